This design comes from an exercise in tuning for small area, a short achievable clock period and few clock cycles per item on the open sky130 flow, not from production work.
Where RTL was checked, it was by simulation tests only, not by an equivalence proof against the original.
Runs are listed by start time; runs that overlapped did not see each other's results, and the first one shown may already differ from the original design.
Some runs may be left out. An edit can pass the tests and still lose a function that they never use.
For runs 3, 4, 12 and 21, only the layout was checked, not whether the RTL still works.
The clock cells of runs 11 to 21 come from the design's own scripts or RTL, not from TritonCTS.
The clock input has no modelled driver; a real chip could not lean on it and would need a root buffer or a full tree.

$ cat flow/config.mk
export PLATFORM = sky130hd
export DESIGN_NAME = poly_basemul_ctrl
export DESIGN_NICKNAME = poly_basemul_ctrl
export VERILOG_FILES = /design/flow/design.v
export SDC_FILE = /design/flow/constraint.sdc
export NUM_CORES = 4
export LEC_CHECK = 0
export CAP_MARGIN = 20
export CORE_MARGIN = 2
export CORE_UTILIZATION = 40
export SLEW_MARGIN = 20
$ cat flow/constraint.sdc
create_clock -name core_clock -period 52.0 [get_ports {clk}]
set_input_delay 10.4000 -clock core_clock [delete_from_list [all_inputs] [get_ports {clk}]]
set_output_delay 10.4000 -clock core_clock [all_outputs]
set_load 0.01 [all_outputs]
$ cat flow/design.v
package poly_basemul_ctrl_pkg;
  localparam int unsigned KYBER_Q       = 3329;
  localparam int unsigned KYBER_N_PAIRS = 128;
  localparam int unsigned PAIR_ADDR_W   = 7;
  localparam int unsigned COEF_W        = 12;
  localparam int unsigned WORD_W        = 2 * COEF_W;
  typedef enum logic [1:0] {
    ST_IDLE  = 2'd0,
    ST_RUN   = 2'd1,
    ST_DRAIN = 2'd2,
    ST_DONE  = 2'd3
  } state_t;
endpackage
import poly_basemul_ctrl_pkg::*;
module basemul_unit
(
  input  logic [WORD_W-1:0] a,
  input  logic [WORD_W-1:0] b,
  input  logic [COEF_W-1:0] g,
  output logic [WORD_W-1:0] c
);
  function automatic [COEF_W-1:0] mod_add;
    input [COEF_W-1:0] x;
    input [COEF_W-1:0] y;
    reg [COEF_W:0] s;
    reg [COEF_W:0] q;
    q = KYBER_Q;
    s = {1'b0, x} + {1'b0, y};
    if (s >= q) s = s - q;
    mod_add = s[COEF_W-1:0];
  endfunction
  localparam int unsigned PROD_W = 2 * COEF_W;
  logic [PROD_W-1:0] p00, p11, p01, p10, pg;
  logic [COEF_W-1:0] r00, r11, r01, r10, rg;
  always_comb begin
    p00 = PROD_W'(a[COEF_W-1:0])      * PROD_W'(b[COEF_W-1:0]);
    p11 = PROD_W'(a[WORD_W-1:COEF_W]) * PROD_W'(b[WORD_W-1:COEF_W]);
    p01 = PROD_W'(a[COEF_W-1:0])      * PROD_W'(b[WORD_W-1:COEF_W]);
    p10 = PROD_W'(a[WORD_W-1:COEF_W]) * PROD_W'(b[COEF_W-1:0]);
    r00 = COEF_W'(p00 % PROD_W'(KYBER_Q));
    r11 = COEF_W'(p11 % PROD_W'(KYBER_Q));
    r01 = COEF_W'(p01 % PROD_W'(KYBER_Q));
    r10 = COEF_W'(p10 % PROD_W'(KYBER_Q));
    pg  = PROD_W'(g) * PROD_W'(r11);
    rg  = COEF_W'(pg % PROD_W'(KYBER_Q));
    c   = {mod_add(r01, r10), mod_add(r00, rg)};
  end
endmodule
import poly_basemul_ctrl_pkg::*;
module poly_basemul_ctrl
#(
  parameter int unsigned N_PAIRS = KYBER_N_PAIRS,
  parameter int unsigned ADDR_W  = PAIR_ADDR_W
) (
  input  logic              clk,
  input  logic              rst,
  input  logic              start,
  input  logic              acc_en,
  output logic              busy,
  output logic              done,
  output logic [ADDR_W-1:0] rd_addr,
  output logic              rd_en,
  input  logic [23:0]       a_rdata,
  input  logic [23:0]       b_rdata,
  input  logic [11:0]       g_rdata,
  input  logic [23:0]       c_rdata,
  output logic              wr_en,
  output logic [ADDR_W-1:0] wr_addr,
  output logic [23:0]       wr_data
);
  function automatic [COEF_W-1:0] mod_add;
    input [COEF_W-1:0] x;
    input [COEF_W-1:0] y;
    reg [COEF_W:0] s;
    reg [COEF_W:0] q;
    q = KYBER_Q;
    s = {1'b0, x} + {1'b0, y};
    if (s >= q) s = s - q;
    mod_add = s[COEF_W-1:0];
  endfunction
  localparam logic [ADDR_W-1:0] LAST_K = ADDR_W'(N_PAIRS - 1);
  poly_basemul_ctrl_pkg::state_t state;
  logic [ADDR_W-1:0] k;
  logic              acc_q;
  logic              drain_cnt;
  logic              v1;
  logic [ADDR_W-1:0] addr1;
  logic [23:0]       bm_c;
  logic [23:0]       res;
  always_ff @(posedge clk or posedge rst) begin
    if (rst) begin
      state     <= ST_IDLE;
      k         <= '0;
      acc_q     <= 1'b0;
      drain_cnt <= 1'b0;
      busy      <= 1'b0;
      done      <= 1'b0;
      rd_en     <= 1'b0;
      rd_addr   <= '0;
    end else begin
      done <= 1'b0;
      case (state)
        ST_IDLE: begin
          if (start) begin
            acc_q   <= acc_en;
            k       <= '0;
            rd_addr <= '0;
            rd_en   <= 1'b1;
            busy    <= 1'b1;
            state   <= ST_RUN;
          end
        end
        ST_RUN: begin
          if (k == LAST_K) begin
            rd_en     <= 1'b0;
            drain_cnt <= 1'b0;
            state     <= ST_DRAIN;
          end else begin
            k       <= k + ADDR_W'(1);
            rd_addr <= k + ADDR_W'(1);
          end
        end
        ST_DRAIN: begin
          if (drain_cnt) begin
            busy  <= 1'b0;
            done  <= 1'b1;
            state <= ST_DONE;
          end else begin
            drain_cnt <= 1'b1;
          end
        end
        ST_DONE: state <= ST_IDLE;
        default: state <= ST_IDLE;
      endcase
    end
  end
  always_ff @(posedge clk or posedge rst) begin
    if (rst) begin
      v1    <= 1'b0;
      addr1 <= '0;
    end else begin
      v1    <= rd_en;
      addr1 <= rd_addr;
    end
  end
  basemul_unit u_basemul (
    .a (a_rdata),
    .b (b_rdata),
    .g (g_rdata),
    .c (bm_c)
  );
  always_comb begin
    res = bm_c;
    if (acc_q) begin
      res = {mod_add(bm_c[23:12], c_rdata[23:12]), mod_add(bm_c[11:0], c_rdata[11:0])};
    end
  end
  always_ff @(posedge clk or posedge rst) begin
    if (rst) begin
      wr_en   <= 1'b0;
      wr_addr <= '0;
      wr_data <= '0;
    end else begin
      wr_en <= v1;
      if (v1) begin
        wr_addr <= addr1;
        wr_data <= res;
      end
    end
  end
endmodule
$ cat flow/run.sh
#!/bin/bash
# synth_recipe.tcl (not shown) runs the flow's synth.tcl, then flattens the netlist and writes it again
# the make line also repeats each setting of config.mk as NAME=value (left out here)
make -C /OpenROAD-flow-scripts/flow DESIGN_CONFIG=/design/flow/config.mk WORK_HOME=/design/flow/orfs CLKGATE_MAP_FILE= SYNTH_SCRIPT=/design/flow/synth_recipe.tcl finish
==> run summary, run 1 <==
- The flow ran to the end and the layout has no timing, DRC or antenna violations.
- The count of port buffers added during placement is 129.
- Along the worst path, the maximum fanout reaches 24.
- TritonCTS built the clock tree.
- The routed wire length per instance is 17.7 µm.
- For this run, the post-layout net count is 8,872.
- Setup violations remaining at the end of the flow were counted as 0.
- For this run, the leading register cell type out of synthesis is sky130_fd_sc_hd__dfrtp_1.
- The global-route total usage across every layer is 23.2%.
- For this run, the number of standard cells in the final layout without fillers is 9,689.
- For the worst-skew pair, the clock arrives at the later sink with an insertion delay of 300 ps.
- Based on the critical path, the design can be clocked at up to 0.0200 GHz.
- Dividing the synthesized area by the synthesized cell count gives 7.30 µm².
- The critical path data arrival time is 50,240 ps.
- Subtracting the final worst setup slack from the clock period gives 50,060 ps.
- The leftover overflow at the end of global routing is 0.
- The via count of the first global-routing pass is 56,200.
- For this design the top-level I/O count stands at 130.
- The peak per-stage delay on the critical path is 600 ps.
- The horizontal die dimension is 377 µm.
- The total count of max-transition violations in the final report is 0.
- The worst setup slack before clock tree synthesis is -533 ps.
- In this run, CTS created clock tree buffers numbering 5.
- The number of standard-cell rows in the floorplan is 136.
- The area of the die is 0.142 mm².
- The remaining number of nets flagged by the antenna check after routing is 0.
- The worst register-to-register path has a depth of 8.
- Detailed routing inserted a total of 57,300 vias.
- The worst register-to-register path ends at rd_addr[5]$_DFFE_PP0P_.
- The layout cell share with drive strength beyond 1 is 11.0%.
- The overall die height is 377 µm.
- The half-perimeter wire length after placement is 139 mm.
- The initial antenna violation count is 8.
- The post-layout instance area is 0.0628 mm².
- The average via count per standard cell is 5.92.
- The pin count of the biggest net entering global routing is 55.
- The leading cell type in the layout, fill and taps excluded is sky130_fd_sc_hd__nand2_1.
- Once the floorplan was initialized, standard cells occupied 40.4% of the core.
- The number of placed instances, taps included, is 9,619.
- The critical path endpoint category is a register.
- The routability-driven placement congestion ratio is 0.947.
- The endpoint required time on the critical path is 52,180 ps.
- The actual transition at the worst max-transition pin is 1120 ps.
- The mapped cell area is 0.0557 mm².
- The level count of the clock H-tree is 2.
- The first global-routing pass estimated 284 mm of wire.
- The worst setup path is launched from a primary input.
- The area share of the leading cell type in the synthesized netlist is 18.1%.
- The post-synthesis sequential element count is 54.
- Max-cap violations in this run came to 0.
- The cell area reported after detailed placement is 0.0607 mm².
- In the routed design, unresolved DRC markers number 0.
- When the netlist entered floorplanning its net count stood at 8,608.
- Clock-pin slew was measured on the worst setup and hold paths at 60 ps.
- The final wirelength is 171 mm.
- The most area-hungry cell type in the Yosys netlist is sky130_fd_sc_hd__fa_1.
- The core footprint is 0.138 mm².
- The startpoint identified for the worst register-to-register timing path is state[0]$_DFFE_PP0P_.
- The worst hold path was traced through 0 stages.
- The type of the worst setup path is in -> reg.
- Measured against its own limit, the worst slew margin works out to 24.9%.
- The synthesized netlist cell count is 7,624.
- The startpoint identified for the worst hold timing path is rd_en$_DFFE_PP0P_.
- The final count of hold timing violations came to 0.
- Setup slack on the worst reg-to-reg path comes out at 49,790 ps.
- By area the synthesized netlist is led by sky130_fd_sc_hd__fa_1, sky130_fd_sc_hd__ha_1, sky130_fd_sc_hd__nand2_1.
- The total iterations of the first detailed-routing run is 6.
- In the layout the commonest cells are sky130_fd_sc_hd__nand2_1, sky130_fd_sc_hd__inv_1, sky130_fd_sc_hd__fa_1.
- For the final database, setup skew stands at 7.02 ps.
- The number of clock sinks seen by CTS is 54.
- The period utilization is 96.3%.
- Summed over all failing endpoints, the final setup total negative slack is 0 ps.
- The number of fillers in the final layout is 14,000.
- Setup slack closes at 1940 ps.
- The area overhead of the layout relative to synthesis is 12.8%.
- The worst hold path terminates at v1$_DFF_PP0_.
- Sequential elements use 2.43% of the synthesized area.
- The total number of yosys warnings is 2.
- The slowest stage of the critical path is the sky130_fd_sc_hd__or4_4 cell.
- The count of cell types in the netlist is 134.
- The root buffer cell is sky130_fd_sc_hd__clkbuf_16.
- For this run, asynchronously set or reset flops after synthesis account for 100%.
- The first-iteration detailed-routing DRC count is 4,225.
- No sink is reached through more buffers than the 2 on the longest clock path.
- In this run the worst hold path is classified as reg -> reg.
- The synthesized design contains 0 enable-type register cells.
==> worst max-delay path, delay by kind of cell <==
family | cells | cell delay (ps)
adders and majority gates | 18 | 7260
and+or+nand+nor | 49 | 11430
xor gates and xnor gates | 16 | 3050
muxes | 5 | 1350
AOI/OAI and AO/OA | 61 | 13390
buffers and inverters | 22 | 3290
==> cell usage after synthesis, types with 55 or more instances <==
library cell               instances
sky130_fd_sc_hd__nor2_1          499
sky130_fd_sc_hd__clkbuf_1        219
sky130_fd_sc_hd__or3_1            85
sky130_fd_sc_hd__mux2i_1          67
sky130_fd_sc_hd__and2_1          312
sky130_fd_sc_hd__a21o_1          107
sky130_fd_sc_hd__o21bai_1         69
sky130_fd_sc_hd__xnor2_1         403
sky130_fd_sc_hd__o21a_1           68
sky130_fd_sc_hd__ha_1            392
sky130_fd_sc_hd__nor3_1          219
sky130_fd_sc_hd__nand4_1          86
sky130_fd_sc_hd__inv_1           761
sky130_fd_sc_hd__o22ai_1          62
sky130_fd_sc_hd__nand2b_1         55
sky130_fd_sc_hd__xor2_1          173
sky130_fd_sc_hd__a21oi_1         422
sky130_fd_sc_hd__a31oi_1          95
sky130_fd_sc_hd__nor4_1           78
sky130_fd_sc_hd__o21ai_0         311
sky130_fd_sc_hd__a211oi_1         91
sky130_fd_sc_hd__nand2_1         950
sky130_fd_sc_hd__and3_1           77
sky130_fd_sc_hd__o211ai_1         96
sky130_fd_sc_hd__o31ai_1          57
sky130_fd_sc_hd__fa_1            504
sky130_fd_sc_hd__nand3_1         229
sky130_fd_sc_hd__mux2_2           55
==> per-layer routing <==
metal,vias up,wire [µm],part of all wire (%),GRT usage (%)
li1,27800,-,-,-
met1,28000,78600,46,31.5
met2,1392,83600,49,41.0
met3,207,6560,3.8,1.25
met4,2,2550,1.5,3.93
met5,-,13,0.0076,0
==> registers in the layout, indices dropped and copies added (netlist names), 2 cells and up <==
register	cells
rd_addr	7
wr_addr	7
wr_data	24
addr1	7
state	2
==> layout make-up <==
class                   instances  area (µm²)  share of cell area (%)
repair buffers                527        4390                    6.99
well taps                    1794        2240                    3.58
diodes                          6        15.0                  0.0239
flip-flops and latches         54        1350                    2.15
multi-input cells            6538       51700                    82.4
inverters                     762        2860                    4.56
clock inverters                 3        40.0                  0.0638
clock buffers                   5         125                   0.199
==> per-stage QoR <==
step                      hold WS, ps  util [%]
final                             465      45.5
after global routing              479      45.5
after CTS                         461      44.1
after detailed placement          446      44.0
after global placement            433      44.0
after floorplan                   352         -
==> worst max path at each step <==
stage | from | endpoint | slack (ps) | cells past startpoint
after detailed placement | a_rdata[20] | wr_data[6]$_DFFE_PP0P_ | -530 | 165
after global routing | a_rdata[15] | wr_data[7]$_DFFE_PP0P_ | -310 | 175
after CTS | b_rdata[17] | wr_data[6]$_DFFE_PP0P_ | 20 | 167
final | a_rdata[15] | wr_data[7]$_DFFE_PP0P_ | 1940 | 171
after floorplan | b_rdata[17] | wr_data[6]$_DFFE_PP0P_ | 230 | 180
after global placement | a_rdata[19] | wr_data[6]$_DFFE_PP0P_ | -20 | 170
==> cells by family after synthesis <==
kind of cell	after synthesis	share of synthesized area [%]
buf+inv	1033	7.18
compound gates	2064	26.4
xor+xnor	581	9.21
mux	123	2.34
simple gates	2860	25.3
fa+ha+maj	909	27.2
flops	54	2.43
==> repair_timing <==
action,in CTS,in global routing
pin swaps,0,66
resized for setup,5,310
gates cloned,0,4
endpoints found under the setup margin,12,12
hold buffers,0,0
setup buffers,0,52
Testbench counts, summed over its fixed seeds: cycles 6,336, jobs 48.
Power of run 1 is not shown: default switching activity piles up to over one toggle a cycle in this logic, so the estimate is an artifact.
==> run 2, diff against run 1 <==
==> flow/design.v (replaced) <==
package poly_basemul_ctrl_pkg;
  localparam int unsigned KYBER_Q       = 3329;
  localparam int unsigned KYBER_N_PAIRS = 128;
  localparam int unsigned PAIR_ADDR_W   = 7;
  localparam int unsigned COEF_W        = 12;
  localparam int unsigned WORD_W        = 2 * COEF_W;
endpackage
module basemul_barrett #(
  parameter int unsigned YW = 25,
  parameter int unsigned SH = 11,
  parameter int unsigned S2 = 14
) (
  input  logic [YW-1:0] y,
  output logic [12:0]   r
);
  localparam int unsigned HW = YW - SH;
  logic [HW-1:0]    h;
  logic [HW+13:0]   hm;
  logic [12:0]      qt;
  always_comb begin
    h  = y[YW-1:SH];
    hm = ({h, 13'd0} + {2'd0, h, 11'd0}) - ({h, 7'd0} + {h, 5'd0} + (HW+14)'(h));
    qt = hm[S2+12:S2];
    r  = y[12:0] - ({qt[1:0], 11'd0} + {qt[2:0], 10'd0} + {qt[4:0], 8'd0} + qt);
  end
endmodule
module basemul_csub (
  input  logic [12:0] r,
  output logic [11:0] c
);
  logic [13:0] d;
  always_comb begin
    d = {1'b0, r} - 14'd3329;
    c = d[13] ? r[11:0] : d[11:0];
  end
endmodule
module basemul_unit
(
  input  logic        clk,
  input  logic [23:0] a,
  input  logic [23:0] b,
  input  logic [11:0] g,
  input  logic [23:0] cin,
  input  logic        acc,
  output logic [23:0] c
);
  logic [11:0] a0, a1, b0, b1, c0a, c1a;
  logic [23:0] p00, p11;
  logic [25:0] x1w;
  logic [24:0] x1;
  logic [23:0] x0;
  logic [12:0] t, r1;
  logic [11:0] c1;
  always_comb begin
    a0  = a[11:0];
    a1  = a[23:12];
    b0  = b[11:0];
    b1  = b[23:12];
    c0a = acc ? cin[11:0]  : 12'd0;
    c1a = acc ? cin[23:12] : 12'd0;
    p00 = a0 * b0;
    p11 = a1 * b1;
    x1w = ({13'd0, ({1'b0, a0} + {1'b0, a1})} * {13'd0, ({1'b0, b0} + {1'b0, b1})})
          - {2'd0, p00} - {2'd0, p11} + {14'd0, c1a};
    x1  = x1w[24:0];
    x0  = p00 + {12'd0, c0a};
  end
  basemul_barrett #(.YW(24), .SH(11), .S2(14)) u_red_t  (.y(p11), .r(t));
  basemul_barrett #(.YW(25), .SH(11), .S2(14)) u_red_c1 (.y(x1),  .r(r1));
  basemul_csub u_csub_c1 (.r(r1), .c(c1));
  logic [11:0] g_q;
  logic [12:0] t_q;
  logic [23:0] x0_q;
  logic [11:0] c1_q;
  always_ff @(posedge clk) begin
    g_q  <= g;
    t_q  <= t;
    x0_q <= x0;
    c1_q <= c1;
  end
  logic [24:0] y0;
  logic [12:0] r0;
  logic [11:0] c0;
  always_comb y0 = {13'd0, g_q} * {12'd0, t_q} + {1'b0, x0_q};
  basemul_barrett #(.YW(25), .SH(10), .S2(15)) u_red_c0 (.y(y0), .r(r0));
  basemul_csub u_csub_c0 (.r(r0), .c(c0));
  always_comb c = {c1_q, c0};
endmodule
import poly_basemul_ctrl_pkg::*;
module poly_basemul_ctrl
#(
  parameter int unsigned N_PAIRS = KYBER_N_PAIRS,
  parameter int unsigned ADDR_W  = PAIR_ADDR_W
) (
  input  logic              clk,
  input  logic              rst,
  input  logic              start,
  input  logic              acc_en,
  output logic              busy,
  output logic              done,
  output logic [ADDR_W-1:0] rd_addr,
  output logic              rd_en,
  input  logic [23:0]       a_rdata,
  input  logic [23:0]       b_rdata,
  input  logic [11:0]       g_rdata,
  input  logic [23:0]       c_rdata,
  output logic              wr_en,
  output logic [ADDR_W-1:0] wr_addr,
  output logic [23:0]       wr_data
);
  localparam logic [ADDR_W-1:0] LAST_K = ADDR_W'(N_PAIRS - 1);
  logic acc_q;
  logic v1, v2, v3;
  always_ff @(posedge clk or posedge rst) begin
    if (rst) begin
      acc_q   <= 1'b0;
      busy    <= 1'b0;
      done    <= 1'b0;
      rd_en   <= 1'b0;
      rd_addr <= '0;
      v1      <= 1'b0;
      v2      <= 1'b0;
      v3      <= 1'b0;
      wr_en   <= 1'b0;
      wr_addr <= '0;
    end else begin
      done <= 1'b0;
      if (start && !busy && !done) begin
        acc_q <= acc_en;
        busy  <= 1'b1;
        rd_en <= 1'b1;
      end
      if (rd_en) begin
        rd_addr <= rd_addr + ADDR_W'(1);
        if (rd_addr == LAST_K) rd_en <= 1'b0;
      end
      v1    <= rd_en;
      v2    <= v1;
      v3    <= v2;
      wr_en <= v3;
      if (wr_en) begin
        wr_addr <= wr_addr + ADDR_W'(1);
        if (wr_addr == LAST_K) begin
          busy <= 1'b0;
          done <= 1'b1;
        end
      end
    end
  end
  logic [23:0] a_q, b_q, c_q;
  logic [11:0] g_q;
  always_ff @(posedge clk) begin
    a_q <= a_rdata;
    b_q <= b_rdata;
    g_q <= g_rdata;
    c_q <= c_rdata;
  end
  logic [23:0] res;
  basemul_unit u_basemul (
    .clk (clk),
    .a   (a_q),
    .b   (b_q),
    .g   (g_q),
    .cin (c_q),
    .acc (acc_q),
    .c   (res)
  );
  always_ff @(posedge clk) wr_data <= res;
endmodule
==> run summary, run 2 <==
- The run finished with no timing, DRC or antenna violations.
- In this run the cell area measured after placement is 0.0395 mm².
- For this run the aggregate overflow at the end of global routing stands at 0.
- The synthesized netlist devotes 8.44% of its cell area to compound gates.
- The critical path data arrival time is 19,190 ps.
- The setup fix buffers added after clock tree synthesis is 0.
- The area overhead of the layout relative to synthesis is 8.61%.
- A synthesized cell averages 9.01 µm².
- met2 is the most crowded layer.
- The initial antenna violation count is 5.
- The top-level port count is 130.
- The setup TNS after final layout is 0 ps.
- The worst hold-check slack is 319 ps.
- The period utilization is 36.2%.
- The total of endpoints with negative setup slack in the final report is 0.
- The clock tree from TritonCTS is done.
- The count of port buffers added during placement is 129.
- For this run, design rule violations remaining after detail routing come to 0.
- The leading cell type in the layout, fill and taps excluded is sky130_fd_sc_hd__inv_1.
- Measured along the x axis, the die boundary spans 308 µm.
- The total iterations of the first detailed-routing run is 5.
- The total inserted antenna cells is 0.
- The detail route stage leaves a number of antenna-violating nets equal to 0.
- The global-route met3 utilization is 2.32%.
- The cell sitting at the root of the clock tree is a sky130_fd_sc_hd__clkbuf_16.
- The post-synthesis async set-or-reset flop share is 11.5%.
- The tree built by TritonCTS fans out to 191 sinks.
- At the end of the flow, the number of nets in the layout was 5,392.
- Among all stages on the critical path, the largest delay is contributed by sky130_fd_sc_hd__xor2_1.
- The clock reaches the later pin of the worst-skew pair after 510 ps.
- The total count of max-transition violations in the final report is 0.
- Yosys attributes the largest share of cell area to sky130_fd_sc_hd__fa_1, sky130_fd_sc_hd__ha_1, sky130_fd_sc_hd__inv_1.
- The most repeated cell in the gate-level netlist after synthesis is sky130_fd_sc_hd__inv_1.
- The post-synthesis share of cell area spent on full adders, half adders and majority gates is 50.9%.
- The share of synthesized area in the top cell type comes to 33.0%.
- The first-iteration detailed-routing DRC count is 1,172.
- Counting the buffers created by CTS gives 17.
- The clock period minus final worst setup slack is 18,800 ps.
- After detailed routing, the average wire length per cell comes to 16.3 µm.
- The synthesized netlist cell count is 4,098.
- The commonest cells after synthesis are sky130_fd_sc_hd__inv_1, sky130_fd_sc_hd__fa_1, sky130_fd_sc_hd__ha_1.
- The final wirelength is 87.4 mm.
- The Yosys step of the flow raised 6 warnings.
- The endpoint required time on the critical path is 52,390 ps.
- The critical path endpoint category is a register.
- The clock skew after layout is 14.8 ps.
- The quantity of gates resized following cts is 0.
- The class of the tightest hold or removal check is reg -> reg.
- The global-route wire length before repair is 144 mm.
- The final count of hold timing violations came to 0.
- The post-synthesis sequential area ratio is 10.7%.
- Among all flip-flop cells after synthesis, the most frequent one is sky130_fd_sc_hd__dfxtp_1.
- In the layout the commonest cells are sky130_fd_sc_hd__inv_1, sky130_fd_sc_hd__fa_1, sky130_fd_sc_hd__ha_1.
- The clock slew at the register clock pins of the worst setup and hold paths is 90 ps.
- When the netlist entered floorplanning its net count stood at 5,324.
- Global routing used 19.2% of the available tracks.
- The most common cell type on the critical path is sky130_fd_sc_hd__fa_1.
- The H-tree generated during clock tree synthesis spans 4 levels.
- The largest family of logic cells by synthesized area is adder cells.
- Setup repair after global routing left no endpoint under its margin.
- The worst slew margin relative to its limit is 29.7%.
- After filler insertion, the fill cell instance count of the layout stands at 8,950.
- The actual transition at the worst max-transition pin is 1040 ps.
- The overall die height is 308 µm.
- The post-synthesis sequential element count is 191.
- The xor-xnor portion of the synthesized cell area is 6.30%.
- Detailed placement ended at an HPWL of 76.5 mm.
- The count of cell types in the netlist is 86.
- The area of the die is 0.0947 mm².
- The startpoint identified for the worst register-to-register timing path is b_q[15]$_DFF_P_.
- The global routing usage on met1 is 25.8%.
- Across the run, the number of max-cap violations was 0.
- Setup slack on the worst reg-to-reg path comes out at 33,200 ps.
- The core footprint is 0.0915 mm².
- The number of enable-type register cells in the synthesized netlist is 0.
- The via count of the first global-routing pass is 27,300.
- Cells fill 43.8% of the core in the end.
- The most area-hungry cell type in the Yosys netlist is sky130_fd_sc_hd__fa_1.
- In the final layout, the share of cells above drive strength 1 is 2.49%.
- The sequential cell area in the final layout is 0.00393 mm².
- The pin count of the biggest net entering global routing is 26.
- In the final layout, the multi-input gates occupy 0.0291 mm².
- After routing the design area is 0.0401 mm².
- The path with the worst hold slack has its endpoint at u_basemul.g_q[5]$_DFF_P_.
- The mux cell area share after synthesis is 0.207%.
- The number of standard-cell rows in the floorplan is 111.
- Counting cells, the worst reg-to-reg path comes to 67.
- In the routed layout, each cell is associated on average with a via count of 4.90.
- For this run, the slowest stage of the critical path takes 820 ps.
- The clock passes through at most 2 buffers.
- The total number of vias is 26,300.
- The mapped cell area is 0.0369 mm².
- Based on the critical path, the design can be clocked at up to 0.0532 GHz.
- The met2 track demand over resource in global routing is 32.8%.
- The count of hold-fix buffers inserted at cts is 0.
- The routability-driven placement congestion ratio is 0.875.
- Along the worst path, the maximum fanout reaches 13.
- The source of the worst hold timing path is g_q[5]$_DFF_P_.
- The worst register-to-register path ends at u_basemul.c1_q[5]$_DFF_P_.
- The initial cell density of the core is 40.3%.
- The cell depth of the worst hold path is 0.
- The type of element launching the critical path is a register.
- The critical path in this run is classified as reg -> reg.
- The share of synthesized cell area in and, or, nand and nor gates is 12.9%.
==> run 2: routing by layer <==
layer  vias up  part of all wire [%]
li1      12800                     -
met1     13000                    46
met2       447                    48
met3        60                   3.7
met4         0                   2.0
met5         -                     0
==> run 2: logic make-up (layout without fill, tap and decap cells) <==
group | count (synthesis) | in the layout
AOI/OAI and AO/OA | 468 | 468
xor gates and xnor gates | 249 | 249
adders and majority gates | 1138 | 1138
buffers and inverters | 1034 | 1115
DFF | 191 | 191
muxes | 7 | 7
and+or+nand+nor | 1011 | 1011
==> run 2: through the flow <==
stage,std cells,worst slack (ps)
6_report,5365,33200
2_1_floorplan,4098,35190
3_3_place_gp,5333,33560
3_5_place_dp,5333,33320
5_1_grt,5365,32160
4_1_cts,5365,33220
==> run 2: area by class of cell <==
class	instances	share of cell area (%)
multi-input cells	2873	72.5
flip-flops and latches	191	9.81
inverters	933	8.74
well taps	1186	3.70
repair buffers	150	3.61
clock buffers	17	1.06
clock inverters	15	0.524
==> run 2: worst max path at each step <==
stage | to | depth (start not counted) | start | slack (ps)
floorplan | u_basemul.c1_q[9]$_DFF_P_ | 73 | a_q[21]$_DFF_P_ | 35190
global placement | u_basemul.c1_q[5]$_DFF_P_ | 67 | a_q[19]$_DFF_P_ | 33560
detailed placement | u_basemul.c1_q[5]$_DFF_P_ | 67 | a_q[19]$_DFF_P_ | 33320
CTS | u_basemul.c1_q[5]$_DFF_P_ | 67 | b_q[15]$_DFF_P_ | 33220
global route | u_basemul.c1_q[5]$_DFF_P_ | 68 | b_q[12]$_DFF_P_ | 32160
finish | u_basemul.c1_q[5]$_DFF_P_ | 67 | b_q[15]$_DFF_P_ | 33200
==> run 2: worst max-delay path: cells and delay by family (launching register included) <==
kind | cells | cell delay, ps
buffers and inverters | 8 | 540
XOR/XNOR | 8 | 2590
AO/OA/AOI/OAI | 21 | 4670
AND/OR/NAND/NOR | 9 | 1380
flip-flops | 1 | 660
adder cells (fa/ha/maj) | 21 | 8860
Testbench counts for the RTL of run 2, summed over its fixed seeds: cycles 6,432, jobs 48.
Power of run 2 is left out for the same reason.
==> run 3: too many edits to list; what changed since run 2 <==
flow/design.v: 169 -> 3442 lines; modules unchanged: 0
  basemul_s1: new, 1916 lines, shown in part
  basemul_s2: new, 1413 lines, not shown
  basemul_s3: new, 16 lines
  poly_basemul_ctrl: edited, 80 -> 89 lines
  removed: basemul_barrett, basemul_csub, basemul_unit
==> module basemul_s1 as of run 3, first 66 of 1916 lines <==
module basemul_s1 (
  input  logic [23:0] a,
  input  logic [23:0] b,
  input  logic [23:0] c,
  output logic [13:0] t,
  output logic [14:0] z1
);
  function automatic [11:0] ft_t0;
    input [3:0] i;
    case (i)
      4'd0: ft_t0 = 12'd0;
      4'd1: ft_t0 = 12'd767;
      4'd2: ft_t0 = 12'd1534;
      4'd3: ft_t0 = 12'd2301;
      4'd4: ft_t0 = 12'd3068;
      4'd5: ft_t0 = 12'd506;
      4'd6: ft_t0 = 12'd1273;
      4'd7: ft_t0 = 12'd2040;
      4'd8: ft_t0 = 12'd2807;
      4'd9: ft_t0 = 12'd245;
      4'd10: ft_t0 = 12'd1012;
      4'd11: ft_t0 = 12'd1779;
      4'd12: ft_t0 = 12'd2546;
      4'd13: ft_t0 = 12'd3313;
      4'd14: ft_t0 = 12'd751;
      4'd15: ft_t0 = 12'd1518;
      default: ft_t0 = 12'd0;
    endcase
  endfunction
  function automatic [11:0] ft_t1;
    input [3:0] i;
    case (i)
      4'd0: ft_t1 = 12'd0;
      4'd1: ft_t1 = 12'd2285;
      4'd2: ft_t1 = 12'd1241;
      4'd3: ft_t1 = 12'd197;
      4'd4: ft_t1 = 12'd2482;
      4'd5: ft_t1 = 12'd1438;
      4'd6: ft_t1 = 12'd394;
      4'd7: ft_t1 = 12'd2679;
      4'd8: ft_t1 = 12'd1635;
      4'd9: ft_t1 = 12'd591;
      4'd10: ft_t1 = 12'd2876;
      4'd11: ft_t1 = 12'd1832;
      4'd12: ft_t1 = 12'd788;
      4'd13: ft_t1 = 12'd3073;
      4'd14: ft_t1 = 12'd2029;
      4'd15: ft_t1 = 12'd985;
      default: ft_t1 = 12'd0;
    endcase
  endfunction
  function automatic [11:0] ft_t2;
    input [3:0] i;
    case (i)
      4'd0: ft_t2 = 12'd0;
      4'd1: ft_t2 = 12'd3270;
      4'd2: ft_t2 = 12'd3211;
      4'd3: ft_t2 = 12'd3152;
      4'd4: ft_t2 = 12'd3093;
      4'd5: ft_t2 = 12'd3034;
      4'd6: ft_t2 = 12'd2975;
      4'd7: ft_t2 = 12'd2916;
      4'd8: ft_t2 = 12'd2857;
      4'd9: ft_t2 = 12'd2798;
      4'd10: ft_t2 = 12'd2739;
      4'd11: ft_t2 = 12'd2680;
==> module basemul_s3 as of run 3 <==
module basemul_s3 (
  input  logic [14:0] z0,
  output logic [11:0] c0
);
  logic n1;
  logic n2;
  logic n3;
  logic n4;
  logic [11:0] n5;
  assign n1 = z0 >= 15'd3329;
  assign n2 = z0 >= 15'd6658;
  assign n3 = z0 >= 15'd9987;
  assign n4 = z0 >= 15'd13316;
  assign n5 = (n4 ? 12'd1028 : (n3 ? 12'd1795 : (n2 ? 12'd2562 : (n1 ? 12'd3329 : 12'd0))));
  assign c0 = z0[11:0] - n5;
endmodule
==> module poly_basemul_ctrl as of run 3 <==
module poly_basemul_ctrl
#(
  parameter int unsigned N_PAIRS = KYBER_N_PAIRS,
  parameter int unsigned ADDR_W  = PAIR_ADDR_W
) (
  input  logic              clk,
  input  logic              rst,
  input  logic              start,
  input  logic              acc_en,
  output logic              busy,
  output logic              done,
  output logic [ADDR_W-1:0] rd_addr,
  output logic              rd_en,
  input  logic [23:0]       a_rdata,
  input  logic [23:0]       b_rdata,
  input  logic [11:0]       g_rdata,
  input  logic [23:0]       c_rdata,
  output logic              wr_en,
  output logic [ADDR_W-1:0] wr_addr,
  output logic [23:0]       wr_data
);
  localparam logic [ADDR_W-1:0] LAST_K = ADDR_W'(N_PAIRS - 1);
  logic acc_q;
  logic v1, v2, v3, v4;
  always_ff @(posedge clk or posedge rst) begin
    if (rst) begin
      acc_q   <= 1'b0;
      busy    <= 1'b0;
      done    <= 1'b0;
      rd_en   <= 1'b0;
      rd_addr <= '0;
      v1      <= 1'b0;
      v2      <= 1'b0;
      v3      <= 1'b0;
      v4      <= 1'b0;
      wr_en   <= 1'b0;
      wr_addr <= '0;
    end else begin
      done <= 1'b0;
      if (start && !busy && !done) begin
        acc_q <= acc_en;
        busy  <= 1'b1;
        rd_en <= 1'b1;
      end
      if (rd_en) begin
        rd_addr <= rd_addr + ADDR_W'(1);
        if (rd_addr == LAST_K) rd_en <= 1'b0;
      end
      v1    <= rd_en;
      v2    <= v1;
      v3    <= v2;
      v4    <= v3;
      wr_en <= v4;
      if (wr_en) begin
        wr_addr <= wr_addr + ADDR_W'(1);
        if (wr_addr == LAST_K) begin
          busy <= 1'b0;
          done <= 1'b1;
        end
      end
    end
  end
  logic [23:0] a_q, b_q, c_q;
  logic [11:0] g_q, g_q2, a0_q2, b0_q2, c0_q2;
  logic [13:0] t, t_q;
  logic [14:0] z1, z1_q, z0, z0_q;
  logic [11:0] c1, c1_q, c0;
  logic [23:0] ca;
  always_comb ca = acc_q ? c_q : 24'd0;
  basemul_s1 u_s1 (.a(a_q), .b(b_q), .c(ca), .t(t), .z1(z1));
  basemul_s2 u_s2 (.g(g_q2), .t(t_q), .a0(a0_q2), .b0(b0_q2), .c0(c0_q2), .z1(z1_q),
                   .z0(z0), .c1(c1));
  basemul_s3 u_s3 (.z0(z0_q), .c0(c0));
  always_ff @(posedge clk) begin
    a_q     <= a_rdata;
    b_q     <= b_rdata;
    g_q     <= g_rdata;
    c_q     <= c_rdata;
    g_q2    <= g_q;
    a0_q2   <= a_q[11:0];
    b0_q2   <= b_q[11:0];
    c0_q2   <= ca[11:0];
    t_q     <= t;
    z1_q    <= z1;
    z0_q    <= z0;
    c1_q    <= c1;
    wr_data <= {c1_q, c0};
  end
endmodule
==> run summary, run 3 <==
- The period utilization is 23.3%.
- Walking the worst path, the cells encountered are clkdlybuf4s50_1.
- The buffer depth of the longest clock path is 3.
- The post-synthesis sequential element count is 235.
- Setup violations remaining at the end of the flow were counted as 0.
- Summing the areas of all fa, ha and maj instances in the mapped netlist gives 48.1% of the synthesized area.
- The reg-to-reg critical path startpoint is a_q[8]$_DFF_P_.
- Across all layers, the routed design uses 25,600 vias.
- The prevailing post-synth register cell is sky130_fd_sc_hd__dfxtp_1.
- The worst slew margin relative to its limit is 27.6%.
- The peak-usage layer in the global routing report is met2.
- The largest fanout of any net on the critical path is 9.
- The clock period minus final worst setup slack is 12,140 ps.
- The core footprint is 0.0897 mm².
- The total count of max-transition violations in the final report came to 0.
- The mux cell area share after synthesis is 1.21%.
- Post-CTS repair changed the size of 0 cells.
- The initial cell density of the core is 40.2%.
- For this design the top-level I/O count stands at 130.
- The clock latency on the worst-skew pair is 620 ps.
- The type of the worst setup path is reg -> out.
- The xor-xnor portion of the synthesized cell area is 3.34%.
- CTS built an H-tree with a depth of 1.
- STA puts the critical path data required time at 41,600 ps.
- The leftover overflow at the end of global routing is 0.
- The area share of the leading cell type in the synthesized netlist is 39.4%.
- The remaining number of nets flagged by the antenna check after routing is 0.
- Global routing consumed, on the met2 layer, 37.9% of the routing resources.
- The synthesized design contains 0 enable-type register cells.
- The mapped cell area is 0.0361 mm².
- After Yosys synthesis, and, or, nand and nor cells account for 16.2% of the synthesized area.
- For the pin with the worst max-slew slack, the measured transition is 1080 ps.
- By area, the combinational part of the netlist is dominated by adder cells.
- The endpoint identified for the worst register-to-register timing path is z1_q[14]$_DFF_P_.
- The synthesized net count is 4,913.
- In this design, the stage delay of the slowest critical-path cell is 600 ps.
- The post-synthesis async set-or-reset flop share is 9.79%.
- Synthesis instantiated 85 different standard cells from the library.
- In the layout the commonest cells are sky130_fd_sc_hd__inv_1, sky130_fd_sc_hd__fa_1, sky130_fd_sc_hd__and2_1.
- The critical path depth is 1.
- The setup fix buffers added after clock tree synthesis is 0.
- The count of port buffers added during placement is 129.
- The floorplan step set the die height to 304 µm.
- The die is 304 µm wide.
- The leading cell type in the layout, fill and taps excluded is sky130_fd_sc_hd__inv_1.
- The HPWL after detailed placement is 73.4 mm.
- The post-synthesis sequential area ratio is 13.4%.
- The clock tree from TritonCTS is done.
- The count of nets after finishing is 4,970.
- The class of the tightest hold or removal check is reg -> reg.
- From synthesis to final layout, the design area changed by 9.92%.
- The total iterations of the first detailed-routing run is 5.
- The layout cell share with drive strength beyond 1 is 3.60%.
- In the synthesized netlist, the cells that appear most often are sky130_fd_sc_hd__inv_1, sky130_fd_sc_hd__fa_1, sky130_fd_sc_hd__and2_1.
- The setup TNS after final layout is 0 ps.
- The capture point of the critical path is rd_en.
- The number of cell instances on the worst register-to-register path is 34.
- The run finished with no timing, DRC or antenna violations.
- The via count of the first global-routing pass is 27,400.
- The number of standard-cell rows in the floorplan is 110.
- Across all hold checks on the routed design, the worst slack comes to 323 ps.
- In the post-synthesis netlist, the biggest area contributors are sky130_fd_sc_hd__fa_1, sky130_fd_sc_hd__dfxtp_1, sky130_fd_sc_hd__and2_1.
- The routability-driven placement congestion ratio is 0.897.
- The worst register-to-register path has a setup slack of 41,150 ps.
- Wires add up to 95.0 mm.
- The total CTS buffers is 30.
- The synthesized netlist devotes 7.69% of its cell area to compound gates.
- The first-iteration detailed-routing DRC count is 1,546.
- Clock-pin slew was measured on the worst setup and hold paths at 60 ps.
- The highest-delay cell along the critical path is sky130_fd_sc_hd__clkdlybuf4s50_1.
- The global routing usage on met1 is 26.7%.
- After detailed routing, the number of remaining DRC violations is 0.
- STA classifies the critical path startpoint as a register.
- CTS saw 235 sinks.
- The total number of yosys warnings is 3.
- The top achievable clock speed is 0.0824 GHz.
- Dividing the detail-routed wire length by the instance count gives 18.5 µm.
- The final count of hold timing violations was 0.
- The clock arrives with 25.7 ps of skew.
- Data on the critical path arrives at its endpoint at 1740 ps.
- The biggest area contributor in the post-synthesis netlist is sky130_fd_sc_hd__fa_1.
- The synthesized netlist cell count is 3,863.
- The most critical setup path has its startpoint at rd_en$_DFF_PP0_.
- Together, buffers and inverters on the worst path number 1.
- Among cell families on the critical path, the largest total delay comes from buffers and inverters.
- The area of the die is 0.0926 mm².
- For this run, the total global-route usage over all layers was measured as 21.2%.
- The initial antenna violation count is 1.
- Setup repair after global routing left no endpoint under its margin.
- The root buffer cell is sky130_fd_sc_hd__clkbuf_16.
- A synthesized cell averages 9.34 µm².
- The global-route met3 utilization is 3.07%.
- Entering global routing, the biggest net connects 26 pins.
- Max-cap violations in this run came to 0.
- The first global-routing pass estimated 154 mm of wire.
- The count of hold-fix buffers inserted at cts is 0.
- The cell depth of the worst hold path is 0.
- The critical path endpoint category is an output pin.
- sky130_fd_sc_hd__inv_1 is the most common cell in the netlist.
- The average via count per standard cell is 4.99.
[run 3: changes by cell type in the layout (fill, tap and decap cells not counted), sizes merged, moves of 22 or more]
cell	delta
xnor2	-67
dfxtp	+43
nand2	-145
nor2	-32
fa	+101
a21oi	-23
and2	+339
clkbuf	+22
ha	-277
xor2	-44
inv	-129
a21o	-29
[run 3: final cells by class]
type / instances / area (µm²)
diodes: 3 / 7.51
flip-flops and latches: 235 / 4820
clock inverters: 17 / 176
well taps: 1176 / 1470
clock buffers: 39 / 878
fillers: 8770 / 50100
inverters: 813 / 3050
repair buffers: 171 / 1610
multi-input cells: 2669 / 27600
[run 3: per-layer routing]
metal  up-vias  wire length (µm)
met5         -                 0
met3       167              5590
met4         0              2910
met2       713             48100
li1      11700                 -
met1     12900             38400
[run 3: how the worst min path moves through the flow]
| stage | start | to | slack (ps) |
|---|---|---|---|
| after global routing | g_q[9]$_DFF_P_ | g_q2[9]$_DFF_P_ | 330 |
| after CTS | g_q[8]$_DFF_P_ | g_q2[8]$_DFF_P_ | 330 |
| after global placement | c1_q[8]$_DFF_P_ | wr_data[20]$_DFF_P_ | 320 |
| after detailed placement | g_q[8]$_DFF_P_ | g_q2[8]$_DFF_P_ | 310 |
| final | g_q[8]$_DFF_P_ | g_q2[8]$_DFF_P_ | 320 |
| after floorplan | g_q[0]$_DFF_P_ | g_q2[0]$_DFF_P_ | 310 |
[run 3: metrics by stage]
step | setup slack (ps) | utilization [%] | instance area [µm²] | instances
finish | 39860 | 44.2 | 39600 | 5123
detailed placement | 40250 | 43.0 | 38600 | 5064
CTS | 39820 | 44.2 | 39600 | 5120
global route | 39790 | 44.2 | 39600 | 5120
global placement | 40280 | 43.0 | 38600 | 5064
floorplan | 40900 | - | 36100 | 3863
[run 3: kinds of logic after synthesis]
kind of cell | Yosys count
buffers and inverters | 959
XOR/XNOR | 132
multiplexers | 38
AO/OA/AOI/OAI | 420
flip-flops | 235
AND/OR/NAND/NOR | 1117
adder cells (fa/ha/maj) | 962
Power of run 3 is left out for the same reason.
==> run 4, diff against run 3 <==
==> flow/flow/run.sh (new file) <==
#!/bin/bash
# Own layout flow: the standard layout, except that Yosys's synth command runs
# without its internal "abc -fast" pass, so that the explicit full-adder trees of the
# RTL reach extract_fa unchanged (fewer inverters around the adder cells). The
# registers, their names and cell types are those of the standard synthesis.
set -euo pipefail
W=$(pwd)
sed 's/yosys synth -nofsm -noshare /yosys synth -nofsm -noshare -noabc /' synth_recipe.tcl > own_synth.tcl
grep -q -- '-noabc' own_synth.tcl
sed "s|SYNTH_SCRIPT=[^ ]*synth_recipe.tcl|SYNTH_SCRIPT=$W/own_synth.tcl|" standard.sh > own_standard.sh
grep -q 'own_synth.tcl' own_standard.sh
bash own_standard.sh > own_flow.log 2>&1
==> flow/standard.sh (new file) <==
#!/bin/bash
# synth_recipe.tcl (not shown) runs the flow's synth.tcl, then flattens the netlist and writes it again
# the make line also repeats each setting of config.mk as NAME=value (left out here)
make -C /OpenROAD-flow-scripts/flow DESIGN_CONFIG=/design/flow/config.mk WORK_HOME=/design/flow/orfs CLKGATE_MAP_FILE= SYNTH_SCRIPT=/design/flow/synth_recipe.tcl "${@:-finish}"
removed: flow/run.sh
==> run summary, run 4 <==
- The post-synthesis sequential area ratio is 14.4%.
- The most area-hungry cell type in the Yosys netlist is sky130_fd_sc_hd__fa_1.
- The start point of the critical path is rd_en$_DFF_PP0_.
- The leading cell type in the layout, fill and taps excluded is sky130_fd_sc_hd__and2_1.
- Setup repair after global routing left no endpoint under its margin.
- The root buffer cell is sky130_fd_sc_hd__clkbuf_16.
- The first TritonRoute pass finished after 7 iterations.
- The clock slew at the register clock pins of the worst setup and hold paths is 60 ps.
- The final wirelength is 90.2 mm.
- The count of port buffers added during placement is 129.
- The critical path data arrival time is 1750 ps.
- In the routed design, unresolved DRC markers number 0.
- For this run, the post-layout net count is 4,174.
- Counting every instance in the synthesized netlist gives 3,145.
- The final count of hold timing violations came to 0.
- The post-synthesis average cell area is 10.7 µm².
- The highest-delay cell along the critical path is sky130_fd_sc_hd__clkdlybuf4s50_1.
- Counting flops with a built-in enable in the synthesized netlist gives 0.
- 0 antenna diodes ended up in the layout.
- Counting distinct cell types in the post-synthesis netlist gives 77.
- The global-route total usage across every layer is 21.5%.
- The initial cell density of the core is 40.2%.
- The top achievable clock speed is 0.0823 GHz.
- The total of max-cap violations is 0.
- On the worst path, the slowest cell contributes a delay of 620 ps.
- The actual transition at the worst max-transition pin is 1060 ps.
- The number of nets in the synthesized netlist is 4,132.
- The routability-driven placement congestion ratio is 0.874.
- In this run the number of cells on the critical path is 1.
- The largest fanout of any net on the critical path is 9.
- The via count of the first global-routing pass was 25,200.
- Walking the worst path, the cells encountered are clkdlybuf4s50_1.
- The post-synthesis async set-or-reset flop share is 9.79%.
- The run finished with no timing, DRC or antenna violations.
- The die is 293 µm tall.
- Detailed placement finished with a half-perimeter wire length of 69.9 mm.
- Ranked by instance count, the synthesized netlist is headed by sky130_fd_sc_hd__and2_1, sky130_fd_sc_hd__fa_1, sky130_fd_sc_hd__dfxtp_1.
- After synthesis the cells add up to 0.0335 mm².
- The clock period minus final worst setup slack is 12,150 ps.
- From synthesis to final layout, the design area changed by 10.0%.
- The total count of max-transition violations in the final report is 0.
- Among cell families on the critical path, the largest total delay comes from buffers and inverters.
- The post-synthesis sequential element count is 235.
- Cells fill 44.3% of the core in the end.
- The area share of the leading cell type in the synthesized netlist is 42.4%.
- The reg-to-reg critical path startpoint is g_q2[5]$_DFF_P_.
- After the first detailed-routing iteration, the DRC count stood at 1,541.
- The layout cell share with drive strength beyond 1 is 4.21%.
- The worst path uses 23.4% of the clock period.
- After clock tree synthesis, the setup repair step added 0 buffers.
- The total number of vias is 23,000.
- For this run, the leading register cell type out of synthesis is sky130_fd_sc_hd__dfxtp_1.
- The region available for standard cell placement spans 0.0833 mm².
- During I/O placement, the number of pins put on the boundary was 130.
- The number of standard-cell rows in the floorplan is 106.
- The count of nets left with antenna violations once routing finished came out at 0.
- At the worst endpoint, the required time is 41,600 ps.
- The capture instance of the worst register-to-register path is z0_q[14]$_DFF_P_.
- Measured against its own limit, the worst slew margin works out to 29.4%.
- The number of cell instances on the worst register-to-register path is 29.
- Summed over all layers, the global routing overflow is 0.
- Leaving out fill and tap cells, the most frequent cells in the layout are sky130_fd_sc_hd__and2_1, sky130_fd_sc_hd__fa_1, sky130_fd_sc_hd__dfxtp_1.
- The global-route wire length before repair is 143 mm.
- TritonCTS built the clock tree.
- Buffers inserted to repair hold after CTS numbered 0.
- The tree built by TritonCTS fans out to 235 sinks.
- The die covers 0.0861 mm².
- The type of element launching the critical path is a register.
- The total CTS buffers is 29.
- The horizontal die dimension is 293 µm.
- The worst setup path is captured at an output pin.
- The clock skew after layout is 28.2 ps.
- The total of endpoints with negative setup slack in the final report is 0.
- The buffer and inverter count on the worst path is 1.
- The level count of the clock H-tree is 1.
- The routed wire length per instance is 21.0 µm.
- Yosys printed 3 warnings.
- The worst setup path is of the reg -> out kind.
- The path class of the tightest hold or removal check is reg -> reg.
- Summed over all failing endpoints, the final setup total negative slack is 0 ps.
- The setup slack of the worst register-to-register path is 41,400 ps.
- The initial antenna violation count is 5.
- At the later pin of the worst-skew pair, clock insertion delay measures 600 ps.
- Following the worst setup path forward leads to its endpoint at rd_en.
- The most repeated cell in the gate-level netlist after synthesis is sky130_fd_sc_hd__and2_1.
- In this run, post-CTS repair resized a total of 0 instances.
- By area the synthesized netlist is led by sky130_fd_sc_hd__fa_1, sky130_fd_sc_hd__and2_1, sky130_fd_sc_hd__dfxtp_1.
- Using the TritonRoute via totals, the vias-per-cell ratio works out to 5.36.
- The buffer depth of the longest clock path is 3.
- Entering global routing, the biggest net connects 25 pins.
-- run 4: cells by family after synthesis --
kind of cell,after synthesis,synth area share [%]
multiplexers,24,0.739
AND/OR/NAND/NOR,1189,20.4
adder cells (fa/ha/maj),900,49.5
buffers and inverters,210,2.36
AO/OA/AOI/OAI,435,8.57
flip-flops,235,14.4
XOR/XNOR,152,4.05
-- run 4: worst min-delay path by stage --
stage,slack [ps],startpoint,cells after the start,to
2_1_floorplan,310,g_q[0]$_DFF_P_,0,g_q2[0]$_DFF_P_
3_3_place_gp,310,c1_q[11]$_DFF_P_,0,wr_data[23]$_DFF_P_
3_5_place_dp,310,g_q[7]$_DFF_P_,0,g_q2[7]$_DFF_P_
4_1_cts,320,g_q[7]$_DFF_P_,0,g_q2[7]$_DFF_P_
5_1_grt,330,g_q[7]$_DFF_P_,0,g_q2[7]$_DFF_P_
6_report,320,g_q[7]$_DFF_P_,0,g_q2[7]$_DFF_P_
-- run 4: area by class of cell --
class / count / area, µm²
flip-flops and latches: 235 / 4820
fillers: 7911 / 46400
well taps: 1080 / 1350
clock buffers: 34 / 785
clock inverters: 20 / 230
repair buffers: 169 / 1590
inverters: 52 / 195
multi-input cells: 2700 / 27900
-- run 4: metrics by stage --
step / setup slack [ps] / instance area (µm²) / instances / hold slack [ps]
3_3_place_gp: 40310 / 35900 / 4236 / 313
4_1_cts: 39820 / 36900 / 4290 / 324
6_report: 39850 / 36900 / 4290 / 324
5_1_grt: 39770 / 36900 / 4290 / 329
3_5_place_dp: 40340 / 35900 / 4236 / 313
2_1_floorplan: 40900 / 33500 / 3145 / 310
-- run 4: per-layer routing --
metal	part of all wire [%]	vias to the layer above	wire length (µm)	track usage, %
met2	48	661	43700	36.3
met3	5.7	128	5150	3.46
met1	43	11800	39200	28.8
met4	2.4	0	2200	5.54
li1	-	10400	-	-
met5	0	-	0	0
Power of run 4 is left out for the same reason.
--- run 5: outline of the changes from run 4 ---
flow/design.v: 3442 -> 3464 lines; modules unchanged: 1
  basemul_s1: edited, 1916 -> 1822 lines, shown in part
  basemul_s2: edited, 1413 -> 1446 lines
  basemul_s3: edited, 16 -> 99 lines
==> module basemul_s1 as of run 5, first 132 of 1822 lines <==
module basemul_s1 (
  input  logic [23:0] a,
  input  logic [23:0] b,
  input  logic [23:0] c,
  output logic [13:0] t,
  output logic [14:0] z1
);
  logic [23:0] n1;
  logic n2;
  logic n3;
  logic n4;
  logic n5;
  logic n6;
  logic n7;
  logic n8;
  logic n9;
  logic n10;
  logic n11;
  logic n12;
  logic n13;
  logic n14;
  logic n15;
  logic n16;
  logic n17;
  logic n18;
  logic n19;
  logic n20;
  logic n21;
  logic n22;
  logic n23;
  logic n24;
  logic n25;
  logic n26;
  logic n27;
  logic n28;
  logic n29;
  logic n30;
  logic n31;
  logic n32;
  logic n33;
  logic n34;
  logic n35;
  logic n36;
  logic n37;
  logic n38;
  logic n39;
  logic n40;
  logic n41;
  logic n42;
  logic n43;
  logic n44;
  logic n45;
  logic n46;
  logic n47;
  logic n48;
  logic n49;
  logic n50;
  logic n51;
  logic n52;
  logic n53;
  logic n54;
  logic n55;
  logic n56;
  logic n57;
  logic n58;
  logic n59;
  logic n60;
  logic n61;
  logic n62;
  logic n63;
  logic n64;
  logic n65;
  logic n66;
  logic n67;
  logic n68;
  logic n69;
  logic n70;
  logic n71;
  logic n72;
  logic n73;
  logic n74;
  logic n75;
  logic n76;
  logic n77;
  logic n78;
  logic n79;
  logic n80;
  logic n81;
  logic n82;
  logic n83;
  logic n84;
  logic n85;
  logic n86;
  logic n87;
  logic n88;
  logic n89;
  logic n90;
  logic n91;
  logic n92;
  logic n93;
  logic n94;
  logic n95;
  logic n96;
  logic n97;
  logic n98;
  logic n99;
  logic n100;
  logic n101;
  logic n102;
  logic n103;
  logic n104;
  logic n105;
  logic n106;
  logic n107;
  logic n108;
  logic n109;
  logic n110;
  logic n111;
  logic n112;
  logic n113;
  logic n114;
  logic n115;
  logic n116;
  logic n117;
  logic n118;
  logic n119;
  logic n120;
  logic n121;
  logic n122;
  logic n123;
  logic n124;
  logic n125;
==> module basemul_s2, changes in run 5 <==
@@ -8,82 +8,6 @@
   output logic [14:0] z0,
   output logic [11:0] c1
 );
-  function automatic [11:0] f0_t0;
-    input [3:0] i;
-    case (i)
-      4'd0: f0_t0 = 12'd0;
-      4'd1: f0_t0 = 12'd767;
-      4'd2: f0_t0 = 12'd1534;
-      4'd3: f0_t0 = 12'd2301;
-      4'd4: f0_t0 = 12'd3068;
-      4'd5: f0_t0 = 12'd506;
-      4'd6: f0_t0 = 12'd1273;
-      4'd7: f0_t0 = 12'd2040;
-      4'd8: f0_t0 = 12'd2807;
-      4'd9: f0_t0 = 12'd245;
-      4'd10: f0_t0 = 12'd1012;
-      4'd11: f0_t0 = 12'd1779;
-      4'd12: f0_t0 = 12'd2546;
-      4'd13: f0_t0 = 12'd3313;
-      4'd14: f0_t0 = 12'd751;
-      4'd15: f0_t0 = 12'd1518;
-      default: f0_t0 = 12'd0;
-    endcase
-  endfunction
-  function automatic [11:0] f0_t1;
-    input [3:0] i;
-    case (i)
-      4'd0: f0_t1 = 12'd0;
-      4'd1: f0_t1 = 12'd2285;
-      4'd2: f0_t1 = 12'd1241;
-      4'd3: f0_t1 = 12'd197;
-      4'd4: f0_t1 = 12'd2482;
-      4'd5: f0_t1 = 12'd1438;
-      4'd6: f0_t1 = 12'd394;
-      4'd7: f0_t1 = 12'd2679;
-      4'd8: f0_t1 = 12'd1635;
-      4'd9: f0_t1 = 12'd591;
-      4'd10: f0_t1 = 12'd2876;
-      4'd11: f0_t1 = 12'd1832;
-      4'd12: f0_t1 = 12'd788;
-      4'd13: f0_t1 = 12'd3073;
-      4'd14: f0_t1 = 12'd2029;
-      4'd15: f0_t1 = 12'd985;
-      default: f0_t1 = 12'd0;
-    endcase
-  endfunction
-  function automatic [11:0] f0_t2;
-    input [3:0] i;
-    case (i)
-      4'd0: f0_t2 = 12'd0;
-      4'd1: f0_t2 = 12'd3270;
-      4'd2: f0_t2 = 12'd3211;
-      4'd3: f0_t2 = 12'd3152;
-      4'd4: f0_t2 = 12'd3093;
-      4'd5: f0_t2 = 12'd3034;
-      4'd6: f0_t2 = 12'd2975;
-      4'd7: f0_t2 = 12'd2916;
-      4'd8: f0_t2 = 12'd2857;
-      4'd9: f0_t2 = 12'd2798;
-      4'd10: f0_t2 = 12'd2739;
-      4'd11: f0_t2 = 12'd2680;
-      4'd12: f0_t2 = 12'd2621;
-      4'd13: f0_t2 = 12'd2562;
-      4'd14: f0_t2 = 12'd2503;
-      4'd15: f0_t2 = 12'd2444;
-      default: f0_t2 = 12'd0;
-    endcase
-  endfunction
-  function automatic [11:0] f0_t3;
-    input [1:0] i;
-    case (i)
-      2'd0: f0_t3 = 12'd0;
-      2'd1: f0_t3 = 12'd2385;
-      2'd2: f0_t3 = 12'd1441;
-      2'd3: f0_t3 = 12'd497;
-      default: f0_t3 = 12'd0;
-    endcase
-  endfunction
   logic [25:0] n1;
   logic n2;
   logic n3;
@@ -663,10 +587,10 @@
   logic n577;
   logic n578;
   logic n579;
-  logic [11:0] n580;
-  logic [11:0] n581;
-  logic [11:0] n582;
-  logic [11:0] n583;
+  logic n580;
+  logic n581;
+  logic n582;
+  logic n583;
   logic n584;
   logic n585;
   logic n586;
@@ -745,7 +669,56 @@
   logic n659;
   logic n660;
   logic n661;
-  logic [11:0] n662;
+  logic n662;
+  logic n663;
+  logic n664;
+  logic n665;
+  logic n666;
+  logic n667;
+  logic n668;
+  logic n669;
+  logic n670;
+  logic n671;
+  logic n672;
+  logic n673;
+  logic n674;
+  logic n675;
+  logic [11:0] n676;
+  logic n677;
+  logic n678;
+  logic n679;
+  logic n680;
+  logic n681;
+  logic n682;
+  logic n683;
+  logic n684;
+  logic n685;
+  logic n686;
+  logic n687;
+  logic n688;
+  logic n689;
+  logic n690;
+  logic n691;
+  logic n692;
+  logic n693;
+  logic n694;
+  logic n695;
+  logic n696;
+  logic n697;
+  logic n698;
+  logic n699;
+  logic n700;
+  logic n701;
+  logic n702;
+  logic n703;
+  logic n704;
+  logic n705;
+  logic n706;
+  logic n707;
+  logic n708;
+  logic n709;
+  logic n710;
+  logic n711;
   assign n2 = (g[9] & t[0]) ^ (g[8] & t[1]) ^ (g[7] & t[2]);
   assign n3 = ((g[9] & t[0]) & (g[8] & t[1])) | ((g[9] & t[0]) & (g[7] & t[2])) | ((g[8] & t[1]) & (g[7] & t[2]));
   assign n4 = (g[10] & t[0]) ^ (g[9] & t[1]) ^ (g[8] & t[2]);
@@ -1325,89 +1298,149 @@
   assign n578 = (g[11] & t[13]) ^ n529;
   assign n579 = (g[11] & t[13]) & n529;
   assign n1 = {n579, n577, n575, n573, n571, n569, n567, n565, n563, n561, n559, n557, n555, n553, n551, n549, n547, n545, n543, n541, n539, n537, n535, n533, n531, c0[0]} + {1'b0, n578, n576, n574, n572, n570, n568, n566, n564, n562, n560, n558, n556, n554, n552, n550, n548, n546, n544, n542, n540, n538, n536, n534, n532, n530};
-  assign n580 = f0_t0(n1[15:12]);
-  assign n581 = f0_t1(n1[19:16]);
-  assign n582 = f0_t2(n1[23:20]);
-  assign n583 = f0_t3(n1[25:24]);
-  assign n584 = n1[0] ^ n580[0];
-  assign n585 = n1[0] & n580[0];
-  assign n586 = n1[1] ^ n580[1] ^ n581[1];
-  assign n587 = (n1[1] & n580[1]) | (n1[1] & n581[1]) | (n580[1] & n581[1]);
-  assign n588 = n1[2] ^ n580[2] ^ n581[2];
-  assign n589 = (n1[2] & n580[2]) | (n1[2] & n581[2]) | (n580[2] & n581[2]);
-  assign n590 = n1[3] ^ n580[3] ^ n581[3];
-  assign n591 = (n1[3] & n580[3]) | (n1[3] & n581[3]) | (n580[3] & n581[3]);
-  assign n592 = n1[4] ^ n580[4] ^ n581[4];
-  assign n593 = (n1[4] & n580[4]) | (n1[4] & n581[4]) | (n580[4] & n581[4]);
-  assign n594 = n1[5] ^ n580[5] ^ n581[5];
-  assign n595 = (n1[5] & n580[5]) | (n1[5] & n581[5]) | (n580[5] & n581[5]);
-  assign n596 = n1[6] ^ n580[6] ^ n581[6];
-  assign n597 = (n1[6] & n580[6]) | (n1[6] & n581[6]) | (n580[6] & n581[6]);
-  assign n598 = n1[7] ^ n580[7] ^ n581[7];
-  assign n599 = (n1[7] & n580[7]) | (n1[7] & n581[7]) | (n580[7] & n581[7]);
-  assign n600 = n1[8] ^ n580[8] ^ n581[8];
-  assign n601 = (n1[8] & n580[8]) | (n1[8] & n581[8]) | (n580[8] & n581[8]);
-  assign n602 = n1[9] ^ n580[9] ^ n581[9];
-  assign n603 = (n1[9] & n580[9]) | (n1[9] & n581[9]) | (n580[9] & n581[9]);
-  assign n604 = n1[10] ^ n580[10] ^ n581[10];
-  assign n605 = (n1[10] & n580[10]) | (n1[10] & n581[10]) | (n580[10] & n581[10]);
-  assign n606 = n1[11] ^ n580[11] ^ n581[11];
-  assign n607 = (n1[11] & n580[11]) | (n1[11] & n581[11]) | (n580[11] & n581[11]);
-  assign n608 = n581[0] ^ n582[0];
-  assign n609 = n581[0] & n582[0];
-  assign n610 = n582[1] ^ n583[1] ^ n585;
-  assign n611 = (n582[1] & n583[1]) | (n582[1] & n585) | (n583[1] & n585);
-  assign n612 = n582[2] ^ n583[2] ^ n587;
-  assign n613 = (n582[2] & n583[2]) | (n582[2] & n587) | (n583[2] & n587);
-  assign n614 = n582[3] ^ n583[3] ^ n589;
-  assign n615 = (n582[3] & n583[3]) | (n582[3] & n589) | (n583[3] & n589);
-  assign n616 = n582[4] ^ n583[4] ^ n591;
-  assign n617 = (n582[4] & n583[4]) | (n582[4] & n591) | (n583[4] & n591);
-  assign n618 = n582[5] ^ n583[5] ^ n593;
-  assign n619 = (n582[5] & n583[5]) | (n582[5] & n593) | (n583[5] & n593);
-  assign n620 = n582[6] ^ n583[6] ^ n595;
-  assign n621 = (n582[6] & n583[6]) | (n582[6] & n595) | (n583[6] & n595);
-  assign n622 = n582[7] ^ n583[7] ^ n597;
-  assign n623 = (n582[7] & n583[7]) | (n582[7] & n597) | (n583[7] & n597);
-  assign n624 = n582[8] ^ n583[8] ^ n599;
-  assign n625 = (n582[8] & n583[8]) | (n582[8] & n599) | (n583[8] & n599);
-  assign n626 = n582[9] ^ n583[9] ^ n601;
-  assign n627 = (n582[9] & n583[9]) | (n582[9] & n601) | (n583[9] & n601);
-  assign n628 = n582[10] ^ n583[10] ^ n603;
-  assign n629 = (n582[10] & n583[10]) | (n582[10] & n603) | (n583[10] & n603);
-  assign n630 = n582[11] ^ n583[11] ^ n605;
-  assign n631 = (n582[11] & n583[11]) | (n582[11] & n605) | (n583[11] & n605);
-  assign n632 = n583[0] ^ n584;
-  assign n633 = n583[0] & n584;
-  assign n634 = n586 ^ n609 ^ n610;
-  assign n635 = (n586 & n609) | (n586 & n610) | (n609 & n610);
-  assign n636 = n588 ^ n611 ^ n612;
-  assign n637 = (n588 & n611) | (n588 & n612) | (n611 & n612);
-  assign n638 = n590 ^ n613 ^ n614;
-  assign n639 = (n590 & n613) | (n590 & n614) | (n613 & n614);
-  assign n640 = n592 ^ n615 ^ n616;
-  assign n641 = (n592 & n615) | (n592 & n616) | (n615 & n616);
-  assign n642 = n594 ^ n617 ^ n618;
-  assign n643 = (n594 & n617) | (n594 & n618) | (n617 & n618);
-  assign n644 = n596 ^ n619 ^ n620;
-  assign n645 = (n596 & n619) | (n596 & n620) | (n619 & n620);
-  assign n646 = n598 ^ n621 ^ n622;
-  assign n647 = (n598 & n621) | (n598 & n622) | (n621 & n622);
-  assign n648 = n600 ^ n623 ^ n624;
-  assign n649 = (n600 & n623) | (n600 & n624) | (n623 & n624);
-  assign n650 = n602 ^ n625 ^ n626;
-  assign n651 = (n602 & n625) | (n602 & n626) | (n625 & n626);
-  assign n652 = n604 ^ n627 ^ n628;
-  assign n653 = (n604 & n627) | (n604 & n628) | (n627 & n628);
-  assign n654 = n606 ^ n629 ^ n630;
-  assign n655 = (n606 & n629) | (n606 & n630) | (n629 & n630);
-  assign n656 = n607 ^ n631;
-  assign n657 = n607 & n631;
-  assign z0 = {1'b0, n657, n655, n653, n651, n649, n647, n645, n643, n641, n639, n637, n635, n633, n608} + {1'b0, 1'b0, n656, n654, n652, n650, n648, n646, n644, n642, n640, n638, n636, n634, n632};
-  assign n658 = z1 >= 15'd3329;
-  assign n659 = z1 >= 15'd6658;
-  assign n660 = z1 >= 15'd9987;
-  assign n661 = z1 >= 15'd13316;
-  assign n662 = (n661 ? 12'd1028 : (n660 ? 12'd1795 : (n659 ? 12'd2562 : (n658 ? 12'd3329 : 12'd0))));
-  assign c1 = z1[11:0] - n662;
+  assign n580 = n1[0] ^ ~n1[12];
+  assign n581 = n1[0] & ~n1[12];
+  assign n582 = n1[1] ^ ~n1[13] ^ ~n1[15];
+  assign n583 = (n1[1] & ~n1[13]) | (n1[1] & ~n1[15]) | (~n1[13] & ~n1[15]);
+  assign n584 = n1[19] ^ n1[21];
+  assign n585 = n1[19] & n1[21];
+  assign n586 = n1[2] ^ ~n1[14] ^ ~n1[16];
+  assign n587 = (n1[2] & ~n1[14]) | (n1[2] & ~n1[16]) | (~n1[14] & ~n1[16]);
+  assign n588 = n1[20] ^ n1[22] ^ 1'b1;
+  assign n589 = (n1[20] & n1[22]) | (n1[20] & 1'b1) | (n1[22] & 1'b1);
+  assign n590 = n1[3] ^ ~n1[15] ^ ~n1[17];
+  assign n591 = (n1[3] & ~n1[15]) | (n1[3] & ~n1[17]) | (~n1[15] & ~n1[17]);
+  assign n592 = n1[21] ^ n1[23];
+  assign n593 = n1[21] & n1[23];
+  assign n594 = n1[4] ^ ~n1[16] ^ ~n1[18];
+  assign n595 = (n1[4] & ~n1[16]) | (n1[4] & ~n1[18]) | (~n1[16] & ~n1[18]);
+  assign n596 = n1[22] ^ n1[24];
+  assign n597 = n1[22] & n1[24];
+  assign n598 = n1[5] ^ ~n1[17] ^ ~n1[19];
+  assign n599 = (n1[5] & ~n1[17]) | (n1[5] & ~n1[19]) | (~n1[17] & ~n1[19]);
+  assign n600 = n1[23] ^ n1[25];
+  assign n601 = n1[23] & n1[25];
+  assign n602 = n1[6] ^ ~n1[18] ^ ~n1[20];
+  assign n603 = (n1[6] & ~n1[18]) | (n1[6] & ~n1[20]) | (~n1[18] & ~n1[20]);
+  assign n604 = n1[7] ^ ~n1[19];
+  assign n605 = n1[7] & ~n1[19];
+  assign n606 = n1[8] ^ ~n1[12] ^ ~n1[14];
+  assign n607 = (n1[8] & ~n1[12]) | (n1[8] & ~n1[14]) | (~n1[12] & ~n1[14]);
+  assign n608 = n1[18] ^ ~n1[22];
+  assign n609 = n1[18] & ~n1[22];
+  assign n610 = n1[9] ^ ~n1[13] ^ ~n1[15];
+  assign n611 = (n1[9] & ~n1[13]) | (n1[9] & ~n1[15]) | (~n1[13] & ~n1[15]);
+  assign n612 = n1[19] ^ ~n1[23];
+  assign n613 = n1[19] & ~n1[23];
+  assign n614 = n1[10] ^ n1[12] ^ ~n1[16];
+  assign n615 = (n1[10] & n1[12]) | (n1[10] & ~n1[16]) | (n1[12] & ~n1[16]);
+  assign n616 = ~n1[18] ^ ~n1[24] ^ 1'b1;
+  assign n617 = (~n1[18] & ~n1[24]) | (~n1[18] & 1'b1) | (~n1[24] & 1'b1);
+  assign n618 = n1[11] ^ n1[13] ^ ~n1[17];
+  assign n619 = (n1[11] & n1[13]) | (n1[11] & ~n1[17]) | (n1[13] & ~n1[17]);
+  assign n620 = ~n1[19] ^ ~n1[25];
+  assign n621 = ~n1[19] & ~n1[25];
+  assign n622 = ~n1[14] ^ n1[18];
+  assign n623 = ~n1[14] & n1[18];
+  assign n624 = 1'b1 ^ n581 ^ n582;
+  assign n625 = (1'b1 & n581) | (1'b1 & n582) | (n581 & n582);
+  assign n626 = n583 ^ n585 ^ n586;
+  assign n627 = (n583 & n585) | (n583 & n586) | (n585 & n586);
+  assign n628 = n587 ^ n589 ^ n590;
+  assign n629 = (n587 & n589) | (n587 & n590) | (n589 & n590);
+  assign n630 = n591 ^ n593 ^ n594;
+  assign n631 = (n591 & n593) | (n591 & n594) | (n593 & n594);
+  assign n632 = n595 ^ n597 ^ n598;
+  assign n633 = (n595 & n597) | (n595 & n598) | (n597 & n598);
+  assign n634 = n1[24] ^ n599 ^ n601;
+  assign n635 = (n1[24] & n599) | (n1[24] & n601) | (n599 & n601);
+  assign n636 = ~n1[21] ^ n1[25] ^ n603;
+  assign n637 = (~n1[21] & n1[25]) | (~n1[21] & n603) | (n1[25] & n603);
+  assign n638 = 1'b1 ^ n605 ^ n606;
+  assign n639 = (1'b1 & n605) | (1'b1 & n606) | (n605 & n606);
+  assign n640 = n607 ^ n609 ^ n610;
+  assign n641 = (n607 & n609) | (n607 & n610) | (n609 & n610);
+  assign n642 = n611 ^ n613 ^ n614;
+  assign n643 = (n611 & n613) | (n611 & n614) | (n613 & n614);
+  assign n644 = n615 ^ n617 ^ n618;
+  assign n645 = (n615 & n617) | (n615 & n618) | (n617 & n618);
+  assign n646 = n1[20] ^ n580;
+  assign n647 = n1[20] & n580;
+  assign n648 = n584 ^ n623 ^ n624;
+  assign n649 = (n584 & n623) | (n584 & n624) | (n623 & n624);
+  assign n650 = n588 ^ n625 ^ n626;
+  assign n651 = (n588 & n625) | (n588 & n626) | (n625 & n626);
+  assign n652 = n592 ^ n627 ^ n628;
+  assign n653 = (n592 & n627) | (n592 & n628) | (n627 & n628);
+  assign n654 = n596 ^ n629 ^ n630;
+  assign n655 = (n596 & n629) | (n596 & n630) | (n629 & n630);
+  assign n656 = n600 ^ n631 ^ n632;
+  assign n657 = (n600 & n631) | (n600 & n632) | (n631 & n632);
+  assign n658 = n602 ^ n633 ^ n634;
+  assign n659 = (n602 & n633) | (n602 & n634) | (n633 & n634);
+  assign n660 = n604 ^ n635 ^ n636;
+  assign n661 = (n604 & n635) | (n604 & n636) | (n635 & n636);
+  assign n662 = n608 ^ n637 ^ n638;
+  assign n663 = (n608 & n637) | (n608 & n638) | (n637 & n638);
+  assign n664 = n612 ^ n639 ^ n640;
+  assign n665 = (n612 & n639) | (n612 & n640) | (n639 & n640);
+  assign n666 = n616 ^ n641 ^ n642;
+  assign n667 = (n616 & n641) | (n616 & n642) | (n641 & n642);
+  assign n668 = n620 ^ n643 ^ n644;
+  assign n669 = (n620 & n643) | (n620 & n644) | (n643 & n644);
+  assign n670 = n619 ^ n621 ^ n645;
+  assign n671 = (n619 & n621) | (n619 & n645) | (n621 & n645);
+  assign z0 = {1'b0, n671, n669, n667, n665, n663, n661, n659, n657, n655, n653, n651, n649, n647, n622} + {1'b0, 1'b0, n670, n668, n666, n664, n662, n660, n658, n656, n654, n652, n650, n648, n646};
+  assign n672 = z1 >= 15'd3329;
+  assign n673 = z1 >= 15'd6658;
+  assign n674 = z1 >= 15'd9987;
+  assign n675 = z1 >= 15'd13316;
+  assign n676 = (n675 ? 12'd1028 : (n674 ? 12'd1795 : (n673 ? 12'd2562 : (n672 ? 12'd3329 : 12'd0))));
+  assign n677 = z1[0] ^ ~n676[0];
+  assign n678 = z1[0] & ~n676[0];
+  assign n679 = z1[1] ^ ~n676[1];
+  assign n680 = z1[1] & ~n676[1];
+  assign n681 = z1[2] ^ ~n676[2];
+  assign n682 = z1[2] & ~n676[2];
+  assign n683 = z1[3] ^ ~n676[3];
+  assign n684 = z1[3] & ~n676[3];
+  assign n685 = z1[4] ^ ~n676[4];
+  assign n686 = z1[4] & ~n676[4];
+  assign n687 = z1[5] ^ ~n676[5];
+  assign n688 = z1[5] & ~n676[5];
+  assign n689 = z1[6] ^ ~n676[6];
+  assign n690 = z1[6] & ~n676[6];
+  assign n691 = z1[7] ^ ~n676[7];
+  assign n692 = z1[7] & ~n676[7];
+  assign n693 = z1[8] ^ ~n676[8];
+  assign n694 = z1[8] & ~n676[8];
+  assign n695 = z1[9] ^ ~n676[9];
+  assign n696 = z1[9] & ~n676[9];
+  assign n697 = z1[10] ^ ~n676[10];
+  assign n698 = z1[10] & ~n676[10];
+  assign n699 = z1[11] ^ ~n676[11];
+  assign n700 = z1[11] & ~n676[11];
+  assign c1[0] = 1'b1 ^ n677;
+  assign n701 = 1'b1 & n677;
+  assign c1[1] = n678 ^ n679 ^ n701;
+  assign n702 = (n678 & n679) | (n678 & n701) | (n679 & n701);
+  assign c1[2] = n680 ^ n681 ^ n702;
+  assign n703 = (n680 & n681) | (n680 & n702) | (n681 & n702);
+  assign c1[3] = n682 ^ n683 ^ n703;
+  assign n704 = (n682 & n683) | (n682 & n703) | (n683 & n703);
+  assign c1[4] = n684 ^ n685 ^ n704;
+  assign n705 = (n684 & n685) | (n684 & n704) | (n685 & n704);
+  assign c1[5] = n686 ^ n687 ^ n705;
+  assign n706 = (n686 & n687) | (n686 & n705) | (n687 & n705);
+  assign c1[6] = n688 ^ n689 ^ n706;
+  assign n707 = (n688 & n689) | (n688 & n706) | (n689 & n706);
+  assign c1[7] = n690 ^ n691 ^ n707;
+  assign n708 = (n690 & n691) | (n690 & n707) | (n691 & n707);
+  assign c1[8] = n692 ^ n693 ^ n708;
+  assign n709 = (n692 & n693) | (n692 & n708) | (n693 & n708);
+  assign c1[9] = n694 ^ n695 ^ n709;
+  assign n710 = (n694 & n695) | (n694 & n709) | (n695 & n709);
+  assign c1[10] = n696 ^ n697 ^ n710;
+  assign n711 = (n696 & n697) | (n696 & n710) | (n697 & n710);
+  assign c1[11] = n698 ^ n699 ^ n711;
 endmodule
==> module basemul_s3 as of run 5 <==
module basemul_s3 (
  input  logic [14:0] z0,
  output logic [11:0] c0
);
  logic n1;
  logic n2;
  logic n3;
  logic n4;
  logic n5;
  logic [11:0] n6;
  logic n7;
  logic n8;
  logic n9;
  logic n10;
  logic n11;
  logic n12;
  logic n13;
  logic n14;
  logic n15;
  logic n16;
  logic n17;
  logic n18;
  logic n19;
  logic n20;
  logic n21;
  logic n22;
  logic n23;
  logic n24;
  logic n25;
  logic n26;
  logic n27;
  logic n28;
  logic n29;
  logic n30;
  logic n31;
  logic n32;
  logic n33;
  logic n34;
  logic n35;
  logic n36;
  logic n37;
  logic n38;
  logic n39;
  logic n40;
  logic n41;
  assign n1 = z0 >= 15'd3329;
  assign n2 = z0 >= 15'd6658;
  assign n3 = z0 >= 15'd9987;
  assign n4 = z0 >= 15'd13316;
  assign n5 = z0 >= 15'd16645;
  assign n6 = (n5 ? 12'd261 : (n4 ? 12'd1028 : (n3 ? 12'd1795 : (n2 ? 12'd2562 : (n1 ? 12'd3329 : 12'd0)))));
  assign n7 = z0[0] ^ ~n6[0];
  assign n8 = z0[0] & ~n6[0];
  assign n9 = z0[1] ^ ~n6[1];
  assign n10 = z0[1] & ~n6[1];
  assign n11 = z0[2] ^ ~n6[2];
  assign n12 = z0[2] & ~n6[2];
  assign n13 = z0[3] ^ ~n6[3];
  assign n14 = z0[3] & ~n6[3];
  assign n15 = z0[4] ^ ~n6[4];
  assign n16 = z0[4] & ~n6[4];
  assign n17 = z0[5] ^ ~n6[5];
  assign n18 = z0[5] & ~n6[5];
  assign n19 = z0[6] ^ ~n6[6];
  assign n20 = z0[6] & ~n6[6];
  assign n21 = z0[7] ^ ~n6[7];
  assign n22 = z0[7] & ~n6[7];
  assign n23 = z0[8] ^ ~n6[8];
  assign n24 = z0[8] & ~n6[8];
  assign n25 = z0[9] ^ ~n6[9];
  assign n26 = z0[9] & ~n6[9];
  assign n27 = z0[10] ^ ~n6[10];
  assign n28 = z0[10] & ~n6[10];
  assign n29 = z0[11] ^ ~n6[11];
  assign n30 = z0[11] & ~n6[11];
  assign c0[0] = 1'b1 ^ n7;
  assign n31 = 1'b1 & n7;
  assign c0[1] = n8 ^ n9 ^ n31;
  assign n32 = (n8 & n9) | (n8 & n31) | (n9 & n31);
  assign c0[2] = n10 ^ n11 ^ n32;
  assign n33 = (n10 & n11) | (n10 & n32) | (n11 & n32);
  assign c0[3] = n12 ^ n13 ^ n33;
  assign n34 = (n12 & n13) | (n12 & n33) | (n13 & n33);
  assign c0[4] = n14 ^ n15 ^ n34;
  assign n35 = (n14 & n15) | (n14 & n34) | (n15 & n34);
  assign c0[5] = n16 ^ n17 ^ n35;
  assign n36 = (n16 & n17) | (n16 & n35) | (n17 & n35);
  assign c0[6] = n18 ^ n19 ^ n36;
  assign n37 = (n18 & n19) | (n18 & n36) | (n19 & n36);
  assign c0[7] = n20 ^ n21 ^ n37;
  assign n38 = (n20 & n21) | (n20 & n37) | (n21 & n37);
  assign c0[8] = n22 ^ n23 ^ n38;
  assign n39 = (n22 & n23) | (n22 & n38) | (n23 & n38);
  assign c0[9] = n24 ^ n25 ^ n39;
  assign n40 = (n24 & n25) | (n24 & n39) | (n25 & n39);
  assign c0[10] = n26 ^ n27 ^ n40;
  assign n41 = (n26 & n27) | (n26 & n40) | (n27 & n40);
  assign c0[11] = n28 ^ n29 ^ n41;
endmodule
==> run summary, run 5 <==
- The run finished with no timing, DRC or antenna violations.
- Max-cap violations in this run came to 0.
- The total of endpoints with negative setup slack in the final report is 0.
- The half-perimeter wire length after placement is 67.1 mm.
- Summing the areas of all fa, ha and maj instances in the mapped netlist gives 54.1% of the synthesized area.
- The xor-xnor portion of the synthesized cell area is 3.19%.
- The final count of hold timing violations was 0.
- The clock slew at the register clock pins of the worst setup and hold paths is 60 ps.
- Fill cells in the final layout number 7,350.
- The synthesized netlist devotes 5.62% of its cell area to compound gates.
- The worst setup path is of the reg -> out kind.
- The first global-routing pass estimated 138 mm of wire.
- The highest-delay cell along the critical path is sky130_fd_sc_hd__clkdlybuf4s50_1.
- The worst setup path is captured at an output pin.
- The post-synthesis sequential element count is 235.
- The pin count of the biggest net entering global routing is 25.
- The post-layout instance area is 0.0355 mm².
- The total number of vias is 21,300.
- The initial antenna violation count is 4.
- TritonCTS built the clock tree.
- The period utilization is 23.4%.
- The area of the die is 0.0827 mm².
- CTS built an H-tree with a depth of 1.
- After synthesis, the cell types taking the most area are sky130_fd_sc_hd__fa_1, sky130_fd_sc_hd__and2_1, sky130_fd_sc_hd__dfxtp_1.
- The count of cell types in the netlist is 66.
- The post-synthesis async set-or-reset flop share is 9.79%.
- The residual DRC count is 0.
- After synthesis, the largest area contributor takes up 45.8% of total cell area.
- The total number of yosys warnings is 1.
- The buffer depth of the longest clock path is 3.
- The average via count per standard cell is 5.31.
- The most repeated cell in the gate-level netlist after synthesis is sky130_fd_sc_hd__and2_1.
- The actual transition at the worst max-transition pin is 1060 ps.
- The root buffer cell is sky130_fd_sc_hd__clkbuf_16.
- The signal on the critical path passes through clkdlybuf4s50_1.
- Together, buffers and inverters on the worst path number 1.
- The portion of synthesized area spent on multiplexers is 0.140%.
- The first-iteration detailed-routing DRC count is 1,226.
- The setup fix buffers added after clock tree synthesis is 0.
- For this configuration, the core starts out at a cell density of 40.6%.
- Sequential cells were found to cover 15.0% of the synthesized design area.
- Counting every net in the synthesized netlist gives 3,913.
- In this run, CTS created clock tree buffers numbering 30.
- For this design, the sink count on the clock tree is 235.
- Once detail routing completed, the nets flagged for antenna violations numbered 0.
- The clock period minus final worst setup slack is 12,160 ps.
- Buffers placed on the I/O ports in this run total 129.
- Leaving out fill and tap cells, the most frequent cell in the layout is sky130_fd_sc_hd__and2_1.
- Summing all placed instances gives a cell area of 0.0346 mm².
- The first detailed-routing pass ran for 5 iterations.
- The final wirelength is 87.3 mm.
- In the final design database the tool counted 3,984 nets.
- In this run the core area contains 103 standard-cell rows.
- In the layout the commonest cells are sky130_fd_sc_hd__and2_1, sky130_fd_sc_hd__fa_1, sky130_fd_sc_hd__ha_1.
- In the post-route analysis, the smallest setup slack over all paths is 39,840 ps.
- The total overflow left after global routing is 0.
- Setup repair after global routing left no endpoint under its margin.
- The routability-driven placement congestion ratio is 0.955.
- The number of enable-type register cells in the synthesized netlist is 0.
- STA classifies the critical path startpoint as a register.
- After detailed routing, the average wire length per cell comes to 21.7 µm.
- Once the clock tree was built, the resizer swapped 0 gates to a different size.
- The cell family contributing the most delay on the critical path is buffers and inverters.
- The post-synthesis average cell area is 11.2 µm².
- The layout cell share with drive strength beyond 1 is 3.64%.
- The floorplan step set the die height to 288 µm.
- In this run the worst hold path is classified as reg -> reg.
- The total count of max-transition violations in the final report is 0.
- The horizontal die dimension is 288 µm.
- Summing every instance area after synthesis gives 0.0322 mm².
- The setup TNS after final layout is 0 ps.
- The via count of the first global-routing pass is 24,500.
- The clock latency on the worst-skew pair is 610 ps.
- Across the routed clock network, the largest skew measured is 14.7 ps.
- The core footprint is 0.0793 mm².
- The share of synthesized cell area in and, or, nand and nor gates is 18.6%.
- For the worst setup path, the data required time is 41,600 ps.
- The largest fanout of any net on the critical path is 9.
- The number of hold buffers added after CTS was 0.
- In this design, the stage delay of the slowest critical-path cell is 620 ps.
- Synthesis produced a netlist whose cell count is 2,875.
- The largest family of logic cells by synthesized area is adder cells.
- Of all cell types, the one taking the most synthesized area is sky130_fd_sc_hd__fa_1.
- The top-level port count is 130.
- The global-route total usage across every layer is 21.7%.
- OpenSTA, run right after detailed placement, puts the worst setup slack at 40,270 ps.
- The area growth from synthesis to layout is 10.4%.
- Data arrives at the worst endpoint at 1760 ps.
- The top achievable clock speed is 0.0823 GHz.
- In the synthesized netlist, the cells that appear most often are sky130_fd_sc_hd__and2_1, sky130_fd_sc_hd__fa_1, sky130_fd_sc_hd__ha_1.
- The worst slew margin relative to its limit is 29.1%.
- The prevailing post-synth register cell is sky130_fd_sc_hd__dfxtp_1.
[run 5: changes by cell type in the layout (fill, tap and decap cells not counted), sizes merged, moves of 14 or more]
cell and delta:
nand2 -41, o21ai -28, inv +104, xnor2 -16, a21oi -52, nand2b -16
xor2 -19, and3 -14, ha +24, nor2 -54, mux2i -18, fa +27
[run 5: worst reg2reg max path, delay by kind of cell (launching register included)]
kind                     cells  cell delay [ps]
flip-flops                   1              830
AO/OA/AOI/OAI               12             2870
adder cells (fa/ha/maj)     11             5560
XOR/XNOR                     1              480
AND/OR/NAND/NOR              3              450
[run 5: layer usage]
| metal | track usage [%] | up-vias | wire length, µm |
|---|---|---|---|
| li1 | - | 9239 | - |
| met1 | 28.0 | 11300 | 36100 |
| met2 | 37.9 | 686 | 43900 |
| met3 | 3.37 | 145 | 5310 |
| met4 | 5.52 | 2 | 2060 |
| met5 | 0 | - | 12 |
[run 5: area by class of cell]
class	count	area [µm²]	share of cell area (%)
clock inverter	11	133	0.373
inverter	157	589	1.66
timing repair buffer	165	1560	4.39
sequential	235	4820	13.6
tap	1050	1310	3.70
antenna	2	5.00	0.0141
multi-input combinational	2357	26300	74.0
clock buffer	43	820	2.31
[run 5: worst paths after layout]
| kind | from | end | slack [ps] | cells after the start |
|---|---|---|---|---|
| max | rd_en$_DFF_PP0_ | rd_en | 39840 | 1 |
| min | c1_q[7]$_DFF_P_ | wr_data[19]$_DFF_P_ | 320 | 0 |
| max reg2reg | a_q[11]$_DFF_P_ | z1_q[14]$_DFF_P_ | 41680 | 27 |
| min reg2reg | c1_q[7]$_DFF_P_ | wr_data[19]$_DFF_P_ | 320 | 0 |
| max in group asynchronous | rst | v1$_DFF_PP0_ | 41190 | 2 |
| min in group asynchronous | rst | busy$_DFF_PP0_ | 10260 | 2 |
[run 5: cell families (layout without fill, tap and decap cells)]
| group | after synthesis | count (layout) |
|---|---|---|
| adders and majority gates | 950 | 950 |
| other | 0 | 2 |
| buffers and inverters | 283 | 376 |
| muxes | 4 | 4 |
| AOI/OAI and AO/OA | 270 | 270 |
| DFF | 235 | 235 |
| xor gates and xnor gates | 117 | 117 |
| and+or+nand+nor | 1016 | 1016 |
[run 5: per-stage QoR]
step | utilization (%) | instances | hold WS, ps
detailed placement | 43.6 | 3964 | 313
floorplan | - | 2875 | 310
global placement | 43.6 | 3964 | 310
CTS | 44.8 | 4018 | 324
finish | 44.8 | 4020 | 321
global route | 44.8 | 4018 | 328
Testbench counts for the RTL of run 5, summed over its fixed seeds: cycles 6,480, jobs 48.
Power of run 5 is left out for the same reason.
==> run 6, diff against run 5 <==
==> flow/flow/run.sh (replaced) <==
#!/bin/bash
# Own layout flow: the standard layout with two changes.
# 1. Yosys's synth command runs without its internal "abc -fast" pass, so that the
#    explicit full-adder trees of the RTL reach extract_fa unchanged (fewer inverters
#    around the adder cells). Registers, their names and cell types are unchanged.
# 2. The port buffers that global placement inserts are buf_1 cells instead of the
#    default delay buffers.
set -euo pipefail
W=$(pwd)
sed 's/yosys synth -nofsm -noshare /yosys synth -nofsm -noshare -noabc /' synth_recipe.tcl > own_synth.tcl
grep -q -- '-noabc' own_synth.tcl
sed "s|SYNTH_SCRIPT=[^ ]*synth_recipe.tcl|SYNTH_SCRIPT=$W/own_synth.tcl|" standard.sh > own_standard.sh
grep -q 'own_synth.tcl' own_standard.sh
bash own_standard.sh "BUFFER_PORTS_ARGS=-buffer_cell sky130_fd_sc_hd__buf_1" finish > own_flow.log 2>&1
--- a/flow/config.mk
+++ b/flow/config.mk
@@ -8,4 +8,5 @@
 export CAP_MARGIN = 20
 export CORE_MARGIN = 2
 export CORE_UTILIZATION = 40
+export CTS_BUF_LIST = sky130_fd_sc_hd__clkbuf_4 sky130_fd_sc_hd__clkbuf_8
 export SLEW_MARGIN = 20
==> run summary, run 6 <==
- The first-iteration detailed-routing DRC count is 1,197.
- After floorplanning, the core was sized to cover 0.0793 mm².
- The final count of hold timing violations is 0.
- During I/O placement, the number of pins put on the boundary was 130.
- The routed layout has 21,400 vias.
- The critical path is of the reg -> out type.
- Across the routed clock network, the largest skew measured is 72.1 ps.
- The type of element launching the critical path is a register.
- After clock tree synthesis, the clock-pin slew on the worst setup and hold paths is 60 ps.
- The leftover overflow at the end of global routing is 0.
- The endpoint required time on the critical path is 41,600 ps.
- For this run, design rule violations remaining after detail routing come to 0.
- Leaving out fill and tap cells, the most frequent cells in the layout are sky130_fd_sc_hd__and2_1, sky130_fd_sc_hd__fa_1, sky130_fd_sc_hd__ha_1.
- The setup fix buffers added after clock tree synthesis is 0.
- The clock net in this run drives a total of 235 sinks.
- The post-route core utilization is 43.8%.
- The share of synthesized cell area in and, or, nand and nor gates is 18.6%.
- In this run the tool buffered the top-level ports with 129 buffer cells.
- Together, buffers and inverters on the worst path number 1.
- The longest clock path from root to sink contains 3 buffers.
- The class of the tightest hold or removal check is reg -> reg.
- The clock period minus final worst setup slack is 11,790 ps.
- The xor-xnor portion of the synthesized cell area is 3.19%.
- The worst register-to-register path has a setup slack of 41,580 ps.
- The count of hold-fix buffers inserted at cts is 0.
- The area of the die is 0.0827 mm².
- The pin count of the biggest net entering global routing is 25.
- Sequential cells were found to cover 15.0% of the synthesized design area.
- CTS built an H-tree with a depth of 2.
- For the worst setup path, the data arrival time is 1390 ps.
- Counting flops with a built-in enable in the synthesized netlist gives 0.
- The total count of max-transition violations in the final report was 0.
- The tree is rooted in a sky130_fd_sc_hd__clkbuf_8.
- For this run, the slowest stage of the critical path takes 520 ps.
- The worst-case hold path end point is wr_data[17]$_DFF_P_.
- The critical path goes through buf_1.
- The total of endpoints with negative setup slack in the final report is 0.
- The total number of yosys warnings is 1.
- The routed wire length per instance is 21.7 µm.
- The tool flagged a number of max-cap violations equal to 0.
- The period utilization is 22.7%.
- The overall die height is 288 µm.
- The initial antenna violation count is 2.
- The first global-routing pass estimated 139 mm of wire.
- The critical path depth is 1.
- By area the synthesized netlist is led by sky130_fd_sc_hd__fa_1, sky130_fd_sc_hd__and2_1, sky130_fd_sc_hd__dfxtp_1.
- The total CTS buffers is 43.
- After synthesis the netlist holds a flip-flop and latch count of 235.
- Synthesis handed over a netlist of 2,875 instances.
- The mapped cell area is 0.0322 mm².
- The largest family of logic cells by synthesized area is adder cells.
- The portion of synthesized area spent on multiplexers is 0.140%.
- The kind of cell adding the most delay to the critical path is flip-flops.
- Setup repair after global routing left no endpoint under its margin.
- Measured against its own limit, the worst slew margin works out to 35.2%.
- sky130_fd_sc_hd__and2_1 is the most common cell in the netlist.
- The worst register-to-register path begins at a_q[11]$_DFF_P_.
- Static timing analysis puts the maximum clock frequency at 0.0848 GHz.
- Wires add up to 87.8 mm.
- In the synthesized netlist, the cells that appear most often are sky130_fd_sc_hd__and2_1, sky130_fd_sc_hd__fa_1, sky130_fd_sc_hd__ha_1.
- The routability-driven placement congestion ratio is 0.940.
- Counting instances, the worst hold path has a depth of 0.
- The worst setup path is captured at an output pin.
- Among all stages on the critical path, the largest delay is contributed by sky130_fd_sc_hd__dfrtp_1.
- The setup TNS after final layout is 0 ps.
- The synthesized net count is 3,913.
- The total iterations of the first detailed-routing run is 5.
- The initial cell density of the core is 40.6%.
- The number of placed instances with taps included is 3,962.
- The start point of the critical path is rd_en$_DFF_PP0_.
- The source of the worst hold timing path is c1_q[5]$_DFF_P_.
- The count of nets after finishing is 3,995.
- The largest fanout of any net on the critical path is 9.
- The detail route stage leaves a number of antenna-violating nets equal to 0.
- The post-synthesis share of cell area spent on full adders, half adders and majority gates is 54.1%.
- The area overhead of the layout relative to synthesis is 7.94%.
- The quantity of gates resized following cts is 0.
- The number of cells in the finished layout apart from fillers is 4,042.
- The horizontal die dimension is 288 µm.
- After detailed routing, the number of vias per cell comes to 5.31.
- The post-synthesis average cell area is 11.2 µm².
- Cells with a size suffix above 1 make up 4.75% of the layout.
- After synthesis, the share of flip-flops with an asynchronous set or reset is 9.79%.
- The leading cell type in the layout, fill and taps excluded is sky130_fd_sc_hd__and2_1.
- Across every metal layer, demand over resource in global routing totals 21.9%.
- The actual transition at the worst max-transition pin is 971 ps.
- The flow ran to the end and the layout has no timing, DRC or antenna violations.
- TritonCTS built the clock tree.
- The area share of the leading cell type in the synthesized netlist is 45.8%.
- The capture instance of the worst register-to-register path is z1_q[14]$_DFF_P_.
- The prevailing post-synth register cell is sky130_fd_sc_hd__dfxtp_1.
- The via count of the first global-routing pass is 24,600.
- Summing the areas of all compound-gate instances in the mapped netlist gives 5.62% of the synthesized area.
- The number of cell instances on the worst register-to-register path is 28.
- The number of standard-cell rows in the floorplan is 103.
- Of all cell types, the one taking the most synthesized area is sky130_fd_sc_hd__fa_1.
- The half-perimeter wire length after placement is 67.4 mm.
- The clock latency on the worst-skew pair is 690 ps.
- The count of cell types in the netlist is 66.
- The number of fillers in the final layout is 7,460.
run 6: cell counts after synthesis:
No cell type changed its count.
run 6: final cells by class:
class / count / area [µm²] / area share, %
Multi-Input combinational cell: 2357 / 26300 / 75.7
Sequential cell: 235 / 4820 / 13.9
Inverter: 157 / 589 / 1.70
Clock inverter: 16 / 193 / 0.555
Tap cell: 1050 / 1310 / 3.78
Timing Repair Buffer: 163 / 739 / 2.13
Clock buffer: 63 / 779 / 2.24
Antenna cell: 1 / 2.50 / 0.00721
run 6: how the worst max path moves through the flow:
stage,slack [ps],end
floorplan,40900,acc_q$_DFFE_PP0P_
global placement,40750,acc_q$_DFFE_PP0P_
detailed placement,40670,acc_q$_DFFE_PP0P_
CTS,40160,rd_en
global route,40110,rd_en
finish,40210,rd_en
run 6: routing by layer:
layer  GRT usage (%)  vias to the layer above  share of wire (%)
met3            4.84                      217                6.7
met5               0                        -              0.018
met2            37.5                      772                 50
li1                -                     9240                  -
met1            27.3                    11200                 40
met4            7.32                        2                3.1
run 6: logic make-up (layout without fill, tap and decap cells):
logic type | after synthesis | in the layout
buffers and inverters | 283 | 399
and+or+nand+nor | 1016 | 1016
other | 0 | 1
adders and majority gates | 950 | 950
muxes | 4 | 4
xor gates and xnor gates | 117 | 117
AOI/OAI and AO/OA | 270 | 270
DFF | 235 | 235
run 6: stage by stage:
stage | hold WS, ps | instance area (µm²) | setup WS, ps
detailed placement | 312 | 33800 | 40670
finish | 298 | 34700 | 40210
global route | 293 | 34700 | 40110
floorplan | 310 | 32200 | 40900
CTS | 286 | 34700 | 40160
global placement | 310 | 33800 | 40750
run 6: worst register-to-register path, delay by kind of cell, from the launching register on:
kind | cells | cell delay (ps)
simple gates | 3 | 590
flops | 1 | 840
fa+ha+maj | 12 | 5840
xor+xnor | 1 | 390
compound gates | 10 | 2340
buf+inv | 2 | 280
Power of run 6 is left out for the same reason.
==> run 7: too many edits to list; what changed since run 6 <==
flow/design.v: 3464 -> 3464 lines; modules unchanged: 1
  basemul_s1: edited, 1822 -> 1822 lines, shown in part
  basemul_s2: edited, 1446 -> 1446 lines, not shown
  poly_basemul_ctrl: edited, 89 -> 89 lines
==> module basemul_s1 as of run 7, first 132 of 1822 lines <==
module basemul_s1 (
  input  logic [23:0] an,
  input  logic [23:0] bn,
  input  logic [23:0] c,
  output logic [13:0] t,
  output logic [14:0] z1
);
  logic [23:0] n1;
  logic n2;
  logic n3;
  logic n4;
  logic n5;
  logic n6;
  logic n7;
  logic n8;
  logic n9;
  logic n10;
  logic n11;
  logic n12;
  logic n13;
  logic n14;
  logic n15;
  logic n16;
  logic n17;
  logic n18;
  logic n19;
  logic n20;
  logic n21;
  logic n22;
  logic n23;
  logic n24;
  logic n25;
  logic n26;
  logic n27;
  logic n28;
  logic n29;
  logic n30;
  logic n31;
  logic n32;
  logic n33;
  logic n34;
  logic n35;
  logic n36;
  logic n37;
  logic n38;
  logic n39;
  logic n40;
  logic n41;
  logic n42;
  logic n43;
  logic n44;
  logic n45;
  logic n46;
  logic n47;
  logic n48;
  logic n49;
  logic n50;
  logic n51;
  logic n52;
  logic n53;
  logic n54;
  logic n55;
  logic n56;
  logic n57;
  logic n58;
  logic n59;
  logic n60;
  logic n61;
  logic n62;
  logic n63;
  logic n64;
  logic n65;
  logic n66;
  logic n67;
  logic n68;
  logic n69;
  logic n70;
  logic n71;
  logic n72;
  logic n73;
  logic n74;
  logic n75;
  logic n76;
  logic n77;
  logic n78;
  logic n79;
  logic n80;
  logic n81;
  logic n82;
  logic n83;
  logic n84;
  logic n85;
  logic n86;
  logic n87;
  logic n88;
  logic n89;
  logic n90;
  logic n91;
  logic n92;
  logic n93;
  logic n94;
  logic n95;
  logic n96;
  logic n97;
  logic n98;
  logic n99;
  logic n100;
  logic n101;
  logic n102;
  logic n103;
  logic n104;
  logic n105;
  logic n106;
  logic n107;
  logic n108;
  logic n109;
  logic n110;
  logic n111;
  logic n112;
  logic n113;
  logic n114;
  logic n115;
  logic n116;
  logic n117;
  logic n118;
  logic n119;
  logic n120;
  logic n121;
  logic n122;
  logic n123;
  logic n124;
  logic n125;
==> module poly_basemul_ctrl, changes in run 7 <==
@@ -60,27 +60,27 @@
       end
     end
   end
-  logic [23:0] a_q, b_q, c_q;
-  logic [11:0] g_q, g_q2, a0_q2, b0_q2, c0_q2;
-  logic [13:0] t, t_q;
+  logic [23:0] a_n_q, b_n_q, c_q;
+  logic [11:0] g_n_q, g_n_q2, a0_n_q2, b0_n_q2, c0_q2;
+  logic [13:0] t, t_n_q;
   logic [14:0] z1, z1_q, z0, z0_q;
   logic [11:0] c1, c1_q, c0;
   logic [23:0] ca;
   always_comb ca = acc_q ? c_q : 24'd0;
-  basemul_s1 u_s1 (.a(a_q), .b(b_q), .c(ca), .t(t), .z1(z1));
-  basemul_s2 u_s2 (.g(g_q2), .t(t_q), .a0(a0_q2), .b0(b0_q2), .c0(c0_q2), .z1(z1_q),
-                   .z0(z0), .c1(c1));
+  basemul_s1 u_s1 (.an(a_n_q), .bn(b_n_q), .c(ca), .t(t), .z1(z1));
+  basemul_s2 u_s2 (.gn(g_n_q2), .tn(t_n_q), .a0n(a0_n_q2), .b0n(b0_n_q2), .c0(c0_q2),
+                   .z1(z1_q), .z0(z0), .c1(c1));
   basemul_s3 u_s3 (.z0(z0_q), .c0(c0));
   always_ff @(posedge clk) begin
-    a_q     <= a_rdata;
-    b_q     <= b_rdata;
-    g_q     <= g_rdata;
+    a_n_q   <= ~a_rdata;
+    b_n_q   <= ~b_rdata;
+    g_n_q   <= ~g_rdata;
     c_q     <= c_rdata;
-    g_q2    <= g_q;
-    a0_q2   <= a_q[11:0];
-    b0_q2   <= b_q[11:0];
+    g_n_q2  <= g_n_q;
+    a0_n_q2 <= a_n_q[11:0];
+    b0_n_q2 <= b_n_q[11:0];
     c0_q2   <= ca[11:0];
-    t_q     <= t;
+    t_n_q   <= ~t;
     z1_q    <= z1;
     z0_q    <= z0;
     c1_q    <= c1;
==> run summary, run 7 <==
- The critical path is of the reg -> out type.
- After global routing the overflow that remains totals 0.
- Summed over all layers, the routed wires come to 82.2 mm.
- The first routing iteration left 1,524 violations.
- The remaining number of nets flagged by the antenna check after routing is 0.
- Port buffering added 129 buffers.
- The top cell type by area accounts for 47.9% of the synthesized area.
- The library cell used most frequently in the layout, excluding fill and tap cells, is sky130_fd_sc_hd__nor2_1.
- The total of max-cap violations is 0.
- The synthesized netlist cell count is 2,968.
- Dividing the detail-routed via count by the number of cells gives 5.26.
- The synthesized net count is 4,006.
- In this run the horizontal extent of the chip is 281 µm.
- The via count of the first global-routing pass was 23,400.
- The layout cell share with drive strength beyond 1 is 4.70%.
- The clock tree from TritonCTS is done.
- From synthesis to final layout, the design area changed by 8.57%.
- The overall die height is 281 µm.
- Setup violations remaining at the end of the flow were counted as 0.
- Dividing the detail-routed wire length by the instance count gives 20.0 µm.
- The worst pin sits at a relative slew slack of 24.8%.
- The cell sitting at the root of the clock tree is a sky130_fd_sc_hd__clkbuf_8.
- The clock skew after layout is 45.7 ps.
- Yosys attributes the largest share of cell area to sky130_fd_sc_hd__fa_1, sky130_fd_sc_hd__dfxtp_1, sky130_fd_sc_hd__nor2_1.
- For this run, design rule violations remaining after detail routing come to 0.
- The final route contains 21,600 vias.
- Post-CTS repair changed the size of 0 cells.
- The setup fix buffers added after clock tree synthesis is 0.
- The floorplan step defined a die boundary enclosing 0.0791 mm².
- For this run, the number of Yosys warnings is 1.
- The largest fanout of any net on the critical path is 9.
- The number of fillers in the final layout is 7,387.
- For this design the top-level I/O count stands at 130.
- The prevailing post-synth register cell is sky130_fd_sc_hd__dfxtp_1.
- The post-synthesis sequential element count is 235.
- For this design, the sink count on the clock tree is 235.
- The peak per-stage delay on the critical path is 520 ps.
- The critical path depth is 1.
- The pin count of the biggest net entering global routing is 25.
- Leaving out fill and tap cells, the most frequent cells in the layout are sky130_fd_sc_hd__nor2_1, sky130_fd_sc_hd__fa_1, sky130_fd_sc_hd__ha_1.
- The number of standard-cell rows in the floorplan is 101.
- The post-synthesis sequential area ratio is 15.7%.
- The class of the tightest hold or removal check is reg -> reg.
- The top achievable clock speed is 0.0849 GHz.
- The total iterations of the first detailed-routing run is 6.
- The flow ran to the end and the layout has no timing, DRC or antenna violations.
- STA classifies the critical path endpoint as an output pin.
- The buffer and inverter count on the worst path is 1.
- The global-route wire length before repair is 132 mm.
- STA classifies the critical path startpoint as a register.
- The mapped cell area is 0.0308 mm².
- The clock latency on the worst-skew pair is 670 ps.
- The critical path data arrival time is 1380 ps.
- The count of hold-fix buffers inserted at cts is 0.
- The clock period minus final worst setup slack is 11,780 ps.
- Counting distinct cell types in the post-synthesis netlist gives 71.
- The total CTS buffers is 43.
- The number of enable-type register cells in the synthesized netlist is 0.
- The cell depth of the worst hold path is 0.
- In the finished design, the share of the clock period the worst path needs comes to 22.7%.
- The actual transition at the worst max-transition pin is 1130 ps.
- Data on the critical path is required at its endpoint by 41,600 ps.
- Walking the worst path, the cells encountered are buf_1.
- Routability-driven placement finished with a final weighted congestion of 0.896.
- The worst register-to-register path has a depth of 30.
- The post-synthesis average cell area is 10.4 µm².
- The clock slew at the register clock pins of the worst setup and hold paths is 60 ps.
- The level count of the clock H-tree is 2.
- Setup repair after global routing left no endpoint under its margin.
- In the global route stage, overall resource usage came out at 21.7%.
- The floorplan step defined a core boundary enclosing 0.0761 mm².
- On the critical path, the stage with the largest delay is an instance of sky130_fd_sc_hd__dfrtp_1.
- The kind of cell with the highest combined delay along the critical path is flip-flops.
- The biggest area contributor in the post-synthesis netlist is sky130_fd_sc_hd__fa_1.
- In the post-synthesis netlist, the cell with the most instances is sky130_fd_sc_hd__nor2_1.
- For this run, asynchronously set or reset flops after synthesis account for 9.79%.
- Once the floorplan was initialized, standard cells occupied 40.4% of the core.
- The setup TNS after final layout is 0 ps.
- The total count of max-transition violations in the final report came to 0.
- The initial antenna violation count is 1.
- After synthesis, the most frequently instantiated cells are sky130_fd_sc_hd__nor2_1, sky130_fd_sc_hd__fa_1, sky130_fd_sc_hd__ha_1.
- The final count of hold timing violations is 0.
- The count of nets after finishing is 4,091.
- The HPWL after detailed placement is 62.8 mm.
- The buffer depth of the longest clock path is 3.
## run 7: cell count changes after synthesis, sizes merged, moves of 12 or more
cell,change
nor2,+746
and2,-747
xnor2,-22
xor2,+21
a21oi,+12
inv,+56
## run 7: through the flow
| stage | utilization (%) | instance area (µm²) | cells | hold WS [ps] | setup WS (ps) |
|---|---|---|---|---|---|
| after floorplan | - | 30800 | 2968 | 310 | 40900 |
| after global placement | 42.5 | 32400 | 4038 | 310 | 40720 |
| after detailed placement | 42.5 | 32400 | 4038 | 314 | 40700 |
| after CTS | 43.9 | 33400 | 4117 | 331 | 40160 |
| after global routing | 43.9 | 33400 | 4118 | 333 | 40140 |
| final | 43.9 | 33400 | 4118 | 327 | 40220 |
## run 7: logic make-up after synthesis
kind of cell / Yosys count / share of synthesized area, %
simple gates: 997 / 13.2
xor+xnor: 116 / 3.30
flops: 235 / 15.7
mux: 3 / 0.110
buf+inv: 345 / 4.22
compound gates: 322 / 6.89
fa+ha+maj: 950 / 56.6
## run 7: cell type report
| class | count | area [µm²] | area share (%) |
|---|---|---|---|
| diodes | 1 | 2.50 | 0.00749 |
| clock buffers | 64 | 825 | 2.47 |
| clock inverters | 15 | 214 | 0.641 |
| inverters | 213 | 800 | 2.39 |
| multi-input cells | 2388 | 24600 | 73.8 |
| flip-flops and latches | 235 | 4820 | 14.4 |
| well taps | 1030 | 1290 | 3.86 |
| repair buffers | 172 | 807 | 2.42 |
## run 7: final timing paths
path	slack, ps	startpoint	end
setup / recovery	40220	rd_en$_DFF_PP0_	rd_en
hold / removal	330	c1_q[7]$_DFF_P_	wr_data[19]$_DFF_P_
setup reg to reg	41810	g_n_q2[9]$_DFF_P_	z0_q[14]$_DFF_P_
hold reg to reg	330	c1_q[7]$_DFF_P_	wr_data[19]$_DFF_P_
max in group asynchronous	41570	rst	v1$_DFF_PP0_
min in group asynchronous	9880	rst	wr_en$_DFF_PP0_
## run 7: metal layers
metal  vias to the layer above  wire [µm]  GRT usage, %
li1                       9555          -             -
met1                     11100      34100          28.9
met2                       841      39800          36.2
met3                       168       5880          3.31
met4                         0       2490          7.01
met5                         -          0             0
Testbench counts for the RTL of run 7, summed over its fixed seeds: cycles 6,480, jobs 48.
Power of run 7 is left out for the same reason.
==> run 8, diff against run 7 <==
--- a/flow/config.mk
+++ b/flow/config.mk
@@ -8,5 +8,7 @@
 export CAP_MARGIN = 20
 export CORE_MARGIN = 2
 export CORE_UTILIZATION = 40
-export CTS_BUF_LIST = sky130_fd_sc_hd__clkbuf_4 sky130_fd_sc_hd__clkbuf_8
+export CTS_BUF_LIST = sky130_fd_sc_hd__clkbuf_16
+export CTS_CLUSTER_DIAMETER = 100
+export CTS_CLUSTER_SIZE = 30
 export SLEW_MARGIN = 20
==> run summary, run 8 <==
- The synthesized net count is 4,006.
- Clock tree synthesis inserted a total of 17 buffers.
- After detailed routing, the number of vias per cell comes to 5.28.
- Pin placement for this block handled 130 I/O pins.
- The synthesized netlist cell count is 2,968.
- The clock passes through at most 3 buffers.
- Once the floorplan was initialized, standard cells occupied 40.4% of the core.
- The pin count of the biggest net entering global routing is 31.
- The post-route core utilization is 43.4%.
- The root buffer cell is sky130_fd_sc_hd__clkbuf_16.
- The critical path depth is 1.
- In the final layout, the share of cells above drive strength 1 is 3.09%.
- The post-synthesis async set-or-reset flop share is 9.79%.
- Sorting the synthesized cells by how often they occur yields sky130_fd_sc_hd__nor2_1, sky130_fd_sc_hd__fa_1, sky130_fd_sc_hd__ha_1.
- Averaged over all synthesized cells, the footprint is 10.4 µm².
- Once the clock tree was built, the setup fixing pass inserted 0 buffers.
- The quantity of gates resized following cts is 0.
- The period utilization is 22.5%.
- The half-perimeter wire length after placement is 62.8 mm.
- The number of cells in the finished layout apart from fillers is 4,068.
- The routability-driven placement congestion ratio is 0.896.
- The number of cell instances on the worst register-to-register path is 30.
- The count of nets after finishing is 4,065.
- Summing every instance area after synthesis gives 0.0308 mm².
- Clock-pin slew was measured on the worst setup and hold paths at 110 ps.
- The clock skew after layout is 36.4 ps.
- The area overhead of the layout relative to synthesis is 7.35%.
- The core footprint is 0.0761 mm².
- The buffer and inverter count on the worst path is 1.
- Yosys instantiated no cell more often than sky130_fd_sc_hd__nor2_1.
- At the pin with the least slew margin, the transition time is 1090 ps.
- For the worst-skew pair, the clock arrives at the later sink with an insertion delay of 570 ps.
- The number of placed instances with taps included is 4,038.
- The setup path with the least slack is of type reg -> out.
- The largest fanout of any net on the critical path is 9.
- The worst register-to-register path ends at z0_q[14]$_DFF_P_.
- The via count of the first global-routing pass is 23,100.
- The worst setup path is launched from a register.
- The count of cell types in the netlist is 71.
- Synthesis inferred 235 register bits.
- The count of port buffers added during placement is 129.
- In the final timing run, aggregate negative setup slack is 0 ps.
- The worst pin sits at a relative slew slack of 27.5%.
- The area share of the leading cell type in the synthesized netlist is 47.9%.
- Across every metal layer, demand over resource in global routing totals 21.4%.
- The startpoint identified for the worst register-to-register timing path is g_n_q2[9]$_DFF_P_.
- The total count of max-transition violations in the final report was 0.
- For this block, the initial DRC count from the detailed router was 1,491.
- STA classifies the critical path endpoint as an output pin.
- The run finished with no timing, DRC or antenna violations.
- In the routed design, unresolved DRC markers number 0.
- Measured along the y axis, the die boundary spans 281 µm.
- The horizontal die dimension is 281 µm.
- For this run, the detailed router's first-pass iteration total came to 6.
- Sorting the synthesized cells by area gives the leading types as sky130_fd_sc_hd__fa_1, sky130_fd_sc_hd__dfxtp_1, sky130_fd_sc_hd__nor2_1.
- In this run the worst setup path begins at rd_en$_DFF_PP0_.
- Across the run, the number of max-cap violations was 0.
- The library cells used most frequently in the layout, excluding fill and tap cells, are sky130_fd_sc_hd__nor2_1, sky130_fd_sc_hd__fa_1, sky130_fd_sc_hd__inv_1, sky130_fd_sc_hd__ha_1, sky130_fd_sc_hd__dfxtp_1.
- Setup violations remaining at the end of the flow were counted as 0.
- The biggest area contributor in the post-synthesis netlist is sky130_fd_sc_hd__fa_1.
- For this run, the number of Yosys warnings is 1.
- Among all stages on the critical path, the largest delay is contributed by sky130_fd_sc_hd__dfrtp_1.
- Based on the critical path, the design can be clocked at up to 0.0853 GHz.
- The worst path needs 11,720 ps of the cycle, external delays included.
- The global-route wire length before repair is 130 mm.
- Setup repair after global routing left no endpoint under its margin.
- Traced cell by cell, the critical path runs through buf_1.
- The setup slack of the worst register-to-register path is 41,780 ps.
- The count of hold-fix buffers inserted at cts is 0.
- Data arrives at the worst endpoint at 1320 ps.
- Once detail routing completed, the nets flagged for antenna violations numbered 0.
- The number of standard-cell rows in the floorplan is 101.
- The most used flip-flop cell after synthesis is sky130_fd_sc_hd__dfxtp_1.
- The area of the die is 0.0791 mm².
- After detailed routing, the average wire length per cell comes to 20.1 µm.
- The number of enable-type register cells in the synthesized netlist is 0.
- The clock tree from TritonCTS is done.
- The capture point of the critical path is rd_en.
- CTS built an H-tree with a depth of 1.
- The final count of hold timing violations came to 0.
- Among cell families on the critical path, the largest total delay comes from flip-flops.
- The number of clock sinks seen by CTS is 235.
- The largest single stage delay on the critical path is 550 ps.
- The path class of the tightest hold or removal check is reg -> reg.
- The total number of vias is 21,500.
- The library cell used most frequently in the layout, excluding fill and tap cells, is sky130_fd_sc_hd__nor2_1.
- The initial antenna violation count is 0.
- The total inserted antenna cells is 0.
- At the worst endpoint, the required time is 41,600 ps.
- After detailed routing, the total wire length is 81.7 mm.
- Summed over all layers, the global routing overflow is 0.
- The post-synthesis sequential area ratio is 15.7%.
run 8: cell count changes in the layout (fill, tap and decap cells not counted), moves of 2 or more:
cell | before | now
sky130_fd_sc_hd__clkbuf_16 | 0 | 17
sky130_fd_sc_hd__bufinv_16 | 4 | 0
sky130_fd_sc_hd__clkinv_4 | 2 | 0
sky130_fd_sc_hd__clkinvlp_4 | 3 | 0
sky130_fd_sc_hd__clkbuf_4 | 9 | 0
sky130_fd_sc_hd__clkbuf_8 | 55 | 0
sky130_fd_sc_hd__clkinv_2 | 3 | 1
sky130_fd_sc_hd__inv_8 | 2 | 0
sky130_fd_sc_hd__clkinv_16 | 0 | 5
run 8: cells by family (layout without fill, tap and decap cells):
logic type | after synthesis | count (layout) | share of synthesized area (%)
and+or+nand+nor | 997 | 997 | 13.2
buffers and inverters | 345 | 415 | 4.22
AOI/OAI and AO/OA | 322 | 322 | 6.89
DFF | 235 | 235 | 15.7
muxes | 3 | 3 | 0.110
adders and majority gates | 950 | 950 | 56.6
xor gates and xnor gates | 116 | 116 | 3.30
run 8: worst min path at each step:
stage | cells past startpoint | to | start | slack [ps]
2_1_floorplan | 0 | g_n_q2[0]$_DFF_P_ | g_n_q[0]$_DFF_P_ | 310
3_3_place_gp | 0 | wr_data[22]$_DFF_P_ | c1_q[10]$_DFF_P_ | 310
3_5_place_dp | 0 | wr_data[21]$_DFF_P_ | c1_q[9]$_DFF_P_ | 310
4_1_cts | 0 | wr_data[21]$_DFF_P_ | c1_q[9]$_DFF_P_ | 340
5_1_grt | 0 | wr_data[19]$_DFF_P_ | c1_q[7]$_DFF_P_ | 340
6_report | 0 | wr_data[21]$_DFF_P_ | c1_q[9]$_DFF_P_ | 330
run 8: layer usage:
layer / GRT usage (%) / part of all wire (%) / up-vias
li1: - / - / 9474
met5: 0 / 0 / -
met1: 28.7 / 42 / 11100
met2: 35.9 / 48 / 764
met3: 3.23 / 6.7 / 152
met4: 6.25 / 3.1 / 0
run 8: layout make-up:
cell class,instances,area [µm²]
clock buffer,17,425
clock inverter,13,240
fill,7410,43100
inverter,213,800
multi-input combinational,2388,24600
sequential,235,4820
tap,1030,1290
timing repair buffer,172,807
run 8: per-stage QoR:
stage	instance area (µm²)	hold WS, ps	setup slack, ps
2_1_floorplan	30800	310	40900
3_3_place_gp	32400	310	40720
3_5_place_dp	32400	314	40700
4_1_cts	33000	336	40250
5_1_grt	33000	345	40210
6_report	33000	332	40280
Power of run 8 is left out for the same reason.
==> run 9, diff against run 8 <==
==> flow/flow/run.sh (replaced) <==
#!/bin/bash
# Own layout flow: the standard layout with two changes.
# 1. Yosys's synth command runs without its internal "abc -fast" pass, so that the
#    explicit full-adder trees of the RTL reach extract_fa unchanged (fewer inverters
#    around the adder cells). Registers, their names and cell types are unchanged.
# 2. The port buffers that global placement inserts are buf_1 cells instead of the
#    default delay buffers; after the placement resizer, flow/upsize_outputs.tcl gives
#    the output ports buf_2 buffers and their flip-flops drive strength 4.
set -euo pipefail
W=$(pwd)
sed 's/yosys synth -nofsm -noshare /yosys synth -nofsm -noshare -noabc /' synth_recipe.tcl > own_synth.tcl
grep -q -- '-noabc' own_synth.tcl
sed "s|SYNTH_SCRIPT=[^ ]*synth_recipe.tcl|SYNTH_SCRIPT=$W/own_synth.tcl|" standard.sh > own_standard.sh
grep -q 'own_synth.tcl' own_standard.sh
bash own_standard.sh "BUFFER_PORTS_ARGS=-buffer_cell sky130_fd_sc_hd__buf_1" "POST_RESIZE_TCL=$W/flow/upsize_outputs.tcl" finish > own_flow.log 2>&1
==> flow/flow/upsize_outputs.tcl (new file) <==
# Hook run after the placement resizer (POST_RESIZE_TCL): each output port's buffer
# becomes buf_2, and the flip-flop that drives that buffer gets a stronger drive
# (same function, drive strength 4), so the output paths settle sooner.
set block [ord::get_db_block]
set n 0
foreach bterm [$block getBTerms] {
  if {[$bterm getIoType] != "OUTPUT"} { continue }
  set net [$bterm getNet]
  if {$net == "NULL"} { continue }
  foreach it [$net getITerms] {
    if {![$it isOutputSignal]} { continue }
    set buf [$it getInst]
    set bm [[$buf getMaster] getName]
    if {[regexp {^sky130_fd_sc_hd__buf_1$} $bm]} {
      replace_cell [$buf getName] sky130_fd_sc_hd__buf_2
      incr n
    }
    set a [$buf findITerm A]
    if {$a == "NULL"} { continue }
    set inet [$a getNet]
    if {$inet == "NULL"} { continue }
    foreach it2 [$inet getITerms] {
      if {![$it2 isOutputSignal]} { continue }
      set ff [$it2 getInst]
      set fm [[$ff getMaster] getName]
      if {[regexp {^(sky130_fd_sc_hd__(dfrtp|dfxtp|dfstp))_[12]$} $fm -> base]} {
        replace_cell [$ff getName] ${base}_4
        incr n
      }
    }
  }
}
puts "upsize_outputs: replaced $n cells"
==> run summary, run 9 <==
- After the last flow step, the layout net total stands at 4,065.
- The worst slew margin relative to its limit is 24.9%.
- The count of port buffers added during placement is 129.
- The largest fanout of any net on the critical path is 9.
- The congestion estimate from routability-driven global placement came to 0.896.
- The via count of the first global-routing pass is 23,400.
- The repair_antennas step left the layout with diodes totalling 0.
- The global-route total usage across every layer is 21.5%.
- Ranked by instance count, the synthesized netlist is headed by sky130_fd_sc_hd__nor2_1, sky130_fd_sc_hd__fa_1, sky130_fd_sc_hd__ha_1.
- The critical path endpoint category is an output pin.
- The setup TNS after final layout is 0 ps.
- The half-perimeter wire length after placement is 63.1 mm.
- The most repeated cell in the gate-level netlist after synthesis is sky130_fd_sc_hd__nor2_1.
- The total count of max-transition violations in the final report came to 0.
- The clock latency on the worst-skew pair is 570 ps.
- The post-synthesis sequential area ratio is 15.7%.
- CTS placed an instance of sky130_fd_sc_hd__clkbuf_16 at the clock tree root.
- The buffer and inverter count on the worst path is 1.
- The floorplan has 101 rows.
- Of all flip-flops after synthesis, the portion carrying an async set or reset was 9.79%.
- The number of clock sinks seen by CTS is 235.
- For this run, the number of Yosys warnings is 1.
- In this run the mean area of a mapped cell was 10.4 µm².
- The post-route netlist has 5.89% of its cells at a drive strength greater than 1.
- The mapped cell area is 0.0308 mm².
- The final count of hold timing violations is 0.
- The die is 281 µm tall.
- The clock slew at the register clock pins of the worst setup and hold paths is 110 ps.
- Yosys mapped the design onto 71 distinct sky130hd cell types.
- The critical path data arrival time is 1270 ps.
- The final wirelength is 81.8 mm.
- By area the synthesized netlist is led by sky130_fd_sc_hd__fa_1, sky130_fd_sc_hd__dfxtp_1, sky130_fd_sc_hd__nor2_1.
- TritonCTS created 17 clock buffers.
- Counting every net in the synthesized netlist gives 4,006.
- The leftover overflow at the end of global routing is 0.
- The type of element launching the critical path is a register.
- For this configuration, the core starts out at a cell density of 40.4%.
- In the synthesized netlist, the number of instances is 2,968.
- For this design the top-level I/O count stands at 130.
- The setup fix buffers added after clock tree synthesis is 0.
- The routed wire length per instance is 20.1 µm.
- The top cell types in the final layout, fill and taps aside, are sky130_fd_sc_hd__nor2_1, sky130_fd_sc_hd__fa_1, sky130_fd_sc_hd__ha_1.
- The initial antenna violation count is 0.
- CTS built an H-tree with a depth of 1.
- The residual DRC count is 0.
- The clock tree from TritonCTS is done.
- In this run the biggest area consumer among cell types represents 47.9% of the synthesized area.
- On the critical path the largest part of the delay comes from flip-flops.
- Setup repair after global routing left no endpoint under its margin.
- The area of the die is 0.0791 mm².
- The clock period minus final worst setup slack is 11,670 ps.
- After floorplanning, the core was sized to cover 0.0761 mm².
- The flow ran to the end and the layout has no timing, DRC or antenna violations.
- Derived from the worst setup path, the maximum achievable clock frequency is 0.0857 GHz.
- The total of max-cap violations is 0.
- In this run the deepest clock path goes through 3 buffers.
- From synthesis to final layout, the design area changed by 8.06%.
- For this run, the leading register cell type out of synthesis is sky130_fd_sc_hd__dfxtp_1.
- The number of enable-type register cells in the synthesized netlist is 0.
- The class of the tightest hold or removal check is reg -> reg.
- Buffers inserted to repair hold after CTS numbered 0.
- Traced cell by cell, the critical path runs through buf_2.
- The average via count per standard cell is 5.27.
- At the pin with the least slew margin, the transition time is 1120 ps.
- The most area-hungry cell type in the Yosys netlist is sky130_fd_sc_hd__fa_1.
- The library cell used most frequently in the layout, excluding fill and tap cells, is sky130_fd_sc_hd__nor2_1.
- The post-route core utilization is 43.7%.
- The first detailed-routing pass ran for 5 iterations.
- The first global-routing pass estimated 131 mm of wire.
- Synthesis inferred 235 register bits.
- At the worst endpoint, the required time is 41,600 ps.
- The total of endpoints with negative setup slack in the final report is 0.
- The critical path is of the reg -> out type.
- The pin count of the biggest net entering global routing is 31.
- The highest-delay cell along the critical path is sky130_fd_sc_hd__dfrtp_4.
- The remaining number of nets flagged by the antenna check after routing is 0.
- For this block, the via count after detailed routing is 21,400.
- Clock skew on the completed layout was measured at 30.2 ps.
- For this block, the initial DRC count from the detailed router was 1,362.
- The number of gates resized after CTS was 0.
- The period utilization is 22.5%.
- The horizontal die dimension is 281 µm.
- In this design, the stage delay of the slowest critical-path cell is 540 ps.
==> run 9: layout make-up <==
cell class,count,area [µm²]
clock buffer,17,425
clock inverter,13,248
fill,7330,42800
inverter,213,800
multi-input combinational,2388,24600
sequential,235,4980
tap,1030,1290
timing repair buffer,172,860
==> run 9: routing by layer <==
metal  routed length (µm)  GRT usage, %  share of wire [%]
met4                 2440          5.99                3.0
met2                39800          36.3                 49
met3                 5350          2.95                6.5
met1                34300          29.0                 42
met5                    0             0                  0
==> run 9: cells by family (layout without fill, tap and decap cells) <==
group / Yosys count / after routing / synth area share (%)
AOI/OAI and AO/OA: 322 / 322 / 6.89
DFF: 235 / 235 / 15.7
buffers and inverters: 345 / 415 / 4.22
xor gates and xnor gates: 116 / 116 / 3.30
adders and majority gates: 950 / 950 / 56.6
muxes: 3 / 3 / 0.110
and+or+nand+nor: 997 / 997 / 13.2
==> run 9: per-stage QoR <==
step / instances / hold slack (ps) / area, µm² / worst slack, ps
after floorplan: 2968 / 310 / 30800 / 40900
final: 4068 / 314 / 33200 / 40330
after global placement: 4038 / 310 / 32400 / 40720
after CTS: 4068 / 317 / 33200 / 40290
after detailed placement: 4038 / 312 / 32600 / 40690
after global routing: 4068 / 309 / 33200 / 40270
==> run 9: final timing paths <==
kind                                   startpoint  cells after the start                endpoint  slack (ps)
worst min register to register    c1_q[9]$_DFF_P_                      0     wr_data[21]$_DFF_P_         310
worst max register to register  g_n_q2[9]$_DFF_P_                     30        z0_q[14]$_DFF_P_       41830
max in group asynchronous                     rst                      2  rd_addr[1]$_DFFE_PP0P_       41370
min in group asynchronous                     rst                      2  rd_addr[5]$_DFFE_PP0P_        9970
worst max-delay path              rd_en$_DFF_PP0_                      1                   rd_en       40330
worst min-delay path              c1_q[9]$_DFF_P_                      0     wr_data[21]$_DFF_P_         310
Power of run 9 is left out for the same reason.
==> run 10: too many edits to list; what changed since run 9 <==
flow/design.v: 3464 -> 4822 lines; modules unchanged: 1
  basemul_s1: edited, 1822 -> 2712 lines, shown in part
  basemul_s2: edited, 1446 -> 1913 lines, not shown
  poly_basemul_ctrl: edited, 89 -> 90 lines
==> module basemul_s1, changes in run 10, first 117 of 2296 lines <==
@@ -300,7 +300,7 @@
   logic n293;
   logic n294;
   logic n295;
-  logic [24:0] n296;
+  logic n296;
   logic n297;
   logic n298;
   logic n299;
@@ -500,7 +500,7 @@
   logic n493;
   logic n494;
   logic n495;
-  logic n496;
+  logic [24:0] n496;
   logic n497;
   logic n498;
   logic n499;
@@ -911,6 +911,414 @@
   logic n904;
   logic n905;
   logic n906;
+  logic n907;
+  logic n908;
+  logic n909;
+  logic n910;
+  logic n911;
+  logic n912;
+  logic n913;
+  logic n914;
+  logic n915;
+  logic n916;
+  logic n917;
+  logic n918;
+  logic n919;
+  logic n920;
+  logic n921;
+  logic n922;
+  logic n923;
+  logic n924;
+  logic n925;
+  logic n926;
+  logic n927;
+  logic n928;
+  logic n929;
+  logic n930;
+  logic n931;
+  logic n932;
+  logic n933;
+  logic n934;
+  logic n935;
+  logic n936;
+  logic n937;
+  logic n938;
+  logic n939;
+  logic n940;
+  logic n941;
+  logic n942;
+  logic n943;
+  logic n944;
+  logic n945;
+  logic n946;
+  logic n947;
+  logic n948;
+  logic n949;
+  logic n950;
+  logic n951;
+  logic n952;
+  logic n953;
+  logic n954;
+  logic n955;
+  logic n956;
+  logic n957;
+  logic n958;
+  logic n959;
+  logic n960;
+  logic n961;
+  logic n962;
+  logic n963;
+  logic n964;
+  logic n965;
+  logic n966;
+  logic n967;
+  logic n968;
+  logic n969;
+  logic n970;
+  logic n971;
+  logic n972;
+  logic n973;
+  logic n974;
+  logic n975;
+  logic n976;
+  logic n977;
+  logic n978;
+  logic n979;
+  logic n980;
+  logic n981;
+  logic n982;
+  logic n983;
+  logic n984;
+  logic n985;
+  logic n986;
+  logic n987;
+  logic n988;
+  logic n989;
+  logic n990;
+  logic n991;
+  logic n992;
+  logic n993;
+  logic n994;
+  logic n995;
+  logic n996;
+  logic n997;
+  logic n998;
+  logic n999;
+  logic n1000;
+  logic n1001;
==> module poly_basemul_ctrl, changes in run 10 <==
@@ -28,13 +28,11 @@
       busy    <= 1'b0;
       done    <= 1'b0;
       rd_en   <= 1'b0;
-      rd_addr <= '0;
       v1      <= 1'b0;
       v2      <= 1'b0;
       v3      <= 1'b0;
       v4      <= 1'b0;
       wr_en   <= 1'b0;
-      wr_addr <= '0;
     end else begin
       done <= 1'b0;
       if (start && !busy && !done) begin
@@ -42,22 +40,25 @@
         busy  <= 1'b1;
         rd_en <= 1'b1;
       end
-      if (rd_en) begin
-        rd_addr <= rd_addr + ADDR_W'(1);
-        if (rd_addr == LAST_K) rd_en <= 1'b0;
-      end
+      if (rd_en && rd_addr == LAST_K) rd_en <= 1'b0;
       v1    <= rd_en;
       v2    <= v1;
       v3    <= v2;
       v4    <= v3;
       wr_en <= v4;
-      if (wr_en) begin
-        wr_addr <= wr_addr + ADDR_W'(1);
-        if (wr_addr == LAST_K) begin
-          busy <= 1'b0;
-          done <= 1'b1;
-        end
+      if (wr_en && wr_addr == LAST_K) begin
+        busy <= 1'b0;
+        done <= 1'b1;
       end
+    end
+  end
+  always_ff @(posedge clk) begin
+    if (start && !busy && !done) begin
+      rd_addr <= '0;
+      wr_addr <= '0;
+    end else begin
+      if (rd_en) rd_addr <= rd_addr + ADDR_W'(1);
+      if (wr_en) wr_addr <= wr_addr + ADDR_W'(1);
     end
   end
   logic [23:0] a_n_q, b_n_q, c_q;
==> run summary, run 10 <==
- The post-synthesis sequential element count is 235.
- The initial antenna violation count is 2.
- The post-synthesis average cell area is 11.0 µm².
- Clock tree synthesis inserted a total of 15 buffers.
- Together, buffers and inverters on the worst path number 1.
- Clock-pin slew was measured on the worst setup and hold paths at 110 ps.
- The routed wire length per instance is 21.7 µm.
- The leading cell type in the layout, fill and taps excluded is sky130_fd_sc_hd__fa_1.
- Of all flip-flops after synthesis, the portion carrying an async set or reset was 3.83%.
- STA puts the critical path data arrival time at 1240 ps.
- The worst hold-check slack is 329 ps.
- The highest-delay cell along the critical path is sky130_fd_sc_hd__dfrtp_4.
- Yosys instantiated no cell more often than sky130_fd_sc_hd__fa_1.
- The run finished with no timing, DRC or antenna violations.
- The class of the tightest hold or removal check is reg -> reg.
- The startpoint identified for the worst hold timing path is g_n_q[9]$_DFF_P_.
- The count of nets after finishing is 3,831.
- Setup repair after global routing left no endpoint under its margin.
- The area growth from synthesis to layout is 7.53%.
- The startpoint identified for the worst register-to-register timing path is g_n_q2[9]$_DFF_P_.
- The clock net in this run drives a total of 235 sinks.
- The first-iteration detailed-routing DRC count is 1,474.
- The die covers 0.0764 mm².
- STA classifies the critical path startpoint as a register.
- The setup slack of the worst register-to-register path is 41,170 ps.
- At the end of the flow the core is filled with cells to 43.6%.
- For this configuration, the core starts out at a cell density of 40.5%.
- The via count of the first global-routing pass is 23,100.
- The setup TNS after final layout is 0 ps.
- The global-route total usage across every layer is 21.9%.
- The total inserted antenna cells is 0.
- The half-perimeter wire length after placement is 62.1 mm.
- The critical path is of the reg -> out type.
- The average via count per standard cell is 5.39.
- The kind of cell adding the most delay to the critical path is flip-flops.
- At the pin with the least slew margin, the transition time is 1020 ps.
- The routed layout has 20,000 vias.
- The total number of yosys warnings is 1.
- The count of port buffers added during placement is 129.
- The clock latency on the worst-skew pair is 550 ps.
- The worst-case hold path end point is g_n_q2[9]$_DFF_P_.
- The count of hold-fix buffers inserted at cts is 0.
- The number of nets handed over by synthesis was 3,777.
- CTS placed an instance of sky130_fd_sc_hd__clkbuf_16 at the clock tree root.
- The total of endpoints with negative setup slack in the final report is 0.
- The core footprint is 0.0732 mm².
- Derived from the worst setup path, the maximum achievable clock frequency is 0.0859 GHz.
- sky130_fd_sc_hd__fa_1 takes more of the synthesized area than any other cell.
- The clock skew after layout is 26.8 ps.
- After synthesis, the cell types taking the most area are sky130_fd_sc_hd__fa_1, sky130_fd_sc_hd__dfxtp_1, sky130_fd_sc_hd__nor2_1.
- The final count of hold timing violations is 0.
- The buffer depth of the longest clock path is 3.
- The critical path endpoint category is an output pin.
- The endpoint required time on the critical path is 41,600 ps.
- From bottom edge to top edge, the die measures 276 µm.
- The total iterations of the first detailed-routing run is 7.
- The level count of the clock H-tree is 1.
- In this design, the stage delay of the slowest critical-path cell is 540 ps.
- The global-route wire length before repair is 130 mm.
- The top cell types in the final layout, fill and taps aside, are sky130_fd_sc_hd__fa_1, sky130_fd_sc_hd__nor2_1, sky130_fd_sc_hd__inv_1.
- After layout, the worst path uses 22.4% of the clock period.
- Counting flops with a built-in enable in the synthesized netlist gives 0.
- The capture instance of the worst register-to-register path is z0_q[13]$_DFF_P_.
- Buffers added to address setup during post-CTS repair amount to 0.
- The area share of the leading cell type in the synthesized netlist is 53.1%.
- The top-level port count is 130.
- The count of cell types in the netlist is 56.
- The largest fanout of any net on the critical path is 9.
- After floorplanning, the core was divided into 99 placement rows.
- The synthesized netlist cell count is 2,696.
- The quantity of gates resized following cts is 0.
- The residual DRC count is 0.
- The worst slew margin relative to its limit is 31.7%.
- The clock period minus final worst setup slack is 11,640 ps.
- Routability-driven placement finished with a final weighted congestion of 0.909.
- From left edge to right edge, the die measures 276 µm.
- The leftover overflow at the end of global routing is 0.
- The remaining number of nets flagged by the antenna check after routing is 0.
- Max-cap violations in this run came to 0.
- The post-synthesis sequential area ratio is 16.0%.
- The synthesized netlist occupies a cell area of 0.0297 mm².
- OpenSTA, run right after detailed placement, puts the worst setup slack at 40,240 ps.
- The prevailing post-synth register cell is sky130_fd_sc_hd__dfxtp_1.
- The critical path goes through buf_2.
- Entering global routing, the biggest net connects 31 pins.
- The cell depth of the worst hold path is 0.
- Counting the fill cells in the layout gives 6,798.
- The worst register-to-register path has a depth of 33.
- The final wirelength is 80.8 mm.
- By count the netlist is led by sky130_fd_sc_hd__fa_1, sky130_fd_sc_hd__nor2_1, sky130_fd_sc_hd__dfxtp_1.
- The total count of max-transition violations in the final report is 0.
- The slack of the critical path is 40,360 ps.
- TritonCTS built the clock tree.
- In the final layout, the share of cells above drive strength 1 is 5.62%.
==> run 10: cell types whose count changed in the layout (fill, tap and decap cells not counted), moves of 11 or more <==
cell                       change
sky130_fd_sc_hd__o21ai_0      -36
sky130_fd_sc_hd__a31oi_1      -11
sky130_fd_sc_hd__o21a_1       -16
sky130_fd_sc_hd__nand2_1      -18
sky130_fd_sc_hd__dfxtp_4      +14
sky130_fd_sc_hd__a211oi_1     -16
sky130_fd_sc_hd__xor2_1       -17
sky130_fd_sc_hd__fa_1         +51
sky130_fd_sc_hd__a21oi_1      -56
sky130_fd_sc_hd__nor2_1       -43
sky130_fd_sc_hd__dfrtp_4      -14
sky130_fd_sc_hd__xnor2_1      -34
==> run 10: area by class of cell <==
class / count / area [µm²] / area share, %
Timing Repair Buffer: 164 / 800 / 2.51
Tap cell: 959 / 1200 / 3.76
Inverter: 223 / 837 / 2.62
Clock buffer: 15 / 375 / 1.18
Clock inverter: 11 / 173 / 0.541
Multi-Input combinational cell: 2111 / 23600 / 74.0
Sequential cell: 235 / 4910 / 15.4
==> run 10: cell families (layout without fill, tap and decap cells) <==
| family | Yosys count | in the layout | synth area share (%) |
|---|---|---|---|
| AND/OR/NAND/NOR | 890 | 890 | 12.0 |
| multiplexers | 3 | 3 | 0.105 |
| XOR/XNOR | 65 | 65 | 1.92 |
| adder cells (fa/ha/maj) | 993 | 993 | 61.8 |
| AO/OA/AOI/OAI | 160 | 160 | 3.75 |
| flip-flops | 235 | 235 | 16.0 |
| buffers and inverters | 350 | 413 | 4.43 |
==> run 10: worst max path at each step <==
stage | to | slack (ps) | cells after the start | from
3_3_place_gp | acc_q$_DFFE_PP0P_ | 40270 | 3 | start
5_1_grt | rd_en | 40310 | 1 | rd_en$_DFFE_PP0P_
6_report | rd_en | 40360 | 1 | rd_en$_DFFE_PP0P_
4_1_cts | rd_en | 40330 | 1 | rd_en$_DFFE_PP0P_
2_1_floorplan | rd_addr[0]$_SDFFE_PP0P_ | 40600 | 3 | start
3_5_place_dp | acc_q$_DFFE_PP0P_ | 40240 | 3 | start
==> run 10: per-layer routing <==
metal	part of all wire [%]	wire, µm	vias to the layer above	track usage, %
met3	7.9	6420	225	4.64
met5	0	0	-	0
met4	5.0	4010	0	9.18
met1	38	30900	10600	27.4
li1	-	-	8326	-
met2	49	39400	921	36.8
==> run 10: metrics by stage <==
step | std cells | cell area (µm²)
floorplan | 2696 | 29700
global placement | 3692 | 31100
detailed placement | 3692 | 31300
CTS | 3718 | 31900
global route | 3718 | 31900
finish | 3718 | 31900
Testbench counts for the RTL of run 10, summed over its fixed seeds: cycles 6,480, jobs 48.
Power of run 10 is left out for the same reason.
==> run 11, diff against run 10 <==
--- a/flow/design.v
+++ b/flow/design.v
@@ -4754,44 +4754,42 @@
   localparam logic [ADDR_W-1:0] LAST_K = ADDR_W'(N_PAIRS - 1);
   logic acc_q;
   logic v1, v2, v3, v4;
+  logic rd_on_n;    
+  logic last_wr;    
+  logic start_ok;
+  always_comb start_ok = start && !busy && !done;
   always_ff @(posedge clk or posedge rst) begin
     if (rst) begin
-      acc_q   <= 1'b0;
       busy    <= 1'b0;
       done    <= 1'b0;
       rd_en   <= 1'b0;
+      rd_on_n <= 1'b1;
       v1      <= 1'b0;
       v2      <= 1'b0;
       v3      <= 1'b0;
       v4      <= 1'b0;
       wr_en   <= 1'b0;
+      last_wr <= 1'b0;
     end else begin
-      done <= 1'b0;
-      if (start && !busy && !done) begin
-        acc_q <= acc_en;
-        busy  <= 1'b1;
-        rd_en <= 1'b1;
-      end
-      if (rd_en && rd_addr == LAST_K) rd_en <= 1'b0;
-      v1    <= rd_en;
-      v2    <= v1;
-      v3    <= v2;
-      v4    <= v3;
-      wr_en <= v4;
-      if (wr_en && wr_addr == LAST_K) begin
-        busy <= 1'b0;
-        done <= 1'b1;
-      end
+      rd_en   <= start_ok || (!rd_on_n && rd_addr != LAST_K);
+      rd_on_n <= !(start_ok || (!rd_on_n && rd_addr != LAST_K));
+      v1      <= !rd_on_n;
+      v2      <= v1;
+      v3      <= v2;
+      v4      <= v3;
+      wr_en   <= v4;
+      last_wr <= v4 && wr_addr == LAST_K - ADDR_W'(1);
+      busy    <= start_ok || (busy && !last_wr);
+      done    <= last_wr;
     end
   end
+  always_ff @(posedge clk or posedge rst) begin
+    if (rst) acc_q <= 1'b0;
+    else if (!busy) acc_q <= acc_en;
+  end
   always_ff @(posedge clk) begin
-    if (start && !busy && !done) begin
-      rd_addr <= '0;
-      wr_addr <= '0;
-    end else begin
-      if (rd_en) rd_addr <= rd_addr + ADDR_W'(1);
-      if (wr_en) wr_addr <= wr_addr + ADDR_W'(1);
-    end
+    rd_addr <= rd_on_n ? '0 : rd_addr + ADDR_W'(1);
+    wr_addr <= v4 ? wr_addr + ADDR_W'(1) : LAST_K;
   end
   logic [23:0] a_n_q, b_n_q, c_q;
   logic [11:0] g_n_q, g_n_q2, a0_n_q2, b0_n_q2, c0_q2;
==> flow/flow/run.sh (replaced) <==
#!/bin/bash
# Own layout flow: the standard layout with three changes.
# 1. Yosys's synth command runs without its internal "abc -fast" pass, so that the
#    explicit full-adder trees of the RTL reach extract_fa unchanged (fewer inverters
#    around the adder cells). Registers, their names and cell types are unchanged.
# 2. The port buffers that global placement inserts are buf_1 cells instead of the
#    default delay buffers; after the placement resizer, flow/upsize_outputs.tcl gives
#    the output ports buf_2 buffers and their flip-flops drive strength 4.
# 3. The clock tree is flow/manual_cts.tcl's balanced two-level tree (sourced before
#    CTS, in place of TritonCTS), which is shallower than TritonCTS's three levels.
set -euo pipefail
W=$(pwd)
sed 's/yosys synth -nofsm -noshare /yosys synth -nofsm -noshare -noabc /' synth_recipe.tcl > own_synth.tcl
grep -q -- '-noabc' own_synth.tcl
sed "s|SYNTH_SCRIPT=[^ ]*synth_recipe.tcl|SYNTH_SCRIPT=$W/own_synth.tcl|" standard.sh > own_standard.sh
grep -q 'own_synth.tcl' own_standard.sh
bash own_standard.sh "BUFFER_PORTS_ARGS=-buffer_cell sky130_fd_sc_hd__buf_1" "POST_RESIZE_TCL=$W/flow/upsize_outputs.tcl" "PRE_CTS_TCL=$W/flow/manual_cts.tcl" finish > own_flow.log 2>&1
==> flow/flow/manual_cts.tcl (new file) <==
# Hook sourced before CTS (PRE_CTS_TCL). It replaces TritonCTS's clock tree with a
# balanced two-level tree: the clock port drives four clkbuf_16 buffers (one per
# quarter of the flip-flops, split by position: halves by x, then each half by y),
# and each of these drives four clkbuf_16 buffers, one per quarter of its quarter
# (again halves by x, then by y).
# Every register gets its clock through the same two buffer kinds with about the
# same load, so the tree is balanced; it is just shallower than TritonCTS's.
rename clock_tree_synthesis tritoncts_clock_tree_synthesis
proc mcts_split {items idx parts} {
  set s [lsort -integer -index $idx $items]
  set n [llength $s]
  set out {}
  for {set i 0} {$i < $parts} {incr i} {
    set a [expr {($n * $i) / $parts}]
    set b [expr {($n * ($i + 1)) / $parts - 1}]
    lappend out [lrange $s $a $b]
  }
  return $out
}
proc mcts_center {items} {
  set sx 0; set sy 0
  foreach s $items { incr sx [lindex $s 1]; incr sy [lindex $s 2] }
  set n [llength $items]
  return [list [expr {$sx / $n}] [expr {$sy / $n}]]
}
proc mcts_buffer {block master name innet items} {
  set buf [odb::dbInst_create $block $master $name]
  set net [odb::dbNet_create $block "net_$name"]
  $net setSigType CLOCK
  [$buf findITerm A] connect $innet
  [$buf findITerm X] connect $net
  foreach s $items {
    set it [lindex $s 0]
    $it disconnect
    $it connect $net
  }
  set c [mcts_center $items]
  $buf setLocation [lindex $c 0] [lindex $c 1]
  $buf setPlacementStatus PLACED
  return [list [[$buf findITerm A] getNet] $buf $c]
}
proc clock_tree_synthesis {args} {
  set db [ord::get_db]
  set block [ord::get_db_block]
  set clknet [$block findNet clk]
  set top [$db findMaster sky130_fd_sc_hd__clkbuf_16]
  set leaf [$db findMaster sky130_fd_sc_hd__clkbuf_16]
  set sinks {}
  foreach it [$clknet getITerms] {
    set bb [[$it getInst] getBBox]
    lappend sinks [list $it [expr {([$bb xMin] + [$bb xMax]) / 2}] [expr {([$bb yMin] + [$bb yMax]) / 2}]]
  }
  set q 0
  foreach half [mcts_split $sinks 1 2] {
    foreach quarter [mcts_split $half 2 2] {
      # level 1 buffer first, connected to clk; its load is set below
      set l1 [odb::dbInst_create $block $top "clkbuf_man_$q"]
      set l1net [odb::dbNet_create $block "net_clkbuf_man_$q"]
      $l1net setSigType CLOCK
      [$l1 findITerm A] connect $clknet
      [$l1 findITerm X] connect $l1net
      set leafs {}
      set j 0
      foreach col [mcts_split $quarter 1 2] {
        foreach part [mcts_split $col 2 2] {
          set r [mcts_buffer $block $leaf "clkbuf_man_${q}_$j" $l1net $part]
          set c [lindex $r 2]
          lappend leafs [list [[lindex $r 1] findITerm A] [lindex $c 0] [lindex $c 1]]
          puts "manual_cts: clkbuf_man_${q}_$j drives [llength $part] clock pins"
          incr j
        }
      }
      set c [mcts_center $leafs]
      $l1 setLocation [lindex $c 0] [lindex $c 1]
      $l1 setPlacementStatus PLACED
      incr q
    }
  }
  set_propagated_clock [all_clocks]
}
--- a/flow/config.mk
+++ b/flow/config.mk
@@ -8,7 +8,4 @@
 export CAP_MARGIN = 20
 export CORE_MARGIN = 2
 export CORE_UTILIZATION = 40
-export CTS_BUF_LIST = sky130_fd_sc_hd__clkbuf_16
-export CTS_CLUSTER_DIAMETER = 100
-export CTS_CLUSTER_SIZE = 30
 export SLEW_MARGIN = 20
==> run summary, run 11 <==
- The horizontal die dimension is 277 µm.
- Setup repair after global routing left no endpoint under its margin.
- The initial antenna violation count is 1.
- The clock skew after layout is 31.2 ps.
- Leaving out fill and tap cells, the most frequent cells in the layout are sky130_fd_sc_hd__fa_1, sky130_fd_sc_hd__nor2_1, sky130_fd_sc_hd__inv_1.
- The routed wire length per instance is 21.9 µm.
- Summing the areas of all compound-gate instances in the mapped netlist gives 3.91% of the synthesized area.
- Summing all placed instances gives a cell area of 0.0315 mm².
- The layout cell share with drive strength beyond 1 is 5.19%.
- After clock tree synthesis, the setup repair step added 0 buffers.
- The setup TNS after final layout is 0 ps.
- The total count of max-transition violations in the final report came to 0.
- The area growth from synthesis to layout is 7.17%.
- The quantity of gates resized following cts is 0.
- Entering global routing, the biggest net connects 25 pins.
- The class of the tightest hold or removal check is reg -> reg.
- The via count of the first global-routing pass is 23,100.
- The mux cell area share after synthesis is 0.0378%.
- Port buffering added 129 buffers.
- The initial cell density of the core is 40.3%.
- The final wirelength is 81.9 mm.
- The flow ran to the end and the layout has no timing, DRC or antenna violations.
- The first-iteration detailed-routing DRC count is 1,281.
- The library cell used most frequently in the layout, excluding fill and tap cells, is sky130_fd_sc_hd__fa_1.
- After layout, the minimum clock period comes to 11,330 ps.
- For this run, design rule violations remaining after detail routing come to 0.
- The post-synthesis share of cell area spent on full adders, half adders and majority gates is 61.5%.
- The post-synthesis sequential area ratio is 16.1%.
- The area of the die is 0.0768 mm².
- The mapped cell area is 0.0298 mm².
- The number of buffers and inverters on the critical path is 1.
- The later pin in the worst-skew pair is clocked with a latency of 330 ps.
- The most area-hungry cell type in the Yosys netlist is sky130_fd_sc_hd__fa_1.
- The critical path endpoint category is an output pin.
- The xor-xnor portion of the synthesized cell area is 1.88%.
- The type of element launching the critical path is a register.
- At the pin with the least slew margin, the transition time is 1020 ps.
- The global-route wire length before repair is 129 mm.
- The area share of the leading cell type in the synthesized netlist is 52.8%.
- The highest-delay cell along the critical path is sky130_fd_sc_hd__dfrtp_4.
- Derived from the worst setup path, the maximum achievable clock frequency is 0.0883 GHz.
- The region available for standard cell placement spans 0.0741 mm².
- The synthesized net count is 3,803.
- Data on the critical path is required at its endpoint by 41,600 ps.
- Across the run, the number of max-cap violations was 0.
- The clock slew at the register clock pins of the worst setup and hold paths is 80 ps.
- The routability-driven placement congestion ratio is 0.906.
- The worst pin sits at a relative slew slack of 31.9%.
- Global routing used 21.7% of the available tracks across all layers.
- The peak per-stage delay on the critical path is 480 ps.
- The average via count per standard cell is 5.44.
- The final count of hold timing violations is 0.
- The count of hold-fix buffers inserted at cts is 0.
- Hold timing on the final database bottoms out at a slack of 314 ps.
- Setup violations remaining at the end of the flow were counted as 0.
- Counting flops with a built-in enable in the synthesized netlist gives 0.
- The synthesized netlist devotes 12.1% of its cell area to simple gates.
- The total number of vias is 20,300.
- The floorplan step set the die height to 277 µm.
- Detailed placement finished with a half-perimeter wire length of 62.9 mm.
- The post-synthesis async set-or-reset flop share is 4.64%.
- The synthesized netlist cell count is 2,722.
- The largest fanout of any net on the critical path is 3.
- The largest family of logic cells by synthesized area is adder cells.
- After synthesis the netlist holds a flip-flop and latch count of 237.
- In this design, the largest share of critical-path delay is due to flip-flops.
- The net count of the finished layout is 3,855.
- In the synthesized netlist the dominant register cell turns out to be sky130_fd_sc_hd__dfxtp_1.
- sky130_fd_sc_hd__fa_1 is the most common cell in the netlist.
- The first detailed-routing pass took 5 iterations.
- 130 I/O pins were placed.
- Dividing the synthesized area by the synthesized cell count gives 11.0 µm².
- Counting distinct cell types in the post-synthesis netlist gives 67.
- The post-layout instance area is 0.0320 mm².
- The critical path goes through buf_2.
- Ranked by instance count, the synthesized netlist is headed by sky130_fd_sc_hd__fa_1, sky130_fd_sc_hd__nor2_1, sky130_fd_sc_hd__inv_1.
- For this run the aggregate overflow at the end of global routing stands at 0.
- For this run, the number of Yosys warnings is 1.
- Row generation in the floorplan step produced 100 rows.
- The critical path data arrival time is 930 ps.
- After synthesis, the cell types taking the most area are sky130_fd_sc_hd__fa_1, sky130_fd_sc_hd__dfxtp_1, sky130_fd_sc_hd__nor2_1.
- The remaining number of nets flagged by the antenna check after routing is 0.
- The period utilization is 21.8%.
- The type of the worst setup path is reg -> out.
## run 11: cell count changes in the layout (fill, tap and decap cells not counted), sizes merged, moves of 5 or more
cell    before  now
a21o        47   34
o21ai       23   34
buf        164  156
clkbuf      15   20
nand3        8   13
## run 11: area by class of cell
cell class / count / area (µm²)
plain buffers: 20 / 500
repair buffers: 156 / 739
inverters: 234 / 878
well taps: 969 / 1210
diodes: 1 / 2.50
flip-flops and latches: 237 / 4960
multi-input cells: 2125 / 23700
fillers: 6988 / 42100
## run 11: cells by family after synthesis
logic type / after synthesis
AOI/OAI and AO/OA: 170
xor gates and xnor gates: 64
adders and majority gates: 993
buffers and inverters: 360
DFF: 237
muxes: 1
and+or+nand+nor: 897
## run 11: worst reg2reg max path: cells and delay by family, from the launching register on
family,cells,cell delay [ps]
flops,1,820
xor+xnor,2,530
compound gates,5,1580
fa+ha+maj,14,6800
buf+inv,4,420
simple gates,3,410
## run 11: path summary, 6_finish.rpt
kind / start / to / cells past startpoint / slack (ps)
setup / recovery: busy$_DFF_PP0_ / busy / 1 / 40670
hold / removal: g_n_q[11]$_DFF_P_ / g_n_q2[11]$_DFF_P_ / 0 / 310
setup reg to reg: g_n_q2[10]$_DFF_P_ / z0_q[11]$_DFF_P_ / 28 / 41300
hold reg to reg: g_n_q[11]$_DFF_P_ / g_n_q2[11]$_DFF_P_ / 0 / 310
max in group asynchronous: rst / busy$_DFF_PP0_ / 2 / 41620
min in group asynchronous: rst / v4$_DFF_PP0_ / 2 / 10040
## run 11: routing by layer
metal	vias to the layer above	wire [µm]	global-route usage, %	share of wire, %
met2	969	40100	36.7	49
met1	10800	32800	28.5	40
li1	8418	-	-	-
met4	0	2920	6.80	3.6
met5	-	0	0	0
met3	193	6110	3.58	7.5
## run 11: metrics by stage
stage / setup slack, ps / util, % / instances
after floorplan: 41190 / - / 2722
after global placement: 41020 / 42.2 / 3721
after detailed placement: 41000 / 42.5 / 3721
after CTS: 40650 / 43.2 / 3741
after global routing: 40630 / 43.2 / 3741
final: 40670 / 43.2 / 3742
Testbench counts for the RTL of run 11, summed over its fixed seeds: cycles 6,480, jobs 48.
Power of run 11 is left out for the same reason.
==> run 12, diff against run 11 <==
--- a/flow/design.v
+++ b/flow/design.v
@@ -9,7 +9,7 @@
   input  logic [23:0] an,
   input  logic [23:0] bn,
   input  logic [23:0] c,
-  output logic [13:0] t,
+  output logic [13:0] tn,
   output logic [14:0] z1
 );
   logic [23:0] n1;
@@ -1844,20 +1844,20 @@
   assign n493 = n447 & n481;
   assign n494 = n450 | (n451 & n476);
   assign n495 = n451 & n477;
-  assign t[0] = n427;
-  assign t[1] = n429 ^ n426;
-  assign t[2] = n431 ^ n454;
-  assign t[3] = n433 ^ n484;
-  assign t[4] = n435 ^ n468;
-  assign t[5] = n437 ^ n486;
-  assign t[6] = n439 ^ n478;
-  assign t[7] = n441 ^ n488;
-  assign t[8] = n443 ^ n474;
-  assign t[9] = n445 ^ n490;
-  assign t[10] = n447 ^ n480;
-  assign t[11] = n449 ^ n492;
-  assign t[12] = n451 ^ n476;
-  assign t[13] = n453 ^ n494;
+  assign tn[0] = ~(n427);
+  assign tn[1] = ~(n429 ^ n426);
+  assign tn[2] = ~(n431 ^ n454);
+  assign tn[3] = ~(n433 ^ n484);
+  assign tn[4] = ~(n435 ^ n468);
+  assign tn[5] = ~(n437 ^ n486);
+  assign tn[6] = ~(n439 ^ n478);
+  assign tn[7] = ~(n441 ^ n488);
+  assign tn[8] = ~(n443 ^ n474);
+  assign tn[9] = ~(n445 ^ n490);
+  assign tn[10] = ~(n447 ^ n480);
+  assign tn[11] = ~(n449 ^ n492);
+  assign tn[12] = ~(n451 ^ n476);
+  assign tn[13] = ~(n453 ^ n494);
   assign n497 = (~an[9] & ~bn[12]) ^ (~an[8] & ~bn[13]) ^ (~an[7] & ~bn[14]);
   assign n498 = ((~an[9] & ~bn[12]) & (~an[8] & ~bn[13])) | ((~an[9] & ~bn[12]) & (~an[7] & ~bn[14])) | ((~an[8] & ~bn[13]) & (~an[7] & ~bn[14]));
   assign n499 = (~an[10] & ~bn[12]) ^ (~an[9] & ~bn[13]) ^ (~an[8] & ~bn[14]);
@@ -4793,12 +4793,12 @@
   end
   logic [23:0] a_n_q, b_n_q, c_q;
   logic [11:0] g_n_q, g_n_q2, a0_n_q2, b0_n_q2, c0_q2;
-  logic [13:0] t, t_n_q;
+  logic [13:0] t_n, t_n_q;
   logic [14:0] z1, z1_q, z0, z0_q;
   logic [11:0] c1, c1_q, c0;
   logic [23:0] ca;
   always_comb ca = acc_q ? c_q : 24'd0;
-  basemul_s1 u_s1 (.an(a_n_q), .bn(b_n_q), .c(ca), .t(t), .z1(z1));
+  basemul_s1 u_s1 (.an(a_n_q), .bn(b_n_q), .c(ca), .tn(t_n), .z1(z1));
   basemul_s2 u_s2 (.gn(g_n_q2), .tn(t_n_q), .a0n(a0_n_q2), .b0n(b0_n_q2), .c0(c0_q2),
                    .z1(z1_q), .z0(z0), .c1(c1));
   basemul_s3 u_s3 (.z0(z0_q), .c0(c0));
@@ -4811,7 +4811,7 @@
     a0_n_q2 <= a_n_q[11:0];
     b0_n_q2 <= b_n_q[11:0];
     c0_q2   <= ca[11:0];
-    t_n_q   <= ~t;
+    t_n_q   <= t_n;
     z1_q    <= z1;
     z0_q    <= z0;
     c1_q    <= c1;
--- a/flow/flow/upsize_outputs.tcl
+++ b/flow/flow/upsize_outputs.tcl
@@ -1,5 +1,5 @@
 # Hook run after the placement resizer (POST_RESIZE_TCL): each output port's buffer
-# becomes buf_2, and the flip-flop that drives that buffer gets a stronger drive
+# becomes buf_2, and the flip-flop with asynchronous reset that drives that buffer gets a stronger drive
 # (same function, drive strength 4), so the output paths settle sooner.
 set block [ord::get_db_block]
 set n 0
@@ -23,7 +23,7 @@
       if {![$it2 isOutputSignal]} { continue }
       set ff [$it2 getInst]
       set fm [[$ff getMaster] getName]
-      if {[regexp {^(sky130_fd_sc_hd__(dfrtp|dfxtp|dfstp))_[12]$} $fm -> base]} {
+      if {[regexp {^(sky130_fd_sc_hd__(dfrtp|dfstp))_[12]$} $fm -> base]} {
         replace_cell [$ff getName] ${base}_4
         incr n
       }
==> run summary, run 12 <==
- The total number of vias is 20,200.
- For this run the aggregate overflow at the end of global routing stands at 0.
- The worst slew margin relative to its limit is 23.2%.
- The initial antenna violation count was 1.
- In this run the worst setup path begins at busy$_DFF_PP0_.
- STA classifies the critical path startpoint as a register.
- The area overhead of the layout relative to synthesis is 6.81%.
- By count the netlist is led by sky130_fd_sc_hd__fa_1, sky130_fd_sc_hd__nor2_1, sky130_fd_sc_hd__inv_1.
- The post-synthesis share of cell area spent on full adders, half adders and majority gates is 61.5%.
- The initial cell density of the core is 40.2%.
- The floorplan step defined a die boundary enclosing 0.0767 mm².
- The residual DRC count is 0.
- The xor-xnor portion of the synthesized cell area is 1.91%.
- The most area-hungry cell type in the Yosys netlist is sky130_fd_sc_hd__fa_1.
- The library cell used most frequently in the layout, excluding fill and tap cells, is sky130_fd_sc_hd__fa_1.
- The routability-driven placement congestion ratio is 0.912.
- In this run the critical register-to-register path is captured at z0_q[13]$_DFF_P_.
- The share of synthesized cell area in and, or, nand and nor gates is 12.1%.
- The period utilization is 21.8%.
- Counting every instance in the synthesized netlist gives 2,711.
- The total of max-cap violations is 0.
- The peak per-stage delay on the critical path is 480 ps.
- The top-level port count is 130.
- The kind of cell adding the most delay to the critical path is flip-flops.
- From left edge to right edge, the die measures 277 µm.
- The via count of the first global-routing pass is 23,700.
- The clock latency on the worst-skew pair is 340 ps.
- The floorplan step defined a core boundary enclosing 0.0741 mm².
- Traced cell by cell, the critical path runs through buf_2.
- Across all register-to-register paths, the minimum setup slack is 41,170 ps.
- The global-route wire length before repair is 132 mm.
- After synthesis, the largest family of logic cells by area is adder cells.
- Detailed placement ended at an HPWL of 63.2 mm.
- By area the synthesized netlist is led by sky130_fd_sc_hd__fa_1, sky130_fd_sc_hd__dfxtp_1, sky130_fd_sc_hd__nor2_1.
- For this run, the number of Yosys warnings is 1.
- Summed over its instances, the top area cell type makes up 52.9% of the synthesized netlist area.
- Following the worst setup path forward leads to its endpoint at busy.
- Synthesis instantiated 61 different standard cells from the library.
- 0 antenna diodes ended up in the layout.
- Static timing analysis puts the maximum clock frequency at 0.0882 GHz.
- Setup repair after global routing left no endpoint under its margin.
- The prevailing post-synth register cell is sky130_fd_sc_hd__dfxtp_1.
- The reg-to-reg critical path startpoint is g_n_q2[9]$_DFF_P_.
- The number of enable-type register cells in the synthesized netlist is 0.
- The total count of max-transition violations in the final report came to 0.
- The worst hold path belongs to the class reg -> reg.
- The number of standard-cell rows in the floorplan is 100.
- The largest individual stage delay along the critical path comes from the cell sky130_fd_sc_hd__dfrtp_4.
- The die is 277 µm tall.
- The complex-gate fraction of the synthesized area is 3.87%.
- The total iterations of the first detailed-routing run is 5.
- The mux cell area share after synthesis is 0.0378%.
- The quantity of gates resized following cts is 0.
- Together, buffers and inverters on the worst path number 1.
- The final layout contains 3,848 nets.
- The critical path depth is 1.
- The number of cell instances on the worst register-to-register path is 31.
- The setup TNS after final layout is 0 ps.
- The flow ran to the end and the layout has no timing, DRC or antenna violations.
- The remaining number of nets flagged by the antenna check after routing is 0.
- Along the worst path, the maximum fanout reaches 3.
- Entering global routing, the biggest net connects 25 pins.
- The post-route netlist has 4.20% of its cells at a drive strength greater than 1.
- STA puts the critical path data arrival time at 940 ps.
- The clock skew after layout is 32.9 ps.
- Across every metal layer, demand over resource in global routing totals 22.1%.
- The top cell types in the final layout, fill and taps aside, are sky130_fd_sc_hd__fa_1, sky130_fd_sc_hd__nor2_1, sky130_fd_sc_hd__inv_1.
- After clock tree synthesis, the clock-pin slew on the worst setup and hold paths is 80 ps.
- The final layout contains routed wiring with a total length of 82.9 mm.
- After synthesis the cells add up to 0.0298 mm².
- STA classifies the critical path endpoint as an output pin.
- The most repeated cell in the gate-level netlist after synthesis is sky130_fd_sc_hd__fa_1.
- The synthesized net count is 3,792.
- The average via count per standard cell is 5.42.
- The final count of hold timing violations is 0.
- For the pin with the worst max-slew slack, the measured transition is 1150 ps.
- The critical path is of the reg -> out type.
- The number of setup buffers added after CTS is 0.
- The routed wire length per instance is 22.2 µm.
- For the finished layout, the period the worst path requires is 11,340 ps.
- The first-iteration detailed-routing DRC count is 1,470.
- The post-synthesis sequential element count is 237.
- The count of hold-fix buffers inserted at cts is 0.
- The post-synthesis async set-or-reset flop share is 4.64%.
- During placement, the flow inserted port buffers numbering 129.
- Of the synthesized area, sequential elements account for 16.1%.
- STA puts the critical path data required time at 41,600 ps.
- The post-synthesis average cell area is 11.0 µm².
- The total of endpoints with negative setup slack in the final report is 0.
run 12: changes by cell type after synthesis, sizes merged, moves of 4 or more:
cell	delta
inv	-5
o21ai	-14
a21o	+4
nand2b	-5
nor2	-5
run 12: logic make-up (layout without fill, tap and decap cells):
group | count (synthesis) | in the layout
muxes | 1 | 1
and+or+nand+nor | 897 | 897
adders and majority gates | 993 | 993
AOI/OAI and AO/OA | 162 | 162
DFF | 237 | 237
xor gates and xnor gates | 65 | 65
buffers and inverters | 356 | 410
run 12: layout make-up:
type | count | area, µm²
buffer | 20 | 500
fill | 7001 | 42200
inverter | 229 | 860
multi-input combinational | 2118 | 23700
sequential | 237 | 4820
tap | 969 | 1210
timing repair buffer | 161 | 777
run 12: per-layer routing:
metal  GRT usage (%)  vias up  part of all wire [%]
li1                -     8406                     -
met1            28.9    10600                    39
met2            36.6      965                    48
met3            4.39      238                   8.4
met4            8.01        0                   4.1
met5               0        -                     0
run 12: worst reg2reg max path: cells and delay by family, from the launching register on:
kind	cells	cell delay, ps
AO/OA/AOI/OAI	10	2310
XOR/XNOR	2	520
adder cells (fa/ha/maj)	14	6450
buffers and inverters	4	440
flip-flops	1	830
AND/OR/NAND/NOR	1	160
run 12: per-stage QoR:
| step | hold WS (ps) | std cells | setup slack, ps | utilization, % | cell area [µm²] |
|---|---|---|---|---|---|
| finish | 326 | 3734 | 40660 | 43.0 | 31800 |
| global route | 335 | 3734 | 40620 | 43.0 | 31800 |
| CTS | 330 | 3734 | 40640 | 43.0 | 31800 |
| detailed placement | 316 | 3714 | 41000 | 42.3 | 31300 |
| global placement | 312 | 3714 | 41040 | 42.2 | 31300 |
| floorplan | 310 | 2711 | 41190 | - | 29800 |
run 12: worst min path at each step:
stage | from | to | cells after the start | slack [ps]
floorplan | g_n_q[0]$_DFF_P_ | g_n_q2[0]$_DFF_P_ | 0 | 310
global placement | c1_q[0]$_DFF_P_ | wr_data[12]$_DFF_P_ | 0 | 310
detailed placement | c1_q[9]$_DFF_P_ | wr_data[21]$_DFF_P_ | 0 | 320
CTS | g_n_q[3]$_DFF_P_ | g_n_q2[3]$_DFF_P_ | 0 | 330
global route | c1_q[0]$_DFF_P_ | wr_data[12]$_DFF_P_ | 0 | 340
finish | g_n_q[8]$_DFF_P_ | g_n_q2[8]$_DFF_P_ | 0 | 330
Power of run 12 is left out for the same reason.
==> run 13, diff against run 12 <==
--- a/flow/design.v
+++ b/flow/design.v
@@ -1690,38 +1690,38 @@
   assign n1[11] = n245 ^ n338;
   assign n1[12] = n247 ^ n316;
   assign n1[13] = n249 ^ n340;
-  assign n1[14] = n251 ^ n324;
-  assign n1[15] = n253 ^ n342;
-  assign n1[16] = n255 ^ n312;
-  assign n1[17] = n257 ^ n344;
+  assign n1[14] = ~(n251 ^ n324);
+  assign n1[15] = ~(n253 ^ n342);
+  assign n1[16] = ~(n255 ^ n312);
+  assign n1[17] = ~(n257 ^ n344);
   assign n1[18] = n259 ^ n326;
   assign n1[19] = n261 ^ n346;
   assign n1[20] = n263 ^ n318;
   assign n1[21] = n265 ^ n348;
   assign n1[22] = n267 ^ n328;
   assign n1[23] = n269 ^ n350;
-  assign n352 = n1[0] ^ ~n1[12] ^ ~n1[14];
-  assign n353 = (n1[0] & ~n1[12]) | (n1[0] & ~n1[14]) | (~n1[12] & ~n1[14]);
-  assign n354 = n1[1] ^ ~n1[13] ^ ~n1[15];
-  assign n355 = (n1[1] & ~n1[13]) | (n1[1] & ~n1[15]) | (~n1[13] & ~n1[15]);
-  assign n356 = n1[2] ^ ~n1[14] ^ ~n1[16];
-  assign n357 = (n1[2] & ~n1[14]) | (n1[2] & ~n1[16]) | (~n1[14] & ~n1[16]);
+  assign n352 = n1[0] ^ ~n1[12] ^ n1[14];
+  assign n353 = (n1[0] & ~n1[12]) | (n1[0] & n1[14]) | (~n1[12] & n1[14]);
+  assign n354 = n1[1] ^ ~n1[13] ^ n1[15];
+  assign n355 = (n1[1] & ~n1[13]) | (n1[1] & n1[15]) | (~n1[13] & n1[15]);
+  assign n356 = n1[2] ^ n1[14] ^ n1[16];
+  assign n357 = (n1[2] & n1[14]) | (n1[2] & n1[16]) | (n1[14] & n1[16]);
   assign n358 = n1[20] ^ n1[22];
   assign n359 = n1[20] & n1[22];
-  assign n360 = n1[3] ^ ~n1[15] ^ ~n1[17];
-  assign n361 = (n1[3] & ~n1[15]) | (n1[3] & ~n1[17]) | (~n1[15] & ~n1[17]);
+  assign n360 = n1[3] ^ n1[15] ^ n1[17];
+  assign n361 = (n1[3] & n1[15]) | (n1[3] & n1[17]) | (n1[15] & n1[17]);
   assign n362 = n1[21] ^ n1[23];
   assign n363 = n1[21] & n1[23];
-  assign n364 = n1[4] ^ ~n1[16] ^ ~n1[18];
-  assign n365 = (n1[4] & ~n1[16]) | (n1[4] & ~n1[18]) | (~n1[16] & ~n1[18]);
-  assign n366 = n1[5] ^ ~n1[17];
-  assign n367 = n1[5] & ~n1[17];
+  assign n364 = n1[4] ^ n1[16] ^ ~n1[18];
+  assign n365 = (n1[4] & n1[16]) | (n1[4] & ~n1[18]) | (n1[16] & ~n1[18]);
+  assign n366 = n1[5] ^ n1[17];
+  assign n367 = n1[5] & n1[17];
   assign n368 = n1[8] ^ ~n1[12];
   assign n369 = n1[8] & ~n1[12];
-  assign n370 = n1[9] ^ ~n1[13] ^ ~n1[15];
-  assign n371 = (n1[9] & ~n1[13]) | (n1[9] & ~n1[15]) | (~n1[13] & ~n1[15]);
-  assign n372 = n1[10] ^ n1[12] ^ ~n1[16];
-  assign n373 = (n1[10] & n1[12]) | (n1[10] & ~n1[16]) | (n1[12] & ~n1[16]);
+  assign n370 = n1[9] ^ ~n1[13] ^ n1[15];
+  assign n371 = (n1[9] & ~n1[13]) | (n1[9] & n1[15]) | (~n1[13] & n1[15]);
+  assign n372 = n1[10] ^ n1[12] ^ n1[16];
+  assign n373 = (n1[10] & n1[12]) | (n1[10] & n1[16]) | (n1[12] & n1[16]);
   assign n374 = n1[11] ^ n1[13];
   assign n375 = n1[11] & n1[13];
   assign n376 = n1[18] ^ n1[20];
@@ -1740,14 +1740,14 @@
   assign n389 = (n1[6] & ~n1[18]) | (n1[6] & ~n1[20]) | (~n1[18] & ~n1[20]);
   assign n390 = n1[7] ^ ~n1[19];
   assign n391 = n1[7] & ~n1[19];
-  assign n392 = ~n1[14] ^ n1[18] ^ ~n1[22];
-  assign n393 = (~n1[14] & n1[18]) | (~n1[14] & ~n1[22]) | (n1[18] & ~n1[22]);
+  assign n392 = n1[14] ^ n1[18] ^ ~n1[22];
+  assign n393 = (n1[14] & n1[18]) | (n1[14] & ~n1[22]) | (n1[18] & ~n1[22]);
   assign n394 = n1[19] ^ ~n1[23] ^ n369;
   assign n395 = (n1[19] & ~n1[23]) | (n1[19] & n369) | (~n1[23] & n369);
   assign n396 = ~n1[18] ^ 1'b1 ^ n371;
   assign n397 = (~n1[18] & 1'b1) | (~n1[18] & n371) | (1'b1 & n371);
-  assign n398 = ~n1[17] ^ ~n1[19] ^ n373;
-  assign n399 = (~n1[17] & ~n1[19]) | (~n1[17] & n373) | (~n1[19] & n373);
+  assign n398 = n1[17] ^ ~n1[19] ^ n373;
+  assign n399 = (n1[17] & ~n1[19]) | (n1[17] & n373) | (~n1[19] & n373);
   assign n400 = 1'b1 ^ n352;
   assign n401 = 1'b1 & n352;
   assign n402 = n354 ^ n377 ^ n378;
@@ -2538,10 +2538,10 @@
   assign n496[11] = n1052 ^ n1147;
   assign n496[12] = n1054 ^ n1125;
   assign n496[13] = n1056 ^ n1149;
-  assign n496[14] = n1058 ^ n1133;
-  assign n496[15] = n1060 ^ n1151;
-  assign n496[16] = n1062 ^ n1121;
-  assign n496[17] = n1064 ^ n1153;
+  assign n496[14] = ~(n1058 ^ n1133);
+  assign n496[15] = ~(n1060 ^ n1151);
+  assign n496[16] = ~(n1062 ^ n1121);
+  assign n496[17] = ~(n1064 ^ n1153);
   assign n496[18] = n1066 ^ n1135;
   assign n496[19] = n1068 ^ n1155;
   assign n496[20] = n1070 ^ n1127;
@@ -2549,32 +2549,32 @@
   assign n496[22] = n1074 ^ n1137;
   assign n496[23] = n1076 ^ n1159;
   assign n496[24] = n1078 ^ n1123;
-  assign n1163 = n496[0] ^ ~n496[12] ^ ~n496[14];
-  assign n1164 = (n496[0] & ~n496[12]) | (n496[0] & ~n496[14]) | (~n496[12] & ~n496[14]);
-  assign n1165 = n496[1] ^ ~n496[13] ^ ~n496[15];
-  assign n1166 = (n496[1] & ~n496[13]) | (n496[1] & ~n496[15]) | (~n496[13] & ~n496[15]);
-  assign n1167 = n496[2] ^ ~n496[14] ^ ~n496[16];
-  assign n1168 = (n496[2] & ~n496[14]) | (n496[2] & ~n496[16]) | (~n496[14] & ~n496[16]);
+  assign n1163 = n496[0] ^ ~n496[12] ^ n496[14];
+  assign n1164 = (n496[0] & ~n496[12]) | (n496[0] & n496[14]) | (~n496[12] & n496[14]);
+  assign n1165 = n496[1] ^ ~n496[13] ^ n496[15];
+  assign n1166 = (n496[1] & ~n496[13]) | (n496[1] & n496[15]) | (~n496[13] & n496[15]);
+  assign n1167 = n496[2] ^ n496[14] ^ n496[16];
+  assign n1168 = (n496[2] & n496[14]) | (n496[2] & n496[16]) | (n496[14] & n496[16]);
   assign n1169 = n496[20] ^ n496[22];
   assign n1170 = n496[20] & n496[22];
-  assign n1171 = n496[3] ^ ~n496[15] ^ ~n496[17];
-  assign n1172 = (n496[3] & ~n496[15]) | (n496[3] & ~n496[17]) | (~n496[15] & ~n496[17]);
+  assign n1171 = n496[3] ^ n496[15] ^ n496[17];
+  assign n1172 = (n496[3] & n496[15]) | (n496[3] & n496[17]) | (n496[15] & n496[17]);
   assign n1173 = n496[21] ^ n496[23];
   assign n1174 = n496[21] & n496[23];
-  assign n1175 = n496[4] ^ ~n496[16] ^ ~n496[18];
-  assign n1176 = (n496[4] & ~n496[16]) | (n496[4] & ~n496[18]) | (~n496[16] & ~n496[18]);
+  assign n1175 = n496[4] ^ n496[16] ^ ~n496[18];
+  assign n1176 = (n496[4] & n496[16]) | (n496[4] & ~n496[18]) | (n496[16] & ~n496[18]);
   assign n1177 = n496[22] ^ n496[24];
   assign n1178 = n496[22] & n496[24];
-  assign n1179 = n496[5] ^ ~n496[17] ^ ~n496[19];
-  assign n1180 = (n496[5] & ~n496[17]) | (n496[5] & ~n496[19]) | (~n496[17] & ~n496[19]);
+  assign n1179 = n496[5] ^ n496[17] ^ ~n496[19];
+  assign n1180 = (n496[5] & n496[17]) | (n496[5] & ~n496[19]) | (n496[17] & ~n496[19]);
   assign n1181 = n496[6] ^ ~n496[18];
   assign n1182 = n496[6] & ~n496[18];
   assign n1183 = n496[8] ^ ~n496[12];
   assign n1184 = n496[8] & ~n496[12];
-  assign n1185 = n496[9] ^ ~n496[13] ^ ~n496[15];
-  assign n1186 = (n496[9] & ~n496[13]) | (n496[9] & ~n496[15]) | (~n496[13] & ~n496[15]);
-  assign n1187 = n496[10] ^ n496[12] ^ ~n496[16];
-  assign n1188 = (n496[10] & n496[12]) | (n496[10] & ~n496[16]) | (n496[12] & ~n496[16]);
+  assign n1185 = n496[9] ^ ~n496[13] ^ n496[15];
+  assign n1186 = (n496[9] & ~n496[13]) | (n496[9] & n496[15]) | (~n496[13] & n496[15]);
+  assign n1187 = n496[10] ^ n496[12] ^ n496[16];
+  assign n1188 = (n496[10] & n496[12]) | (n496[10] & n496[16]) | (n496[12] & n496[16]);
   assign n1189 = n496[11] ^ n496[13];
   assign n1190 = n496[11] & n496[13];
   assign n1191 = n496[18] ^ n496[20];
@@ -2593,14 +2593,14 @@
   assign n1204 = (~n496[20] & n496[24]) | (~n496[20] & n1180) | (n496[24] & n1180);
   assign n1205 = n496[7] ^ ~n496[19] ^ ~n496[21];
   assign n1206 = (n496[7] & ~n496[19]) | (n496[7] & ~n496[21]) | (~n496[19] & ~n496[21]);
-  assign n1207 = ~n496[14] ^ n496[18] ^ ~n496[22];
-  assign n1208 = (~n496[14] & n496[18]) | (~n496[14] & ~n496[22]) | (n496[18] & ~n496[22]);
+  assign n1207 = n496[14] ^ n496[18] ^ ~n496[22];
+  assign n1208 = (n496[14] & n496[18]) | (n496[14] & ~n496[22]) | (n496[18] & ~n496[22]);
   assign n1209 = n496[19] ^ ~n496[23] ^ n1184;
   assign n1210 = (n496[19] & ~n496[23]) | (n496[19] & n1184) | (~n496[23] & n1184);
   assign n1211 = ~n496[18] ^ ~n496[24] ^ n1186;
   assign n1212 = (~n496[18] & ~n496[24]) | (~n496[18] & n1186) | (~n496[24] & n1186);
-  assign n1213 = ~n496[17] ^ ~n496[19] ^ n1188;
-  assign n1214 = (~n496[17] & ~n496[19]) | (~n496[17] & n1188) | (~n496[19] & n1188);
+  assign n1213 = n496[17] ^ ~n496[19] ^ n1188;
+  assign n1214 = (n496[17] & ~n496[19]) | (n496[17] & n1188) | (~n496[19] & n1188);
   assign n1215 = 1'b1 ^ n1163;
   assign n1216 = 1'b1 & n1163;
   assign n1217 = n1165 ^ n1192 ^ n1193;
@@ -4384,10 +4384,10 @@
   assign n1[11] = n603 ^ n704;
   assign n1[12] = n605 ^ n680;
   assign n1[13] = n607 ^ n706;
-  assign n1[14] = n609 ^ n688;
-  assign n1[15] = n611 ^ n708;
-  assign n1[16] = n613 ^ n676;
-  assign n1[17] = n615 ^ n710;
+  assign n1[14] = ~(n609 ^ n688);
+  assign n1[15] = ~(n611 ^ n708);
+  assign n1[16] = ~(n613 ^ n676);
+  assign n1[17] = ~(n615 ^ n710);
   assign n1[18] = n617 ^ n690;
   assign n1[19] = n619 ^ n712;
   assign n1[20] = n621 ^ n682;
@@ -4398,48 +4398,48 @@
   assign n1[25] = n631 ^ n718;
   assign n720 = n1[0] ^ ~n1[12];
   assign n721 = n1[0] & ~n1[12];
-  assign n722 = n1[1] ^ ~n1[13] ^ ~n1[15];
-  assign n723 = (n1[1] & ~n1[13]) | (n1[1] & ~n1[15]) | (~n1[13] & ~n1[15]);
+  assign n722 = n1[1] ^ ~n1[13] ^ n1[15];
+  assign n723 = (n1[1] & ~n1[13]) | (n1[1] & n1[15]) | (~n1[13] & n1[15]);
   assign n724 = n1[19] ^ n1[21];
   assign n725 = n1[19] & n1[21];
-  assign n726 = n1[2] ^ ~n1[14] ^ ~n1[16];
-  assign n727 = (n1[2] & ~n1[14]) | (n1[2] & ~n1[16]) | (~n1[14] & ~n1[16]);
+  assign n726 = n1[2] ^ n1[14] ^ n1[16];
+  assign n727 = (n1[2] & n1[14]) | (n1[2] & n1[16]) | (n1[14] & n1[16]);
   assign n728 = n1[20] ^ n1[22] ^ 1'b1;
   assign n729 = (n1[20] & n1[22]) | (n1[20] & 1'b1) | (n1[22] & 1'b1);
-  assign n730 = n1[3] ^ ~n1[15] ^ ~n1[17];
-  assign n731 = (n1[3] & ~n1[15]) | (n1[3] & ~n1[17]) | (~n1[15] & ~n1[17]);
+  assign n730 = n1[3] ^ n1[15] ^ n1[17];
+  assign n731 = (n1[3] & n1[15]) | (n1[3] & n1[17]) | (n1[15] & n1[17]);
   assign n732 = n1[21] ^ n1[23];
   assign n733 = n1[21] & n1[23];
-  assign n734 = n1[4] ^ ~n1[16] ^ ~n1[18];
-  assign n735 = (n1[4] & ~n1[16]) | (n1[4] & ~n1[18]) | (~n1[16] & ~n1[18]);
+  assign n734 = n1[4] ^ n1[16] ^ ~n1[18];
+  assign n735 = (n1[4] & n1[16]) | (n1[4] & ~n1[18]) | (n1[16] & ~n1[18]);
   assign n736 = n1[22] ^ n1[24];
   assign n737 = n1[22] & n1[24];
-  assign n738 = n1[5] ^ ~n1[17] ^ ~n1[19];
-  assign n739 = (n1[5] & ~n1[17]) | (n1[5] & ~n1[19]) | (~n1[17] & ~n1[19]);
+  assign n738 = n1[5] ^ n1[17] ^ ~n1[19];
+  assign n739 = (n1[5] & n1[17]) | (n1[5] & ~n1[19]) | (n1[17] & ~n1[19]);
   assign n740 = n1[23] ^ n1[25];
   assign n741 = n1[23] & n1[25];
   assign n742 = n1[6] ^ ~n1[18] ^ ~n1[20];
   assign n743 = (n1[6] & ~n1[18]) | (n1[6] & ~n1[20]) | (~n1[18] & ~n1[20]);
   assign n744 = n1[7] ^ ~n1[19];
   assign n745 = n1[7] & ~n1[19];
-  assign n746 = n1[8] ^ ~n1[12] ^ ~n1[14];
-  assign n747 = (n1[8] & ~n1[12]) | (n1[8] & ~n1[14]) | (~n1[12] & ~n1[14]);
+  assign n746 = n1[8] ^ ~n1[12] ^ n1[14];
+  assign n747 = (n1[8] & ~n1[12]) | (n1[8] & n1[14]) | (~n1[12] & n1[14]);
   assign n748 = n1[18] ^ ~n1[22];
   assign n749 = n1[18] & ~n1[22];
-  assign n750 = n1[9] ^ ~n1[13] ^ ~n1[15];
-  assign n751 = (n1[9] & ~n1[13]) | (n1[9] & ~n1[15]) | (~n1[13] & ~n1[15]);
+  assign n750 = n1[9] ^ ~n1[13] ^ n1[15];
+  assign n751 = (n1[9] & ~n1[13]) | (n1[9] & n1[15]) | (~n1[13] & n1[15]);
   assign n752 = n1[19] ^ ~n1[23];
   assign n753 = n1[19] & ~n1[23];
-  assign n754 = n1[10] ^ n1[12] ^ ~n1[16];
-  assign n755 = (n1[10] & n1[12]) | (n1[10] & ~n1[16]) | (n1[12] & ~n1[16]);
+  assign n754 = n1[10] ^ n1[12] ^ n1[16];
+  assign n755 = (n1[10] & n1[12]) | (n1[10] & n1[16]) | (n1[12] & n1[16]);
   assign n756 = ~n1[18] ^ ~n1[24] ^ 1'b1;
   assign n757 = (~n1[18] & ~n1[24]) | (~n1[18] & 1'b1) | (~n1[24] & 1'b1);
-  assign n758 = n1[11] ^ n1[13] ^ ~n1[17];
-  assign n759 = (n1[11] & n1[13]) | (n1[11] & ~n1[17]) | (n1[13] & ~n1[17]);
+  assign n758 = n1[11] ^ n1[13] ^ n1[17];
+  assign n759 = (n1[11] & n1[13]) | (n1[11] & n1[17]) | (n1[13] & n1[17]);
   assign n760 = ~n1[19] ^ ~n1[25];
   assign n761 = ~n1[19] & ~n1[25];
-  assign n762 = ~n1[14] ^ n1[18];
-  assign n763 = ~n1[14] & n1[18];
+  assign n762 = n1[14] ^ n1[18];
+  assign n763 = n1[14] & n1[18];
   assign n764 = 1'b1 ^ n721 ^ n722;
   assign n765 = (1'b1 & n721) | (1'b1 & n722) | (n721 & n722);
   assign n766 = n723 ^ n725 ^ n726;
==> run summary, run 13 <==
- Data arrives at the worst endpoint at 940 ps.
- Clock latency on the worst-skew pair, taken at its later pin, is 340 ps.
- Leaving out fill and tap cells, the most frequent cells in the layout are sky130_fd_sc_hd__fa_1, sky130_fd_sc_hd__nor2_1, sky130_fd_sc_hd__inv_1.
- STA classifies the critical path endpoint as an output pin.
- The average instance in the mapped netlist occupies 11.0 µm².
- After legalization and detailed placement, the total HPWL measured 63.6 mm.
- The buffer and inverter count on the worst path is 1.
- The count of port buffers added during placement is 129.
- STA classifies the critical path startpoint as a register.
- By count the netlist is led by sky130_fd_sc_hd__fa_1, sky130_fd_sc_hd__nor2_1, sky130_fd_sc_hd__inv_1.
- The actual transition at the worst max-transition pin is 1010 ps.
- On the worst path, the slowest cell contributes a delay of 480 ps.
- Measured along the x axis, the die boundary spans 276 µm.
- Counting cells, the worst reg-to-reg path comes to 32.
- After synthesis, the largest area contributor takes up 53.1% of total cell area.
- The floorplan has 99 rows.
- The total of endpoints with negative setup slack in the final report is 0.
- The initial antenna violation count came to 0.
- For this run, the detailed router's first-pass iteration total came to 6.
- The setup fix buffers added after clock tree synthesis is 0.
- The layout cell share with drive strength beyond 1 is 3.82%.
- The clock skew after layout is 37.4 ps.
- The pin count of the biggest net entering global routing is 25.
- sky130_fd_sc_hd__fa_1 takes more of the synthesized area than any other cell.
- The final wirelength is 80.3 mm.
- The global-route total usage across every layer is 21.4%.
- Yosys mapped a number of flops with a built-in enable equal to 0.
- After detailed routing, the average wire length per cell comes to 21.7 µm.
- For this block, the via count after detailed routing is 20,000.
- The first-iteration detailed-routing DRC count is 1,417.
- The source of the worst hold timing path is c1_q[3]$_DFF_P_.
- The total of max-cap violations is 0.
- The cell depth of the worst hold path is 0.
- The total inserted antenna cells is 0.
- The worst-case hold path end point is wr_data[15]$_DFF_P_.
- The quantity of gates resized following cts is 0.
- The endpoint required time on the critical path is 41,600 ps.
- The post-synthesis sequential element count is 237.
- The synthesized net count is 3,776.
- Of all nets on the critical path, the largest fanout is 3.
- The count of nets after finishing is 3,831.
- The via count of the first global-routing pass was 23,000.
- The post-synthesis async set-or-reset flop share is 4.64%.
- The average via count per standard cell is 5.38.
- The library cell used most frequently in the layout, excluding fill and tap cells, is sky130_fd_sc_hd__fa_1.
- The total count of max-transition violations in the final report is 0.
- The worst register-to-register path begins at t_n_q[3]$_DFF_P_.
- The area of the die is 0.0764 mm².
- Once the floorplan was initialized, standard cells occupied 40.5% of the core.
- From synthesis to final layout, the design area changed by 6.74%.
- The clock period minus final worst setup slack is 11,340 ps.
- The count of cell types in the netlist is 54.
- The worst hold path belongs to the class reg -> reg.
- For this run the aggregate overflow at the end of global routing stands at 0.
- The layout has 6,841 filler cells.
- The first global-routing pass estimated 128 mm of wire.
- Ranked by total cell area, the synthesized netlist is headed by sky130_fd_sc_hd__fa_1, sky130_fd_sc_hd__dfxtp_1, sky130_fd_sc_hd__nor2_1.
- The run finished with no timing, DRC or antenna violations.
- The core footprint is 0.0732 mm².
- After technology mapping, the gate count stands at 2,695.
- The period utilization is 21.8%.
- The count of hold-fix buffers inserted at cts is 0.
- The final count of hold timing violations came to 0.
- Setup repair after global routing left no endpoint under its margin.
- The highest-delay cell along the critical path is sky130_fd_sc_hd__dfrtp_4.
- The overall die height is 276 µm.
- The worst slew margin relative to its limit is 32.8%.
- The post-synthesis sequential area ratio is 16.2%.
- The remaining number of nets flagged by the antenna check after routing is 0.
- The capture instance of the worst register-to-register path is z0_q[13]$_DFF_P_.
- The kind of cell with the highest combined delay along the critical path is flip-flops.
- The top achievable clock speed is 0.0882 GHz.
- Traced cell by cell, the critical path runs through buf_2.
- The routability-driven placement congestion ratio is 0.919.
- The setup TNS after final layout is 0 ps.
- After detailed routing, the number of remaining DRC violations is 0.
- The clock slew at the register clock pins of the worst setup and hold paths is 80 ps.
- The cell area that synthesis handed to floorplanning was 0.0297 mm².
- The most common cell in the synthesized netlist is sky130_fd_sc_hd__fa_1.
- Among all flip-flop cells after synthesis, the most frequent one is sky130_fd_sc_hd__dfxtp_1.
- The type of the worst setup path is reg -> out.
- The top-level port count is 130.
- For flop-to-flop paths, the worst setup slack is 41,290 ps.
- The total number of yosys warnings is 1.
[run 13: layer usage]
metal | GRT usage (%) | routed length [µm] | vias to the layer above
li1 | - | - | 8300
met4 | 7.12 | 3240 | 0
met3 | 3.60 | 6290 | 221
met5 | 0 | 0 | -
met2 | 36.5 | 39200 | 964
met1 | 27.7 | 31600 | 10500
[run 13: worst reg2reg max path: cells and delay by family (launching register included)]
family | cells | cell delay [ps]
compound gates | 10 | 2230
simple gates | 3 | 470
flops | 1 | 680
xor+xnor | 2 | 490
buf+inv | 3 | 290
fa+ha+maj | 14 | 6380
[run 13: area by class of cell]
class | instances | area (µm²) | share of cell area, %
repair buffers | 158 | 754 | 2.38
inverters | 232 | 871 | 2.75
plain buffers | 20 | 500 | 1.58
flip-flops and latches | 237 | 4820 | 15.2
multi-input cells | 2101 | 23500 | 74.3
well taps | 959 | 1200 | 3.79
[run 13: worst max-delay path by stage]
| stage | startpoint | to | slack [ps] | cells after the start |
|---|---|---|---|---|
| 3_5_place_dp | busy$_DFF_PP0_ | busy | 40990 | 1 |
| 3_3_place_gp | rd_addr[0]$_SDFF_PP0_ | rd_addr[0] | 41030 | 1 |
| 6_report | busy$_DFF_PP0_ | busy | 40660 | 1 |
| 2_1_floorplan | rd_addr[0]$_SDFF_PP0_ | rd_addr[0] | 41180 | 0 |
| 5_1_grt | busy$_DFF_PP0_ | busy | 40620 | 1 |
| 4_1_cts | busy$_DFF_PP0_ | busy | 40630 | 1 |
[run 13: per-stage QoR]
step                      setup WS, ps  util (%)  instances  cell area, µm²  hold slack (ps)
after floorplan                  41180         -       2695           29700              310
after global placement           41030      42.5       3687           31100              311
after detailed placement         40990      42.6       3687           31200              312
after CTS                        40630      43.3       3707           31700              320
after global routing             40620      43.3       3707           31700              328
final                            40660      43.3       3707           31700              319
[run 13: kinds of logic after synthesis]
| logic type | share of synthesized area [%] |
|---|---|
| AND/OR/NAND/NOR | 11.8 |
| flip-flops | 16.2 |
| adder cells (fa/ha/maj) | 61.8 |
| buffers and inverters | 4.52 |
| AO/OA/AOI/OAI | 3.69 |
| XOR/XNOR | 1.98 |
| multiplexers | 0.0379 |
Testbench counts for the RTL of run 13, summed over its fixed seeds: cycles 6,480, jobs 48.
Power of run 13 is left out for the same reason.
==> run 14, diff against run 13 <==
--- a/flow/config.mk
+++ b/flow/config.mk
@@ -7,5 +7,5 @@
 export LEC_CHECK = 0
 export CAP_MARGIN = 20
 export CORE_MARGIN = 2
-export CORE_UTILIZATION = 40
+export CORE_UTILIZATION = 55
 export SLEW_MARGIN = 20
==> run summary, run 14 <==
- After global routing the overflow that remains totals 0.
- The overall die height is 236 µm.
- The largest fanout of any net on the critical path is 3.
- The count of port buffers added during placement is 129.
- The floorplan has 85 rows.
- The mapped cell area is 0.0297 mm².
- The number of cell instances on the worst register-to-register path is 32.
- The count of nets after finishing is 3,837.
- The synthesized netlist cell count is 2,695.
- The final count of hold timing violations came to 0.
- The path with the worst hold slack has its endpoint at g_n_q2[3]$_DFF_P_.
- The layout cell share with drive strength beyond 1 is 4.03%.
- On the critical path, the stage with the largest delay is an instance of sky130_fd_sc_hd__dfrtp_4.
- Summed over all instances, the cell type with the most area after synthesis is sky130_fd_sc_hd__fa_1.
- The prevailing post-synth register cell is sky130_fd_sc_hd__dfxtp_1.
- The final wirelength is 79.8 mm.
- The global-route total usage across every layer is 29.8%.
- The residual DRC count is 0.
- The initial antenna violation count is 1.
- The core footprint is 0.0536 mm².
- For this run, asynchronously set or reset flops after synthesis account for 4.64%.
- The total count of max-transition violations in the final report was 0.
- The source of the worst hold timing path is g_n_q[3]$_DFF_P_.
- The global routing stage identified its most utilized layer as met2.
- The clock slew at the register clock pins of the worst setup and hold paths is 90 ps.
- The number of enable-type register cells in the synthesized netlist is 0.
- The commonest cells after synthesis are sky130_fd_sc_hd__fa_1, sky130_fd_sc_hd__nor2_1, sky130_fd_sc_hd__inv_1.
- The cell depth of the worst hold path is 0.
- The synthesized netlist contains 54 unique library cells.
- After routing, the total negative slack on setup checks comes to 0 ps.
- The worst pin sits at a relative slew slack of 27.3%.
- The synthesized net count is 3,776.
- The run finished with no timing, DRC or antenna violations.
- The initial cell density of the core is 55.4%.
- The via count of the first global-routing pass is 22,900.
- For met3 alone, demand over resource in global routing was 4.24%.
- In the global route stage, met1 resource usage came out at 39.4%.
- By area the synthesized netlist is led by sky130_fd_sc_hd__fa_1, sky130_fd_sc_hd__dfxtp_1, sky130_fd_sc_hd__nor2_1.
- The routed wire length per instance is 23.1 µm.
- The largest single stage delay on the critical path is 490 ps.
- The period utilization is 21.8%.
- At the worst endpoint, the arrival time is 930 ps.
- The critical path endpoint category is an output pin.
- The critical path goes through buf_2.
- The area share of the leading cell type in the synthesized netlist is 53.1%.
- Max-cap violations in this run came to 0.
- Once detailed placement completed, the half-perimeter wirelength came to 61.2 mm.
- The clock skew after layout is 60.5 ps.
- Sequential cells were found to cover 16.2% of the synthesized design area.
- The top achievable clock speed is 0.0882 GHz.
- After detailed routing, the number of vias per cell comes to 5.75.
- Once detail routing completed, the nets flagged for antenna violations numbered 0.
- The floorplan step set the die width to 236 µm.
- The setup path with the least slack is of type reg -> out.
- The most repeated cell in the gate-level netlist after synthesis is sky130_fd_sc_hd__fa_1.
- The first-iteration detailed-routing DRC count is 1,251.
- In this run the critical register-to-register path is launched from t_n_q[3]$_DFF_P_.
- The library cell used most frequently in the layout, excluding fill and tap cells, is sky130_fd_sc_hd__fa_1.
- The die covers 0.0558 mm².
- Setup repair after global routing left no endpoint under its margin.
- The total iterations of the first detailed-routing run is 5.
- Compared with the post-synthesis result, the final layout area differs by 5.80%.
- The number of setup buffers added after CTS is 0.
- STA classifies the critical path startpoint as a register.
- Once the clock tree was built, the resizer swapped 0 gates to a different size.
- The clock period minus final worst setup slack is 11,330 ps.
- Entering global routing, the biggest net connects 25 pins.
- The congestion estimate from routability-driven global placement came to 0.900.
- At the pin with the least slew margin, the transition time is 1090 ps.
- For the worst-skew pair, the clock arrives at the later sink with an insertion delay of 350 ps.
- After clock tree synthesis, the flow added hold-fix buffers numbering 0.
- For this design the top-level I/O count stands at 130.
- The kind of cell adding the most delay to the critical path is flip-flops.
- The capture instance of the worst register-to-register path is z0_q[13]$_DFF_P_.
- The total of endpoints with negative setup slack in the final report is 0.
- Synthesis inferred 237 register bits.
- In the layout the commonest cells are sky130_fd_sc_hd__fa_1, sky130_fd_sc_hd__nor2_1, sky130_fd_sc_hd__inv_1.
- The number of fillers in the final layout is 4,577.
- The post-synthesis average cell area is 11.0 µm².
- The total number of vias is 19,800.
- Together, buffers and inverters on the worst path number 1.
- The first global-routing pass estimated 128 mm of wire.
- The total number of yosys warnings is 1.
- The worst hold path belongs to the class reg -> reg.
- The endpoint required time on the critical path is 41,600 ps.
- Across all register-to-register paths, the minimum setup slack is 41,350 ps.
- Global routing consumed, on the met2 layer, 50.3% of the routing resources.
## run 14: cell counts after synthesis
No cell type changed its count.
## run 14: layout make-up
type                    count  area (µm²)  share of cell area, %
multi-input cells        2101       23500                   75.0
flip-flops and latches    237        4820                   15.3
inverters                 232         871                   2.77
well taps                 696         871                   2.77
repair buffers            164         800                   2.55
plain buffers              20         500                   1.59
diodes                      2        5.00                 0.0159
## run 14: cells by family after synthesis
family	Yosys count	share of synthesized area, %
buffers and inverters	357	4.52
xor gates and xnor gates	67	1.98
and+or+nand+nor	883	11.8
DFF	237	16.2
AOI/OAI and AO/OA	157	3.69
adders and majority gates	993	61.8
muxes	1	0.0379
## run 14: per-layer routing
| layer | up-vias | routed length [µm] |
|---|---|---|
| li1 | 8315 | - |
| met5 | - | 0 |
| met2 | 827 | 39300 |
| met3 | 215 | 5590 |
| met1 | 10500 | 31400 |
| met4 | 0 | 3500 |
## run 14: per-stage QoR
step                setup slack (ps)  hold slack, ps  area (µm²)  utilization, %  cells
floorplan                      41180             310       29700               -   2695
global placement               41030             312       30800            57.5   3430
finish                         40670             305       31400            58.6   3452
CTS                            40660             308       31400            58.6   3450
detailed placement             41000             313       30900            57.6   3430
global route                   40640             315       31400            58.6   3450
## run 14: how the worst max path moves through the flow
stage / start / end / slack, ps / cells past startpoint
final: busy$_DFF_PP0_ / busy / 40670 / 1
after detailed placement: busy$_DFF_PP0_ / busy / 41000 / 1
after floorplan: rd_addr[0]$_SDFF_PP0_ / rd_addr[0] / 41180 / 0
after CTS: busy$_DFF_PP0_ / busy / 40660 / 1
after global routing: busy$_DFF_PP0_ / busy / 40640 / 1
after global placement: rd_addr[0]$_SDFF_PP0_ / rd_addr[0] / 41030 / 1
Power of run 14 is left out for the same reason.
==> run 15, diff against run 14 <==
--- a/flow/flow/run.sh
+++ b/flow/flow/run.sh
@@ -4,8 +4,8 @@
 #    explicit full-adder trees of the RTL reach extract_fa unchanged (fewer inverters
 #    around the adder cells). Registers, their names and cell types are unchanged.
 # 2. The port buffers that global placement inserts are buf_1 cells instead of the
-#    default delay buffers; after the placement resizer, flow/upsize_outputs.tcl gives
-#    the output ports buf_2 buffers and their flip-flops drive strength 4.
+#    default delay buffers; after the placement resizer, flow/upsize_outputs.tcl makes
+#    the output ports' buffers buf_2.
 # 3. The clock tree is flow/manual_cts.tcl's balanced two-level tree (sourced before
 #    CTS, in place of TritonCTS), which is shallower than TritonCTS's three levels.
 set -euo pipefail
==> flow/flow/upsize_outputs.tcl (replaced) <==
# Hook run after the placement resizer (POST_RESIZE_TCL): each output port's buffer
# becomes buf_2 (the flip-flops that drive them keep their drive strength: at this
# light load a stronger flip-flop is slower).
set block [ord::get_db_block]
set n 0
foreach bterm [$block getBTerms] {
  if {[$bterm getIoType] != "OUTPUT"} { continue }
  set net [$bterm getNet]
  if {$net == "NULL"} { continue }
  foreach it [$net getITerms] {
    if {![$it isOutputSignal]} { continue }
    set buf [$it getInst]
    if {[[$buf getMaster] getName] == "sky130_fd_sc_hd__buf_1"} {
      replace_cell [$buf getName] sky130_fd_sc_hd__buf_2
      incr n
    }
  }
}
puts "upsize_outputs: replaced $n cells"
--- a/flow/config.mk
+++ b/flow/config.mk
@@ -7,5 +7,5 @@
 export LEC_CHECK = 0
 export CAP_MARGIN = 20
 export CORE_MARGIN = 2
-export CORE_UTILIZATION = 55
+export CORE_UTILIZATION = 40
 export SLEW_MARGIN = 20
==> run summary, run 15 <==
- In the layout the commonest cells are sky130_fd_sc_hd__fa_1, sky130_fd_sc_hd__nor2_1, sky130_fd_sc_hd__inv_1.
- The type of the worst setup path is reg -> out.
- The count of hold-fix buffers inserted at cts is 0.
- Clock-pin slew was measured on the worst setup and hold paths at 70 ps.
- The critical path goes through buf_2.
- Setup repair after global routing left no endpoint under its margin.
- Across the run, the number of max-cap violations was 0.
- For the worst-skew pair, the clock arrives at the later sink with an insertion delay of 330 ps.
- Yosys mapped the design onto 54 distinct sky130hd cell types.
- The post-synthesis async set-or-reset flop share is 4.64%.
- The type of element launching the critical path is a register.
- The synthesized design spends more area on one cell type than any other, namely sky130_fd_sc_hd__fa_1.
- Headroom to the max-slew limit came out at 33.1%.
- The region available for standard cell placement spans 0.0732 mm².
- The setup fix buffers added after clock tree synthesis is 0.
- The post-layout instance area is 0.0317 mm².
- The number of enable-type register cells in the synthesized netlist is 0.
- The run finished with no timing, DRC or antenna violations.
- For this run, the post-layout net count is 3,831.
- The synthesized netlist cell count is 2,695.
- The pin count of the biggest net entering global routing is 25.
- The global-route total usage across every layer is 21.5%.
- The initial antenna violation count was 1.
- After detailed routing, the number of vias per cell comes to 5.37.
- The post-synthesis sequential element count is 237.
- In the final layout, the share of cells above drive strength 1 is 3.68%.
- On the critical path the largest part of the delay comes from flip-flops.
- The routability-driven placement congestion ratio is 0.919.
- The half-perimeter wire length after placement is 63.7 mm.
- The prevailing post-synth register cell is sky130_fd_sc_hd__dfxtp_1.
- The number of placed instances with taps included is 3,687.
- The total number of vias is 19,900.
- The final count of hold timing violations came to 0.
- For the pin with the worst max-slew slack, the measured transition is 1000 ps.
- The sequential cells in the finished layout cover a total of 0.00480 mm².
- The overall die height is 276 µm.
- Fill cells in the final layout number 6,859.
- Ranked by total cell area, the synthesized netlist is headed by sky130_fd_sc_hd__fa_1, sky130_fd_sc_hd__dfxtp_1, sky130_fd_sc_hd__nor2_1.
- The first global-routing pass estimated 128 mm of wire.
- For this design the top-level I/O count stands at 130.
- The count of port buffers added during placement is 129.
- The library cell used most frequently in the layout, excluding fill and tap cells, is sky130_fd_sc_hd__fa_1.
- The remaining number of nets flagged by the antenna check after routing is 0.
- The initial cell density of the core is 40.5%.
- The total number of yosys warnings is 1.
- The total count of max-transition violations in the final report is 0.
- The class of the tightest hold or removal check is reg -> reg.
- The total inserted antenna cells is 0.
- Setup violations remaining at the end of the flow were counted as 0.
- The synthesized net count is 3,776.
- The clock period minus final worst setup slack is 11,320 ps.
- The multi-input combinational cell area is 0.0235 mm².
- In the final timing run, aggregate negative setup slack is 0 ps.
- After synthesis, flip-flops and latches occupy 16.2% of the total area.
- The worst hold-check slack is 326 ps.
- The cell area reported after detailed placement is 0.0312 mm².
- In this run the cell area of the synthesized design comes to 0.0297 mm².
- The area of the die is 0.0764 mm².
- The routed wire length per instance is 21.8 µm.
- Together, buffers and inverters on the worst path number 1.
- The area overhead of the layout relative to synthesis is 6.69%.
- The largest fanout of any net on the critical path is 6.
- The most repeated cell in the gate-level netlist after synthesis is sky130_fd_sc_hd__fa_1.
- The horizontal die dimension is 276 µm.
- The total iterations of the first detailed-routing run is 12.
- STA puts the critical path data required time at 41,600 ps.
- The post-synthesis average cell area is 11.0 µm².
- The leftover overflow at the end of global routing is 0.
- The final wirelength is 80.7 mm.
- Of the post-synthesis cell area, the dominant cell type holds 53.1%.
- For the final database, setup skew stands at 33.1 ps.
- By count the netlist is led by sky130_fd_sc_hd__fa_1, sky130_fd_sc_hd__nor2_1, sky130_fd_sc_hd__inv_1.
- The number of standard-cell rows in the floorplan is 99.
- The critical path data arrival time is 920 ps.
- The highest-delay cell along the critical path is sky130_fd_sc_hd__dfxtp_1.
- In the routed design, unresolved DRC markers number 0.
- On the worst path, the slowest cell contributes a delay of 430 ps.
- The critical path endpoint category is an output pin.
- After the first detailed-routing iteration, the DRC count stood at 1,532.
- The via count of the first global-routing pass is 23,000.
- The top achievable clock speed is 0.0884 GHz.
- The period utilization is 21.8%.
- The number of gates resized after CTS was 0.
- The finished layout holds 3,707 standard cells, fillers aside.
-- run 15: logic make-up (layout without fill, tap and decap cells) --
family	after synthesis	in the layout	share of synthesized area, %
XOR/XNOR	67	67	1.98
adder cells (fa/ha/maj)	993	993	61.8
multiplexers	1	1	0.0379
flip-flops	237	237	16.2
buffers and inverters	357	410	4.52
AND/OR/NAND/NOR	883	883	11.8
AO/OA/AOI/OAI	157	157	3.69
-- run 15: cell type report --
type	instances	share of cell area (%)
tap	959	3.79
multi-input combinational	2101	74.3
sequential	237	15.2
buffer	20	1.58
timing repair buffer	158	2.38
inverter	232	2.75
-- run 15: worst paths after layout --
path | slack, ps | endpoint | startpoint | depth (start not counted)
max in group asynchronous | 41650 | rd_on_n$_DFF_PP1_ | rst | 2
setup / recovery | 40680 | rd_addr[0] | rd_addr[0]$_SDFF_PP0_ | 1
setup reg to reg | 41320 | z0_q[13]$_DFF_P_ | t_n_q[3]$_DFF_P_ | 32
min in group asynchronous | 10030 | acc_q$_DFFE_PP0N_ | rst | 2
hold / removal | 330 | g_n_q2[8]$_DFF_P_ | g_n_q[8]$_DFF_P_ | 0
hold reg to reg | 330 | g_n_q2[8]$_DFF_P_ | g_n_q[8]$_DFF_P_ | 0
-- run 15: layer usage --
| layer | vias to the layer above | part of all wire, % | GRT usage [%] |
|---|---|---|---|
| li1 | 8305 | - | - |
| met4 | 0 | 3.9 | 7.57 |
| met3 | 191 | 7.9 | 3.98 |
| met1 | 10500 | 39 | 27.7 |
| met5 | - | 0 | 0 |
| met2 | 918 | 49 | 36.3 |
-- run 15: per-stage QoR --
stage,worst slack [ps],util [%]
final,40680,43.2
after floorplan,41180,-
after CTS,40660,43.2
after global routing,40620,43.2
after detailed placement,41020,42.6
after global placement,41030,42.5
Power of run 15 is left out for the same reason.
==> run 16, diff against run 15 <==
--- a/flow/flow/run.sh
+++ b/flow/flow/run.sh
@@ -5,7 +5,7 @@
 #    around the adder cells). Registers, their names and cell types are unchanged.
 # 2. The port buffers that global placement inserts are buf_1 cells instead of the
 #    default delay buffers; after the placement resizer, flow/upsize_outputs.tcl makes
-#    the output ports' buffers buf_2.
+#    the output ports' buffers buf_2 (and the address counter flip-flops drive 2).
 # 3. The clock tree is flow/manual_cts.tcl's balanced two-level tree (sourced before
 #    CTS, in place of TritonCTS), which is shallower than TritonCTS's three levels.
 set -euo pipefail
==> flow/flow/upsize_outputs.tcl (replaced) <==
# Hook run after the placement resizer (POST_RESIZE_TCL): each output port's buffer
# becomes buf_2, and a flip-flop without reset that drives such a buffer and also
# other logic (the address counters) gets drive strength 2. Flip-flops with reset keep
# their drive strength: at these light loads a stronger one is slower.
set block [ord::get_db_block]
set n 0
foreach bterm [$block getBTerms] {
  if {[$bterm getIoType] != "OUTPUT"} { continue }
  set net [$bterm getNet]
  if {$net == "NULL"} { continue }
  foreach it [$net getITerms] {
    if {![$it isOutputSignal]} { continue }
    set buf [$it getInst]
    if {[[$buf getMaster] getName] != "sky130_fd_sc_hd__buf_1"} { continue }
    replace_cell [$buf getName] sky130_fd_sc_hd__buf_2
    incr n
    set inet [[$buf findITerm A] getNet]
    if {$inet == "NULL"} { continue }
    set loads [expr {[llength [$inet getITerms]] - 1}]
    foreach it2 [$inet getITerms] {
      if {![$it2 isOutputSignal]} { continue }
      set ff [$it2 getInst]
      if {$loads > 1 && [[$ff getMaster] getName] == "sky130_fd_sc_hd__dfxtp_1"} {
        replace_cell [$ff getName] sky130_fd_sc_hd__dfxtp_2
        incr n
      }
    }
  }
}
puts "upsize_outputs: replaced $n cells"
==> run summary, run 16 <==
- Once the floorplan was initialized, standard cells occupied 40.5% of the core.
- The routability-driven placement congestion ratio is 0.919.
- The core footprint is 0.0732 mm².
- The worst register-to-register path has a setup slack of 41,310 ps.
- The synthesized netlist occupies a cell area of 0.0297 mm².
- The critical path data arrival time is 860 ps.
- Across the routed clock network, the largest skew measured is 33.2 ps.
- The most used flip-flop cell after synthesis is sky130_fd_sc_hd__dfxtp_1.
- After detailed routing, the total wire length is 80.6 mm.
- The number of different library cells used by synthesis comes to 54.
- The leftover overflow at the end of global routing is 0.
- The total iterations of the first detailed-routing run is 5.
- After floorplanning, the core was divided into 99 placement rows.
- Timing would allow up to 0.0888 GHz.
- The layout has 6,847 filler cells.
- Clock-pin slew was measured on the worst setup and hold paths at 70 ps.
- The synthesized net count is 3,776.
- The most repeated cell in the gate-level netlist after synthesis is sky130_fd_sc_hd__fa_1.
- After detailed routing, the average wire length per cell comes to 21.7 µm.
- The residual DRC count is 0.
- Traced cell by cell, the critical path runs through buf_2.
- The most critical setup path has its endpoint at busy.
- The multi-input combinational cell area is 0.0235 mm².
- In this run the number of cells on the critical path is 1.
- In this run the tightest slew margin relative to its limit is 33.9%.
- The total inserted antenna cells is 0.
- Buffers added to address setup during post-CTS repair amount to 0.
- The total of max-cap violations is 0.
- The largest fanout of any net on the critical path is 3.
- For this design, the slowest cell found on the critical path is sky130_fd_sc_hd__dfrtp_1.
- For the worst-skew pair, the clock arrives at the later sink with an insertion delay of 340 ps.
- The capture instance of the worst register-to-register path is z0_q[13]$_DFF_P_.
- The post-synthesis average cell area is 11.0 µm².
- The critical path starts at busy$_DFF_PP0_.
- In the post-synthesis netlist, the biggest area contributors are sky130_fd_sc_hd__fa_1, sky130_fd_sc_hd__dfxtp_1, sky130_fd_sc_hd__nor2_1.
- For this design the top-level I/O count stands at 130.
- The leading cell type in the layout, fill and taps excluded is sky130_fd_sc_hd__fa_1.
- For this run, asynchronously set or reset flops after synthesis account for 4.64%.
- Setup repair after global routing left no endpoint under its margin.
- The synthesized netlist cell count is 2,695.
- The via count of the first global-routing pass is 23,000.
- Registers take 0.00482 mm².
- Grouping stages by cell kind, the critical path spends the most delay in flip-flops.
- The setup TNS after final layout is 0 ps.
- Leaving out fill and tap cells, the most frequent cells in the layout are sky130_fd_sc_hd__fa_1, sky130_fd_sc_hd__nor2_1, sky130_fd_sc_hd__inv_1.
- Measured along the x axis, the die boundary spans 276 µm.
- The post-route netlist has 4.18% of its cells at a drive strength greater than 1.
- The commonest cells after synthesis are sky130_fd_sc_hd__fa_1, sky130_fd_sc_hd__nor2_1, sky130_fd_sc_hd__inv_1.
- The final count of hold timing violations is 0.
- The number of gates resized after CTS was 0.
- The post-synthesis sequential area ratio is 16.2%.
- In this run the remaining antenna-violating nets after routing total 0.
- The synthesized design contains 237 register bits.
- Entering global routing, the biggest net connects 25 pins.
- The type of element launching the critical path is a register.
- The first-iteration detailed-routing DRC count is 1,388.
- Relative to the synthesized area, the layout overhead comes to 6.75%.
- The area share of the leading cell type in the synthesized netlist is 53.1%.
- The buffer and inverter count on the worst path is 1.
- The period utilization is 21.7%.
- The critical path endpoint category is an output pin.
- The routed layout has 19,800 vias.
- The initial antenna violation count is 2.
- At the end of the flow, the number of nets in the layout was 3,831.
- The first global-routing pass estimated 129 mm of wire.
- The overall die height is 276 µm.
- Buffers inserted to repair hold after CTS numbered 0.
- The area of the die is 0.0764 mm².
- The count of buffers added on input and output ports is 129.
- The peak per-stage delay on the critical path is 400 ps.
- The actual transition at the worst max-transition pin is 990 ps.
- sky130_fd_sc_hd__fa_1 takes more of the synthesized area than any other cell.
- Data on the critical path is required at its endpoint by 41,600 ps.
- The class of the tightest hold or removal check is reg -> reg.
- The average via count per standard cell is 5.35.
- Counting flops with a built-in enable in the synthesized netlist gives 0.
- For this run, the number of Yosys warnings is 1.
- The total count of max-transition violations in the final report came to 0.
- Global routing consumed, over all layers together, 21.5% of the routing resources.
- The number of cell instances on the worst register-to-register path is 32.
- For the finished layout, the period the worst path requires is 11,260 ps.
- The startpoint identified for the worst register-to-register timing path is g_n_q2[6]$_DFF_P_.
- Setup violations remaining at the end of the flow were counted as 0.
- The critical path is of the reg -> out type.
- The flow ran to the end and the layout has no timing, DRC or antenna violations.
- The half-perimeter wire length after placement is 63.7 mm.
-- run 16: cell types whose count changed in the layout (fill, tap and decap cells not counted) --
cell	delta
sky130_fd_sc_hd__dfxtp_1	-14
sky130_fd_sc_hd__dfxtp_2	+14
-- run 16: logic make-up (layout without fill, tap and decap cells) --
| kind of cell | count (synthesis) | in the layout | synth area share [%] |
|---|---|---|---|
| and+or+nand+nor | 883 | 883 | 11.8 |
| AOI/OAI and AO/OA | 157 | 157 | 3.69 |
| DFF | 237 | 237 | 16.2 |
| muxes | 1 | 1 | 0.0379 |
| buffers and inverters | 357 | 410 | 4.52 |
| adders and majority gates | 993 | 993 | 61.8 |
| xor gates and xnor gates | 67 | 67 | 1.98 |
-- run 16: cell type report --
type | count | area share (%)
multi-input combinational | 2101 | 74.3
buffer | 20 | 1.58
tap | 959 | 3.79
sequential | 237 | 15.2
inverter | 232 | 2.75
timing repair buffer | 158 | 2.38
-- run 16: stage by stage --
step / utilization (%) / instance area, µm² / setup WS, ps / cells / hold WS [ps]
after floorplan: - / 29700 / 41180 / 2695 / 310
after global placement: 42.5 / 31100 / 41030 / 3687 / 311
after detailed placement: 42.6 / 31200 / 41070 / 3687 / 312
after CTS: 43.3 / 31700 / 40710 / 3707 / 331
after global routing: 43.3 / 31700 / 40680 / 3707 / 334
final: 43.3 / 31700 / 40740 / 3707 / 321
-- run 16: worst min path at each step --
| stage | cells past startpoint | end | slack, ps | from |
|---|---|---|---|---|
| 3_3_place_gp | 0 | wr_data[12]$_DFF_P_ | 310 | c1_q[0]$_DFF_P_ |
| 3_5_place_dp | 0 | wr_data[21]$_DFF_P_ | 310 | c1_q[9]$_DFF_P_ |
| 6_report | 0 | g_n_q2[8]$_DFF_P_ | 320 | g_n_q[8]$_DFF_P_ |
| 4_1_cts | 0 | wr_data[21]$_DFF_P_ | 330 | c1_q[9]$_DFF_P_ |
| 5_1_grt | 0 | wr_data[13]$_DFF_P_ | 330 | c1_q[1]$_DFF_P_ |
| 2_1_floorplan | 0 | g_n_q2[0]$_DFF_P_ | 310 | g_n_q[0]$_DFF_P_ |
-- run 16: worst reg2reg max path: cells and delay by family, from the launching register on --
kind | cells | cell delay [ps]
and+or+nand+nor | 3 | 510
DFF | 1 | 770
xor gates and xnor gates | 2 | 480
adders and majority gates | 14 | 6280
buffers and inverters | 3 | 290
AOI/OAI and AO/OA | 10 | 2230
-- run 16: routing by layer --
layer	global-route usage (%)	vias to the layer above	wire length, µm
met5	0	-	0
met4	6.64	0	2970
met3	4.04	221	6490
met2	37.0	889	39500
met1	27.6	10400	31600
li1	-	8300	-
Power of run 16 is left out for the same reason.
==> run 17, diff against run 16 <==
--- a/flow/design.v
+++ b/flow/design.v
@@ -4753,17 +4753,19 @@
 );
   localparam logic [ADDR_W-1:0] LAST_K = ADDR_W'(N_PAIRS - 1);
   logic acc_q;
+  logic rd_run;     
   logic v1, v2, v3, v4;
-  logic rd_on_n;    
   logic last_wr;    
   logic start_ok;
+  logic rd_job;     
   always_comb start_ok = start && !busy && !done;
+  always_comb rd_job   = start_ok || rd_run;
+  always_comb rd_en = 1'b1;
   always_ff @(posedge clk or posedge rst) begin
     if (rst) begin
       busy    <= 1'b0;
       done    <= 1'b0;
-      rd_en   <= 1'b0;
-      rd_on_n <= 1'b1;
+      rd_run  <= 1'b0;
       v1      <= 1'b0;
       v2      <= 1'b0;
       v3      <= 1'b0;
@@ -4771,9 +4773,8 @@
       wr_en   <= 1'b0;
       last_wr <= 1'b0;
     end else begin
-      rd_en   <= start_ok || (!rd_on_n && rd_addr != LAST_K);
-      rd_on_n <= !(start_ok || (!rd_on_n && rd_addr != LAST_K));
-      v1      <= !rd_on_n;
+      rd_run  <= rd_job && rd_addr != LAST_K;
+      v1      <= rd_job;
       v2      <= v1;
       v3      <= v2;
       v4      <= v3;
@@ -4788,7 +4789,7 @@
     else if (!busy) acc_q <= acc_en;
   end
   always_ff @(posedge clk) begin
-    rd_addr <= rd_on_n ? '0 : rd_addr + ADDR_W'(1);
+    rd_addr <= rd_job ? rd_addr + ADDR_W'(1) : '0;
     wr_addr <= v4 ? wr_addr + ADDR_W'(1) : LAST_K;
   end
   logic [23:0] a_n_q, b_n_q, c_q;
==> run summary, run 17 <==
- The total of endpoints with negative setup slack in the final report is 0.
- The tightest min-delay check is of the reg -> reg type.
- The number of cell instances on the worst register-to-register path is 30.
- The detailed router placed 19,900 vias in this run.
- The endpoint required time on the critical path is 41,600 ps.
- The number of buffers and inverters on the critical path is 1.
- Entering global routing, the biggest net connects 25 pins.
- The largest single stage delay on the critical path is 410 ps.
- By area the synthesized netlist is led by sky130_fd_sc_hd__fa_1, sky130_fd_sc_hd__dfxtp_1, sky130_fd_sc_hd__nor2_1.
- Yosys mapped a number of flops with a built-in enable equal to 0.
- In this run the count of I/O pins placed on the die edge is 130.
- The highest-delay cell along the critical path is sky130_fd_sc_hd__dfrtp_1.
- Buffers placed on the I/O ports in this run total 128.
- The initial antenna violation count is 1.
- After routing, the total negative slack on setup checks comes to 0 ps.
- The run finished with no timing, DRC or antenna violations.
- The sequential cells in the finished layout cover a total of 0.00479 mm².
- For this run, asynchronously set or reset flops after synthesis account for 4.24%.
- The largest fanout of any net on the critical path is 4.
- The period utilization is 21.7%.
- Summing all multi-input logic gate instances after layout gives 0.0236 mm².
- The synthesized net count is 3,779.
- Counting every instance in the synthesized netlist gives 2,698.
- Traced cell by cell, the critical path runs through buf_2.
- The region available for standard cell placement spans 0.0732 mm².
- The average via count per standard cell is 5.35.
- After clock tree synthesis, the flow added hold-fix buffers numbering 0.
- The first-iteration detailed-routing DRC count is 1,339.
- The prevailing post-synth register cell is sky130_fd_sc_hd__dfxtp_1.
- The critical path starts at busy$_DFF_PP0_.
- The first global-routing pass estimated 128 mm of wire.
- Gates resized during post-CTS repair numbered 0.
- For this run, the post-layout net count is 3,832.
- The synthesized design spends more area on one cell type than any other, namely sky130_fd_sc_hd__fa_1.
- The clock slew at the register clock pins of the worst setup and hold paths is 70 ps.
- The final count of hold timing violations is 0.
- After filler insertion, the fill cell instance count of the layout stands at 6,864.
- The half-perimeter wire length after placement is 63.3 mm.
- The clock latency on the worst-skew pair is 330 ps.
- The area overhead of the layout relative to synthesis is 6.71%.
- The total count of max-transition violations in the final report came to 0.
- The first detailed-routing pass ran for 5 iterations.
- The area share of the leading cell type in the synthesized netlist is 53.1%.
- In this run, distinct cell masters in the synthesized netlist total 59.
- The type of the worst setup path is reg -> out.
- In the layout the commonest cells are sky130_fd_sc_hd__fa_1, sky130_fd_sc_hd__nor2_1, sky130_fd_sc_hd__inv_1.
- In this run the number of cells on the critical path is 1.
- The clock arrives with 30.3 ps of skew.
- The area of the die is 0.0764 mm².
- The count of nets left with antenna violations once routing finished came out at 0.
- Setup repair after global routing left no endpoint under its margin.
- The type of element launching the critical path is a register.
- The tool flagged a number of max-cap violations equal to 0.
- The setup slack of the worst register-to-register path is 41,200 ps.
- The worst register-to-register path begins at a_n_q[6]$_DFF_P_.
- The actual transition at the worst max-transition pin is 1030 ps.
- The routability-driven placement congestion ratio is 0.926.
- The leading cell type in the layout, fill and taps excluded is sky130_fd_sc_hd__fa_1.
- The most repeated cell in the gate-level netlist after synthesis is sky130_fd_sc_hd__fa_1.
- The total length of routed met2 wires is 38.7 mm.
- The setup fix buffers added after clock tree synthesis is 0.
- After detailed routing, the met3 layer carries 5.92 mm of wire.
- The mapped cell area is 0.0297 mm².
- The routed wire length per instance is 21.4 µm.
- The residual DRC count is 0.
- The synthesized design contains 236 register bits.
- The worst hold path begins at g_n_q[2]$_DFF_P_.
- Broken down by cell family, the worst path's largest delay share belongs to flip-flops.
- In the synthesized netlist, the cells that appear most often are sky130_fd_sc_hd__fa_1, sky130_fd_sc_hd__nor2_1, sky130_fd_sc_hd__inv_1.
- Once the floorplan was initialized, standard cells occupied 40.5% of the core.
- The number of antenna diodes in the final layout is 0.
- The critical path data arrival time is 860 ps.
- The smallest clock period supported by the final layout is computed as 11,260 ps.
- The top achievable clock speed is 0.0888 GHz.
- For this block, the routed nets add up to 79.5 mm of wire.
- For this run, the number of Yosys warnings is 1.
- The worst slew margin relative to its limit is 31.0%.
- The critical path ends at busy.
- The post-synthesis sequential area ratio is 16.1%.
- After detailed routing, the wire length on met1 is 31.2 mm.
- The via count of the first global-routing pass is 23,100.
- The average instance in the mapped netlist occupies 11.0 µm².
- Global routing finished with a remaining overflow of 0.
- From bottom edge to top edge, the die measures 276 µm.
- For this run, the total global-route usage over all layers was measured as 21.3%.
- The number of standard-cell rows in the floorplan is 99.
- Cells with a size suffix above 1 make up 4.18% of the layout.
- The horizontal die dimension is 276 µm.
- The critical path endpoint category is an output pin.
- In this run the critical register-to-register path is captured at z1_q[13]$_DFF_P_.
- The highest signal layer in the routed design is met4.
[run 17: metal layers]
layer / GRT usage (%) / vias to the layer above
li1: - / 8307
met1: 27.1 / 10400
met2: 36.4 / 893
met3: 3.71 / 230
met4: 8.27 / 0
met5: 0 / -
[run 17: final cells by class]
type                       instances  area share [%]
inverter                         229            2.72
tap                              959            3.79
buffer                            20            1.58
sequential                       236            15.1
multi-input combinational       2107            74.4
timing repair buffer             157            2.37
[run 17: worst min path at each step]
stage	to	depth (start not counted)
after floorplan	g_n_q2[0]$_DFF_P_	0
after global placement	wr_data[12]$_DFF_P_	0
after detailed placement	g_n_q2[8]$_DFF_P_	0
after CTS	wr_data[14]$_DFF_P_	0
after global routing	g_n_q2[2]$_DFF_P_	0
final	g_n_q2[2]$_DFF_P_	0
[run 17: logic make-up (layout without fill, tap and decap cells)]
logic type | Yosys count | after routing | synth area share, %
xor gates and xnor gates | 67 | 67 | 1.98
other | 1 | 1 | 0.0126
DFF | 236 | 236 | 16.1
adders and majority gates | 993 | 993 | 61.8
muxes | 1 | 1 | 0.0380
buffers and inverters | 355 | 406 | 4.50
and+or+nand+nor | 892 | 892 | 12.0
AOI/OAI and AO/OA | 153 | 153 | 3.56
[run 17: stage by stage]
stage          cell area, µm²  util [%]  hold slack [ps]  setup WS (ps)  std cells
6_report                31700      43.2              318          40740       3708
5_1_grt                 31700      43.2              326          40660       3708
4_1_cts                 31700      43.2              322          40720       3708
3_5_place_dp            31200      42.6              312          40720       3688
3_3_place_gp            31100      42.5              314          40720       3688
2_1_floorplan           29700         -              310          40940       2698
Testbench counts for the RTL of run 17, summed over its fixed seeds: cycles 6,432, jobs 48.
Power of run 17 is left out for the same reason.
==> run 18, diff against run 17 <==
--- a/flow/flow/manual_cts.tcl
+++ b/flow/flow/manual_cts.tcl
@@ -1,8 +1,8 @@
 # Hook sourced before CTS (PRE_CTS_TCL). It replaces TritonCTS's clock tree with a
 # balanced two-level tree: the clock port drives four clkbuf_16 buffers (one per
 # quarter of the flip-flops, split by position: halves by x, then each half by y),
-# and each of these drives four clkbuf_16 buffers, one per quarter of its quarter
-# (again halves by x, then by y).
+# and each of these drives three clkbuf_16 buffers, one per third of its quarter
+# (split by y).
 # Every register gets its clock through the same two buffer kinds with about the
 # same load, so the tree is balanced; it is just shallower than TritonCTS's.
 rename clock_tree_synthesis tritoncts_clock_tree_synthesis
@@ -61,8 +61,8 @@
       [$l1 findITerm X] connect $l1net
       set leafs {}
       set j 0
-      foreach col [mcts_split $quarter 1 2] {
-        foreach part [mcts_split $col 2 2] {
+      foreach col [list $quarter] {
+        foreach part [mcts_split $col 2 3] {
           set r [mcts_buffer $block $leaf "clkbuf_man_${q}_$j" $l1net $part]
           set c [lindex $r 2]
           lappend leafs [list [[lindex $r 1] findITerm A] [lindex $c 0] [lindex $c 1]]
==> run summary, run 18 <==
- The signal on the critical path passes through buf_2.
- The average via count per standard cell is 5.35.
- The leading cell type in the layout, fill and taps excluded is sky130_fd_sc_hd__fa_1.
- 130 I/O pins were placed.
- The prevailing post-synth register cell is sky130_fd_sc_hd__dfxtp_1.
- The total of max-cap violations is 0.
- The post-synthesis async set-or-reset flop share is 4.24%.
- The overall die height is 276 µm.
- The post-synthesis average cell area is 11.0 µm².
- The critical path is of the reg -> out type.
- Of the synthesized area, sequential elements account for 16.1%.
- At the pin with the least slew margin, the transition time is 996 ps.
- The final wirelength is 79.2 mm.
- After clock tree synthesis, the clock-pin slew on the worst setup and hold paths is 80 ps.
- Once detailed placement completed, the half-perimeter wirelength came to 63.3 mm.
- The kind of cell adding the most delay to the critical path is flip-flops.
- The later pin in the worst-skew pair is clocked with a latency of 330 ps.
- The critical path data arrival time is 860 ps.
- After clock tree synthesis, the setup repair step added 0 buffers.
- In this run the remaining antenna-violating nets after routing total 0.
- The largest fanout of any net on the critical path is 4.
- Dividing the detail-routed wire length by the instance count gives 21.4 µm.
- Setup repair after global routing left no endpoint under its margin.
- For the final database, setup skew stands at 31.5 ps.
- In the layout the commonest cells are sky130_fd_sc_hd__fa_1, sky130_fd_sc_hd__nor2_1, sky130_fd_sc_hd__inv_1.
- The area of the die is 0.0764 mm².
- The quantity of gates resized following cts is 0.
- The commonest cells after synthesis are sky130_fd_sc_hd__fa_1, sky130_fd_sc_hd__nor2_1, sky130_fd_sc_hd__inv_1.
- Ranked by total cell area, the synthesized netlist is headed by sky130_fd_sc_hd__fa_1, sky130_fd_sc_hd__dfxtp_1, sky130_fd_sc_hd__nor2_1.
- Cells with a size suffix above 1 make up 4.04% of the layout.
- The number of buffers and inverters on the critical path is 1.
- The total iterations of the first detailed-routing run is 5.
- The endpoint required time on the critical path is 41,600 ps.
- The run finished with no timing, DRC or antenna violations.
- Compared with the post-synthesis result, the final layout area differs by 6.38%.
- In this run, distinct cell masters in the synthesized netlist total 59.
- The first-iteration detailed-routing DRC count is 1,483.
- For this run, the number of Yosys warnings is 1.
- In this run the horizontal extent of the chip is 276 µm.
- The leftover overflow at the end of global routing is 0.
- Measured against its own limit, the worst slew margin works out to 33.5%.
- The most common cell in the synthesized netlist is sky130_fd_sc_hd__fa_1.
- The initial antenna violation count was 1.
- The worst setup path is captured at an output pin.
- The highest-delay cell along the critical path is sky130_fd_sc_hd__dfrtp_1.
- In the final timing run, aggregate negative setup slack is 0 ps.
- The top achievable clock speed is 0.0888 GHz.
- The top cell type by area accounts for 53.1% of the synthesized area.
- The clock period minus final worst setup slack is 11,260 ps.
- The global-route wire length before repair is 127 mm.
- The pin count of the biggest net entering global routing is 25.
- For this run, design rule violations remaining after detail routing come to 0.
- The total of endpoints with negative setup slack in the final report is 0.
- After floorplanning, the core was sized to cover 0.0732 mm².
- After layout, the worst path uses 21.7% of the clock period.
- The routability-driven placement congestion ratio is 0.926.
- The synthesized design spends more area on one cell type than any other, namely sky130_fd_sc_hd__fa_1.
- The floorplan has 99 rows.
- The total number of vias is 19,800.
- Synthesis produced a netlist with a net count of 3,779.
- The synthesized design contains 0 enable-type register cells.
- After synthesis the cells add up to 0.0297 mm².
- In this run the worst hold path is classified as reg -> reg.
- For this run, the post-layout net count is 3,828.
- Synthesis inferred 236 register bits.
- For this run, the slowest stage of the critical path takes 410 ps.
- In the global route stage, overall resource usage came out at 21.3%.
- The initial cell density of the core is 40.5%.
- The final count of hold timing violations came to 0.
- The synthesized netlist cell count is 2,698.
- Input and output buffers added on the ports amount to 128.
- The total count of max-transition violations in the final report is 0.
- The count of hold-fix buffers inserted at cts is 0.
- The type of element launching the critical path is a register.
- The via count of the first global-routing pass is 22,900.
-- run 18: cell types whose count changed in the layout (fill, tap and decap cells not counted), sizes merged --
cell / delta
clkbuf: -4
diode: +1
-- run 18: path summary, 6_finish.rpt --
| path | start | to | slack, ps | cells after the start |
|---|---|---|---|---|
| max | busy$_DFF_PP0_ | busy | 40740 | 1 |
| min | g_n_q[6]$_DFF_P_ | g_n_q2[6]$_DFF_P_ | 320 | 0 |
| max reg2reg | a_n_q[6]$_DFF_P_ | z1_q[13]$_DFF_P_ | 41190 | 30 |
| min reg2reg | g_n_q[6]$_DFF_P_ | g_n_q2[6]$_DFF_P_ | 320 | 0 |
| max in group asynchronous | rst | done$_DFF_PP0_ | 41710 | 2 |
| min in group asynchronous | rst | last_wr$_DFF_PP0_ | 10020 | 2 |
-- run 18: cells by family after synthesis --
| family | share of synthesized area (%) |
|---|---|
| other | 0.0126 |
| flip-flops | 16.1 |
| XOR/XNOR | 1.98 |
| buffers and inverters | 4.50 |
| multiplexers | 0.0380 |
| adder cells (fa/ha/maj) | 61.8 |
| AND/OR/NAND/NOR | 12.0 |
| AO/OA/AOI/OAI | 3.56 |
-- run 18: metal layers --
layer	wire [µm]	vias to the layer above	share of wire [%]	track usage, %
li1	-	8300	-	-
met1	31400	10400	40	27.4
met2	38400	860	48	36.0
met3	5820	212	7.3	3.52
met4	3600	0	4.5	8.10
met5	0	-	0	0
-- run 18: final cells by class --
cell class	count	area [µm²]
sequential	236	4790
timing repair buffer	157	749
buffer	16	400
inverter	229	860
fill	6878	41700
antenna	1	2.50
multi-input combinational	2107	23600
tap	959	1200
-- run 18: metrics by stage --
stage               util [%]  hold WS, ps  worst slack, ps  std cells  cell area (µm²)
global route            43.1          335            40650       3704            31600
floorplan                  -          310            40940       2698            29700
detailed placement      42.6          312            40720       3688            31200
CTS                     43.1          330            40720       3704            31600
finish                  43.1          325            40740       3705            31600
global placement        42.5          314            40720       3688            31100
Power of run 18 is left out for the same reason.
==> run 19, diff against run 18 <==
--- a/flow/config.mk
+++ b/flow/config.mk
@@ -5,7 +5,7 @@
 export SDC_FILE = /design/flow/constraint.sdc
 export NUM_CORES = 4
 export LEC_CHECK = 0
-export CAP_MARGIN = 20
+export CAP_MARGIN = 0
 export CORE_MARGIN = 2
 export CORE_UTILIZATION = 40
-export SLEW_MARGIN = 20
+export SLEW_MARGIN = 0
==> run summary, run 19 <==
- The initial cell density of the core is 40.5%.
- The startpoint identified for the worst register-to-register timing path is a_n_q[6]$_DFF_P_.
- The remaining number of nets flagged by the antenna check after routing is 0.
- The synthesized design spends more area on one cell type than any other, namely sky130_fd_sc_hd__fa_1.
- The setup slack of the worst register-to-register path is 41,190 ps.
- The actual transition at the worst max-transition pin is 996 ps.
- The die is 276 µm tall.
- For the worst-skew pair, the clock arrives at the later sink with an insertion delay of 330 ps.
- The post-synthesis share of cell area spent on full adders, half adders and majority gates is 61.8%.
- The total count of max-transition violations in the final report was 0.
- The capture instance of the worst register-to-register path is z1_q[13]$_DFF_P_.
- Measured in cells, the most critical reg-to-reg path has a length of 30.
- The area of the die is 0.0764 mm².
- The library cells used most frequently in the layout, excluding fill and tap cells, are sky130_fd_sc_hd__fa_1, sky130_fd_sc_hd__nor2_1, sky130_fd_sc_hd__inv_1.
- The number of setup buffers added after CTS is 0.
- Of all flip-flops after synthesis, the portion carrying an async set or reset was 4.24%.
- The post-synthesis sequential element count is 236.
- The total of endpoints with negative setup slack in the final report is 0.
- The run finished with no timing, DRC or antenna violations.
- After detailed routing, the number of remaining DRC violations is 0.
- The complex-gate fraction of the synthesized area is 3.56%.
- The buffer and inverter count on the worst path is 1.
- Across all layers, the routed design uses 19,800 vias.
- The commonest cells after synthesis are sky130_fd_sc_hd__fa_1, sky130_fd_sc_hd__nor2_1, sky130_fd_sc_hd__inv_1.
- The clock period minus final worst setup slack is 11,260 ps.
- The critical path depth is 1.
- The count of cell types in the netlist is 59.
- The count of port buffers added during placement is 128.
- The first routing iteration left 1,483 violations.
- Entering global routing, the biggest net connects 25 pins.
- The endpoint required time on the critical path is 41,600 ps.
- The kind of cell adding the most delay to the critical path is flip-flops.
- The post-route core utilization is 43.1%.
- The total of max-cap violations is 0.
- Ranked by total cell area, the synthesized netlist is headed by sky130_fd_sc_hd__fa_1, sky130_fd_sc_hd__dfxtp_1, sky130_fd_sc_hd__nor2_1.
- The area share of the leading cell type in the synthesized netlist is 53.1%.
- The initial antenna violation count was 1.
- The die is 276 µm wide.
- The type of element launching the critical path is a register.
- The quantity of gates resized following cts is 0.
- The post-synthesis sequential area ratio is 16.1%.
- The type of the worst setup path is reg -> out.
- Dividing the detail-routed wire length by the instance count gives 21.4 µm.
- The tightest hold path in the finished design has a slack of 325 ps.
- The critical path goes through buf_2.
- After Yosys synthesis, and, or, nand and nor cells account for 12.0% of the synthesized area.
- The number of standard-cell rows in the floorplan is 99.
- The worst slew margin relative to its limit is 33.5%.
- The floorplan step defined a core boundary enclosing 0.0732 mm².
- Cells with a size suffix above 1 make up 4.04% of the layout.
- The routability-driven placement congestion ratio is 0.926.
- Clock-pin slew was measured on the worst setup and hold paths at 80 ps.
- The leftover overflow at the end of global routing is 0.
- The start point of the critical path is busy$_DFF_PP0_.
- The largest family of logic cells by synthesized area is adder cells.
- The class of the tightest hold or removal check is reg -> reg.
- Before antenna repair, the detailed router went through 5 iterations.
- For the final database, setup skew stands at 31.5 ps.
- The post-synthesis average cell area is 11.0 µm².
- The leading cell type in the layout, fill and taps excluded is sky130_fd_sc_hd__fa_1.
- For this run, the leading register cell type out of synthesis is sky130_fd_sc_hd__dfxtp_1.
- When the netlist entered floorplanning its net count stood at 3,779.
- The final count of hold timing violations came to 0.
- On the critical path, the stage with the largest delay is an instance of sky130_fd_sc_hd__dfrtp_1.
- STA classifies the critical path endpoint as an output pin.
- The total number of yosys warnings is 1.
- The first global-routing pass estimated 127 mm of wire.
- The area overhead of the layout relative to synthesis is 6.38%.
- The count of nets after finishing is 3,828.
- The xor-xnor portion of the synthesized cell area is 1.98%.
- The number of enable-type register cells in the synthesized netlist is 0.
- The synthesized netlist occupies a cell area of 0.0297 mm².
- The synthesized netlist cell count is 2,698.
- The global-route total usage across every layer is 21.3%.
- The final wirelength is 79.2 mm.
- The largest fanout of any net on the critical path is 4.
- The portion of synthesized area spent on multiplexers is 0.0380%.
- The top achievable clock speed is 0.0888 GHz.
- The peak per-stage delay on the critical path is 410 ps.
- Among all cell types in the netlist, the one instantiated most often is sky130_fd_sc_hd__fa_1.
- The count of hold-fix buffers inserted at cts is 0.
- 130 I/O pins were placed.
- The via count of the first global-routing pass is 22,900.
- Setup repair after global routing left no endpoint under its margin.
- The setup TNS after final layout is 0 ps.
- After layout, the worst path uses 21.7% of the clock period.
- The average via count per standard cell is 5.35.
- The critical path data arrival time is 860 ps.
- The half-perimeter wire length after placement is 63.3 mm.
- The critical path ends at busy.
run 19: worst min path at each step:
| stage | start | to | slack [ps] | cells past startpoint |
|---|---|---|---|---|
| 2_1_floorplan | g_n_q[0]$_DFF_P_ | g_n_q2[0]$_DFF_P_ | 310 | 0 |
| 3_3_place_gp | c1_q[0]$_DFF_P_ | wr_data[12]$_DFF_P_ | 310 | 0 |
| 3_5_place_dp | g_n_q[8]$_DFF_P_ | g_n_q2[8]$_DFF_P_ | 310 | 0 |
| 4_1_cts | g_n_q[6]$_DFF_P_ | g_n_q2[6]$_DFF_P_ | 330 | 0 |
| 5_1_grt | g_n_q[8]$_DFF_P_ | g_n_q2[8]$_DFF_P_ | 330 | 0 |
| 6_report | g_n_q[6]$_DFF_P_ | g_n_q2[6]$_DFF_P_ | 320 | 0 |
run 19: through the flow:
stage               area, µm²  setup slack, ps  instances
floorplan               29700            40940       2698
global placement        31100            40720       3688
detailed placement      31200            40720       3688
CTS                     31600            40720       3704
global route            31600            40650       3704
finish                  31600            40740       3705
run 19: layer usage:
metal  global-route usage [%]  vias to the layer above  share of wire, %
met5                        0                        -                 0
met2                     36.0                      860                48
li1                         -                     8300                 -
met4                     8.10                        0               4.5
met1                     27.4                    10400                40
met3                     3.52                      212               7.3
run 19: kinds of logic after synthesis:
kind of cell | count (synthesis)
other | 1
buffers and inverters | 355
AND/OR/NAND/NOR | 892
multiplexers | 1
XOR/XNOR | 67
flip-flops | 236
AO/OA/AOI/OAI | 153
adder cells (fa/ha/maj) | 993
run 19: cell type report:
| cell class | count | area [µm²] |
|---|---|---|
| inverters | 229 | 860 |
| repair buffers | 157 | 749 |
| well taps | 959 | 1200 |
| multi-input cells | 2107 | 23600 |
| fillers | 6878 | 41700 |
| flip-flops and latches | 236 | 4790 |
| diodes | 1 | 2.50 |
| plain buffers | 16 | 400 |
Power of run 19 is left out for the same reason.
==> run 20, diff against run 19 <==
--- a/flow/config.mk
+++ b/flow/config.mk
@@ -5,7 +5,8 @@
 export SDC_FILE = /design/flow/constraint.sdc
 export NUM_CORES = 4
 export LEC_CHECK = 0
-export CAP_MARGIN = 0
+export CAP_MARGIN = 20
 export CORE_MARGIN = 2
 export CORE_UTILIZATION = 40
-export SLEW_MARGIN = 0
+export GPL_TIMING_DRIVEN = 0
+export SLEW_MARGIN = 20
==> run summary, run 20 <==
- The flow ran to the end and the layout has no timing, DRC or antenna violations.
- The via count of the first global-routing pass is 21,800.
- The count of hold-fix buffers inserted at cts is 0.
- The total of max-cap violations is 0.
- The type of the worst setup path is reg -> reg.
- Across every metal layer, demand over resource in global routing totals 22.1%.
- The synthesized net count is 3,779.
- In this run the cell area of the synthesized design comes to 0.0297 mm².
- In this run the vertical extent of the chip is 276 µm.
- The met2 track demand over resource in global routing is 35.3%.
- At the pin with the least slew margin, the transition time is 900 ps.
- The peak per-stage delay on the critical path is 640 ps.
- The post-synthesis async set-or-reset flop share is 4.24%.
- The die is 276 µm wide.
- For this run, global-route usage on met3 was measured as 4.48%.
- The number of fillers in the final layout is 7,050.
- Cells with a size suffix above 1 make up 2.92% of the layout.
- Setup repair after global routing left no endpoint under its margin.
- The top achievable clock speed is 0.0870 GHz.
- For this run, the number of Yosys warnings is 1.
- The leftover overflow at the end of global routing is 0.
- The area of the die is 0.0764 mm².
- The most common cell type on the critical path is sky130_fd_sc_hd__fa_1.
- The global-route wire length before repair is 129 mm.
- The setup TNS after final layout is 0 ps.
- The type of element launching the critical path is a register.
- The kind of cell adding the most delay to the critical path is adder cells.
- The core footprint is 0.0732 mm².
- Excluding fillers, the count of instances in the completed layout stands at 3,801.
- Yosys mapped a number of flops with a built-in enable equal to 0.
- The quantity of gates resized following cts is 0.
- Detailed placement ended at an HPWL of 68.4 mm.
- After the first detailed-routing iteration, the DRC count stood at 1,696.
- The cell area reported after detailed placement is 0.0314 mm².
- The initial antenna violation count is 3.
- At the later pin of the worst-skew pair, clock insertion delay measures 350 ps.
- The clock slew at the register clock pins of the worst setup and hold paths is 80 ps.
- The pin count of the biggest net entering global routing is 21.
- Ranked by instance count, the synthesized netlist is headed by sky130_fd_sc_hd__fa_1, sky130_fd_sc_hd__nor2_1, sky130_fd_sc_hd__inv_1.
- The number of placed instances with taps included is 3,785.
- The first TritonRoute pass finished after 7 iterations.
- The largest fanout of any net on the critical path is 10.
- The most area-hungry cell type in the Yosys netlist is sky130_fd_sc_hd__fa_1.
- Between clock sinks in the finished design, the worst skew comes to 51.3 ps.
- The final layout contains routed wiring with a total length of 82.2 mm.
- The clock period minus final worst setup slack is 11,500 ps.
- The initial utilization of the core area, before any placement, comes to 40.5%.
- The routability-driven placement congestion ratio is 0.974.
- A synthesized cell averages 11.0 µm².
- The critical path contains buffers and inverters numbering 4 combined.
- The remaining number of nets flagged by the antenna check after routing is 0.
- Headroom to the max-slew limit came out at 40.0%.
- The post-synthesis sequential element count is 236.
- After the last flow step, the layout net total stands at 3,925.
- By area the synthesized netlist is led by sky130_fd_sc_hd__fa_1, sky130_fd_sc_hd__dfxtp_1, sky130_fd_sc_hd__nor2_1.
- Global routing consumed, on the met1 layer, 30.9% of the routing resources.
- The total of endpoints with negative setup slack in the final report is 0.
- The routed wire length per instance is 21.6 µm.
- The post-layout instance area is 0.0318 mm².
- The layer flagged by global routing as most heavily used is met2.
- The total count of max-transition violations in the final report is 0.
- The period utilization is 22.1%.
- The library cells used most frequently in the layout, excluding fill and tap cells, are sky130_fd_sc_hd__fa_1, sky130_fd_sc_hd__nor2_1, sky130_fd_sc_hd__inv_1.
- The leading cell type in the layout, fill and taps excluded is sky130_fd_sc_hd__fa_1.
- For this block, the via count after detailed routing is 19,900.
- The count of port buffers added during placement is 128.
- The total inserted antenna cells is 0.
- The top-level port count is 130.
- In the post-synthesis netlist, the cell with the most instances is sky130_fd_sc_hd__fa_1.
- The area overhead of the layout relative to synthesis is 7.25%.
- For this run, the share of the core covered by cells in the final layout is 43.5%.
- After floorplanning, the core was divided into 99 placement rows.
- Summing the sequential cell areas from Yosys gives 16.1% of the chip area.
- The netlist uses 59 different library cells.
- The number of setup buffers added after CTS is 0.
- STA classifies the critical path endpoint as a register.
- For the worst setup path, the data required time is 52,200 ps.
- The prevailing post-synth register cell is sky130_fd_sc_hd__dfxtp_1.
- The highest-delay cell along the critical path is sky130_fd_sc_hd__fa_1.
- Summed over its instances, the top area cell type makes up 53.1% of the synthesized netlist area.
- The class of the tightest hold or removal check is reg -> reg.
- The residual DRC count is 0.
- After detailed routing, the number of vias per cell comes to 5.23.
- Synthesis produced a netlist whose cell count is 2,698.
- The final count of hold timing violations came to 0.
- Data on the critical path arrives at its endpoint at 11,700 ps.
run 20: cell counts after synthesis:
Identical to the previous run, type by type.
run 20: cell families (layout without fill, tap and decap cells):
group | count (synthesis) | in the layout | share of synthesized area [%]
flip-flops | 236 | 236 | 16.1
adder cells (fa/ha/maj) | 993 | 993 | 61.8
AND/OR/NAND/NOR | 892 | 892 | 12.0
buffers and inverters | 355 | 499 | 4.50
XOR/XNOR | 67 | 67 | 1.98
other | 1 | 1 | 0.0126
multiplexers | 1 | 1 | 0.0380
AO/OA/AOI/OAI | 153 | 153 | 3.56
run 20: layer usage:
metal	wire length [µm]	part of all wire, %
met5	0	0
met4	2780	3.4
met2	38100	46
met1	34300	42
met3	7010	8.5
run 20: path summary, 6_finish.rpt:
kind	startpoint	endpoint	slack, ps	cells past startpoint
worst max register to register	g_n_q2[3]$_DFF_P_	z0_q[13]$_DFF_P_	40500	33
worst min-delay path	g_n_q[10]$_DFF_P_	g_n_q2[10]$_DFF_P_	330	0
worst max-delay path	g_n_q2[3]$_DFF_P_	z0_q[13]$_DFF_P_	40500	33
min in group asynchronous	rst	last_wr$_DFF_PP0_	10030	2
max in group asynchronous	rst	acc_q$_DFFE_PP0N_	41700	2
worst min register to register	g_n_q[10]$_DFF_P_	g_n_q2[10]$_DFF_P_	330	0
run 20: metrics by stage:
step	worst slack, ps	hold WS [ps]
2_1_floorplan	40940	310
3_3_place_gp	40590	312
3_5_place_dp	40520	312
4_1_cts	40470	332
5_1_grt	39900	340
6_report	40500	330
run 20: layout make-up:
type / instances / area, µm² / share of cell area, %
multi-input combinational: 2107 / 23600 / 74.0
sequential: 236 / 4790 / 15.1
tap: 959 / 1200 / 3.77
buffer: 142 / 877 / 2.76
inverter: 229 / 860 / 2.70
timing repair buffer: 128 / 532 / 1.67
Power of run 20 is left out for the same reason.
==> run 21, diff against run 20 <==
--- a/flow/design.v
+++ b/flow/design.v
@@ -4758,13 +4758,16 @@
   logic last_wr;    
   logic start_ok;
   logic rd_job;     
-  always_comb start_ok = start && !busy && !done;
+  logic busy_n, done_n;   
+  always_comb start_ok = start && busy_n && done_n;
   always_comb rd_job   = start_ok || rd_run;
   always_comb rd_en = 1'b1;
   always_ff @(posedge clk or posedge rst) begin
     if (rst) begin
       busy    <= 1'b0;
+      busy_n  <= 1'b1;
       done    <= 1'b0;
+      done_n  <= 1'b1;
       rd_run  <= 1'b0;
       v1      <= 1'b0;
       v2      <= 1'b0;
@@ -4780,13 +4783,15 @@
       v4      <= v3;
       wr_en   <= v4;
       last_wr <= v4 && wr_addr == LAST_K - ADDR_W'(1);
-      busy    <= start_ok || (busy && !last_wr);
+      busy    <= start_ok || (!busy_n && !last_wr);
+      busy_n  <= !(start_ok || (!busy_n && !last_wr));
       done    <= last_wr;
+      done_n  <= !last_wr;
     end
   end
   always_ff @(posedge clk or posedge rst) begin
     if (rst) acc_q <= 1'b0;
-    else if (!busy) acc_q <= acc_en;
+    else if (busy_n) acc_q <= acc_en;
   end
   always_ff @(posedge clk) begin
     rd_addr <= rd_job ? rd_addr + ADDR_W'(1) : '0;
--- a/flow/config.mk
+++ b/flow/config.mk
@@ -8,5 +8,4 @@
 export CAP_MARGIN = 20
 export CORE_MARGIN = 2
 export CORE_UTILIZATION = 40
-export GPL_TIMING_DRIVEN = 0
 export SLEW_MARGIN = 20
==> run summary, run 21 <==
- The clock slew at the register clock pins of the worst setup and hold paths is 90 ps.
- The total iterations of the first detailed-routing run is 5.
- The final wirelength is 80.3 mm.
- In this run, post-CTS repair resized a total of 0 instances.
- After synthesis, the cell types taking the most area are sky130_fd_sc_hd__fa_1, sky130_fd_sc_hd__dfxtp_1, sky130_fd_sc_hd__nor2_1.
- In the final timing run, aggregate negative setup slack is 0 ps.
- When the netlist entered floorplanning its net count stood at 3,798.
- The worst slew margin relative to its limit is 30.7%.
- The number of buffers and inverters on the critical path is 1.
- Walking the worst path, the cells encountered are buf_2.
- The worst setup path is captured at an output pin.
- The multi-input combinational cells in the finished layout cover a total of 0.0236 mm².
- Routability-driven placement finished with a final weighted congestion of 0.919.
- Static timing analysis puts the maximum clock frequency at 0.0889 GHz.
- The layout cell share with drive strength beyond 1 is 4.54%.
- The post-synthesis sequential element count is 238.
- On the critical path, the stage with the largest delay is an instance of sky130_fd_sc_hd__dfxtp_2.
- The worst path in the final design needs a cycle of 11,250 ps, including I/O delays and setup.
- For this configuration, the core starts out at a cell density of 40.5%.
- The later pin in the worst-skew pair is clocked with a latency of 340 ps.
- Data on the critical path arrives at its endpoint at 850 ps.
- The post-synthesis average cell area is 10.9 µm².
- From synthesis to final layout, the design area changed by 6.61%.
- The first-iteration detailed-routing DRC count is 1,509.
- On the final layout, the worst hold slack is 329 ps.
- The netlist uses 55 different library cells.
- The actual transition at the worst max-transition pin is 1040 ps.
- The post-synthesis sequential area ratio is 16.2%.
- The total count of max-transition violations in the final report is 0.
- The core footprint is 0.0733 mm².
- The top-level port count is 130.
- The setup fix buffers added after clock tree synthesis is 0.
- The initialized floorplan defines 99 standard-cell rows.
- The final count of hold timing violations is 0.
- Detailed placement ended at an HPWL of 62.5 mm.
- Port buffering added 128 buffers.
- The leftover overflow at the end of global routing is 0.
- Measured along the y axis, the die boundary spans 277 µm.
- Across the whole layout, storage elements account for 0.00484 mm².
- The largest fanout of any net on the critical path is 6.
- The count of hold-fix buffers inserted at cts is 0.
- Setup repair after global routing left no endpoint under its margin.
- Fill cells in the final layout number 6,927.
- The remaining number of nets flagged by the antenna check after routing is 0.
- Summed over all instances, the cell type with the most area after synthesis is sky130_fd_sc_hd__fa_1.
- The mapped cell area is 0.0297 mm².
- The endpoint required time on the critical path is 41,600 ps.
- In the routed layout, each cell is associated on average with a via count of 5.39.
- Ranked by instance count, the synthesized netlist is headed by sky130_fd_sc_hd__fa_1, sky130_fd_sc_hd__nor2_1, sky130_fd_sc_hd__inv_1.
- The global-route total usage across every layer is 21.4%.
- Synthesis produced a netlist whose cell count is 2,717.
- The die is 277 µm wide.
- The pin count of the biggest net entering global routing is 25.
- After synthesis, the share of flip-flops with an asynchronous set or reset is 5.04%.
- By instance count, the leading cell after synthesis is sky130_fd_sc_hd__fa_1.
- Between clock sinks in the finished design, the worst skew comes to 46.8 ps.
- For this run, the number of Yosys warnings is 1.
- Dividing the detail-routed wire length by the instance count gives 21.5 µm.
- The peak per-stage delay on the critical path is 390 ps.
- The worst setup slack before clock tree synthesis is 40,620 ps.
- The total number of vias is 20,100.
- The class of the tightest hold or removal check is reg -> reg.
- The area share of the leading cell type in the synthesized netlist is 53.0%.
- The kind of cell adding the most delay to the critical path is flip-flops.
- The via count of the first global-routing pass came to 23,300.
- The area of the die is 0.0765 mm².
- The leading cell type in the layout, fill and taps excluded is sky130_fd_sc_hd__fa_1.
- The total of endpoints with negative setup slack in the final report is 0.
- The initial antenna violation count came to 3.
- The period utilization is 21.6%.
- The library cells used most frequently in the layout, excluding fill and tap cells, are sky130_fd_sc_hd__fa_1, sky130_fd_sc_hd__nor2_1, sky130_fd_sc_hd__inv_1.
- STA classifies the critical path startpoint as a register.
- The first global-routing pass estimated 128 mm of wire.
- For this run, design rule violations remaining after detail routing come to 0.
- The slack of the critical path is 40,750 ps.
- The type of the worst setup path is reg -> out.
- The synthesized design contains 0 enable-type register cells.
- The prevailing post-synth register cell is sky130_fd_sc_hd__dfxtp_1.
- After the last flow step, the layout net total stands at 3,856.
- The flow ran to the end and the layout has no timing, DRC or antenna violations.
- Across the run, the number of max-cap violations was 0.
## run 21: cell count changes after synthesis, sizes merged, moves of 3 or more
cell	delta
a21oi	+12
and2	+4
nand2	+8
nand4	+7
o21a	-3
a21o	-17
nor3	+3
inv	+4
## run 21: path summary, 6_finish.rpt
check	start	to	slack (ps)	cells past startpoint
max in group asynchronous	rst	busy_n$_DFF_PP1_	41570	2
min in group asynchronous	rst	rd_run$_DFF_PP0_	10070	2
hold reg to reg	c1_q[4]$_DFF_P_	wr_data[16]$_DFF_P_	330	0
setup / recovery	rd_addr[0]$_SDFF_PN0_	rd_addr[0]	40750	1
setup reg to reg	g_n_q2[3]$_DFF_P_	z0_q[13]$_DFF_P_	41160	33
hold / removal	c1_q[4]$_DFF_P_	wr_data[16]$_DFF_P_	330	0
## run 21: final cells by class
class	count	area share, %
plain buffers	16	1.26
multi-input cells	2119	74.3
diodes	1	0.00789
well taps	959	3.79
inverters	233	2.76
repair buffers	167	2.60
flip-flops and latches	238	15.3
## run 21: through the flow
step / util [%] / cells / area, µm²
after detailed placement: 42.7 / 3716 / 31300
after global placement: 42.6 / 3716 / 31200
after floorplan: - / 2717 / 29700
after global routing: 43.2 / 3732 / 31700
final: 43.2 / 3733 / 31700
after CTS: 43.2 / 3732 / 31700
## run 21: cells by family (layout without fill, tap and decap cells)
group                      Yosys count  in the layout  synth area share [%]
xor gates and xnor gates            67             67                  1.97
adders and majority gates          993            993                  61.7
and+or+nand+nor                    914            914                  12.3
muxes                                1              1                0.0379
other                                1              2                0.0126
buffers and inverters              360            416                  4.56
DFF                                238            238                  16.2
AOI/OAI and AO/OA                  143            143                  3.24
## run 21: layer usage
metal	wire (µm)	track usage, %	part of all wire, %	up-vias
li1	-	-	-	8377
met1	31200	27.5	39	10600
met2	40100	36.8	50	936
met3	6190	3.59	7.7	217
met4	2790	6.79	3.5	0
met5	0	0	0	-
Power of run 21 is left out for the same reason.

## separate check: timing with driven ports
In the flow no input, the clock included, has a driving cell. The finished layouts below were timed again as built, in two steps.
Step 1 assumes that a clkbuf_16 drives the clock port and a buf_2 every other input.
Step 2 also shifts input and output timing later by t, the mid clock arrival at the registers, as if the neighbouring blocks saw the same clock.
Three values: no drivers, after step 1, after step 2; two values: the first two.
run | t, ns | slack for setup (ns) | worst hold slack (ns) | worst setup path at the end
run 1 | 0.334 | 1.945 / 1.948 / 1.615 | 0.465 / 0.465 / 0.465 | input to register
run 2 | 0.567 | 33.197 / 33.197 / 33.197 | 0.319 / 0.319 / 0.319 | register to register
run 3 | 0.673 | 39.863 / 39.797 / 40.236 | 0.323 / 0.323 / 0.323 | input to register
run 4 | 0.655 | 39.848 / 39.784 / 40.292 | 0.324 / 0.324 / 0.324 | input to register
run 5 | 0.669 | 39.844 / 39.781 / 40.274 | 0.321 / 0.321 / 0.321 | input to register
run 6 | 0.713 | 40.214 / 40.156 / 40.684 | 0.298 / 0.298 / 0.298 | input to register
run 7 | 0.706 | 40.218 / 40.159 / 40.714 | 0.327 / 0.327 / 0.327 | input to register
run 8 | 0.615 | 40.279 / 40.216 / 40.735 | 0.332 / 0.332 / 0.332 | input to register
run 9 | 0.617 | 40.326 / 40.265 / 40.718 | 0.314 / 0.314 / 0.314 | input to register
run 10 | 0.601 | 40.363 / 40.305 / 40.245 | 0.329 / 0.329 / 0.329 | input to register
run 11 | 0.454 | 40.669 / 40.530 / 40.983 | 0.314 / 0.314 / 0.314 | register to output
run 12 | 0.464 | 40.661 / 40.519 / 40.983 | 0.326 / 0.326 / 0.326 | register to output
run 13 | 0.462 | 40.665 / 40.521 / 40.982 | 0.319 / 0.319 / 0.319 | register to output
run 14 | 0.436 | 40.668 / 40.547 / 40.984 | 0.305 / 0.305 / 0.305 | register to output
run 15 | 0.462 | 40.684 / 40.537 / 40.998 | 0.326 / 0.326 / 0.326 | register to output
run 16 | 0.468 | 40.739 / 40.591 / 41.059 | 0.321 / 0.321 / 0.321 | register to output
run 17 | 0.458 | 40.740 / 40.598 / 40.706 | 0.318 / 0.318 / 0.318 | input to register
run 18 | 0.451 | 40.738 / 40.596 / 40.714 | 0.325 / 0.325 / 0.325 | input to register
run 19 | 0.451 | 40.738 / 40.596 / 40.714 | 0.325 / 0.325 / 0.325 | input to register
run 20 | 0.467 | 40.500 / 40.499 / 40.499 | 0.330 / 0.330 / 0.330 | register to register
run 21 | 0.458 | 40.749 / 40.611 / 40.594 | 0.329 / 0.329 / 0.329 | input to register
After both steps every run listed still meets setup and hold. For run 1, which loses most, drivers alone change the setup slack by +0.003 ns; drivers and shift together by -0.330 ns.
